Background: an optimization exercise with open tools, aiming at a short achievable clock period and few clock cycles. Do not read the settings as production practice.
In this exercise RTL edits were held to simulation tests only and were not proved equivalent to the original.
Order is by start time. A run may have started before the one above it ended, and the first run may already hold edits.
The series may have gaps, and a smaller design here may also do less where the tests do not look.
Power and IR drop assume default switching activity.

`run.sh`:
```
#!/bin/bash
# synth_recipe.tcl (not shown) runs the flow's synth.tcl, then flattens the netlist and writes it again
# the make line also repeats each setting of config.mk as NAME=value (left out here)
make -C /OpenROAD-flow-scripts/flow DESIGN_CONFIG=/design/flow/config.mk WORK_HOME=/design/flow/orfs CLKGATE_MAP_FILE= SYNTH_SCRIPT=/design/flow/synth_recipe.tcl finish
```
`config.mk`:
```
export PLATFORM = sky130hd
export DESIGN_NAME = core
export DESIGN_NICKNAME = core
export VERILOG_FILES = /design/flow/design.v
export SDC_FILE = /design/flow/constraint.sdc
export NUM_CORES = 8
export LEC_CHECK = 0
export CAP_MARGIN = 20
export CORE_MARGIN = 2
export CORE_UTILIZATION = 30
export SLEW_MARGIN = 20
```
`constraint.sdc`:
```
create_clock -name core_clock -period 7.5 [get_ports {clk}]
set_input_delay 1.5000 -clock core_clock [delete_from_list [all_inputs] [get_ports {clk}]]
set_output_delay 1.5000 -clock core_clock [all_outputs]
set_load 0.01 [all_outputs]
```
`design.v`:
```
package core_pkg;
    typedef logic [32-1:0]     word_t;
    typedef logic [5-1:0] regAddr_t;
    typedef logic [4-1:0]   aluOp_t;
    typedef logic [1:0]                  fwdSel_t;
    typedef struct packed {
        logic   regWrite;
        logic   memToReg;
        logic   memWrite;
        logic   aluSrcImm;
        logic   aluSrcShamt;
        logic   regDstRd;
        logic   zeroExtend;
        logic   isBranch;
        logic   isJump;
        aluOp_t aluOp;
    } ctrl_t;
    typedef struct packed {
        ctrl_t      ctrl;
        word_t      pc;
        regAddr_t   rs;
        regAddr_t   rt;
        regAddr_t   rd;
        word_t      opA;
        word_t      opB;
        word_t      imm;
        logic [4:0] shamt;
    } idEx_t;
    typedef struct packed {
        logic     regWrite;
        logic     memToReg;
        logic     memWrite;
        regAddr_t dst;
        word_t    aluRes;
        word_t    storeData;
    } exMem_t;
    typedef struct packed {
        logic     regWrite;
        logic     memToReg;
        regAddr_t dst;
        word_t    aluRes;
        word_t    loadData;
    } memWb_t;
endpackage
`timescale 1ns/1ns
module decoder (
    input  core_pkg::word_t instr,
    output core_pkg::ctrl_t ctrl
);
    logic [5:0] opcode;
    logic [5:0] funct;
    assign opcode = instr[31:26];
    assign funct  = instr[5:0];
    always_comb begin
        ctrl = '0;
        ctrl.aluOp = 4'd0;
        case (opcode)
            6'h00: begin
                ctrl.regDstRd = 1'b1;
                ctrl.regWrite = 1'b1;
                case (funct)
                    6'h21: begin
                        ctrl.aluOp = 4'd0;
                    end
                    6'h23: begin
                        ctrl.aluOp = 4'd1;
                    end
                    6'h24: begin
                        ctrl.aluOp = 4'd2;
                    end
                    6'h25: begin
                        ctrl.aluOp = 4'd3;
                    end
                    6'h2a: begin
                        ctrl.aluOp = 4'd4;
                    end
                    6'h00: begin
                        ctrl.aluOp       = 4'd5;
                        ctrl.aluSrcShamt = 1'b1;
                    end
                    default: begin
                        ctrl.regWrite = 1'b0;
                    end
                endcase
            end
            6'h0d: begin
                ctrl.regWrite   = 1'b1;
                ctrl.aluSrcImm  = 1'b1;
                ctrl.zeroExtend = 1'b1;
                ctrl.aluOp      = 4'd3;
            end
            6'h0f: begin
                ctrl.regWrite  = 1'b1;
                ctrl.aluSrcImm = 1'b1;
                ctrl.aluOp     = 4'd6;
            end
            6'h23: begin
                ctrl.regWrite  = 1'b1;
                ctrl.memToReg  = 1'b1;
                ctrl.aluSrcImm = 1'b1;
            end
            6'h2b: begin
                ctrl.memWrite  = 1'b1;
                ctrl.aluSrcImm = 1'b1;
            end
            6'h04: begin
                ctrl.isBranch = 1'b1;
            end
            6'h02: begin
                ctrl.isJump = 1'b1;
            end
            default: begin
            end
        endcase
    end
endmodule
`timescale 1ns/1ns
module regFile (
    input  logic              clk,
    input  logic              rstN,
    input  core_pkg::regAddr_t readAddrA,
    input  core_pkg::regAddr_t readAddrB,
    input  logic              writeEn,
    input  core_pkg::regAddr_t writeAddr,
    input  core_pkg::word_t    writeData,
    output core_pkg::word_t    readDataA,
    output core_pkg::word_t    readDataB
);
    logic [31:0] regs [1:31];
    always_ff @(posedge clk or negedge rstN) begin
        if (!rstN) begin
            for (int i = 1; i < 32; i++) begin
                regs[i] <= '0;
            end
        end else if (writeEn && writeAddr != '0) begin
            regs[writeAddr] <= writeData;
        end
    end
    assign readDataA = (readAddrA == '0) ? '0 :
                       (writeEn && readAddrA == writeAddr) ? writeData : regs[readAddrA];
    assign readDataB = (readAddrB == '0) ? '0 :
                       (writeEn && readAddrB == writeAddr) ? writeData : regs[readAddrB];
endmodule
`timescale 1ns/1ns
module hazardUnit (
    input  core_pkg::regAddr_t rsD,
    input  core_pkg::regAddr_t rtD,
    input  logic              branchD,
    input  core_pkg::idEx_t    idEx,
    input  core_pkg::exMem_t   exMem,
    input  core_pkg::memWb_t   memWb,
    output core_pkg::fwdSel_t  fwdAD,
    output core_pkg::fwdSel_t  fwdBD,
    output core_pkg::fwdSel_t  fwdAE,
    output core_pkg::fwdSel_t  fwdBE,
    output logic              stall
);
    core_pkg::regAddr_t dstE;
    logic     memAluRes;
    logic     loadUse;
    logic     branchOnE;
    logic     branchOnLoadM;
    function automatic logic hits(logic wr, core_pkg::regAddr_t dst, core_pkg::regAddr_t src);
        hits = wr && dst != '0 && dst == src;
    endfunction
    function automatic core_pkg::fwdSel_t pickExec(core_pkg::regAddr_t src);
        if (hits(exMem.regWrite, exMem.dst, src)) begin
            pickExec = 2'd1;
        end else if (hits(memWb.regWrite, memWb.dst, src)) begin
            pickExec = 2'd2;
        end else begin
            pickExec = 2'd0;
        end
    endfunction
    assign dstE = idEx.ctrl.regDstRd ? idEx.rd : idEx.rt;
    assign memAluRes = exMem.regWrite && !exMem.memToReg;
    assign fwdAD = hits(memAluRes, exMem.dst, rsD) ? 2'd1 : 2'd0;
    assign fwdBD = hits(memAluRes, exMem.dst, rtD) ? 2'd1 : 2'd0;
    always_comb begin
        fwdAE = pickExec(idEx.rs);
        fwdBE = pickExec(idEx.rt);
    end
    assign loadUse = idEx.ctrl.memToReg &&
                     (hits(1'b1, dstE, rsD) || hits(1'b1, dstE, rtD));
    assign branchOnE = branchD &&
                       (hits(idEx.ctrl.regWrite, dstE, rsD) ||
                        hits(idEx.ctrl.regWrite, dstE, rtD));
    assign branchOnLoadM = branchD && exMem.memToReg &&
                           (hits(exMem.regWrite, exMem.dst, rsD) ||
                            hits(exMem.regWrite, exMem.dst, rtD));
    assign stall = loadUse || branchOnE || branchOnLoadM;
endmodule
`timescale 1ns/1ns
module alu (
    input  core_pkg::word_t  srcA,
    input  core_pkg::word_t  srcB,
    input  logic [4:0]       shamt,
    input  core_pkg::aluOp_t aluOp,
    output core_pkg::word_t  result
);
    logic lessThan;
    assign lessThan = $signed(srcA) < $signed(srcB);
    always_comb begin
        case (aluOp)
            4'd0: result = srcA + srcB;
            4'd1: result = srcA - srcB;
            4'd2: result = srcA & srcB;
            4'd3:  result = srcA | srcB;
            4'd4: result = core_pkg::word_t'(lessThan);
            4'd5: result = srcB << shamt;
            4'd6: result = {srcB[15:0], 16'h0000};
            default:       result = '0;
        endcase
    end
endmodule
`timescale 1ns/1ns
module core (
    input  logic            clk,
    input  logic            rstN,
    output core_pkg::word_t instrAddr,
    input  core_pkg::word_t instrData,
    output core_pkg::word_t prAddr,
    output core_pkg::word_t prWd,
    output logic            prWe,
    input  core_pkg::word_t prRd
);
    core_pkg::word_t      pcF;
    core_pkg::word_t      pcNext;
    core_pkg::word_t      instrD;
    core_pkg::word_t      pcD;
    core_pkg::word_t      pcPlus4D;
    core_pkg::ctrl_t      ctrlD;
    core_pkg::regAddr_t   rsD;
    core_pkg::regAddr_t   rtD;
    core_pkg::regAddr_t   rdD;
    core_pkg::word_t      immD;
    core_pkg::word_t      rfA;
    core_pkg::word_t      rfB;
    core_pkg::word_t      opAD;
    core_pkg::word_t      opBD;
    core_pkg::word_t      branchTarget;
    core_pkg::word_t      jumpTarget;
    logic       takeBranch;
    logic       stall;
    core_pkg::fwdSel_t    fwdAD;
    core_pkg::fwdSel_t    fwdBD;
    core_pkg::fwdSel_t    fwdAE;
    core_pkg::fwdSel_t    fwdBE;
    core_pkg::idEx_t      idEx;
    core_pkg::exMem_t     exMem;
    core_pkg::memWb_t     memWb;
    core_pkg::word_t      srcAE;
    core_pkg::word_t      rtValE;
    core_pkg::word_t      srcBE;
    core_pkg::word_t      aluResE;
    core_pkg::regAddr_t   dstE;
    logic [4:0] shamtE;
    core_pkg::word_t      wbData;
    function automatic core_pkg::word_t pickOperand(core_pkg::fwdSel_t sel, core_pkg::word_t regVal, core_pkg::word_t memVal,
                                          core_pkg::word_t wbVal);
        case (sel)
            2'd1: pickOperand = memVal;
            2'd2:  pickOperand = wbVal;
            default:       pickOperand = regVal;
        endcase
    endfunction
    assign instrAddr = pcF;
    assign pcNext    = ctrlD.isJump ? jumpTarget :
                       takeBranch   ? branchTarget : pcF + 32'd4;
    always_ff @(posedge clk or negedge rstN) begin
        if (!rstN) begin
            pcF <= 32'h0000_3000;
        end else if (!stall) begin
            pcF <= pcNext;
        end
    end
    always_ff @(posedge clk or negedge rstN) begin
        if (!rstN) begin
            instrD <= '0;
            pcD    <= '0;
        end else if (!stall) begin
            instrD <= instrData;
            pcD    <= pcF;
        end
    end
    assign rsD      = instrD[25:21];
    assign rtD      = instrD[20:16];
    assign rdD      = instrD[15:11];
    assign pcPlus4D = pcD + 32'd4;
    assign immD     = ctrlD.zeroExtend ? {16'h0000, instrD[15:0]} :
                                         {{16{instrD[15]}}, instrD[15:0]};
    decoder decodeUnit (
        .instr(instrD),
        .ctrl (ctrlD)
    );
    regFile regs (
        .clk      (clk),
        .rstN     (rstN),
        .readAddrA(rsD),
        .readAddrB(rtD),
        .writeEn  (memWb.regWrite),
        .writeAddr(memWb.dst),
        .writeData(wbData),
        .readDataA(rfA),
        .readDataB(rfB)
    );
    assign opAD = pickOperand(fwdAD, rfA, exMem.aluRes, wbData);
    assign opBD = pickOperand(fwdBD, rfB, exMem.aluRes, wbData);
    assign takeBranch   = ctrlD.isBranch && (opAD == opBD);
    assign branchTarget = pcPlus4D + {immD[29:0], 2'b00};
    assign jumpTarget   = {pcPlus4D[31:28], instrD[25:0], 2'b00};
    hazardUnit hazards (
        .rsD    (rsD),
        .rtD    (rtD),
        .branchD(ctrlD.isBranch),
        .idEx   (idEx),
        .exMem  (exMem),
        .memWb  (memWb),
        .fwdAD  (fwdAD),
        .fwdBD  (fwdBD),
        .fwdAE  (fwdAE),
        .fwdBE  (fwdBE),
        .stall  (stall)
    );
    always_ff @(posedge clk or negedge rstN) begin
        if (!rstN) begin
            idEx <= '0;
        end else if (stall) begin
            idEx <= '0;
        end else begin
            idEx.ctrl  <= ctrlD;
            idEx.pc    <= pcD;
            idEx.rs    <= rsD;
            idEx.rt    <= rtD;
            idEx.rd    <= rdD;
            idEx.opA   <= opAD;
            idEx.opB   <= opBD;
            idEx.imm   <= immD;
            idEx.shamt <= instrD[10:6];
        end
    end
    assign srcAE  = pickOperand(fwdAE, idEx.opA, exMem.aluRes, wbData);
    assign rtValE = pickOperand(fwdBE, idEx.opB, exMem.aluRes, wbData);
    assign srcBE  = idEx.ctrl.aluSrcImm ? idEx.imm : rtValE;
    assign shamtE = idEx.ctrl.aluSrcShamt ? idEx.shamt : 5'd0;
    assign dstE   = idEx.ctrl.regDstRd ? idEx.rd : idEx.rt;
    alu aluUnit (
        .srcA  (srcAE),
        .srcB  (srcBE),
        .shamt (shamtE),
        .aluOp (idEx.ctrl.aluOp),
        .result(aluResE)
    );
    always_ff @(posedge clk or negedge rstN) begin
        if (!rstN) begin
            exMem <= '0;
        end else begin
            exMem.regWrite  <= idEx.ctrl.regWrite;
            exMem.memToReg  <= idEx.ctrl.memToReg;
            exMem.memWrite  <= idEx.ctrl.memWrite;
            exMem.dst       <= dstE;
            exMem.aluRes    <= aluResE;
            exMem.storeData <= rtValE;
        end
    end
    assign prAddr = exMem.aluRes;
    assign prWd   = exMem.storeData;
    assign prWe   = exMem.memWrite;
    always_ff @(posedge clk or negedge rstN) begin
        if (!rstN) begin
            memWb <= '0;
        end else begin
            memWb.regWrite <= exMem.regWrite;
            memWb.memToReg <= exMem.memToReg;
            memWb.dst      <= exMem.dst;
            memWb.aluRes   <= exMem.aluRes;
            memWb.loadData <= prRd;
        end
    end
    assign wbData = memWb.memToReg ? memWb.loadData : memWb.aluRes;
endmodule
```
==> impl_metrics.py, run 1 <==
metrics = {
    "status": {
        "status": "finished clean",
    },
    "route": {
        "drc": 0,
        "drtIter0Drc": 15600,
        "wl_per_cell_um": 35.2,
        "first_pass_iters": 22,
        "avgViaCountPerCell": 6.54,
        "ant_nets": 0,
        "num_vias": 74500,
        "totalWireLength_um": 401000,
    },
    "die": {
        "row_count": 180,
        "coreArea_mm2": 0.240,
        "die_w_um": 495,
        "die_area_mm2": 0.245,
        "boundaryPins": 163,
        "start_util": 0.301,
        "die_height_um": 495,
    },
    "timing": {
        "period_share": 0.890,
        "worstMarginPinSlew_ps": 1360,
        "tns_ps": 0,
        "period_minus_slack_ps": 6680,
        "postLayoutSetupSlackWorst_ps": 825,
        "drv_slew": 0,
        "setup_viol": 0,
        "max_clock_freq_mhz": 150,
        "hold_viol_final": 0,
        "skew_ps": 77.1,
        "rsz0062_at_grt": "no",
        "slew_headroom": 0.0941,
    },
    "worst_setup_path": {
        "cp-start-kind": "register",
        "rr_endpoint": "pcF[30]",
        "r2r_slack_ps": 820,
        "rr_worst_depth": 13,
        "path_class": "reg -> reg",
        "cpLargestDelayFamily": "simple AND/OR/NAND/NOR gates",
        "required_ps": 8260,
        "cp_slowest_cell": "nor4_2",
        "end_kind": "register",
        "r2r-start": "instrD[20]",
        "crit_chain": "or3b_2 -> nor2_2 -> buf_4 -> a2111oi_0 -> nand3_1 -> nor4_2 -> o221ai_1 -> xor2_1 -> nand4b_1 -> nor4_1 -> nand4_1 -> and3_1 -> o41ai_2",
        "critPathArrivalTime_ps": 7430,
        "worst-path-max-fanout": 28,
        "cp_slowest_stage_delay_ps": 940,
        "path_buf_inv": 1,
    },
    "logic_synthesis": {
        "yosysSeqAreaShare": 0.461,
        "netlist_area_mm2": 0.0723,
        "synth_nets": 8348,
        "yosys-top-cells-count": "dfrtp_1, nor2_1, nand2_1",
        "async_reset_ff_frac": 1.00,
        "synthTopCellsByArea": "dfrtp_1, a22oi_1, a21oi_1",
        "synth_warnings": 6,
        "synth_flop_cell": "dfrtp_1",
        "synth.most_common_cell": "dfrtp_1",
        "syn_avg_cell_area_um2": 8.87,
        "yosys.area.top_type_share": 0.460,
        "synthDistinctLibCells": 87,
        "synth_seq_cells": 1331,
        "synth.largest_area_cell": "dfrtp_1",
        "synth_edf_count": 0,
        "syn-instance-count": 8148,
    },
    "min_path": {
        "min_to": "exMem[69]",
        "worstHoldPathType": "reg -> reg",
        "min_path_cells": 0,
        "hold_start": "idEx[158]",
    },
    "global_routing": {
        "overflow": 0,
        "track_usage": 0.317,
        "antenna_found_initial": 53,
        "grt_pass1_vias": 68300,
        "grt_max_degree": 170,
        "grt_pass1_wl_um": 549000,
    },
    "placement": {
        "pre_cts_ws_ps": 970,
        "port_buffers": 162,
        "gp_congestion": 1.04,
        "place_area_mm2": 0.0785,
        "place_hpwl_um": 260000,
        "dpl.cell_count": 11000,
    },
    "cts": {
        "cts-root-buf": "clkbuf_16",
        "clkTransAtPathRegs_ps": 60,
        "insertion_delay_ps": 900,
        "numCtsBuffers": 156,
        "clock-sinks": 1331,
        "htreeDepth": 4,
        "cts-resized-gates": 0,
        "cts_tree": "built",
        "postCtsSetupBuffers": 0,
        "clk_path_buf_depth": 3,
        "cts_hold_buf": 0,
    },
    "run": {
        "max-cap-violations": 0,
    },
    "layout": {
        "fin_nets": 8217,
        "layout-drive-gt1-share": 0.112,
        "final_cells": 11400,
        "syn2layout_area_growth_pct": 16.8,
        "n_fill_cell": 24400,
        "final_area_mm2": 0.0844,
    },
    "pwr": {
        "power.leakage_nw": 37.0,
        "power_density_mw_per_mm2": 241,
        "vdd_drop_max_mv": 0.197,
    },
}
[how the worst max path moves through the flow]
stage / end / startpoint / depth (start not counted)
after floorplan: exMem[63] / memWb[67] / 20
after global placement: exMem[62] / exMem[66] / 24
after detailed placement: exMem[62] / exMem[66] / 24
after CTS: exMem[62] / exMem[66] / 24
after global routing: exMem[62] / exMem[65] / 24
final: pcF[30] / instrD[20] / 13
[metal layers]
metal	GRT usage	up-vias	wire [um]
met3	0.139	2192	58100
met2	0.426	6828	155000
met4	0.221	34	37300
met1	0.401	36200	150000
li1	-	29300	-
met5	0.00489	-	363
[cell type report]
cell class | instances | area [um^2] | area share
diodes | 56 | 140 | 0.00166
clock buffers | 225 | 4610 | 0.0546
clock inverters | 63 | 996 | 0.0118
inverters | 158 | 593 | 0.00703
multi-input cells | 5888 | 36400 | 0.431
flip-flops and latches | 1331 | 33300 | 0.395
well taps | 3185 | 3990 | 0.0472
repair buffers | 482 | 4370 | 0.0517
[cells by family (layout without fill, tap and decap cells)]
| logic type | count (synthesis) | count (layout) | share of synthesized area |
|---|---|---|---|
| buffers and inverters | 929 | 928 | 0.0532 |
| XOR/XNOR | 193 | 193 | 0.0234 |
| other | 0 | 56 | 0 |
| adder cells (fa/ha/maj) | 134 | 134 | 0.0235 |
| multiplexers | 247 | 247 | 0.0367 |
| AO/OA/AOI/OAI | 2607 | 2607 | 0.228 |
| flip-flops | 1331 | 1331 | 0.461 |
| AND/OR/NAND/NOR | 2707 | 2707 | 0.175 |
[cell usage in the layout, fill, tap and decap left out, types with 56 or more instances in the layout]
cell             synthesis  final
inv_1                  157    157
a21oi_1                768    768
buf_4                   71    291
clkdlybuf4s50_1          0    161
nor2_1                 895    821
xor2_1                  70     70
and3_1                 351    349
a2111oi_0               98     98
mux2_2                  95     95
diode_2                  0     56
dfrtp_1               1329   1319
o21ai_0                675    675
nand2_1                781    774
ha_1                   131    131
o221ai_1                58     58
nand4_1                157    157
xnor2_1                123    123
mux2i_1                146    114
a22oi_1                625    625
clkbuf_16                0    159
nand3_1                171    171
nor2_4                   0     58
nor3_1                  62     56
a221oi_1                59     59
[metrics by stage]
stage | power, mW | hold WS (ps) | util
floorplan | 10.1 | 331 | -
global placement | 11.8 | 345 | 0.326
detailed placement | 11.8 | 351 | 0.327
CTS | 20.2 | 336 | 0.350
global route | 20.9 | 351 | 0.351
finish | 20.3 | 338 | 0.352
[registers in the layout (all words and copies together) (netlist names)]
register and cells:
exMem 72, idEx 100, instrD 32, memWb 71
pcD 32, pcF 32, regs.regs 992
[report_power, final]
group | internal, mW | leakage (nW) | switching, mW
Sequential | 7.69 | 18.0 | 0.761
Combinational | 1.21 | 16.2 | 2.24
Clock | 4.94 | 2.74 | 3.49
Total | 13.8 | 37.0 | 6.49
Testbench counts, summed over its fixed seeds: cycles 52,178.
==> run 2: changes to the inputs <==
==> design.v (replaced) <==
package core_pkg;
    typedef logic [32-1:0]     word_t;
    typedef logic [5-1:0] regAddr_t;
endpackage
`timescale 1ns/1ns
module decoder (
    input  core_pkg::word_t    instr,
    output logic               write,       
    output core_pkg::regAddr_t dst,
    output logic               usesRs,
    output logic               usesRt,
    output logic               immSel,      
    output logic               zeroA,       
    output logic               isLoad,
    output logic               isStore,
    output logic               isBranch,
    output logic               isJump,
    output logic               isSubu,
    output logic               opAdd,
    output logic               opSub,
    output logic               opAnd,
    output logic               opOr,
    output logic               opSlt,
    output logic               opSll,
    output core_pkg::word_t    imm
);
    logic [5:0] op;
    logic [5:0] fn;
    logic       isR;
    logic       rAddu, rSubu, rAnd, rOr, rSlt, rSll;
    logic       isOri, isLui;
    logic       dstIsRd;
    logic       regWrite;
    assign op = instr[31:26];
    assign fn = instr[5:0];
    assign isR   = (op == 6'h00);
    assign rAddu = isR && (fn == 6'h21);
    assign rSubu = isR && (fn == 6'h23);
    assign rAnd  = isR && (fn == 6'h24);
    assign rOr   = isR && (fn == 6'h25);
    assign rSlt  = isR && (fn == 6'h2a);
    assign rSll  = isR && (fn == 6'h00);
    assign isOri    = (op == 6'h0d);
    assign isLui    = (op == 6'h0f);
    assign isLoad   = (op == 6'h23);
    assign isStore  = (op == 6'h2b);
    assign isBranch = (op == 6'h04);
    assign isJump   = (op == 6'h02);
    assign isSubu   = rSubu;
    assign dstIsRd  = rAddu | rSubu | rAnd | rOr | rSlt | rSll;
    assign regWrite = dstIsRd | isOri | isLui | isLoad;
    assign dst      = dstIsRd ? instr[15:11] : instr[20:16];
    assign write    = (dstIsRd && instr[15:11] != '0) ||
                      ((isOri || isLui || isLoad) && instr[20:16] != '0);
    assign usesRs   = rAddu | rSubu | rAnd | rOr | rSlt | isOri | isLoad | isStore | isBranch;
    assign usesRt   = rAddu | rSubu | rAnd | rOr | rSlt | rSll | isStore | isBranch;
    assign immSel   = isOri | isLui | isLoad | isStore;
    assign zeroA    = isLui;
    assign opAdd = rAddu | isLoad | isStore;
    assign opSub = rSubu | rSlt;
    assign opAnd = rAnd;
    assign opOr  = rOr | isOri | isLui;
    assign opSlt = rSlt;
    assign opSll = rSll;
    assign imm = isLui ? {instr[15:0], 16'h0000} :
                 isOri ? {16'h0000, instr[15:0]} :
                         {{16{instr[15]}}, instr[15:0]};
endmodule
`timescale 1ns/1ns
module regFile (
    input  logic               clk,
    input  logic               rstN,
    input  logic [31:1]        readSelA,
    input  logic [31:1]        readSelB,
    input  logic               writeEn,
    input  core_pkg::regAddr_t writeAddr,
    input  core_pkg::word_t    writeData,
    output core_pkg::word_t    readDataA,
    output core_pkg::word_t    readDataB
);
    logic [31:0] regs [1:31];
    always_ff @(posedge clk or negedge rstN) begin
        if (!rstN) begin
            for (int i = 1; i < 32; i++) begin
                regs[i] <= '0;
            end
        end else if (writeEn && writeAddr != '0) begin
            regs[writeAddr] <= writeData;
        end
    end
    always_comb begin
        readDataA = '0;
        readDataB = '0;
        for (int i = 1; i < 32; i++) begin
            readDataA = readDataA | ({32{readSelA[i]}} & regs[i]);
            readDataB = readDataB | ({32{readSelB[i]}} & regs[i]);
        end
    end
endmodule
`timescale 1ns/1ns
module hazardUnit (
    input  core_pkg::regAddr_t rsF,
    input  core_pkg::regAddr_t rtF,
    input  logic               usesRsF,
    input  logic               usesRtF,
    input  logic               loadD,
    input  core_pkg::regAddr_t dstD,
    output logic               hazard
);
    assign hazard = loadD && ((usesRsF && rsF == dstD) || (usesRtF && rtF == dstD));
endmodule
`timescale 1ns/1ns
module alu (
    input  core_pkg::word_t a,
    input  core_pkg::word_t b,
    input  core_pkg::word_t bx,
    input  core_pkg::word_t fwd,
    input  logic            fwdA,
    input  logic            fwdB,
    input  logic [4:0]      shamt,
    input  logic            opSum,       
    input  logic            opSub,       
    input  logic            opAnd,
    input  logic            opOr,
    input  logic            opSlt,
    input  logic            opSll,
    output core_pkg::word_t sum,
    output core_pkg::word_t result
);
    logic [32:0]     sum33;
    logic            lessThan;
    core_pkg::word_t srcA, srcB;
    assign sum33    = {a, 1'b1} + {bx, opSub};
    assign sum      = sum33[32:1];
    assign lessThan = (a[31] ^ b[31]) ? a[31] : sum33[32];
    assign srcA = fwdA ? fwd : a;
    assign srcB = fwdB ? fwd : b;
    assign result = ({32{opSum}} & sum) |
                    ({32{opAnd}} & (srcA & srcB)) |
                    ({32{opOr}}  & (srcA | srcB)) |
                    ({32{opSll}} & (srcB << shamt)) |
                    {31'b0, opSlt & lessThan};
endmodule
`timescale 1ns/1ns
module core (
    input  logic            clk,
    input  logic            rstN,
    output core_pkg::word_t instrAddr,
    input  core_pkg::word_t instrData,
    output core_pkg::word_t prAddr,
    output core_pkg::word_t prWd,
    output logic            prWe,
    input  core_pkg::word_t prRd
);
    core_pkg::word_t    pcF;
    core_pkg::word_t    pcQ;         
    core_pkg::word_t    pcPlus4F;
    core_pkg::word_t    pcIfNeF, pcIfEqF;
    core_pkg::regAddr_t rsF, rtF, dstF;
    logic               writeF, usesRsF, usesRtF, immSelF, zeroAF;
    logic               isLoadF, isStoreF, isBranchF, isJumpF, isSubuF;
    logic               opAddF, opSubF, opAndF, opOrF, opSltF, opSllF;
    core_pkg::word_t    immF;
    logic [8:0]         lowSumF;
    logic               sameF, hazardF, adderUseF, fuseF;
    logic               fwdAF, fwdBF, fwdSF;
    core_pkg::word_t    instrD;
    logic               validD;
    core_pkg::regAddr_t rsD, rtD, dstD;
    core_pkg::regAddr_t rsNext, rtNext;
    logic [31:1]        selAF, selBF, selAD, selBD;
    logic               bypMAF, bypWAF, bypMBF, bypWBF;
    logic               bypMAD, bypWAD, bypMBD, bypWBD;
    logic               writeD, usesRsD, immSelD, zeroAD;
    logic               loadD, storeD, jumpD, subuD;
    logic               goD;         
    logic               brD;         
    logic               opAddD, opSubD, opAndD, opOrD, opSltD, opSllD;
    logic               opSumD;
    core_pkg::word_t    immD;
    logic [8:0]         lowSumD;
    logic               hazardD, fuseD;
    logic               fwdAD, fwdBD, fwdSD;
    logic [21:0]        hiD;
    core_pkg::word_t    targetD;
    core_pkg::word_t    rfA, rfB;
    core_pkg::word_t    valM;
    core_pkg::word_t    rsVal, rtVal;
    core_pkg::word_t    aD, bD;
    logic               stall;
    logic               writeE, loadE, storeE, branchE;
    core_pkg::regAddr_t dstE;
    logic               opSumE, opSubE, opAndE, opOrE, opSltE, opSllE;
    logic               fwdAE, fwdBE, fwdSE;
    core_pkg::word_t    aE, bE, bxE, sdE, targetE;
    logic [4:0]         shamtE;
    core_pkg::word_t    sdValE, resE, addrE;
    logic               eqE;
    logic               redirectE;
    logic               writeM, loadM, storeM;
    core_pkg::regAddr_t dstM;
    core_pkg::word_t    resM, addrM, sdM;
    logic               writeW;
    core_pkg::regAddr_t dstW;
    core_pkg::word_t    valW;
    assign pcF       = pcQ ^ 32'h0000_3000;
    assign instrAddr = pcF;
    assign pcPlus4F  = pcF + 32'd4;
    assign rsF = instrData[25:21];
    assign rtF = instrData[20:16];
    decoder predecode (
        .instr   (instrData),
        .write   (writeF),
        .dst     (dstF),
        .usesRs  (usesRsF),
        .usesRt  (usesRtF),
        .immSel  (immSelF),
        .zeroA   (zeroAF),
        .isLoad  (isLoadF),
        .isStore (isStoreF),
        .isBranch(isBranchF),
        .isJump  (isJumpF),
        .isSubu  (isSubuF),
        .opAdd   (opAddF),
        .opSub   (opSubF),
        .opAnd   (opAndF),
        .opOr    (opOrF),
        .opSlt   (opSltF),
        .opSll   (opSllF),
        .imm     (immF)
    );
    assign sameF = rsF == rtF;
    assign lowSumF = {1'b0, pcPlus4F[9:2]} + {1'b0, instrData[7:0]};
    hazardUnit hazards (
        .rsF    (rsF),
        .rtF    (rtF),
        .usesRsF(usesRsF),
        .usesRtF(usesRtF),
        .loadD  (validD && loadD),
        .dstD   (dstD),
        .hazard (hazardF)
    );
    assign fwdAF = validD && writeD && usesRsF && !zeroAF && (rsF == dstD);
    assign fwdBF = validD && writeD && usesRtF && !immSelF && (rtF == dstD);
    assign fwdSF = validD && writeD && isStoreF && (rtF == dstD);
    assign adderUseF = (fwdAF || fwdBF) && (opAddF || opSubF);
    assign fuseF = isBranchF && !sameF && validD && writeD && subuD &&
                   ((rsF == dstD && rtF == '0) || (rtF == dstD && rsF == '0));
    assign rsNext = stall ? instrD[25:21] : rsF;
    assign rtNext = stall ? instrD[20:16] : rtF;
    always_comb begin
        for (int i = 1; i < 32; i++) begin
            selAF[i] = rsNext == 5'(i);
            selBF[i] = rtNext == 5'(i);
        end
    end
    assign bypMAF = writeE && dstE == rsNext;
    assign bypWAF = writeM && dstM == rsNext;
    assign bypMBF = writeE && dstE == rtNext;
    assign bypWBF = writeM && dstM == rtNext;
    always_ff @(posedge clk) begin
        selAD  <= selAF;
        selBD  <= selBF;
        bypMAD <= bypMAF;
        bypWAD <= bypWAF;
        bypMBD <= bypMBF;
        bypWBD <= bypWBF;
    end
    assign pcIfNeF = stall ? pcF : ((validD && goD) ? targetD : pcPlus4F);
    assign pcIfEqF = branchE ? targetE :
                     (validD && fuseD && !stall) ? targetD : pcIfNeF;
    always_ff @(posedge clk or negedge rstN) begin
        if (!rstN) begin
            pcQ <= '0;
        end else begin
            pcQ <= (eqE ? pcIfEqF : pcIfNeF) ^ 32'h0000_3000;
        end
    end
    always_ff @(posedge clk or negedge rstN) begin
        if (!rstN) begin
            validD  <= 1'b0;
            hazardD <= 1'b0;
            fuseD   <= 1'b0;
            fwdAD   <= 1'b0;
            fwdBD   <= 1'b0;
            fwdSD   <= 1'b0;
        end else if (stall) begin
            hazardD <= 1'b0;
            fuseD   <= 1'b0;
            fwdAD   <= 1'b0;
            fwdBD   <= 1'b0;
            fwdSD   <= 1'b0;
        end else begin
            validD  <= !redirectE;
            hazardD <= hazardF || adderUseF;
            fuseD   <= fuseF;
            fwdAD   <= fwdAF;
            fwdBD   <= fwdBF;
            fwdSD   <= fwdSF;
        end
    end
    always_ff @(posedge clk) begin
        if (!stall) begin
            instrD  <= instrData;
            dstD    <= dstF;
            writeD  <= writeF;
            usesRsD <= usesRsF;
            immSelD <= immSelF;
            zeroAD  <= zeroAF;
            loadD   <= isLoadF && writeF;
            storeD  <= isStoreF;
            jumpD   <= isJumpF;
            subuD   <= isSubuF;
            goD     <= isJumpF || (isBranchF && sameF);
            brD     <= isBranchF && !sameF;
            opAddD  <= opAddF;
            opSumD  <= opAddF || (opSubF && !opSltF);
            opSubD  <= opSubF;
            opAndD  <= opAndF;
            opOrD   <= opOrF;
            opSltD  <= opSltF;
            opSllD  <= opSllF;
            immD    <= immF;
            lowSumD <= lowSumF;
        end
    end
    assign rsD = instrD[25:21];
    assign rtD = instrD[20:16];
    assign hiD     = pcF[31:10] + {{14{instrD[15]}}, instrD[15:8]} + {21'b0, lowSumD[8]};
    assign targetD = jumpD ? {pcF[31:28], instrD[25:0], 2'b00} :
                             {hiD, lowSumD[7:0], 2'b00};
    assign stall  = validD && hazardD;
    regFile regs (
        .clk      (clk),
        .rstN     (rstN),
        .readSelA (selAD),
        .readSelB (selBD),
        .writeEn  (writeW),
        .writeAddr(dstW),
        .writeData(valW),
        .readDataA(rfA),
        .readDataB(rfB)
    );
    assign valM  = loadM ? prRd : resM;
    assign rsVal = bypMAD ? valM : bypWAD ? valW : rfA;
    assign rtVal = bypMBD ? valM : bypWBD ? valW : rfB;
    assign aD = zeroAD ? '0 : rsVal;
    assign bD = immSelD ? immD : rtVal;
    always_ff @(posedge clk or negedge rstN) begin
        if (!rstN) begin
            writeE  <= 1'b0;
            loadE   <= 1'b0;
            storeE  <= 1'b0;
            branchE <= 1'b0;
        end else if (stall) begin
            writeE  <= 1'b0;
            loadE   <= 1'b0;
            storeE  <= 1'b0;
            branchE <= 1'b0;
        end else begin
            writeE  <= validD && writeD;
            loadE   <= validD && loadD;
            storeE  <= validD && storeD;
            branchE <= validD && brD && !fuseD;
        end
    end
    always_ff @(posedge clk) begin
        dstE    <= dstD;
        opSumE  <= opSumD;
        opSubE  <= opSubD;
        opAndE  <= opAndD;
        opOrE   <= opOrD;
        opSltE  <= opSltD;
        opSllE  <= opSllD;
        fwdAE   <= fwdAD;
        fwdBE   <= fwdBD;
        fwdSE   <= fwdSD;
        aE      <= aD;
        bE      <= bD;
        bxE     <= opSubD ? ~bD : bD;
        sdE     <= rtVal;
        shamtE  <= instrD[10:6];
        targetE <= targetD;
    end
    assign sdValE = fwdSE ? resM : sdE;
    alu aluUnit (
        .a     (aE),
        .b     (bE),
        .bx    (bxE),
        .fwd   (resM),
        .fwdA  (fwdAE),
        .fwdB  (fwdBE),
        .shamt (shamtE),
        .opSum (opSumE),
        .opSub (opSubE),
        .opAnd (opAndE),
        .opOr  (opOrE),
        .opSlt (opSltE),
        .opSll (opSllE),
        .sum   (addrE),
        .result(resE)
    );
    assign eqE = fwdAE ? (fwdBE ? 1'b1 : (resM == bE)) :
                         (fwdBE ? (aE == resM) : (aE == bE));
    assign redirectE = branchE && eqE;
    always_ff @(posedge clk or negedge rstN) begin
        if (!rstN) begin
            writeM <= 1'b0;
            loadM  <= 1'b0;
            storeM <= 1'b0;
        end else begin
            writeM <= writeE;
            loadM  <= loadE;
            storeM <= storeE;
        end
    end
    always_ff @(posedge clk) begin
        dstM  <= dstE;
        resM  <= resE;
        addrM <= addrE;
        sdM   <= sdValE;
    end
    assign prAddr = addrM;
    assign prWd   = sdM;
    assign prWe   = storeM;
    always_ff @(posedge clk or negedge rstN) begin
        if (!rstN) begin
            writeW <= 1'b0;
        end else begin
            writeW <= writeM;
        end
    end
    always_ff @(posedge clk) begin
        dstW <= dstM;
        valW <= valM;
    end
endmodule
--- a/config.mk
+++ b/config.mk
@@ -5,7 +5,9 @@
 export SDC_FILE = /design/flow/constraint.sdc
 export NUM_CORES = 8
 export LEC_CHECK = 0
+export ABC_CLOCK_PERIOD_IN_PS = 2000
 export CAP_MARGIN = 20
 export CORE_MARGIN = 2
 export CORE_UTILIZATION = 30
+export SETUP_SLACK_MARGIN = 5
 export SLEW_MARGIN = 20
==> impl_metrics.py, run 2 <==
metrics = {
    "pwr": {
        "power.leakage_nw": 40.2,
        "vdd_drop_max_mv": 0.197,
        "internal_power_mw": 14.2,
        "combPwrFrac": 0.109,
        "power_switching_mw": 4.95,
        "power_density_mw_per_mm2": 208,
        "p_sw_frac": 0.258,
        "pwr-share-clk": 0.446,
        "sequentialPowerShare": 0.446,
    },
    "global_routing": {
        "grt_pass1_vias": 61200,
        "grt_pass1_wl_um": 483000,
        "overflow": 0,
        "grt_max_degree": 176,
        "track_usage": 0.278,
        "antenna_found_initial": 34,
    },
    "die": {
        "start_util": 0.301,
        "die_height_um": 494,
        "die_area_mm2": 0.244,
        "die_w_um": 494,
        "row_count": 180,
        "coreArea_mm2": 0.240,
        "boundaryPins": 163,
    },
    "logic_synthesis": {
        "synth_nets": 6311,
        "synthDistinctLibCells": 90,
        "synth_edf_count": 87,
        "synth_flop_cell": "dfrtp_1",
        "yosysSeqAreaShare": 0.502,
        "yosys-top-cells-count": "mux2_2, dfrtp_1, clkbuf_1",
        "synth.most_common_cell": "mux2_2",
        "netlist_area_mm2": 0.0721,
        "syn_avg_cell_area_um2": 11.7,
        "yosys.area.top_type_share": 0.360,
        "syn-instance-count": 6181,
        "synth_warnings": 3,
        "async_reset_ff_frac": 0.689,
        "synth.largest_area_cell": "dfrtp_1",
        "synthTopCellsByArea": "dfrtp_1, mux2_2, dfxtp_1",
        "synth_seq_cells": 1506,
    },
    "layout": {
        "largest_reg_flops": 992,
        "final_common_cell": "mux2_2",
        "syn2layout_area_growth_pct": 27.6,
        "multi_input_area_mm2": 0.0375,
        "regMostFlops": "regs.regs",
        "final_area_mm2": 0.0920,
        "n_fill_cell": 22500,
        "fin_nets": 6650,
        "seqCellArea_mm2": 0.0366,
        "layout-drive-gt1-share": 0.417,
        "final_cell_mix": "mux2_2, dfrtp_1, buf_4",
    },
    "route": {
        "ant_nets": 0,
        "num_vias": 64600,
        "totalWireLength_um": 357000,
        "drc": 0,
        "drtIter0Drc": 12000,
        "first_pass_iters": 10,
        "avgViaCountPerCell": 6.55,
        "wl_per_cell_um": 36.2,
    },
    "placement": {
        "place_hpwl_um": 203000,
        "port_buffers": 162,
        "place_area_mm2": 0.0776,
        "gp_congestion": 0.964,
    },
    "min_path": {
        "worstHoldPathType": "reg -> reg",
    },
    "timing": {
        "period_minus_slack_ps": 3280,
        "hold_viol_final": 0,
        "drv_slew": 0,
        "worstMarginPinSlew_ps": 1200,
        "skew_ps": 36.4,
        "tns_ps": 0,
        "period_share": 0.437,
        "max_clock_freq_mhz": 305,
        "setup_viol": 0,
        "slew_headroom": 0.198,
        "rsz0062_at_grt": "yes",
    },
    "worst_setup_path": {
        "path_common_cell": "buf_12",
        "cp_slowest_cell": "dfxtp_4",
        "path_class": "reg -> reg",
        "critPathArrivalTime_ps": 4000,
        "end_kind": "register",
        "required_ps": 8220,
        "cp-start-kind": "register",
        "crit_chain": "buf_12 -> buf_16 -> mux2_4 -> xor2_2 -> nor4_2 -> nand4_1 -> nor4_4 -> a32oi_4 -> buf_12 -> or2_4 -> o32a_1 -> and2_1",
        "cp_slowest_stage_delay_ps": 430,
        "worst-path-max-fanout": 8,
    },
    "cts": {
        "clock-sinks": 1506,
        "clk_path_buf_depth": 3,
        "insertion_delay_ps": 830,
        "htreeDepth": 4,
        "cts-root-buf": "clkbuf_16",
        "clkTransAtPathRegs_ps": 60,
        "numCtsBuffers": 162,
        "cts_tree": "built",
        "cts_hold_buf": 0,
    },
    "status": {
        "status": "finished clean",
    },
    "run": {
        "max-cap-violations": 0,
    },
}
-- run 2: layout make-up --
class | count | area share
diodes | 18 | 0.000490
repair inverters | 2 | 0.000109
well taps | 3185 | 0.0433
clock inverters | 57 | 0.00783
repair buffers | 730 | 0.0882
flip-flops and latches | 1506 | 0.397
multi-input cells | 4069 | 0.407
clock buffers | 247 | 0.0532
inverters | 49 | 0.00243
-- run 2: path summary, 6_finish.rpt --
check,start,to,slack (ps),cells past startpoint
setup / recovery,fwdBE,pcQ[18],4220,12
hold / removal,opSumD,opSumE,340,0
setup reg to reg,fwdBE,pcQ[18],4220,12
hold reg to reg,opSumD,opSumE,340,0
max in group asynchronous,rstN,pcQ[5],5070,3
min in group asynchronous,rstN,regs.regs[15][4],780,1
-- run 2: power by group through the flow --
stage	clock network, mW	registers [mW]	logic (mW)
after floorplan	0	8.60	0.921
after global placement	0	8.71	1.46
after detailed placement	0	8.71	1.48
after CTS	8.55	8.52	1.80
after global routing	8.89	8.54	2.19
final	8.53	8.53	2.08
-- run 2: cells by family (layout without fill, tap and decap cells) --
| family | Yosys count | count (layout) | share of synthesized area |
|---|---|---|---|
| AO/OA/AOI/OAI | 1655 | 1655 | 0.174 |
| multiplexers | 1252 | 1252 | 0.195 |
| flip-flops | 1506 | 1506 | 0.502 |
| AND/OR/NAND/NOR | 912 | 913 | 0.0613 |
| XOR/XNOR | 185 | 185 | 0.0226 |
| adder cells (fa/ha/maj) | 64 | 64 | 0.0115 |
| other | 0 | 18 | 0 |
| buffers and inverters | 607 | 1085 | 0.0337 |
-- run 2: worst max-delay path, delay by kind of cell (launching register included) --
kind | cells | cell delay (ps)
AND/OR/NAND/NOR | 5 | 1320
AO/OA/AOI/OAI | 2 | 490
flip-flops | 1 | 430
buffers and inverters | 3 | 420
multiplexers | 1 | 320
XOR/XNOR | 1 | 150
-- run 2: timing repair --
action                                  in CTS  in global routing
gates cloned                                15                  8
resized for setup                         1196                458
endpoints found under the setup margin    1036                868
setup buffers                              245                121
pin swaps                                  159                217
-- run 2: routing by layer --
| metal | wire [um] | GRT usage | vias to the layer above |
|---|---|---|---|
| li1 | - | - | 24400 |
| met1 | 130000 | 0.348 | 32300 |
| met2 | 139000 | 0.372 | 5975 |
| met3 | 56700 | 0.136 | 1867 |
| met4 | 30200 | 0.183 | 38 |
| met5 | 792 | 0.00802 | - |
-- run 2: per-stage QoR --
| stage | hold slack (ps) | util | std cells | total power [mW] | setup slack, ps |
|---|---|---|---|---|---|
| 4_1_cts | 345 | 0.370 | 9713 | 18.9 | 4290 |
| 5_1_grt | 365 | 0.384 | 9851 | 19.6 | 4180 |
| 3_3_place_gp | 327 | 0.323 | 9149 | 10.2 | 3380 |
| 2_1_floorplan | 323 | - | 6181 | 9.52 | 4460 |
| 3_5_place_dp | 329 | 0.324 | 9149 | 10.2 | 3200 |
| 6_report | 344 | 0.384 | 9863 | 19.1 | 4220 |
Testbench counts for the RTL of run 2, summed over its fixed seeds: cycles 48,968.
==> run 3: changes to the inputs <==
--- a/design.v
+++ b/design.v
@@ -113,7 +113,8 @@
 module alu (
     input  core_pkg::word_t a,
     input  core_pkg::word_t b,
-    input  core_pkg::word_t bx,
+    input  core_pkg::word_t p,
+    input  core_pkg::word_t g,
     input  core_pkg::word_t fwd,
     input  logic            fwdA,
     input  logic            fwdB,
@@ -127,12 +128,30 @@
     output core_pkg::word_t sum,
     output core_pkg::word_t result
 );
-    logic [32:0]     sum33;
+    logic [31:0]     gs [0:5];
+    logic [31:0]     ps [0:5];
+    logic [31:0]     carry;
     logic            lessThan;
     core_pkg::word_t srcA, srcB;
-    assign sum33    = {a, 1'b1} + {bx, opSub};
-    assign sum      = sum33[32:1];
-    assign lessThan = (a[31] ^ b[31]) ? a[31] : sum33[32];
+    always_comb begin
+        gs[0] = g;
+        ps[0] = p;
+        gs[0][0] = g[0] | (p[0] & opSub);
+        for (int l = 1; l < 6; l++) begin
+            for (int i = 0; i < 32; i++) begin
+                if (i >= (1 << (l - 1))) begin
+                    gs[l][i] = gs[l-1][i] | (ps[l-1][i] & gs[l-1][i - (1 << (l - 1))]);
+                    ps[l][i] = ps[l-1][i] & ps[l-1][i - (1 << (l - 1))];
+                end else begin
+                    gs[l][i] = gs[l-1][i];
+                    ps[l][i] = ps[l-1][i];
+                end
+            end
+        end
+    end
+    assign carry = {gs[5][30:0], opSub};
+    assign sum   = p ^ carry;
+    assign lessThan = (a[31] ^ b[31]) ? a[31] : ~carry[31];
     assign srcA = fwdA ? fwd : a;
     assign srcB = fwdB ? fwd : b;
     assign result = ({32{opSum}} & sum) |
@@ -161,7 +180,7 @@
     logic               isLoadF, isStoreF, isBranchF, isJumpF, isSubuF;
     logic               opAddF, opSubF, opAndF, opOrF, opSltF, opSllF;
     core_pkg::word_t    immF;
-    logic [8:0]         lowSumF;
+    logic [12:0]        lowSumF;
     logic               sameF, hazardF, adderUseF, fuseF;
     logic               fwdAF, fwdBF, fwdSF;
     core_pkg::word_t    instrD;
@@ -178,10 +197,11 @@
     logic               opAddD, opSubD, opAndD, opOrD, opSltD, opSllD;
     logic               opSumD;
     core_pkg::word_t    immD;
-    logic [8:0]         lowSumD;
+    logic [12:0]        lowSumD;
+    logic [18:0]        hiSumD;
     logic               hazardD, fuseD;
     logic               fwdAD, fwdBD, fwdSD;
-    logic [21:0]        hiD;
+    logic [17:0]        hiD;
     core_pkg::word_t    targetD;
     core_pkg::word_t    rfA, rfB;
     core_pkg::word_t    valM;
@@ -192,7 +212,8 @@
     core_pkg::regAddr_t dstE;
     logic               opSumE, opSubE, opAndE, opOrE, opSltE, opSllE;
     logic               fwdAE, fwdBE, fwdSE;
-    core_pkg::word_t    aE, bE, bxE, sdE, targetE;
+    core_pkg::word_t    aE, bE, pE, gE, sdE, targetE;
+    core_pkg::word_t    bxD;
     logic [4:0]         shamtE;
     core_pkg::word_t    sdValE, resE, addrE;
     logic               eqE;
@@ -230,7 +251,7 @@
         .imm     (immF)
     );
     assign sameF = rsF == rtF;
-    assign lowSumF = {1'b0, pcPlus4F[9:2]} + {1'b0, instrData[7:0]};
+    assign lowSumF = {1'b0, pcPlus4F[13:2]} + {1'b0, instrData[11:0]};
     hazardUnit hazards (
         .rsF    (rsF),
         .rtF    (rtF),
@@ -326,9 +347,10 @@
     end
     assign rsD = instrD[25:21];
     assign rtD = instrD[20:16];
-    assign hiD     = pcF[31:10] + {{14{instrD[15]}}, instrD[15:8]} + {21'b0, lowSumD[8]};
+    assign hiSumD  = {pcF[31:14], 1'b1} + {{14{instrD[15]}}, instrD[15:12], lowSumD[12]};
+    assign hiD     = hiSumD[18:1];
     assign targetD = jumpD ? {pcF[31:28], instrD[25:0], 2'b00} :
-                             {hiD, lowSumD[7:0], 2'b00};
+                             {hiD, lowSumD[11:0], 2'b00};
     assign stall  = validD && hazardD;
     regFile regs (
         .clk      (clk),
@@ -346,6 +368,7 @@
     assign rtVal = bypMBD ? valM : bypWBD ? valW : rfB;
     assign aD = zeroAD ? '0 : rsVal;
     assign bD = immSelD ? immD : rtVal;
+    assign bxD = opSubD ? ~bD : bD;
     always_ff @(posedge clk or negedge rstN) begin
         if (!rstN) begin
             writeE  <= 1'b0;
@@ -377,7 +400,8 @@
         fwdSE   <= fwdSD;
         aE      <= aD;
         bE      <= bD;
-        bxE     <= opSubD ? ~bD : bD;
+        pE      <= aD ^ bxD;
+        gE      <= aD & bxD;
         sdE     <= rtVal;
         shamtE  <= instrD[10:6];
         targetE <= targetD;
@@ -386,7 +410,8 @@
     alu aluUnit (
         .a     (aE),
         .b     (bE),
-        .bx    (bxE),
+        .p     (pE),
+        .g     (gE),
         .fwd   (resM),
         .fwdA  (fwdAE),
         .fwdB  (fwdBE),
==> impl_metrics.py, run 3 <==
metrics = {
    "worst_setup_path": {
        "path_common_cell": "buf_12",
        "required_ps": 8260,
        "end_kind": "register",
        "cp_slowest_cell": "o32a_4",
        "r2r-start": "fwdBE",
        "path_depth": 14,
        "path_buf_inv": 6,
        "rr_endpoint": "pcQ[6]",
        "critPathArrivalTime_ps": 3920,
        "cp-endpoint": "pcQ[6]",
        "cp-start-kind": "register",
        "path_class": "reg -> reg",
        "cpLargestDelayFamily": "buffers and inverters",
        "crit_start": "fwdBE",
        "r2r_slack_ps": 4340,
        "worst-path-max-fanout": 7,
        "cp_slowest_stage_delay_ps": 520,
        "crit_chain": "buf_12 -> buf_12 -> buf_16 -> mux2_4 -> xor2_1 -> nor4_2 -> nand4_1 -> o32a_4 -> buf_6 -> buf_12 -> nor2b_4 -> buf_6 -> a22oi_2 -> o21ai_1",
        "rr_worst_depth": 14,
    },
    "min_path": {
        "hold_start": "opSumD",
        "worstHoldPathType": "reg -> reg",
    },
    "pwr": {
        "pwr-share-clk": 0.418,
        "internal_power_mw": 14.5,
        "p_sw_frac": 0.276,
        "sequentialPowerShare": 0.440,
        "power.leakage_nw": 41.2,
        "vdd_drop_max_mv": 0.178,
        "power_switching_mw": 5.52,
        "combPwrFrac": 0.142,
        "totalPowerFinal_mw": 20.0,
        "power_density_mw_per_mm2": 211,
    },
    "die": {
        "die_w_um": 498,
        "boundaryPins": 163,
        "row_count": 181,
        "die_height_um": 498,
        "start_util": 0.301,
        "die_area_mm2": 0.248,
        "coreArea_mm2": 0.243,
    },
    "logic_synthesis": {
        "yosys-top-cells-count": "mux2_2, dfrtp_1, clkbuf_1",
        "synth_warnings": 6,
        "synth.largest_area_cell": "dfrtp_1",
        "async_reset_ff_frac": 0.674,
        "synth_compound_area_frac": 0.171,
        "synth_edf_count": 91,
        "netlist_area_mm2": 0.0732,
        "syn_avg_cell_area_um2": 11.7,
        "synth_seq_cells": 1541,
        "yosysSeqAreaShare": 0.505,
        "synth_flop_cell": "dfrtp_1",
        "yosys.area.top_type_share": 0.355,
        "synth_nets": 6367,
        "syn-instance-count": 6236,
        "synthDistinctLibCells": 88,
        "synthSimpleGateAreaFrac": 0.0615,
        "synthMuxAreaShare": 0.194,
        "synth.most_common_cell": "mux2_2",
        "synth_comb_area_leader": "multiplexers",
        "synthAdderAreaFrac": 0.0115,
        "synthTopCellsByArea": "dfrtp_1, mux2_2, dfxtp_1",
        "synth_xor_xnor_area_share": 0.0230,
    },
    "layout": {
        "fin_nets": 6780,
        "final_cells": 10000,
        "largest_reg_flops": 992,
        "final_cell_mix": "mux2_2, dfrtp_1, buf_4",
        "layout-drive-gt1-share": 0.430,
        "regMostFlops": "regs.regs",
        "syn2layout_area_growth_pct": 29.3,
        "final_common_cell": "mux2_2",
    },
    "placement": {
        "dpl.cell_count": 9222,
        "port_buffers": 162,
        "pre_cts_ws_ps": 3090,
        "gp_congestion": 0.964,
        "place_hpwl_um": 202000,
    },
    "timing": {
        "setup_viol": 0,
        "skew_ps": 52.5,
        "slew_headroom": 0.198,
        "max_clock_freq_mhz": 317,
        "drv_slew": 0,
        "postLayoutSetupSlackWorst_ps": 4340,
        "rsz0062_at_grt": "yes",
        "worstMarginPinSlew_ps": 1200,
        "period_minus_slack_ps": 3160,
        "hold_viol_final": 0,
        "tns_ps": 0,
        "holdWs_ps": 333,
        "period_share": 0.421,
    },
    "route": {
        "wl_per_cell_um": 36.8,
        "drc": 0,
        "first_pass_iters": 10,
        "num_vias": 66000,
        "drtIter0Drc": 12700,
        "totalWireLength_um": 368000,
        "avgViaCountPerCell": 6.60,
        "ant_nets": 0,
    },
    "cts": {
        "htreeDepth": 4,
        "clkTransAtPathRegs_ps": 70,
        "cts-root-buf": "clkbuf_16",
        "clock-sinks": 1541,
        "cts_tree": "built",
        "insertion_delay_ps": 860,
        "numCtsBuffers": 161,
        "clk_path_buf_depth": 3,
    },
    "global_routing": {
        "overflow": 0,
        "grt_pass1_wl_um": 499000,
        "antenna_found_initial": 23,
        "grt_max_degree": 185,
        "track_usage": 0.282,
        "grt_pass1_vias": 62900,
    },
    "run": {
        "max-cap-violations": 0,
    },
    "status": {
        "status": "finished clean",
    },
}
[run 3: how the worst min path moves through the flow]
stage	end	slack, ps	cells past startpoint
6_report	opSumE	330	0
5_1_grt	opSumE	340	0
4_1_cts	opSumE	330	0
3_5_place_dp	opSllE	330	0
3_3_place_gp	opSllE	330	0
2_1_floorplan	opAndE	320	0
[run 3: cell type report]
cell class	instances	area [um^2]
clock inverter	67	786
multi-input combinational	4092	38200
tap	3202	4010
sequential	1541	37300
antenna	10	25.0
fill	22700	148000
timing repair buffer	808	9480
inverter	45	199
clock buffer	235	4610
[run 3: routing by layer]
layer  wire length, um  global-route usage  vias up
li1                  -                   -    24800
met1            134000               0.354    33000
met2            140000               0.376     6208
met3             61100               0.147     1992
met4             31200               0.176       40
met5               715              0.0129        -
[run 3: worst register-to-register path, delay by kind of cell, from the launching register on]
family,cells,cell delay (ps)
xor gates and xnor gates,1,170
and+or+nand+nor,3,650
muxes,1,320
AOI/OAI and AO/OA,3,680
buffers and inverters,6,900
DFF,1,350
[run 3: power by group through the flow]
stage / sequential (mW) / combinational [mW] / clock, mW
after floorplan: 8.86 / 1.33 / 0
after global routing: 8.81 / 3.00 / 8.72
after detailed placement: 9.00 / 1.99 / 0
final: 8.81 / 2.84 / 8.35
after CTS: 8.80 / 2.52 / 8.35
after global placement: 9.00 / 1.97 / 0
[run 3: cell families after synthesis]
group	Yosys count
AND/OR/NAND/NOR	925
buffers and inverters	607
flip-flops	1541
adder cells (fa/ha/maj)	66
AO/OA/AOI/OAI	1657
multiplexers	1248
XOR/XNOR	192
[run 3: repair_timing]
item                        CTS  global route
setup buffers               307           125
gates cloned                 29             5
hold buffers                  0             0
pin swaps                   242           242
setup endpoints to repair   869           667
resized for setup          1343           344
[run 3: through the flow]
| step | instance area (um^2) | util |
|---|---|---|
| 2_1_floorplan | 73800 | - |
| 3_3_place_gp | 78800 | 0.325 |
| 3_5_place_dp | 78800 | 0.325 |
| 4_1_cts | 91700 | 0.378 |
| 5_1_grt | 94600 | 0.390 |
| 6_report | 94600 | 0.390 |
Testbench counts for the RTL of run 3, summed over its fixed seeds: cycles 48,968.
==> run 4: changes to the inputs <==
--- a/design.v
+++ b/design.v
@@ -99,15 +99,16 @@
 endmodule
 `timescale 1ns/1ns
 module hazardUnit (
-    input  core_pkg::regAddr_t rsF,
-    input  core_pkg::regAddr_t rtF,
-    input  logic               usesRsF,
-    input  logic               usesRtF,
-    input  logic               loadD,
-    input  core_pkg::regAddr_t dstD,
-    output logic               hazard
+    input  logic matchA,        
+    input  logic matchB,        
+    input  logic adderUser,     
+    input  logic producerOther, 
+    input  logic isBranch,
+    input  logic producerLoad,  
+    output logic hazard
 );
-    assign hazard = loadD && ((usesRsF && rsF == dstD) || (usesRtF && rtF == dstD));
+    assign hazard = (matchA || matchB) &&
+                    ((adderUser && !producerOther) || (producerLoad && !isBranch));
 endmodule
 `timescale 1ns/1ns
 module alu (
@@ -126,6 +127,7 @@
     input  logic            opSlt,
     input  logic            opSll,
     output core_pkg::word_t sum,
+    output core_pkg::word_t other,       
     output core_pkg::word_t result
 );
     logic [31:0]     gs [0:5];
@@ -151,12 +153,12 @@
     end
     assign carry = {gs[5][30:0], opSub};
     assign sum   = p ^ carry;
-    assign lessThan = (a[31] ^ b[31]) ? a[31] : ~carry[31];
+    assign lessThan = (srcA[31] ^ srcB[31]) ? srcA[31] : ~carry[31];
     assign srcA = fwdA ? fwd : a;
     assign srcB = fwdB ? fwd : b;
-    assign result = ({32{opSum}} & sum) |
-                    ({32{opAnd}} & (srcA & srcB)) |
-                    ({32{opOr}}  & (srcA | srcB)) |
+    assign other  = ({32{opAnd}} & (srcA & srcB)) |
+                    ({32{opOr}}  & (srcA | srcB));
+    assign result = ({32{opSum}} & sum) | other |
                     ({32{opSll}} & (srcB << shamt)) |
                     {31'b0, opSlt & lessThan};
 endmodule
@@ -181,7 +183,8 @@
     logic               opAddF, opSubF, opAndF, opOrF, opSltF, opSllF;
     core_pkg::word_t    immF;
     logic [12:0]        lowSumF;
-    logic               sameF, hazardF, adderUseF, fuseF;
+    logic               sameF, adderUseF, fuseF, producerOther;
+    logic               pfAD, pfBD;    
     logic               fwdAF, fwdBF, fwdSF;
     core_pkg::word_t    instrD;
     logic               validD;
@@ -200,7 +203,8 @@
     logic [12:0]        lowSumD;
     logic [18:0]        hiSumD;
     logic               hazardD, fuseD;
-    logic               fwdAD, fwdBD, fwdSD;
+    logic               fwdAD, fwdBD, fwdSD;       
+    logic               fwdALD, fwdBLD, fwdSLD;    
     logic [17:0]        hiD;
     core_pkg::word_t    targetD;
     core_pkg::word_t    rfA, rfB;
@@ -212,11 +216,15 @@
     core_pkg::regAddr_t dstE;
     logic               opSumE, opSubE, opAndE, opOrE, opSltE, opSllE;
     logic               fwdAE, fwdBE, fwdSE;
+    logic               fwdALE, fwdBLE, fwdSLE;
     core_pkg::word_t    aE, bE, pE, gE, sdE, targetE;
     core_pkg::word_t    bxD;
     logic [4:0]         shamtE;
-    core_pkg::word_t    sdValE, resE, addrE;
+    core_pkg::word_t    sdValE, resE, addrE, othE;
+    core_pkg::word_t    aEff, bxEff;
     logic               eqE;
+    logic               cmpRegE, cmpAE, cmpBE, cmpALE, cmpBLE;    
+    core_pkg::word_t    xabE, diffE;
     logic               redirectE;
     logic               writeM, loadM, storeM;
     core_pkg::regAddr_t dstM;
@@ -252,19 +260,19 @@
     );
     assign sameF = rsF == rtF;
     assign lowSumF = {1'b0, pcPlus4F[13:2]} + {1'b0, instrData[11:0]};
-    hazardUnit hazards (
-        .rsF    (rsF),
-        .rtF    (rtF),
-        .usesRsF(usesRsF),
-        .usesRtF(usesRtF),
-        .loadD  (validD && loadD),
-        .dstD   (dstD),
-        .hazard (hazardF)
-    );
     assign fwdAF = validD && writeD && usesRsF && !zeroAF && (rsF == dstD);
     assign fwdBF = validD && writeD && usesRtF && !immSelF && (rtF == dstD);
     assign fwdSF = validD && writeD && isStoreF && (rtF == dstD);
-    assign adderUseF = (fwdAF || fwdBF) && (opAddF || opSubF);
+    assign producerOther = opAndD || opOrD;
+    hazardUnit hazards (
+        .matchA      (fwdAF),
+        .matchB      (fwdBF),
+        .adderUser   (opAddF || opSubF),
+        .producerOther(producerOther),
+        .isBranch    (isBranchF),
+        .producerLoad(loadD),
+        .hazard      (adderUseF)
+    );
     assign fuseF = isBranchF && !sameF && validD && writeD && subuD &&
                    ((rsF == dstD && rtF == '0) || (rtF == dstD && rsF == '0));
     assign rsNext = stall ? instrD[25:21] : rsF;
@@ -305,19 +313,34 @@
             fwdAD   <= 1'b0;
             fwdBD   <= 1'b0;
             fwdSD   <= 1'b0;
+            fwdALD  <= 1'b0;
+            fwdBLD  <= 1'b0;
+            fwdSLD  <= 1'b0;
+            pfAD    <= 1'b0;
+            pfBD    <= 1'b0;
         end else if (stall) begin
             hazardD <= 1'b0;
             fuseD   <= 1'b0;
             fwdAD   <= 1'b0;
             fwdBD   <= 1'b0;
             fwdSD   <= 1'b0;
+            fwdALD  <= 1'b0;
+            fwdBLD  <= 1'b0;
+            fwdSLD  <= 1'b0;
+            pfAD    <= 1'b0;
+            pfBD    <= 1'b0;
         end else begin
             validD  <= !redirectE;
-            hazardD <= hazardF || adderUseF;
+            hazardD <= adderUseF;
+            pfAD    <= fwdAF && producerOther && (opAddF || opSubF);
+            pfBD    <= fwdBF && producerOther && (opAddF || opSubF);
             fuseD   <= fuseF;
-            fwdAD   <= fwdAF;
-            fwdBD   <= fwdBF;
-            fwdSD   <= fwdSF;
+            fwdAD   <= fwdAF && !loadD;
+            fwdBD   <= fwdBF && !loadD;
+            fwdSD   <= fwdSF && !loadD;
+            fwdALD  <= fwdAF && loadD;
+            fwdBLD  <= fwdBF && loadD;
+            fwdSLD  <= fwdSF && loadD;
         end
     end
     always_ff @(posedge clk) begin
@@ -369,6 +392,8 @@
     assign aD = zeroAD ? '0 : rsVal;
     assign bD = immSelD ? immD : rtVal;
     assign bxD = opSubD ? ~bD : bD;
+    assign aEff  = pfAD ? othE : aD;
+    assign bxEff = pfBD ? (opSubD ? ~othE : othE) : bxD;
     always_ff @(posedge clk or negedge rstN) begin
         if (!rstN) begin
             writeE  <= 1'b0;
@@ -397,16 +422,25 @@
         opSllE  <= opSllD;
         fwdAE   <= fwdAD;
         fwdBE   <= fwdBD;
+        fwdALE  <= fwdALD;
+        fwdBLE  <= fwdBLD;
+        fwdSLE  <= fwdSLD;
+        cmpRegE <= !fwdAD && !fwdBD && !fwdALD && !fwdBLD;
+        cmpAE   <= fwdAD && !fwdBD;
+        cmpBE   <= !fwdAD && fwdBD;
+        cmpALE  <= fwdALD && !fwdBLD;
+        cmpBLE  <= !fwdALD && fwdBLD;
+        xabE    <= aD ^ bD;
         fwdSE   <= fwdSD;
         aE      <= aD;
         bE      <= bD;
-        pE      <= aD ^ bxD;
-        gE      <= aD & bxD;
+        pE      <= aEff ^ bxEff;
+        gE      <= aEff & bxEff;
         sdE     <= rtVal;
         shamtE  <= instrD[10:6];
         targetE <= targetD;
     end
-    assign sdValE = fwdSE ? resM : sdE;
+    assign sdValE = fwdSE ? resM : fwdSLE ? prRd : sdE;
     alu aluUnit (
         .a     (aE),
         .b     (bE),
@@ -423,10 +457,15 @@
         .opSlt (opSltE),
         .opSll (opSllE),
         .sum   (addrE),
+        .other (othE),
         .result(resE)
     );
-    assign eqE = fwdAE ? (fwdBE ? 1'b1 : (resM == bE)) :
-                         (fwdBE ? (aE == resM) : (aE == bE));
+    assign diffE = ({32{cmpRegE}} & xabE) |
+                   ({32{cmpAE}}   & (resM ^ bE)) |
+                   ({32{cmpBE}}   & (aE ^ resM)) |
+                   ({32{cmpALE}}  & (prRd ^ bE)) |
+                   ({32{cmpBLE}}  & (aE ^ prRd));
+    assign eqE   = diffE == '0;
     assign redirectE = branchE && eqE;
     always_ff @(posedge clk or negedge rstN) begin
         if (!rstN) begin
==> impl_metrics.py, run 4 <==
metrics = {
    "status": {
        "status": "finished clean",
    },
    "die": {
        "die_area_mm2": 0.258,
        "row_count": 185,
        "die_w_um": 508,
        "boundaryPins": 163,
        "die_height_um": 508,
        "start_util": 0.301,
        "coreArea_mm2": 0.253,
    },
    "logic_synthesis": {
        "yosys-top-cells-count": "mux2_2, dfrtp_1, clkbuf_1",
        "syn-instance-count": 6739,
        "synthAdderAreaFrac": 0.0112,
        "synth.largest_area_cell": "dfrtp_1",
        "yosysSeqAreaShare": 0.496,
        "synth_edf_count": 91,
        "synthTopCellsByArea": "dfrtp_1, mux2_2, dfxtp_1",
        "syn_avg_cell_area_um2": 11.3,
        "synthDistinctLibCells": 92,
        "synth_comb_area_leader": "multiplexers",
        "synth_nets": 6872,
        "synth_warnings": 6,
        "synthMuxAreaShare": 0.183,
        "synth_flop_cell": "dfrtp_1",
        "yosys.area.top_type_share": 0.342,
        "synth.most_common_cell": "mux2_2",
        "synth_compound_area_frac": 0.172,
        "netlist_area_mm2": 0.0763,
        "synth_xor_xnor_area_share": 0.0324,
        "async_reset_ff_frac": 0.658,
        "synthSimpleGateAreaFrac": 0.0690,
        "synth_seq_cells": 1584,
    },
    "placement": {
        "port_buffers": 162,
        "place_hpwl_um": 216000,
        "gp_congestion": 0.985,
    },
    "worst_setup_path": {
        "critPathArrivalTime_ps": 3850,
        "rr_endpoint": "pcQ[4]",
        "crit_chain": "xor2_1 -> nor4_1 -> nand4_1 -> o21ai_1 -> nand3_2 -> buf_4 -> or3_4 -> buf_12 -> buf_16 -> o22ai_2 -> a21oi_1",
        "required_ps": 8190,
        "cp-start-kind": "register",
        "rr_worst_depth": 11,
        "r2r_slack_ps": 4340,
        "r2r-start": "resM[26]",
        "cp_slowest_cell": "dfxtp_2",
        "worst-path-max-fanout": 7,
        "path_class": "reg -> reg",
        "end_kind": "register",
        "cp_slowest_stage_delay_ps": 530,
    },
    "min_path": {
        "hold_start": "opSltD",
        "worstHoldPathType": "reg -> reg",
        "min_path_cells": 0,
        "min_to": "opSltE",
    },
    "layout": {
        "final_common_cell": "mux2_2",
        "final_util": 0.396,
        "n_fill_cell": 23500,
        "regMostFlops": "regs.regs",
        "final_cell_mix": "mux2_2, dfrtp_1, buf_4",
        "fin_nets": 7389,
        "syn2layout_area_growth_pct": 31.6,
        "layout-drive-gt1-share": 0.424,
        "largest_reg_flops": 992,
    },
    "cts": {
        "cts_tree": "built",
        "numCtsBuffers": 172,
        "clk_path_buf_depth": 3,
        "clkTransAtPathRegs_ps": 60,
        "htreeDepth": 4,
        "cts-root-buf": "clkbuf_16",
        "insertion_delay_ps": 870,
        "clock-sinks": 1584,
    },
    "route": {
        "totalWireLength_um": 404000,
        "num_vias": 71500,
        "ant_nets": 0,
        "wl_per_cell_um": 37.5,
        "avgViaCountPerCell": 6.62,
        "drc": 0,
        "first_pass_iters": 12,
        "drtIter0Drc": 14000,
    },
    "timing": {
        "period_minus_slack_ps": 3160,
        "max_clock_freq_mhz": 317,
        "hold_viol_final": 0,
        "rsz0062_at_grt": "yes",
        "period_share": 0.421,
        "slew_headroom": 0.166,
        "drv_slew": 0,
        "tns_ps": 0,
        "setup_viol": 0,
        "skew_ps": 42.7,
        "worstMarginPinSlew_ps": 1250,
    },
    "global_routing": {
        "grt_pass1_vias": 66400,
        "grt_max_degree": 176,
        "track_usage": 0.297,
        "grt_pass1_wl_um": 538000,
        "antenna_found_initial": 33,
        "overflow": 0,
    },
    "pwr": {
        "p_sw_frac": 0.260,
        "combPwrFrac": 0.100,
        "power.leakage_nw": 43.8,
        "power_density_mw_per_mm2": 198,
        "internal_power_mw": 14.7,
        "vdd_drop_max_mv": 0.251,
        "power_switching_mw": 5.17,
        "sequentialPowerShare": 0.452,
        "pwr-share-clk": 0.448,
    },
    "run": {
        "max-cap-violations": 0,
    },
}
==> run 4: routing by layer <==
layer,vias to the layer above,global-route usage,wire [um],share of wire
met5,-,0.0228,2010,0.0050
met4,62,0.198,38100,0.094
met2,7147,0.387,151000,0.37
met3,2471,0.169,70800,0.18
met1,35300,0.363,142000,0.35
li1,26600,-,-,-
==> run 4: cell type report <==
class / instances / area, um^2 / area share
multi-input combinational: 4445 / 40400 / 0.402
sequential: 1584 / 38200 / 0.381
tap: 3366 / 4210 / 0.0420
timing repair buffer: 937 / 11100 / 0.111
clock buffer: 256 / 5140 / 0.0512
clock inverter: 55 / 631 / 0.00628
antenna: 41 / 103 / 0.00102
inverter: 116 / 541 / 0.00539
==> run 4: power by group through the flow <==
stage	sequential (mW)	combinational [mW]	clock, mW
finish	8.99	1.99	8.90
global route	9.00	2.06	9.25
CTS	8.97	1.76	8.88
detailed placement	9.19	1.32	0
global placement	9.19	1.31	0
floorplan	9.04	0.772	0
==> run 4: critical path: cells and delay by family (launching register included) <==
| kind | cells | cell delay (ps) |
|---|---|---|
| AO/OA/AOI/OAI | 3 | 460 |
| XOR/XNOR | 1 | 220 |
| flip-flops | 1 | 530 |
| buffers and inverters | 3 | 500 |
| AND/OR/NAND/NOR | 4 | 1280 |
==> run 4: timing repair <==
| item | 4_1_cts | 5_1_grt |
|---|---|---|
| gates resized for setup | 1646 | 472 |
| setup buffers | 399 | 151 |
| cloned | 37 | 9 |
| hold buffers | 0 | 0 |
| setup endpoints to repair | 1052 | 1135 |
| pin swaps | 246 | 274 |
==> run 4: worst max path at each step <==
| stage | from | to | depth (start not counted) |
|---|---|---|---|
| 5_1_grt | prRd[4] | pcQ[15] | 12 |
| 3_5_place_dp | prRd[23] | pcQ[30] | 10 |
| 6_report | resM[26] | pcQ[4] | 11 |
| 2_1_floorplan | instrData[0] | lowSumD[12] | 11 |
| 4_1_cts | prRd[2] | pcQ[20] | 11 |
| 3_3_place_gp | prRd[27] | pcQ[30] | 10 |
==> run 4: cell families after synthesis <==
group | after synthesis
flops | 1584
compound gates | 1773
mux | 1240
buf+inv | 711
fa+ha+maj | 67
xor+xnor | 282
simple gates | 1082
==> run 4: per-stage QoR <==
step	setup slack [ps]	cell area, um^2	total power [mW]	std cells	hold slack, ps
after global placement	2710	81900	10.5	9851	329
after detailed placement	2590	81900	10.5	9851	328
final	4340	100000	19.9	10800	340
after global routing	4380	100000	20.3	10800	357
after floorplan	3950	76900	9.82	6739	323
after CTS	4500	96600	19.6	10600	345
Testbench counts for the RTL of run 4, summed over its fixed seeds: cycles 47,833.
==> run 5: changes to the inputs <==
--- a/design.v
+++ b/design.v
@@ -9,6 +9,7 @@
     output core_pkg::regAddr_t dst,
     output logic               usesRs,
     output logic               usesRt,
+    output logic               adderUser,   
     output logic               immSel,      
     output logic               zeroA,       
     output logic               isLoad,
@@ -52,8 +53,9 @@
     assign dst      = dstIsRd ? instr[15:11] : instr[20:16];
     assign write    = (dstIsRd && instr[15:11] != '0) ||
                       ((isOri || isLui || isLoad) && instr[20:16] != '0);
-    assign usesRs   = rAddu | rSubu | rAnd | rOr | rSlt | isOri | isLoad | isStore | isBranch;
-    assign usesRt   = rAddu | rSubu | rAnd | rOr | rSlt | rSll | isStore | isBranch;
+    assign usesRs   = isR | isOri | isLoad | isStore | isBranch;
+    assign usesRt   = isR | isStore | isBranch;
+    assign adderUser = (isR && instr[5] && !instr[2]) || isLoad || isStore;
     assign immSel   = isOri | isLui | isLoad | isStore;
     assign zeroA    = isLui;
     assign opAdd = rAddu | isLoad | isStore;
@@ -103,8 +105,8 @@
     input  logic matchB,        
     input  logic adderUser,     
     input  logic producerOther, 
-    input  logic isBranch,
     input  logic producerLoad,  
+    input  logic isBranch,
     output logic hazard
 );
     assign hazard = (matchA || matchB) &&
@@ -130,17 +132,42 @@
     output core_pkg::word_t other,       
     output core_pkg::word_t result
 );
-    logic [31:0]     gs [0:5];
-    logic [31:0]     ps [0:5];
     logic [31:0]     carry;
     logic            lessThan;
     core_pkg::word_t srcA, srcB;
+    ksAdder #(.W(32), .L(5)) adder (
+        .p    (p),
+        .g    (g),
+        .cin  (opSub),
+        .carry(carry),
+        .sum  (sum)
+    );
+    assign lessThan = (srcA[31] ^ srcB[31]) ? srcA[31] : ~carry[31];
+    assign srcA = fwdA ? fwd : a;
+    assign srcB = fwdB ? fwd : b;
+    assign other  = ({32{opAnd}} & (srcA & srcB)) |
+                    ({32{opOr}}  & (srcA | srcB));
+    assign result = ({32{opSum}} & sum) | other |
+                    ({32{opSll}} & (srcB << shamt)) |
+                    {31'b0, opSlt & lessThan};
+endmodule
+module ksAdder #(
+    parameter int W = 32,
+    parameter int L = 5          
+) (
+    input  logic [W-1:0] p,
+    input  logic [W-1:0] g,
+    input  logic         cin,
+    output logic [W-1:0] carry,
+    output logic [W-1:0] sum
+);
+    logic [W-1:0] gs [0:L];
+    logic [W-1:0] ps [0:L];
     always_comb begin
         gs[0] = g;
         ps[0] = p;
-        gs[0][0] = g[0] | (p[0] & opSub);
-        for (int l = 1; l < 6; l++) begin
-            for (int i = 0; i < 32; i++) begin
+        for (int l = 1; l <= L; l++) begin
+            for (int i = 0; i < W; i++) begin
                 if (i >= (1 << (l - 1))) begin
                     gs[l][i] = gs[l-1][i] | (ps[l-1][i] & gs[l-1][i - (1 << (l - 1))]);
                     ps[l][i] = ps[l-1][i] & ps[l-1][i - (1 << (l - 1))];
@@ -151,16 +178,8 @@
             end
         end
     end
-    assign carry = {gs[5][30:0], opSub};
+    assign carry = {gs[L][W-2:0] | (ps[L][W-2:0] & {(W-1){cin}}), cin};
     assign sum   = p ^ carry;
-    assign lessThan = (srcA[31] ^ srcB[31]) ? srcA[31] : ~carry[31];
-    assign srcA = fwdA ? fwd : a;
-    assign srcB = fwdB ? fwd : b;
-    assign other  = ({32{opAnd}} & (srcA & srcB)) |
-                    ({32{opOr}}  & (srcA | srcB));
-    assign result = ({32{opSum}} & sum) | other |
-                    ({32{opSll}} & (srcB << shamt)) |
-                    {31'b0, opSlt & lessThan};
 endmodule
 `timescale 1ns/1ns
 module core (
@@ -178,11 +197,11 @@
     core_pkg::word_t    pcPlus4F;
     core_pkg::word_t    pcIfNeF, pcIfEqF;
     core_pkg::regAddr_t rsF, rtF, dstF;
-    logic               writeF, usesRsF, usesRtF, immSelF, zeroAF;
+    logic               writeF, usesRsF, usesRtF, adderUserF, immSelF, zeroAF;
     logic               isLoadF, isStoreF, isBranchF, isJumpF, isSubuF;
     logic               opAddF, opSubF, opAndF, opOrF, opSltF, opSllF;
     core_pkg::word_t    immF;
-    logic [12:0]        lowSumF;
+    logic [12:0]        lowSumF, lowCarryF;
     logic               sameF, adderUseF, fuseF, producerOther;
     logic               pfAD, pfBD;    
     logic               fwdAF, fwdBF, fwdSF;
@@ -201,10 +220,11 @@
     logic               opSumD;
     core_pkg::word_t    immD;
     logic [12:0]        lowSumD;
-    logic [18:0]        hiSumD;
+    logic [17:0]        hiOffD, hiCarryD;
     logic               hazardD, fuseD;
+    logic               lateF, lateD, lateAD;    
     logic               fwdAD, fwdBD, fwdSD;       
-    logic               fwdALD, fwdBLD, fwdSLD;    
+    logic               fwdSLD;                    
     logic [17:0]        hiD;
     core_pkg::word_t    targetD;
     core_pkg::word_t    rfA, rfB;
@@ -212,20 +232,22 @@
     core_pkg::word_t    rsVal, rtVal;
     core_pkg::word_t    aD, bD;
     logic               stall;
-    logic               writeE, loadE, storeE, branchE;
+    logic               writeE, loadE, storeE, branchE, lateE, lateAE;
     core_pkg::regAddr_t dstE;
     logic               opSumE, opSubE, opAndE, opOrE, opSltE, opSllE;
     logic               fwdAE, fwdBE, fwdSE;
-    logic               fwdALE, fwdBLE, fwdSLE;
+    logic               fwdSLE;
     core_pkg::word_t    aE, bE, pE, gE, sdE, targetE;
     core_pkg::word_t    bxD;
     logic [4:0]         shamtE;
     core_pkg::word_t    sdValE, resE, addrE, othE;
     core_pkg::word_t    aEff, bxEff;
     logic               eqE;
-    logic               cmpRegE, cmpAE, cmpBE, cmpALE, cmpBLE;    
+    logic               cmpRegE, cmpAE, cmpBE;    
     core_pkg::word_t    xabE, diffE;
     logic               redirectE;
+    logic               lateM, redirectM;
+    core_pkg::word_t    diffLM, targetM;
     logic               writeM, loadM, storeM;
     core_pkg::regAddr_t dstM;
     core_pkg::word_t    resM, addrM, sdM;
@@ -243,6 +265,7 @@
         .dst     (dstF),
         .usesRs  (usesRsF),
         .usesRt  (usesRtF),
+        .adderUser(adderUserF),
         .immSel  (immSelF),
         .zeroA   (zeroAF),
         .isLoad  (isLoadF),
@@ -259,7 +282,13 @@
         .imm     (immF)
     );
     assign sameF = rsF == rtF;
-    assign lowSumF = {1'b0, pcPlus4F[13:2]} + {1'b0, instrData[11:0]};
+    ksAdder #(.W(13), .L(4)) lowAdder (
+        .p    ({1'b0, pcPlus4F[13:2] ^ instrData[11:0]}),
+        .g    ({1'b0, pcPlus4F[13:2] & instrData[11:0]}),
+        .cin  (1'b0),
+        .carry(lowCarryF),
+        .sum  (lowSumF)
+    );
     assign fwdAF = validD && writeD && usesRsF && !zeroAF && (rsF == dstD);
     assign fwdBF = validD && writeD && usesRtF && !immSelF && (rtF == dstD);
     assign fwdSF = validD && writeD && isStoreF && (rtF == dstD);
@@ -267,12 +296,13 @@
     hazardUnit hazards (
         .matchA      (fwdAF),
         .matchB      (fwdBF),
-        .adderUser   (opAddF || opSubF),
+        .adderUser   (adderUserF),
         .producerOther(producerOther),
-        .isBranch    (isBranchF),
         .producerLoad(loadD),
+        .isBranch    (isBranchF),
         .hazard      (adderUseF)
     );
+    assign lateF = isBranchF && !sameF && validD && loadD && (fwdAF || fwdBF);
     assign fuseF = isBranchF && !sameF && validD && writeD && subuD &&
                    ((rsF == dstD && rtF == '0) || (rtF == dstD && rsF == '0));
     assign rsNext = stall ? instrD[25:21] : rsF;
@@ -302,44 +332,49 @@
         if (!rstN) begin
             pcQ <= '0;
         end else begin
-            pcQ <= (eqE ? pcIfEqF : pcIfNeF) ^ 32'h0000_3000;
+            pcQ <= (redirectM ? targetM : (eqE ? pcIfEqF : pcIfNeF)) ^ 32'h0000_3000;
+        end
+    end
+    always_ff @(posedge clk or negedge rstN) begin
+        if (!rstN) begin
+            validD <= 1'b0;
+        end else if (redirectM) begin
+            validD <= 1'b0;
+        end else if (!stall) begin
+            validD <= !redirectE;
         end
     end
     always_ff @(posedge clk or negedge rstN) begin
         if (!rstN) begin
-            validD  <= 1'b0;
             hazardD <= 1'b0;
+            lateD   <= 1'b0;
             fuseD   <= 1'b0;
             fwdAD   <= 1'b0;
             fwdBD   <= 1'b0;
             fwdSD   <= 1'b0;
-            fwdALD  <= 1'b0;
-            fwdBLD  <= 1'b0;
             fwdSLD  <= 1'b0;
             pfAD    <= 1'b0;
             pfBD    <= 1'b0;
         end else if (stall) begin
             hazardD <= 1'b0;
+            lateD   <= 1'b0;
             fuseD   <= 1'b0;
             fwdAD   <= 1'b0;
             fwdBD   <= 1'b0;
             fwdSD   <= 1'b0;
-            fwdALD  <= 1'b0;
-            fwdBLD  <= 1'b0;
             fwdSLD  <= 1'b0;
             pfAD    <= 1'b0;
             pfBD    <= 1'b0;
         end else begin
-            validD  <= !redirectE;
             hazardD <= adderUseF;
-            pfAD    <= fwdAF && producerOther && (opAddF || opSubF);
-            pfBD    <= fwdBF && producerOther && (opAddF || opSubF);
+            lateD   <= lateF;
+            lateAD  <= fwdAF;
+            pfAD    <= fwdAF && producerOther && adderUserF;
+            pfBD    <= fwdBF && producerOther && adderUserF;
             fuseD   <= fuseF;
             fwdAD   <= fwdAF && !loadD;
             fwdBD   <= fwdBF && !loadD;
             fwdSD   <= fwdSF && !loadD;
-            fwdALD  <= fwdAF && loadD;
-            fwdBLD  <= fwdBF && loadD;
             fwdSLD  <= fwdSF && loadD;
         end
     end
@@ -370,8 +405,14 @@
     end
     assign rsD = instrD[25:21];
     assign rtD = instrD[20:16];
-    assign hiSumD  = {pcF[31:14], 1'b1} + {{14{instrD[15]}}, instrD[15:12], lowSumD[12]};
-    assign hiD     = hiSumD[18:1];
+    assign hiOffD = {{14{instrD[15]}}, instrD[15:12]};
+    ksAdder #(.W(18), .L(5)) hiAdder (
+        .p    (pcF[31:14] ^ hiOffD),
+        .g    (pcF[31:14] & hiOffD),
+        .cin  (lowSumD[12]),
+        .carry(hiCarryD),
+        .sum  (hiD)
+    );
     assign targetD = jumpD ? {pcF[31:28], instrD[25:0], 2'b00} :
                              {hiD, lowSumD[11:0], 2'b00};
     assign stall  = validD && hazardD;
@@ -400,16 +441,19 @@
             loadE   <= 1'b0;
             storeE  <= 1'b0;
             branchE <= 1'b0;
-        end else if (stall) begin
+            lateE   <= 1'b0;
+        end else if (stall || redirectM) begin
             writeE  <= 1'b0;
             loadE   <= 1'b0;
             storeE  <= 1'b0;
             branchE <= 1'b0;
+            lateE   <= 1'b0;
         end else begin
             writeE  <= validD && writeD;
             loadE   <= validD && loadD;
             storeE  <= validD && storeD;
-            branchE <= validD && brD && !fuseD;
+            branchE <= validD && brD && !fuseD && !lateD;
+            lateE   <= validD && brD && lateD;
         end
     end
     always_ff @(posedge clk) begin
@@ -422,14 +466,11 @@
         opSllE  <= opSllD;
         fwdAE   <= fwdAD;
         fwdBE   <= fwdBD;
-        fwdALE  <= fwdALD;
-        fwdBLE  <= fwdBLD;
         fwdSLE  <= fwdSLD;
-        cmpRegE <= !fwdAD && !fwdBD && !fwdALD && !fwdBLD;
+        lateAE  <= lateAD;
+        cmpRegE <= !fwdAD && !fwdBD;
         cmpAE   <= fwdAD && !fwdBD;
         cmpBE   <= !fwdAD && fwdBD;
-        cmpALE  <= fwdALD && !fwdBLD;
-        cmpBLE  <= !fwdALD && fwdBLD;
         xabE    <= aD ^ bD;
         fwdSE   <= fwdSD;
         aE      <= aD;
@@ -462,9 +503,7 @@
     );
     assign diffE = ({32{cmpRegE}} & xabE) |
                    ({32{cmpAE}}   & (resM ^ bE)) |
-                   ({32{cmpBE}}   & (aE ^ resM)) |
-                   ({32{cmpALE}}  & (prRd ^ bE)) |
-                   ({32{cmpBLE}}  & (aE ^ prRd));
+                   ({32{cmpBE}}   & (aE ^ resM));
     assign eqE   = diffE == '0;
     assign redirectE = branchE && eqE;
     always_ff @(posedge clk or negedge rstN) begin
@@ -472,18 +511,23 @@
             writeM <= 1'b0;
             loadM  <= 1'b0;
             storeM <= 1'b0;
+            lateM  <= 1'b0;
         end else begin
             writeM <= writeE;
             loadM  <= loadE;
             storeM <= storeE;
+            lateM  <= lateE;
         end
     end
     always_ff @(posedge clk) begin
         dstM  <= dstE;
         resM  <= resE;
         addrM <= addrE;
+        diffLM  <= prRd ^ (lateAE ? bE : aE);
+        targetM <= targetE;
         sdM   <= sdValE;
     end
+    assign redirectM = lateM && (diffLM == '0);
     assign prAddr = addrM;
     assign prWd   = sdM;
     assign prWe   = storeM;
==> impl_metrics.py, run 5 <==
metrics = {
    "layout": {
        "largest_reg_flops": 992,
        "final_cell_mix": "mux2_2, dfrtp_1, buf_4",
        "fin_nets": 7355,
        "final_util": 0.396,
        "regMostFlops": "regs.regs",
        "layout-drive-gt1-share": 0.427,
        "final_common_cell": "mux2_2",
        "multi_input_area_mm2": 0.0409,
        "final_cells": 10800,
        "syn2layout_area_growth_pct": 31.2,
        "n_fill_cell": 23900,
        "seqCellArea_mm2": 0.0395,
    },
    "route": {
        "wl_per_cell_um": 37.5,
        "first_pass_iters": 10,
        "num_vias": 71800,
        "ant_nets": 0,
        "avgViaCountPerCell": 6.66,
        "drc": 0,
        "totalWireLength_um": 404000,
        "drtIter0Drc": 13500,
    },
    "placement": {
        "gp_congestion": 0.971,
        "dpl.cell_count": 9847,
        "port_buffers": 162,
        "place_hpwl_um": 212000,
    },
    "logic_synthesis": {
        "syn-instance-count": 6705,
        "yosysSeqAreaShare": 0.503,
        "synth.most_common_cell": "mux2_2",
        "synthTopCellsByArea": "dfrtp_1, mux2_2, dfxtp_1",
        "synthDistinctLibCells": 84,
        "synth_nets": 6837,
        "synth_seq_cells": 1647,
        "async_reset_ff_frac": 0.634,
        "syn_avg_cell_area_um2": 11.6,
        "synth_flop_cell": "dfrtp_1",
        "synth.largest_area_cell": "dfrtp_1",
        "yosys-top-cells-count": "mux2_2, dfrtp_1, dfxtp_1",
        "synth_edf_count": 92,
        "yosys.area.top_type_share": 0.336,
        "netlist_area_mm2": 0.0778,
        "synth_warnings": 12,
    },
    "min_path": {
        "min_path_cells": 0,
        "hold_start": "fwdSD",
        "min_to": "fwdSE",
        "worstHoldPathType": "reg -> reg",
    },
    "worst_setup_path": {
        "rr_worst_depth": 11,
        "end_kind": "register",
        "critPathArrivalTime_ps": 3810,
        "path_class": "reg -> reg",
        "rr_endpoint": "pE[25]",
        "r2r-start": "selBD[14]",
        "crit_chain": "buf_12 -> buf_16 -> buf_12 -> a22oi_1 -> nand3_2 -> o32ai_4 -> o21ai_2 -> mux2i_1 -> mux2i_1 -> xor2_1 -> ha_2",
        "cp_slowest_cell": "o32ai_4",
        "required_ps": 8220,
        "worst-path-max-fanout": 5,
        "cp-start-kind": "register",
        "r2r_slack_ps": 4420,
        "cp_slowest_stage_delay_ps": 590,
    },
    "global_routing": {
        "grt_max_degree": 186,
        "globalRoute.busiestLayer": "met2",
        "grt_pass1_vias": 67100,
        "use_met3": 0.158,
        "grtUsageMet2": 0.380,
        "met1_usage": 0.361,
        "overflow": 0,
        "antenna_found_initial": 30,
        "grt_pass1_wl_um": 539000,
        "track_usage": 0.289,
    },
    "pwr": {
        "power_density_mw_per_mm2": 214,
        "totalPowerFinal_mw": 21.9,
        "power.leakage_nw": 44.2,
        "vdd_drop_max_mv": 0.239,
    },
    "timing": {
        "max_clock_freq_mhz": 324,
        "period_share": 0.411,
        "hold_viol_final": 0,
        "slew_headroom": 0.168,
        "skew_ps": 45.7,
        "worstMarginPinSlew_ps": 1250,
        "setup_viol": 0,
        "tns_ps": 0,
        "rsz0062_at_grt": "yes",
        "period_minus_slack_ps": 3080,
        "drv_slew": 0,
    },
    "cts": {
        "cts-root-buf": "clkbuf_16",
        "insertion_delay_ps": 860,
        "cts_tree": "built",
        "htreeDepth": 4,
        "clock-sinks": 1647,
        "numCtsBuffers": 175,
        "clk_path_buf_depth": 3,
        "clkTransAtPathRegs_ps": 60,
    },
    "die": {
        "start_util": 0.302,
        "row_count": 186,
        "die_height_um": 513,
        "boundaryPins": 163,
        "die_area_mm2": 0.263,
        "die_w_um": 513,
        "coreArea_mm2": 0.257,
    },
    "run": {
        "max-cap-violations": 0,
    },
    "status": {
        "status": "finished clean",
    },
}
## run 5: cell count changes after synthesis, moves of 25 or more
cell,previous run,this run
dfxtp_1,450,511
o22ai_1,44,19
xnor2_1,108,165
xor2_1,174,66
nand2_1,353,299
mux2i_1,160,256
clkbuf_1,489,452
nor2_1,200,228
buf_1,57,87
a21oi_1,195,148
o21ai_0,284,178
a22oi_1,334,372
## run 5: through the flow
stage	worst slack, ps	hold slack [ps]	area, um^2
2_1_floorplan	4110	323	78300
3_3_place_gp	3200	333	83500
3_5_place_dp	3240	332	83500
4_1_cts	4500	345	98300
5_1_grt	4500	354	102000
6_report	4420	344	102000
## run 5: layout make-up
type | instances | share of cell area
Antenna cell | 23 | 0.000564
Clock buffer | 264 | 0.0519
Clock inverter | 62 | 0.00614
Inverter | 103 | 0.00425
Multi-Input combinational cell | 4366 | 0.401
Sequential cell | 1647 | 0.387
Tap cell | 3384 | 0.0415
Timing Repair Buffer | 928 | 0.107
Timing Repair inverter | 2 | 0.000147
## run 5: logic make-up (layout without fill, tap and decap cells)
group                      Yosys count  count (layout)  synth area share
AOI/OAI and AO/OA                 1665            1665             0.163
xor gates and xnor gates           231             231            0.0260
adders and majority gates           66              66            0.0108
muxes                             1361            1361             0.196
DFF                               1647            1647             0.503
and+or+nand+nor                   1041            1043            0.0660
buffers and inverters              694            1359            0.0359
other                                0              23                 0
## run 5: worst max path at each step
stage | startpoint | to | cells after the start
2_1_floorplan | instrData[0] | lowSumD[12] | 11
3_3_place_gp | instrData[0] | lowSumD[12] | 12
3_5_place_dp | instrData[0] | lowSumD[12] | 12
4_1_cts | pcQ[18] | instrAddr[18] | 1
5_1_grt | pcQ[18] | instrAddr[18] | 1
6_report | selBD[14] | pE[25] | 11
## run 5: critical path, delay by kind of cell, from the launching register on
family,cells,cell delay [ps]
AOI/OAI and AO/OA,3,930
buffers and inverters,3,490
DFF,1,470
muxes,2,380
adders and majority gates,1,310
xor gates and xnor gates,1,230
and+or+nand+nor,1,150
## run 5: repair_timing
| action | 4_1_cts | 5_1_grt |
|---|---|---|
| endpoints found under the setup margin | 981 | 675 |
| cloned | 45 | 8 |
| pin swaps | 266 | 279 |
| hold buffers | 0 | 0 |
| setup buffers | 353 | 177 |
| resized for setup | 1511 | 425 |
## run 5: metal layers
| layer | share of wire | vias up |
|---|---|---|
| li1 | - | 26600 |
| met1 | 0.36 | 35800 |
| met2 | 0.37 | 7091 |
| met3 | 0.17 | 2273 |
| met4 | 0.089 | 52 |
| met5 | 0.0029 | - |
## run 5: where the power goes
group	total (mW)	internal, mW	switching [mW]
combinational	3.17	1.46	1.71
clock	9.08	5.16	3.92
sequential	9.62	9.30	0.324
Testbench counts for the RTL of run 5, summed over its fixed seeds: cycles 47,867.
==> run 6: changes to the inputs <==
--- a/design.v
+++ b/design.v
@@ -105,12 +105,9 @@
     input  logic matchB,        
     input  logic adderUser,     
     input  logic producerOther, 
-    input  logic producerLoad,  
-    input  logic isBranch,
     output logic hazard
 );
-    assign hazard = (matchA || matchB) &&
-                    ((adderUser && !producerOther) || (producerLoad && !isBranch));
+    assign hazard = (matchA || matchB) && adderUser && !producerOther;
 endmodule
 `timescale 1ns/1ns
 module alu (
@@ -121,6 +118,9 @@
     input  core_pkg::word_t fwd,
     input  logic            fwdA,
     input  logic            fwdB,
+    input  core_pkg::word_t ld,          
+    input  logic            fwdAL,
+    input  logic            fwdBL,
     input  logic [4:0]      shamt,
     input  logic            opSum,       
     input  logic            opSub,       
@@ -143,8 +143,8 @@
         .sum  (sum)
     );
     assign lessThan = (srcA[31] ^ srcB[31]) ? srcA[31] : ~carry[31];
-    assign srcA = fwdA ? fwd : a;
-    assign srcB = fwdB ? fwd : b;
+    assign srcA = fwdA ? fwd : fwdAL ? ld : a;
+    assign srcB = fwdB ? fwd : fwdBL ? ld : b;
     assign other  = ({32{opAnd}} & (srcA & srcB)) |
                     ({32{opOr}}  & (srcA | srcB));
     assign result = ({32{opSum}} & sum) | other |
@@ -201,7 +201,8 @@
     logic               isLoadF, isStoreF, isBranchF, isJumpF, isSubuF;
     logic               opAddF, opSubF, opAndF, opOrF, opSltF, opSllF;
     core_pkg::word_t    immF;
-    logic [12:0]        lowSumF, lowCarryF;
+    logic [16:0]        lowSumF, lowCarryF;
+    logic [13:0]        pcUpF, pcDnF;
     logic               sameF, adderUseF, fuseF, producerOther;
     logic               pfAD, pfBD;    
     logic               fwdAF, fwdBF, fwdSF;
@@ -210,8 +211,10 @@
     core_pkg::regAddr_t rsD, rtD, dstD;
     core_pkg::regAddr_t rsNext, rtNext;
     logic [31:1]        selAF, selBF, selAD, selBD;
-    logic               bypMAF, bypWAF, bypMBF, bypWBF;
-    logic               bypMAD, bypWAD, bypMBD, bypWBD;
+    logic               hitMAF, hitWAF, hitMBF, hitWBF;
+    logic               zeroANext, immSelNext;    
+    logic               aMaluF, aMldF, aWF, bMaluF, bMldF, bWF;
+    logic               aMaluD, aMldD, aWD, bMaluD, bMldD, bWD;
     logic               writeD, usesRsD, immSelD, zeroAD;
     logic               loadD, storeD, jumpD, subuD;
     logic               goD;         
@@ -219,13 +222,15 @@
     logic               opAddD, opSubD, opAndD, opOrD, opSltD, opSllD;
     logic               opSumD;
     core_pkg::word_t    immD;
-    logic [12:0]        lowSumD;
-    logic [17:0]        hiOffD, hiCarryD;
-    logic               hazardD, fuseD;
+    logic [16:0]        lowSumD;
+    logic [13:0]        pcHiD;
+    logic [13:0]        pcUpD, pcDnD;
+    logic               advD;        
+    logic               fuseD;
     logic               lateF, lateD, lateAD;    
     logic               fwdAD, fwdBD, fwdSD;       
-    logic               fwdSLD;                    
-    logic [17:0]        hiD;
+    logic               fwdALD, fwdBLD, fwdSLD;    
+    logic [13:0]        hiD;
     core_pkg::word_t    targetD;
     core_pkg::word_t    rfA, rfB;
     core_pkg::word_t    valM;
@@ -236,7 +241,7 @@
     core_pkg::regAddr_t dstE;
     logic               opSumE, opSubE, opAndE, opOrE, opSltE, opSllE;
     logic               fwdAE, fwdBE, fwdSE;
-    logic               fwdSLE;
+    logic               fwdALE, fwdBLE, fwdSLE;
     core_pkg::word_t    aE, bE, pE, gE, sdE, targetE;
     core_pkg::word_t    bxD;
     logic [4:0]         shamtE;
@@ -282,10 +287,12 @@
         .imm     (immF)
     );
     assign sameF = rsF == rtF;
-    ksAdder #(.W(13), .L(4)) lowAdder (
-        .p    ({1'b0, pcPlus4F[13:2] ^ instrData[11:0]}),
-        .g    ({1'b0, pcPlus4F[13:2] & instrData[11:0]}),
-        .cin  (1'b0),
+    assign pcUpF = pcF[31:18] + 14'd1;
+    assign pcDnF = pcF[31:18] - 14'd1;
+    ksAdder #(.W(17), .L(5)) lowAdder (
+        .p    ({1'b0, pcF[17:2] ^ instrData[15:0]}),
+        .g    ({1'b0, pcF[17:2] & instrData[15:0]}),
+        .cin  (1'b1),
         .carry(lowCarryF),
         .sum  (lowSumF)
     );
@@ -298,32 +305,40 @@
         .matchB      (fwdBF),
         .adderUser   (adderUserF),
         .producerOther(producerOther),
-        .producerLoad(loadD),
-        .isBranch    (isBranchF),
         .hazard      (adderUseF)
     );
     assign lateF = isBranchF && !sameF && validD && loadD && (fwdAF || fwdBF);
     assign fuseF = isBranchF && !sameF && validD && writeD && subuD &&
                    ((rsF == dstD && rtF == '0) || (rtF == dstD && rsF == '0));
-    assign rsNext = stall ? instrD[25:21] : rsF;
-    assign rtNext = stall ? instrD[20:16] : rtF;
+    assign rsNext     = stall ? instrD[25:21] : rsF;
+    assign rtNext     = stall ? instrD[20:16] : rtF;
+    assign zeroANext  = stall ? zeroAD : zeroAF;
+    assign immSelNext = stall ? (immSelD && !storeD) : (immSelF && !isStoreF);
+    assign hitMAF = writeE && dstE == rsNext;
+    assign hitWAF = writeM && dstM == rsNext;
+    assign hitMBF = writeE && dstE == rtNext;
+    assign hitWBF = writeM && dstM == rtNext;
     always_comb begin
         for (int i = 1; i < 32; i++) begin
-            selAF[i] = rsNext == 5'(i);
-            selBF[i] = rtNext == 5'(i);
+            selAF[i] = rsNext == 5'(i) && !hitMAF && !hitWAF && !zeroANext;
+            selBF[i] = rtNext == 5'(i) && !hitMBF && !hitWBF && !immSelNext;
         end
     end
-    assign bypMAF = writeE && dstE == rsNext;
-    assign bypWAF = writeM && dstM == rsNext;
-    assign bypMBF = writeE && dstE == rtNext;
-    assign bypWBF = writeM && dstM == rtNext;
+    assign aMaluF = hitMAF && !loadE && !zeroANext;
+    assign aMldF  = hitMAF && loadE && !zeroANext;
+    assign aWF    = hitWAF && !hitMAF && !zeroANext;
+    assign bMaluF = hitMBF && !loadE && !immSelNext;
+    assign bMldF  = hitMBF && loadE && !immSelNext;
+    assign bWF    = hitWBF && !hitMBF && !immSelNext;
     always_ff @(posedge clk) begin
         selAD  <= selAF;
         selBD  <= selBF;
-        bypMAD <= bypMAF;
-        bypWAD <= bypWAF;
-        bypMBD <= bypMBF;
-        bypWBD <= bypWBF;
+        aMaluD <= aMaluF;
+        aMldD  <= aMldF;
+        aWD    <= aWF;
+        bMaluD <= bMaluF;
+        bMldD  <= bMldF;
+        bWD    <= bWF;
     end
     assign pcIfNeF = stall ? pcF : ((validD && goD) ? targetD : pcPlus4F);
     assign pcIfEqF = branchE ? targetE :
@@ -337,6 +352,13 @@
     end
     always_ff @(posedge clk or negedge rstN) begin
         if (!rstN) begin
+            advD <= 1'b1;
+        end else begin
+            advD <= !(adderUseF && !stall && !redirectE && !redirectM);
+        end
+    end
+    always_ff @(posedge clk or negedge rstN) begin
+        if (!rstN) begin
             validD <= 1'b0;
         end else if (redirectM) begin
             validD <= 1'b0;
@@ -346,27 +368,28 @@
     end
     always_ff @(posedge clk or negedge rstN) begin
         if (!rstN) begin
-            hazardD <= 1'b0;
             lateD   <= 1'b0;
             fuseD   <= 1'b0;
             fwdAD   <= 1'b0;
             fwdBD   <= 1'b0;
             fwdSD   <= 1'b0;
             fwdSLD  <= 1'b0;
+            fwdALD  <= 1'b0;
+            fwdBLD  <= 1'b0;
             pfAD    <= 1'b0;
             pfBD    <= 1'b0;
         end else if (stall) begin
-            hazardD <= 1'b0;
             lateD   <= 1'b0;
             fuseD   <= 1'b0;
             fwdAD   <= 1'b0;
             fwdBD   <= 1'b0;
             fwdSD   <= 1'b0;
             fwdSLD  <= 1'b0;
+            fwdALD  <= 1'b0;
+            fwdBLD  <= 1'b0;
             pfAD    <= 1'b0;
             pfBD    <= 1'b0;
         end else begin
-            hazardD <= adderUseF;
             lateD   <= lateF;
             lateAD  <= fwdAF;
             pfAD    <= fwdAF && producerOther && adderUserF;
@@ -376,6 +399,8 @@
             fwdBD   <= fwdBF && !loadD;
             fwdSD   <= fwdSF && !loadD;
             fwdSLD  <= fwdSF && loadD;
+            fwdALD  <= fwdAF && loadD;
+            fwdBLD  <= fwdBF && loadD;
         end
     end
     always_ff @(posedge clk) begin
@@ -399,23 +424,25 @@
             opOrD   <= opOrF;
             opSltD  <= opSltF;
             opSllD  <= opSllF;
-            immD    <= immF;
+            immD    <= immSelF ? immF : '0;
             lowSumD <= lowSumF;
+            pcHiD   <= pcF[31:18];
+            pcUpD   <= pcUpF;
+            pcDnD   <= pcDnF;
         end
     end
     assign rsD = instrD[25:21];
     assign rtD = instrD[20:16];
-    assign hiOffD = {{14{instrD[15]}}, instrD[15:12]};
-    ksAdder #(.W(18), .L(5)) hiAdder (
-        .p    (pcF[31:14] ^ hiOffD),
-        .g    (pcF[31:14] & hiOffD),
-        .cin  (lowSumD[12]),
-        .carry(hiCarryD),
-        .sum  (hiD)
-    );
+    always_comb begin
+        case ({instrD[15], lowSumD[16]})
+            2'b01:   hiD = pcUpD;
+            2'b10:   hiD = pcDnD;
+            default: hiD = pcHiD;
+        endcase
+    end
     assign targetD = jumpD ? {pcF[31:28], instrD[25:0], 2'b00} :
-                             {hiD, lowSumD[11:0], 2'b00};
-    assign stall  = validD && hazardD;
+                             {hiD, lowSumD[15:0], 2'b00};
+    assign stall  = !advD;
     regFile regs (
         .clk      (clk),
         .rstN     (rstN),
@@ -428,10 +455,10 @@
         .readDataB(rfB)
     );
     assign valM  = loadM ? prRd : resM;
-    assign rsVal = bypMAD ? valM : bypWAD ? valW : rfA;
-    assign rtVal = bypMBD ? valM : bypWBD ? valW : rfB;
-    assign aD = zeroAD ? '0 : rsVal;
-    assign bD = immSelD ? immD : rtVal;
+    assign rsVal = rfA | ({32{aMaluD}} & resM) | ({32{aMldD}} & prRd) | ({32{aWD}} & valW);
+    assign rtVal = rfB | ({32{bMaluD}} & resM) | ({32{bMldD}} & prRd) | ({32{bWD}} & valW);
+    assign aD = rsVal;
+    assign bD = (rtVal & {32{!storeD}}) | immD;
     assign bxD = opSubD ? ~bD : bD;
     assign aEff  = pfAD ? othE : aD;
     assign bxEff = pfBD ? (opSubD ? ~othE : othE) : bxD;
@@ -467,6 +494,8 @@
         fwdAE   <= fwdAD;
         fwdBE   <= fwdBD;
         fwdSLE  <= fwdSLD;
+        fwdALE  <= fwdALD;
+        fwdBLE  <= fwdBLD;
         lateAE  <= lateAD;
         cmpRegE <= !fwdAD && !fwdBD;
         cmpAE   <= fwdAD && !fwdBD;
@@ -490,6 +519,9 @@
         .fwd   (resM),
         .fwdA  (fwdAE),
         .fwdB  (fwdBE),
+        .ld    (prRd),
+        .fwdAL (fwdALE),
+        .fwdBL (fwdBLE),
         .shamt (shamtE),
         .opSum (opSumE),
         .opSub (opSubE),
--- a/config.mk
+++ b/config.mk
@@ -5,7 +5,6 @@
 export SDC_FILE = /design/flow/constraint.sdc
 export NUM_CORES = 8
 export LEC_CHECK = 0
-export ABC_CLOCK_PERIOD_IN_PS = 2000
 export CAP_MARGIN = 20
 export CORE_MARGIN = 2
 export CORE_UTILIZATION = 30
==> impl_metrics.py, run 6 <==
metrics = {
    "timing": {
        "period_minus_slack_ps": 2980,
        "skew_ps": 70.4,
        "slew_headroom": 0.128,
        "worstMarginPinSlew_ps": 1290,
        "hold_viol_final": 0,
        "period_share": 0.397,
        "tns_ps": 0,
        "drv_slew": 0,
        "rsz0062_at_grt": "yes",
        "setup_viol": 0,
        "postLayoutSetupSlackWorst_ps": 4520,
        "max_clock_freq_mhz": 336,
    },
    "route": {
        "ant_nets": 0,
        "drc": 0,
        "totalWireLength_um": 413000,
        "num_vias": 72900,
        "drtIter0Drc": 14500,
        "wl_per_cell_um": 37.4,
        "avgViaCountPerCell": 6.61,
        "first_pass_iters": 14,
    },
    "pwr": {
        "vdd_drop_max_mv": 0.232,
        "power.leakage_nw": 43.9,
        "totalPowerFinal_mw": 21.4,
        "power_density_mw_per_mm2": 211,
    },
    "worst_setup_path": {
        "path_class": "in -> reg",
        "r2r-start": "resM[12]",
        "cp-start-kind": "primary input",
        "worst-path-max-fanout": 3,
        "critPathArrivalTime_ps": 3710,
        "crit_start": "prRd[13]",
        "end_kind": "register",
        "required_ps": 8230,
    },
    "min_path": {
        "hold_start": "opSltD",
        "worstHoldPathType": "reg -> reg",
    },
    "layout": {
        "largest_reg_flops": 992,
        "layout-drive-gt1-share": 0.404,
        "n_fill_cell": 24900,
        "fin_nets": 7443,
        "final_common_cell": "mux2_2",
        "regMostFlops": "regs.regs",
        "final_cell_mix": "mux2_2, dfrtp_1, a22oi_1",
        "syn2layout_area_growth_pct": 27.7,
    },
    "cts": {
        "clkTransAtPathRegs_ps": 60,
        "clock-sinks": 1698,
        "htreeDepth": 4,
        "insertion_delay_ps": 870,
        "numCtsBuffers": 174,
        "clk_path_buf_depth": 3,
        "cts-root-buf": "clkbuf_16",
        "cts_tree": "built",
    },
    "die": {
        "coreArea_mm2": 0.263,
        "die_w_um": 518,
        "boundaryPins": 163,
        "start_util": 0.302,
        "die_area_mm2": 0.268,
        "die_height_um": 518,
        "row_count": 188,
    },
    "status": {
        "status": "finished clean",
    },
    "logic_synthesis": {
        "synth_edf_count": 136,
        "syn-instance-count": 6865,
        "yosys.area.top_type_share": 0.330,
        "syn_avg_cell_area_um2": 11.5,
        "async_reset_ff_frac": 0.616,
        "synth_seq_cells": 1698,
        "yosys-top-cells-count": "mux2_2, dfrtp_1, a22oi_1",
        "netlist_area_mm2": 0.0793,
        "synth_flop_cell": "dfrtp_1",
        "synthTopCellsByArea": "dfrtp_1, mux2_2, dfxtp_1",
        "synth.largest_area_cell": "dfrtp_1",
        "synth_nets": 6987,
        "synth.most_common_cell": "mux2_2",
        "synthDistinctLibCells": 83,
        "yosysSeqAreaShare": 0.512,
        "synth_warnings": 9,
    },
    "placement": {
        "pre_cts_ws_ps": 2850,
        "port_buffers": 162,
        "place_hpwl_um": 222000,
        "gp_congestion": 1.00,
    },
    "global_routing": {
        "track_usage": 0.290,
        "grt_max_degree": 173,
        "grt_pass1_wl_um": 552000,
        "overflow": 0,
        "antenna_found_initial": 34,
        "grt_pass1_vias": 68200,
    },
    "run": {
        "max-cap-violations": 0,
    },
}
[run 6: cell type report]
cell class | count | area [um^2] | area share
clock buffer | 274 | 5200 | 0.0513
tap | 3515 | 4400 | 0.0434
sequential | 1698 | 41000 | 0.405
timing repair buffer | 901 | 9870 | 0.0975
timing repair inverter | 1 | 7.51 | 0.0000741
clock inverter | 53 | 652 | 0.00644
inverter | 92 | 369 | 0.00365
multi-input combinational | 4453 | 39600 | 0.391
antenna | 52 | 130 | 0.00129
[run 6: metal layers]
metal	GRT usage	vias up	wire, um
met2	0.379	7416	154000
met3	0.165	2513	73500
met4	0.196	43	39100
met5	0.00978	-	867
li1	-	27000	-
met1	0.354	36000	145000
[run 6: final timing paths]
kind | to | slack (ps) | cells past startpoint
max | resM[24] | 4520 | 10
min | opSltE | 330 | 0
max reg2reg | pcQ[17] | 4540 | 11
min reg2reg | opSltE | 330 | 0
max in group asynchronous | regs.regs[11][19] | 5150 | 3
min in group asynchronous | branchE | 660 | 1
[run 6: cell families after synthesis]
kind of cell             Yosys count  share of synthesized area
multiplexers                    1325                      0.187
flip-flops                      1698                      0.512
XOR/XNOR                         237                     0.0262
buffers and inverters            716                     0.0359
AO/OA/AOI/OAI                   1664                      0.156
adder cells (fa/ha/maj)           56                    0.00884
AND/OR/NAND/NOR                 1169                     0.0735
[run 6: what timing repair did]
| item | CTS | global route |
|---|---|---|
| gates resized for setup | 1464 | 325 |
| pin swaps | 234 | 199 |
| setup buffers | 392 | 131 |
| cloned | 25 | 6 |
| endpoints found under the hold margin | 0 | 0 |
| hold buffers | 0 | 0 |
| setup endpoints to repair | 873 | 1241 |
[run 6: stage by stage]
step / instance area, um^2 / instances / utilization / hold WS (ps)
after floorplan: 80600 / 6865 / - / 323
after global placement: 85800 / 10100 / 0.327 / 326
after detailed placement: 85800 / 10100 / 0.327 / 327
after CTS: 98500 / 10900 / 0.375 / 338
final: 101000 / 11000 / 0.386 / 332
after global routing: 101000 / 11000 / 0.385 / 340
[run 6: critical path, stage by stage]
cell and delay [ps]:
buf_6 100, buf_12 140, mux2_4 300, mux4_2 580, or2_0 240, o211ai_1 110, o21ai_2 110, mux2i_1 230
o21ai_1 90, a221o_1 320
[run 6: report_power, final]
group	switching, mW	internal, mW	total (mW)
clock network	4.05	5.05	9.10
logic	1.35	0.969	2.32
registers	0.303	9.68	9.98
Testbench counts for the RTL of run 6, summed over its fixed seeds: cycles 47,591.
==> run 7: changes to the inputs <==
--- a/config.mk
+++ b/config.mk
@@ -7,6 +7,6 @@
 export LEC_CHECK = 0
 export CAP_MARGIN = 20
 export CORE_MARGIN = 2
-export CORE_UTILIZATION = 30
+export CORE_UTILIZATION = 40
 export SETUP_SLACK_MARGIN = 5
 export SLEW_MARGIN = 20
==> impl_metrics.py, run 7 <==
metrics = {
    "worst_setup_path": {
        "path_common_cell": "buf_6",
        "critPathArrivalTime_ps": 3910,
        "required_ps": 8240,
        "cp-start-kind": "register",
        "crit_chain": "buf_6 -> xor2_2 -> nor4_4 -> nand4_1 -> o41ai_4 -> buf_4 -> nand4b_1 -> buf_6 -> buf_12 -> a21oi_4 -> o2111ai_1 -> o21a_1",
        "r2r_slack_ps": 4330,
        "cpLargestDelayFamily": "compound AO/OA/AOI/OAI gates",
        "worst-path-max-fanout": 6,
        "path_class": "reg -> reg",
        "end_kind": "register",
        "path_buf_inv": 4,
        "cp_slowest_stage_delay_ps": 450,
        "cp_slowest_cell": "o41ai_4",
    },
    "layout": {
        "syn2layout_area_growth_pct": 27.1,
        "largest_reg_flops": 992,
        "fin_nets": 7478,
        "regMostFlops": "regs.regs",
        "multi_input_area_mm2": 0.0397,
        "final_cell_mix": "mux2_2, dfrtp_1, a22oi_1",
        "seqCellArea_mm2": 0.0410,
        "n_fill_cell": 17000,
        "layout-drive-gt1-share": 0.410,
        "final_common_cell": "mux2_2",
    },
    "timing": {
        "drv_slew": 0,
        "worstMarginPinSlew_ps": 1260,
        "max_clock_freq_mhz": 316,
        "hold_viol_final": 0,
        "period_minus_slack_ps": 3170,
        "skew_ps": 52.8,
        "slew_headroom": 0.158,
        "setup_viol": 0,
        "period_share": 0.422,
        "rsz0062_at_grt": "yes",
        "tns_ps": 0,
    },
    "global_routing": {
        "grt_pass1_vias": 67800,
        "track_usage": 0.383,
        "antenna_found_initial": 27,
        "grt_max_degree": 174,
        "overflow": 0,
        "grt_pass1_wl_um": 545000,
    },
    "cts": {
        "clkTransAtPathRegs_ps": 70,
        "numCtsBuffers": 176,
        "clock-sinks": 1698,
        "htreeDepth": 4,
        "clk_path_buf_depth": 3,
        "insertion_delay_ps": 870,
        "cts-root-buf": "clkbuf_16",
        "cts_tree": "built",
    },
    "pwr": {
        "power.leakage_nw": 44.2,
        "totalPowerFinal_mw": 21.5,
        "power_density_mw_per_mm2": 213,
        "vdd_drop_max_mv": 0.232,
    },
    "route": {
        "wl_met3_um": 67200,
        "highest_layer": "met5",
        "first_pass_iters": 10,
        "ant_nets": 0,
        "met2_length_um": 156000,
        "met1_length_um": 144000,
        "totalWireLength_um": 404000,
        "num_vias": 71900,
        "avgViaCountPerCell": 7.07,
        "drc": 0,
        "drtIter0Drc": 14000,
        "wl_per_cell_um": 39.7,
    },
    "logic_synthesis": {
        "yosysSeqAreaShare": 0.512,
        "synth.most_common_cell": "mux2_2",
        "syn-instance-count": 6865,
        "synthTopCellsByArea": "dfrtp_1, mux2_2, dfxtp_1",
        "synth_flop_cell": "dfrtp_1",
        "synth.largest_area_cell": "dfrtp_1",
        "synth_seq_cells": 1698,
        "synth_nets": 6987,
        "yosys-top-cells-count": "mux2_2, dfrtp_1, a22oi_1",
        "synth_warnings": 9,
        "yosys.area.top_type_share": 0.330,
        "netlist_area_mm2": 0.0793,
        "syn_avg_cell_area_um2": 11.5,
        "async_reset_ff_frac": 0.616,
        "synthDistinctLibCells": 83,
        "synth_edf_count": 136,
    },
    "die": {
        "die_height_um": 449,
        "die_w_um": 449,
        "coreArea_mm2": 0.197,
        "start_util": 0.402,
        "row_count": 163,
        "boundaryPins": 163,
        "die_area_mm2": 0.202,
    },
    "status": {
        "status": "finished clean",
    },
    "placement": {
        "port_buffers": 162,
        "place_hpwl_um": 214000,
        "gp_congestion": 0.966,
    },
    "run": {
        "max-cap-violations": 0,
    },
    "min_path": {
        "worstHoldPathType": "reg -> reg",
    },
}
## run 7: path summary, 6_finish.rpt
path | startpoint | to | depth (start not counted)
worst max-delay path | resM[11] | pcQ[11] | 12
worst min-delay path | fwdBLD | fwdBLE | 0
worst max register to register | resM[11] | pcQ[11] | 12
worst min register to register | fwdBLD | fwdBLE | 0
max in group asynchronous | rstN | regs.regs[7][20] | 3
min in group asynchronous | rstN | regs.regs[11][24] | 1
## run 7: logic make-up after synthesis
| logic type | share of synthesized area |
|---|---|
| AO/OA/AOI/OAI | 0.156 |
| XOR/XNOR | 0.0262 |
| adder cells (fa/ha/maj) | 0.00884 |
| buffers and inverters | 0.0359 |
| flip-flops | 0.512 |
| multiplexers | 0.187 |
| AND/OR/NAND/NOR | 0.0735 |
## run 7: worst register-to-register path, delay by kind of cell, from the launching register on
| family | cells | cell delay [ps] |
|---|---|---|
| and+or+nand+nor | 3 | 930 |
| DFF | 1 | 310 |
| xor gates and xnor gates | 1 | 180 |
| AOI/OAI and AO/OA | 4 | 990 |
| buffers and inverters | 4 | 650 |
## run 7: metal layers
layer / vias to the layer above / GRT usage
met5: - / 0.0137
met4: 46 / 0.262
met3: 2153 / 0.194
met2: 6834 / 0.509
met1: 35900 / 0.476
li1: 27000 / -
## run 7: layout make-up
type	instances	area share
Sequential cell	1698	0.407
Multi-Input combinational cell	4453	0.394
Timing Repair Buffer	935	0.103
Clock buffer	265	0.0508
Tap cell	2640	0.0328
Clock inverter	68	0.00842
Inverter	92	0.00361
Antenna cell	24	0.000596
## run 7: power breakdown
part,switching (mW),total [mW],internal (mW)
clock,4.04,9.24,5.20
combinational,1.32,2.27,0.953
sequential,0.279,9.96,9.68
## run 7: through the flow
stage | util | hold WS, ps | setup slack (ps) | area, um^2 | std cells
5_1_grt | 0.510 | 347 | 4350 | 101000 | 10200
6_report | 0.511 | 316 | 4330 | 101000 | 10200
4_1_cts | 0.496 | 330 | 4490 | 97800 | 10000
3_5_place_dp | 0.429 | 329 | 2740 | 84600 | 9234
2_1_floorplan | - | 323 | 4030 | 80600 | 6865
3_3_place_gp | 0.429 | 331 | 2730 | 84600 | 9233
## run 7: what timing repair did
action	4_1_cts	5_1_grt
hold buffers	0	0
gates resized for setup	1470	355
gates cloned	15	7
endpoints found under the setup margin	875	851
pin swaps	256	227
setup buffers	422	140
==> run 8: changes to the inputs <==
--- a/design.v
+++ b/design.v
@@ -74,8 +74,7 @@
     input  logic               rstN,
     input  logic [31:1]        readSelA,
     input  logic [31:1]        readSelB,
-    input  logic               writeEn,
-    input  core_pkg::regAddr_t writeAddr,
+    input  logic [31:1]        writeSel,    
     input  core_pkg::word_t    writeData,
     output core_pkg::word_t    readDataA,
     output core_pkg::word_t    readDataB
@@ -86,8 +85,12 @@
             for (int i = 1; i < 32; i++) begin
                 regs[i] <= '0;
             end
-        end else if (writeEn && writeAddr != '0) begin
-            regs[writeAddr] <= writeData;
+        end else begin
+            for (int i = 1; i < 32; i++) begin
+                if (writeSel[i]) begin
+                    regs[i] <= writeData;
+                end
+            end
         end
     end
     always_comb begin
@@ -104,16 +107,16 @@
     input  logic matchA,        
     input  logic matchB,        
     input  logic adderUser,     
-    input  logic producerOther, 
+    input  logic producerLoad,  
     output logic hazard
 );
-    assign hazard = (matchA || matchB) && adderUser && !producerOther;
+    assign hazard = (matchA || matchB) && adderUser && producerLoad;
 endmodule
 `timescale 1ns/1ns
 module alu (
     input  core_pkg::word_t a,
     input  core_pkg::word_t b,
-    input  core_pkg::word_t p,
+    input  core_pkg::word_t t,
     input  core_pkg::word_t g,
     input  core_pkg::word_t fwd,
     input  logic            fwdA,
@@ -130,14 +133,15 @@
     input  logic            opSll,
     output core_pkg::word_t sum,
     output core_pkg::word_t other,       
+    output logic            lessThan,
     output core_pkg::word_t result
 );
     logic [31:0]     carry;
-    logic            lessThan;
     core_pkg::word_t srcA, srcB;
     ksAdder #(.W(32), .L(5)) adder (
-        .p    (p),
+        .p    (t),
         .g    (g),
+        .x    (t & ~g),
         .cin  (opSub),
         .carry(carry),
         .sum  (sum)
@@ -155,7 +159,8 @@
     parameter int W = 32,
     parameter int L = 5          
 ) (
-    input  logic [W-1:0] p,
+    input  logic [W-1:0] p,      
+    input  logic [W-1:0] x,      
     input  logic [W-1:0] g,
     input  logic         cin,
     output logic [W-1:0] carry,
@@ -179,7 +184,7 @@
         end
     end
     assign carry = {gs[L][W-2:0] | (ps[L][W-2:0] & {(W-1){cin}}), cin};
-    assign sum   = p ^ carry;
+    assign sum   = x ^ carry;
 endmodule
 `timescale 1ns/1ns
 module core (
@@ -203,8 +208,10 @@
     core_pkg::word_t    immF;
     logic [16:0]        lowSumF, lowCarryF;
     logic [13:0]        pcUpF, pcDnF;
-    logic               sameF, adderUseF, fuseF, producerOther;
-    logic               pfAD, pfBD;    
+    logic               sameF, adderUseF, fuseF;
+    logic               pfAF, pfBF;
+    logic               pfSumAD, pfOthAD, pfSltAD, pfNoAD;
+    logic               pfSumBD, pfOthBD, pfSltBD, pfNoBD;
     logic               fwdAF, fwdBF, fwdSF;
     core_pkg::word_t    instrD;
     logic               validD;
@@ -242,22 +249,22 @@
     logic               opSumE, opSubE, opAndE, opOrE, opSltE, opSllE;
     logic               fwdAE, fwdBE, fwdSE;
     logic               fwdALE, fwdBLE, fwdSLE;
-    core_pkg::word_t    aE, bE, pE, gE, sdE, targetE;
-    core_pkg::word_t    bxD;
+    core_pkg::word_t    aE, bE, tE, gE, sdE, targetE;
     logic [4:0]         shamtE;
     core_pkg::word_t    sdValE, resE, addrE, othE;
+    logic               ltE;
+    core_pkg::word_t    bEff;
     core_pkg::word_t    aEff, bxEff;
     logic               eqE;
-    logic               cmpRegE, cmpAE, cmpBE;    
-    core_pkg::word_t    xabE, diffE;
+    logic               cmpRegE, cmpFwdE;    
+    core_pkg::word_t    xabE, otherE;        
     logic               redirectE;
     logic               lateM, redirectM;
     core_pkg::word_t    diffLM, targetM;
     logic               writeM, loadM, storeM;
     core_pkg::regAddr_t dstM;
     core_pkg::word_t    resM, addrM, sdM;
-    logic               writeW;
-    core_pkg::regAddr_t dstW;
+    logic [31:1]        writeSelW;   
     core_pkg::word_t    valW;
     assign pcF       = pcQ ^ 32'h0000_3000;
     assign instrAddr = pcF;
@@ -292,6 +299,7 @@
     ksAdder #(.W(17), .L(5)) lowAdder (
         .p    ({1'b0, pcF[17:2] ^ instrData[15:0]}),
         .g    ({1'b0, pcF[17:2] & instrData[15:0]}),
+        .x    ({1'b0, pcF[17:2] ^ instrData[15:0]}),
         .cin  (1'b1),
         .carry(lowCarryF),
         .sum  (lowSumF)
@@ -299,12 +307,13 @@
     assign fwdAF = validD && writeD && usesRsF && !zeroAF && (rsF == dstD);
     assign fwdBF = validD && writeD && usesRtF && !immSelF && (rtF == dstD);
     assign fwdSF = validD && writeD && isStoreF && (rtF == dstD);
-    assign producerOther = opAndD || opOrD;
+    assign pfAF = fwdAF && !loadD && !opSllD && adderUserF;
+    assign pfBF = fwdBF && !loadD && !opSllD && adderUserF;
     hazardUnit hazards (
         .matchA      (fwdAF),
         .matchB      (fwdBF),
         .adderUser   (adderUserF),
-        .producerOther(producerOther),
+        .producerLoad(loadD || opSllD),
         .hazard      (adderUseF)
     );
     assign lateF = isBranchF && !sameF && validD && loadD && (fwdAF || fwdBF);
@@ -330,6 +339,30 @@
     assign bMaluF = hitMBF && !loadE && !immSelNext;
     assign bMldF  = hitMBF && loadE && !immSelNext;
     assign bWF    = hitWBF && !hitMBF && !immSelNext;
+    always_ff @(posedge clk or negedge rstN) begin
+        if (!rstN) begin
+            pfSumAD <= 1'b0;
+            pfOthAD <= 1'b0;
+            pfSltAD <= 1'b0;
+            pfSumBD <= 1'b0;
+            pfOthBD <= 1'b0;
+            pfSltBD <= 1'b0;
+        end else if (stall) begin
+            pfSumAD <= 1'b0;
+            pfOthAD <= 1'b0;
+            pfSltAD <= 1'b0;
+            pfSumBD <= 1'b0;
+            pfOthBD <= 1'b0;
+            pfSltBD <= 1'b0;
+        end else begin
+            pfSumAD <= pfAF && opSumD;
+            pfOthAD <= pfAF && (opAndD || opOrD);
+            pfSltAD <= pfAF && opSltD;
+            pfSumBD <= pfBF && opSumD;
+            pfOthBD <= pfBF && (opAndD || opOrD);
+            pfSltBD <= pfBF && opSltD;
+        end
+    end
     always_ff @(posedge clk) begin
         selAD  <= selAF;
         selBD  <= selBF;
@@ -376,8 +409,8 @@
             fwdSLD  <= 1'b0;
             fwdALD  <= 1'b0;
             fwdBLD  <= 1'b0;
-            pfAD    <= 1'b0;
-            pfBD    <= 1'b0;
+            pfNoAD  <= 1'b1;
+            pfNoBD  <= 1'b1;
         end else if (stall) begin
             lateD   <= 1'b0;
             fuseD   <= 1'b0;
@@ -387,13 +420,13 @@
             fwdSLD  <= 1'b0;
             fwdALD  <= 1'b0;
             fwdBLD  <= 1'b0;
-            pfAD    <= 1'b0;
-            pfBD    <= 1'b0;
+            pfNoAD  <= 1'b1;
+            pfNoBD  <= 1'b1;
         end else begin
             lateD   <= lateF;
             lateAD  <= fwdAF;
-            pfAD    <= fwdAF && producerOther && adderUserF;
-            pfBD    <= fwdBF && producerOther && adderUserF;
+            pfNoAD  <= !pfAF;
+            pfNoBD  <= !pfBF;
             fuseD   <= fuseF;
             fwdAD   <= fwdAF && !loadD;
             fwdBD   <= fwdBF && !loadD;
@@ -448,8 +481,7 @@
         .rstN     (rstN),
         .readSelA (selAD),
         .readSelB (selBD),
-        .writeEn  (writeW),
-        .writeAddr(dstW),
+        .writeSel (writeSelW),
         .writeData(valW),
         .readDataA(rfA),
         .readDataB(rfB)
@@ -459,9 +491,13 @@
     assign rtVal = rfB | ({32{bMaluD}} & resM) | ({32{bMldD}} & prRd) | ({32{bWD}} & valW);
     assign aD = rsVal;
     assign bD = (rtVal & {32{!storeD}}) | immD;
-    assign bxD = opSubD ? ~bD : bD;
-    assign aEff  = pfAD ? othE : aD;
-    assign bxEff = pfBD ? (opSubD ? ~othE : othE) : bxD;
+    assign aEff  = ({32{pfSumAD}} & addrE) | ({32{pfOthAD}} & othE) |
+                   {31'b0, pfSltAD & ltE} |
+                   ({32{pfNoAD}} & aD);
+    assign bEff  = ({32{pfSumBD}} & addrE) | ({32{pfOthBD}} & othE) |
+                   {31'b0, pfSltBD & ltE} |
+                   ({32{pfNoBD}} & bD);
+    assign bxEff = opSubD ? ~bEff : bEff;
     always_ff @(posedge clk or negedge rstN) begin
         if (!rstN) begin
             writeE  <= 1'b0;
@@ -498,13 +534,13 @@
         fwdBLE  <= fwdBLD;
         lateAE  <= lateAD;
         cmpRegE <= !fwdAD && !fwdBD;
-        cmpAE   <= fwdAD && !fwdBD;
-        cmpBE   <= !fwdAD && fwdBD;
+        cmpFwdE <= fwdAD != fwdBD;
         xabE    <= aD ^ bD;
+        otherE  <= fwdAD ? bD : aD;
         fwdSE   <= fwdSD;
         aE      <= aD;
         bE      <= bD;
-        pE      <= aEff ^ bxEff;
+        tE      <= aEff | bxEff;
         gE      <= aEff & bxEff;
         sdE     <= rtVal;
         shamtE  <= instrD[10:6];
@@ -514,7 +550,7 @@
     alu aluUnit (
         .a     (aE),
         .b     (bE),
-        .p     (pE),
+        .t     (tE),
         .g     (gE),
         .fwd   (resM),
         .fwdA  (fwdAE),
@@ -531,12 +567,10 @@
         .opSll (opSllE),
         .sum   (addrE),
         .other (othE),
+        .lessThan(ltE),
         .result(resE)
     );
-    assign diffE = ({32{cmpRegE}} & xabE) |
-                   ({32{cmpAE}}   & (resM ^ bE)) |
-                   ({32{cmpBE}}   & (aE ^ resM));
-    assign eqE   = diffE == '0;
+    assign eqE = (({32{cmpRegE}} & xabE) | ({32{cmpFwdE}} & (resM ^ otherE))) == '0;
     assign redirectE = branchE && eqE;
     always_ff @(posedge clk or negedge rstN) begin
         if (!rstN) begin
@@ -565,13 +599,14 @@
     assign prWe   = storeM;
     always_ff @(posedge clk or negedge rstN) begin
         if (!rstN) begin
-            writeW <= 1'b0;
+            writeSelW <= '0;
         end else begin
-            writeW <= writeM;
+            for (int i = 1; i < 32; i++) begin
+                writeSelW[i] <= writeM && dstM == 5'(i);
+            end
         end
     end
     always_ff @(posedge clk) begin
-        dstW <= dstM;
         valW <= valM;
     end
 endmodule
--- a/config.mk
+++ b/config.mk
@@ -7,6 +7,6 @@
 export LEC_CHECK = 0
 export CAP_MARGIN = 20
 export CORE_MARGIN = 2
-export CORE_UTILIZATION = 40
+export CORE_UTILIZATION = 30
 export SETUP_SLACK_MARGIN = 5
 export SLEW_MARGIN = 20
==> impl_metrics.py, run 8 <==
metrics = {
    "status": {
        "status": "finished clean",
    },
    "pwr": {
        "power.leakage_nw": 45.0,
        "combPwrFrac": 0.091,
        "p_sw_frac": 0.254,
        "power_switching_mw": 5.50,
        "vdd_drop_max_mv": 0.247,
        "totalPowerFinal_mw": 21.6,
        "power_density_mw_per_mm2": 205,
        "pwr-share-clk": 0.438,
        "internal_power_mw": 16.1,
        "sequentialPowerShare": 0.471,
    },
    "layout": {
        "final_common_cell": "mux2_2",
        "regMostFlops": "regs.regs",
        "final_area_mm2": 0.105,
        "largest_reg_flops": 992,
        "layout-drive-gt1-share": 0.408,
        "fin_nets": 7780,
        "final_cells": 11500,
        "final_cell_mix": "mux2_2, dfrtp_1, a22oi_1",
        "syn2layout_area_growth_pct": 28.8,
    },
    "route": {
        "avgViaCountPerCell": 6.58,
        "totalWireLength_um": 425000,
        "first_pass_iters": 11,
        "drc": 0,
        "num_vias": 75400,
        "ant_nets": 0,
        "drtIter0Drc": 14000,
        "wl_per_cell_um": 37.1,
    },
    "logic_synthesis": {
        "synth_seq_cells": 1761,
        "syn-instance-count": 7185,
        "async_reset_ff_frac": 0.614,
        "synth_flop_cell": "dfrtp_1",
        "synth_edf_count": 136,
        "yosysSeqAreaShare": 0.514,
        "synth_nets": 7276,
        "synthTopCellsByArea": "dfrtp_1, mux2_2, dfxtp_1",
        "synth.most_common_cell": "dfrtp_1",
        "synth.largest_area_cell": "dfrtp_1",
        "yosys.area.top_type_share": 0.330,
        "netlist_area_mm2": 0.0818,
        "syn_avg_cell_area_um2": 11.4,
        "synthDistinctLibCells": 101,
        "yosys-top-cells-count": "dfrtp_1, mux2_2, a22oi_1",
        "synth_warnings": 9,
    },
    "worst_setup_path": {
        "crit_chain": "buf_6",
        "required_ps": 6000,
        "cp_slowest_stage_delay_ps": 520,
        "cp_slowest_cell": "dfrtp_4",
        "critPathArrivalTime_ps": 1500,
        "path_buf_inv": 1,
        "cpLargestDelayFamily": "flip-flops",
        "cp-start-kind": "register",
        "path_class": "reg -> out",
        "end_kind": "output pin",
        "worst-path-max-fanout": 2,
    },
    "cts": {
        "numCtsBuffers": 180,
        "insertion_delay_ps": 860,
        "clk_path_buf_depth": 3,
        "clock-sinks": 1761,
        "cts_tree": "built",
        "clkTransAtPathRegs_ps": 60,
        "htreeDepth": 4,
        "cts-root-buf": "clkbuf_16",
    },
    "placement": {
        "gp_congestion": 0.956,
        "place_area_mm2": 0.0877,
        "dpl.cell_count": 10400,
        "place_hpwl_um": 223000,
        "port_buffers": 162,
    },
    "global_routing": {
        "grt_pass1_vias": 70400,
        "track_usage": 0.289,
        "overflow": 0,
        "antenna_found_initial": 39,
        "grt_max_degree": 202,
        "grt_pass1_wl_um": 567000,
    },
    "die": {
        "die_w_um": 526,
        "die_area_mm2": 0.277,
        "coreArea_mm2": 0.271,
        "die_height_um": 526,
        "start_util": 0.302,
        "row_count": 191,
        "boundaryPins": 163,
    },
    "timing": {
        "skew_ps": 52.3,
        "worstMarginPinSlew_ps": 1340,
        "drv_slew": 0,
        "rsz0062_at_grt": "yes",
        "max_clock_freq_mhz": 333,
        "tns_ps": 0,
        "setup_viol": 0,
        "slew_headroom": 0.104,
        "holdWs_ps": 351,
        "hold_viol_final": 0,
        "period_minus_slack_ps": 3000,
        "period_share": 0.400,
    },
    "run": {
        "max-cap-violations": 0,
    },
    "min_path": {
        "worstHoldPathType": "reg -> reg",
    },
}
[run 8: changes by cell type after synthesis, moves of 22 or more]
cell      before   now
a21oi_2        1    24
ha_1          56    25
nor2_1       290   395
dfrtp_1     1045  1079
clkbuf_1     457   396
nor3_1        99    77
buf_2         20    66
xor2_1       104    57
dfxtp_1      516   543
a221oi_1     216   183
mux2i_1      220   190
nand2_1      240   275
buf_1        114   165
[run 8: worst paths after layout]
kind | cells after the start | slack, ps | to | startpoint
worst max-delay path | 1 | 4500 | instrAddr[22] | pcQ[22]
worst min-delay path | 0 | 350 | lateM | lateE
worst max register to register | 10 | 4550 | tE[4] | bWD
worst min register to register | 0 | 350 | lateM | lateE
max in group asynchronous | 3 | 5170 | regs.regs[25][8] | rstN
min in group asynchronous | 1 | 660 | lateE | rstN
[run 8: through the flow]
step / worst slack [ps] / utilization
after global routing: 4430 / 0.388
after CTS: 4460 / 0.376
after global placement: 2560 / 0.324
final: 4500 / 0.389
after detailed placement: 2560 / 0.324
after floorplan: 3830 / -
[run 8: power groups by stage]
stage,combinational [mW],clock [mW],sequential [mW]
after floorplan,0.857,0,10.3
final,1.97,9.48,10.2
after CTS,1.78,9.47,10.2
after detailed placement,1.31,0,10.5
after global placement,1.29,0,10.5
after global routing,2.06,9.89,10.2
[run 8: timing repair]
item,in CTS,in global routing
gates resized for setup,1475,385
setup endpoints to repair,615,375
cloned,26,14
pin swaps,348,281
hold buffers,0,0
setup buffers,473,169
[run 8: final cells by class]
type / count / area, um^2
Sequential cell: 1761 / 42600
Inverter: 93 / 372
Fill cell: 25500 / 166000
Clock buffer: 291 / 5460
Antenna cell: 48 / 120
Multi-Input combinational cell: 4659 / 40700
Tap cell: 3570 / 4470
Clock inverter: 49 / 634
Timing Repair Buffer: 994 / 11100
[run 8: worst reg2reg max path, cell delays in order (launching register included)]
cell and delay (ps):
dfxtp_2 330, buf_12 160, a22o_1 570, a221oi_2 190, nand4_1 140, or3_4 460, a21oi_4 250, inv_2 90
a222oi_1 370, xnor2_1 210, nand2_1 80
[run 8: kinds of logic after synthesis]
group,share of synthesized area
fa+ha+maj,0.00382
xor+xnor,0.0223
flops,0.514
simple gates,0.0807
compound gates,0.165
mux,0.176
buf+inv,0.0391
[run 8: layer usage]
metal | global-route usage | vias to the layer above | share of wire
met5 | 0.00450 | - | 0.0019
li1 | - | 28200 | -
met1 | 0.356 | 37300 | 0.35
met3 | 0.149 | 2406 | 0.17
met2 | 0.385 | 7395 | 0.38
met4 | 0.198 | 32 | 0.094
Testbench counts for the RTL of run 8, summed over its fixed seeds: cycles 47,118.
==> run 9: changes to the inputs <==
--- a/config.mk
+++ b/config.mk
@@ -7,6 +7,6 @@
 export LEC_CHECK = 0
 export CAP_MARGIN = 20
 export CORE_MARGIN = 2
-export CORE_UTILIZATION = 30
+export CORE_UTILIZATION = 25
 export SETUP_SLACK_MARGIN = 5
 export SLEW_MARGIN = 20
==> impl_metrics.py, run 9 <==
metrics = {
    "timing": {
        "period_minus_slack_ps": 3000,
        "skew_ps": 92.0,
        "max_clock_freq_mhz": 333,
        "postLayoutSetupSlackWorst_ps": 4500,
        "drv_slew": 0,
        "hold_viol_final": 0,
        "worstMarginPinSlew_ps": 1390,
        "slew_headroom": 0.0731,
        "period_share": 0.401,
        "setup_viol": 0,
        "rsz0062_at_grt": "yes",
        "tns_ps": 0,
    },
    "route": {
        "met1_length_um": 151000,
        "drc": 0,
        "avgViaCountPerCell": 6.20,
        "first_pass_iters": 14,
        "totalWireLength_um": 427000,
        "met2_length_um": 160000,
        "wl_per_cell_um": 34.9,
        "ant_nets": 0,
        "num_vias": 75700,
        "wl_met3_um": 74900,
        "highest_layer": "met5",
        "drtIter0Drc": 14500,
    },
    "placement": {
        "place_hpwl_um": 229000,
        "port_buffers": 162,
        "gp_congestion": 0.960,
        "place_area_mm2": 0.0889,
        "pre_cts_ws_ps": 2690,
    },
    "worst_setup_path": {
        "r2r_slack_ps": 4580,
        "crit_start": "pcQ[18]",
        "path_depth": 1,
        "worst-path-max-fanout": 2,
        "cp-endpoint": "instrAddr[18]",
        "path_buf_inv": 1,
        "rr_worst_depth": 12,
        "cp-start-kind": "register",
        "r2r-start": "bMaluD",
        "critPathArrivalTime_ps": 1500,
        "path_class": "reg -> out",
        "required_ps": 6000,
        "rr_endpoint": "tE[4]",
        "cpLargestDelayFamily": "flip-flops",
        "end_kind": "output pin",
        "cp_slowest_stage_delay_ps": 480,
        "cp_slowest_cell": "dfrtp_2",
        "crit_chain": "buf_6",
    },
    "logic_synthesis": {
        "yosys.area.top_type_share": 0.330,
        "synthTopCellsByArea": "dfrtp_1, mux2_2, dfxtp_1",
        "synthDistinctLibCells": 101,
        "synth_warnings": 9,
        "synth.most_common_cell": "dfrtp_1",
        "synth_edf_count": 136,
        "synth.largest_area_cell": "dfrtp_1",
        "synth_nets": 7276,
        "yosys-top-cells-count": "dfrtp_1, mux2_2, a22oi_1",
        "synth_flop_cell": "dfrtp_1",
        "synth_seq_cells": 1761,
        "yosysSeqAreaShare": 0.514,
        "netlist_area_mm2": 0.0818,
        "syn-instance-count": 7185,
        "async_reset_ff_frac": 0.614,
        "syn_avg_cell_area_um2": 11.4,
    },
    "pwr": {
        "power_switching_mw": 5.64,
        "power.leakage_nw": 44.9,
        "sequentialPowerShare": 0.464,
        "vdd_drop_max_mv": 0.209,
        "power_density_mw_per_mm2": 207,
        "internal_power_mw": 16.3,
        "totalPowerFinal_mw": 21.9,
        "pwr-share-clk": 0.445,
        "combPwrFrac": 0.091,
        "p_sw_frac": 0.257,
    },
    "layout": {
        "layout-drive-gt1-share": 0.408,
        "final_area_mm2": 0.106,
        "largest_reg_flops": 992,
        "fin_nets": 7772,
        "syn2layout_area_growth_pct": 29.5,
        "final_common_cell": "mux2_2",
        "final_cell_mix": "mux2_2, dfrtp_1, a22oi_1",
        "regMostFlops": "regs.regs",
    },
    "min_path": {
        "min_path_cells": 0,
        "worstHoldPathType": "reg -> reg",
    },
    "cts": {
        "numCtsBuffers": 184,
        "cts-root-buf": "clkbuf_16",
        "insertion_delay_ps": 900,
        "htreeDepth": 4,
        "clkTransAtPathRegs_ps": 70,
        "clk_path_buf_depth": 4,
        "cts_hold_buf": 0,
        "cts_tree": "built",
        "clock-sinks": 1761,
    },
    "die": {
        "coreArea_mm2": 0.327,
        "boundaryPins": 163,
        "row_count": 210,
        "start_util": 0.251,
        "die_height_um": 576,
        "die_w_um": 576,
        "die_area_mm2": 0.332,
    },
    "run": {
        "max-cap-violations": 0,
    },
    "global_routing": {
        "track_usage": 0.241,
        "grt_pass1_wl_um": 568000,
        "grt_max_degree": 185,
        "antenna_found_initial": 42,
        "grt_pass1_vias": 70800,
        "overflow": 0,
    },
    "status": {
        "status": "finished clean",
    },
}
[run 9: cell counts after synthesis]
No cell type changed its count.
[run 9: cell families (layout without fill, tap and decap cells)]
logic type,count (synthesis),count (layout),share of synthesized area
muxes,1283,1283,0.176
and+or+nand+nor,1339,1341,0.0807
AOI/OAI and AO/OA,1802,1802,0.165
other,0,37,0
xor gates and xnor gates,208,208,0.0223
adders and majority gates,25,25,0.00382
DFF,1761,1761,0.514
buffers and inverters,767,1407,0.0391
[run 9: final cells by class]
type	instances	area, um^2
antenna	37	92.6
multi-input combinational	4659	40700
tap	4346	5440
timing repair buffer	982	10700
clock inverter	78	998
inverter	93	370
fill	32100	221000
sequential	1761	42500
clock buffer	254	5190
[run 9: how the worst min path moves through the flow]
stage | start | slack [ps] | end
finish | fwdSD | 350 | fwdSE
global route | targetE[3] | 360 | targetM[3]
CTS | fwdSD | 350 | fwdSE
detailed placement | fwdSD | 330 | fwdSE
global placement | fwdBLD | 330 | fwdBLE
floorplan | lateAD | 320 | lateAE
[run 9: layer usage]
metal	global-route usage	vias up
met4	0.164	24
met3	0.131	2420
met5	0.00187	-
li1	-	28200
met2	0.318	7675
met1	0.296	37400
[run 9: power by group through the flow]
stage	combinational, mW	sequential [mW]	clock, mW
2_1_floorplan	0.857	10.3	0
3_3_place_gp	1.31	10.4	0
3_5_place_dp	1.32	10.5	0
4_1_cts	1.76	10.2	9.71
5_1_grt	2.08	10.2	10.1
6_report	2.00	10.2	9.75
[run 9: stage by stage]
stage	cells	util	hold slack (ps)
6_report	12200	0.325	346
5_1_grt	12200	0.324	355
2_1_floorplan	7185	-	323
4_1_cts	12000	0.313	348
3_3_place_gp	11200	0.272	329
3_5_place_dp	11200	0.272	334
[run 9: repair_timing]
item                                   4_1_cts  5_1_grt
setup buffers                              436      181
setup endpoints to repair                  575      792
resized for setup                         1401      451
pin swaps                                  304      300
gates cloned                                23       10
endpoints found under the hold margin        0        0
==> run 10: changes to the inputs <==
--- a/design.v
+++ b/design.v
@@ -137,7 +137,7 @@
     output core_pkg::word_t result
 );
     logic [31:0]     carry;
-    core_pkg::word_t srcA, srcB;
+    core_pkg::word_t srcA, srcB, srcAr, srcBr;
     ksAdder #(.W(32), .L(5)) adder (
         .p    (t),
         .g    (g),
@@ -146,12 +146,16 @@
         .carry(carry),
         .sum  (sum)
     );
-    assign lessThan = (srcA[31] ^ srcB[31]) ? srcA[31] : ~carry[31];
-    assign srcA = fwdA ? fwd : fwdAL ? ld : a;
-    assign srcB = fwdB ? fwd : fwdBL ? ld : b;
-    assign other  = ({32{opAnd}} & (srcA & srcB)) |
-                    ({32{opOr}}  & (srcA | srcB));
-    assign result = ({32{opSum}} & sum) | other |
+    assign lessThan = (srcAr[31] ^ srcBr[31]) ? srcAr[31] : ~carry[31];
+    assign srcAr = fwdA ? fwd : a;
+    assign srcBr = fwdB ? fwd : b;
+    assign srcA  = fwdAL ? ld : srcAr;
+    assign srcB  = fwdBL ? ld : srcBr;
+    assign other  = ({32{opAnd}} & (srcAr & srcBr)) |
+                    ({32{opOr}}  & (srcAr | srcBr));
+    assign result = ({32{opSum}} & sum) |
+                    ({32{opAnd}} & (srcA & srcB)) |
+                    ({32{opOr}}  & (srcA | srcB)) |
                     ({32{opSll}} & (srcB << shamt)) |
                     {31'b0, opSlt & lessThan};
 endmodule
@@ -210,6 +214,7 @@
     logic [13:0]        pcUpF, pcDnF;
     logic               sameF, adderUseF, fuseF;
     logic               pfAF, pfBF;
+    logic               lateResD;    
     logic               pfSumAD, pfOthAD, pfSltAD, pfNoAD;
     logic               pfSumBD, pfOthBD, pfSltBD, pfNoBD;
     logic               fwdAF, fwdBF, fwdSF;
@@ -307,13 +312,14 @@
     assign fwdAF = validD && writeD && usesRsF && !zeroAF && (rsF == dstD);
     assign fwdBF = validD && writeD && usesRtF && !immSelF && (rtF == dstD);
     assign fwdSF = validD && writeD && isStoreF && (rtF == dstD);
-    assign pfAF = fwdAF && !loadD && !opSllD && adderUserF;
-    assign pfBF = fwdBF && !loadD && !opSllD && adderUserF;
+    assign lateResD = loadD || opSllD || ((opAndD || opOrD) && (fwdALD || fwdBLD));
+    assign pfAF = fwdAF && !lateResD && adderUserF;
+    assign pfBF = fwdBF && !lateResD && adderUserF;
     hazardUnit hazards (
         .matchA      (fwdAF),
         .matchB      (fwdBF),
         .adderUser   (adderUserF),
-        .producerLoad(loadD || opSllD),
+        .producerLoad(lateResD),
         .hazard      (adderUseF)
     );
     assign lateF = isBranchF && !sameF && validD && loadD && (fwdAF || fwdBF);
--- a/config.mk
+++ b/config.mk
@@ -7,6 +7,6 @@
 export LEC_CHECK = 0
 export CAP_MARGIN = 20
 export CORE_MARGIN = 2
-export CORE_UTILIZATION = 25
+export CORE_UTILIZATION = 30
 export SETUP_SLACK_MARGIN = 5
 export SLEW_MARGIN = 20
==> impl_metrics.py, run 10 <==
metrics = {
    "layout": {
        "syn2layout_area_growth_pct": 29.3,
        "layout-drive-gt1-share": 0.415,
        "largest_reg_flops": 992,
        "final_cell_mix": "mux2_2, dfrtp_1, a22oi_1",
        "final_area_mm2": 0.105,
        "fin_nets": 7794,
        "regMostFlops": "regs.regs",
        "final_util": 0.391,
        "final_common_cell": "mux2_2",
    },
    "pwr": {
        "power_density_mw_per_mm2": 205,
        "vdd_drop_max_mv": 0.256,
        "power.leakage_nw": 45.0,
    },
    "route": {
        "ant_nets": 0,
        "first_pass_iters": 14,
        "num_vias": 76400,
        "drtIter0Drc": 15500,
        "totalWireLength_um": 435000,
        "drc": 0,
        "avgViaCountPerCell": 6.67,
        "wl_per_cell_um": 38.0,
    },
    "cts": {
        "cts-root-buf": "clkbuf_16",
        "cts_tree": "built",
        "htreeDepth": 4,
        "clk_path_buf_depth": 3,
        "numCtsBuffers": 178,
        "insertion_delay_ps": 870,
        "cts_hold_buf": 0,
        "clkTransAtPathRegs_ps": 60,
        "clock-sinks": 1761,
    },
    "status": {
        "status": "finished clean",
    },
    "logic_synthesis": {
        "synth_warnings": 9,
        "synth_seq_cells": 1761,
        "syn-instance-count": 7146,
        "synth.most_common_cell": "mux2_2",
        "async_reset_ff_frac": 0.614,
        "synth_edf_count": 136,
        "synth_flop_cell": "dfrtp_1",
        "synthTopCellsByArea": "dfrtp_1, mux2_2, dfxtp_1",
        "synth.largest_area_cell": "dfrtp_1",
        "syn_avg_cell_area_um2": 11.4,
        "synth_nets": 7237,
        "yosysSeqAreaShare": 0.518,
        "netlist_area_mm2": 0.0811,
        "yosys.area.top_type_share": 0.333,
        "yosys-top-cells-count": "mux2_2, dfrtp_1, a22oi_1",
        "synthDistinctLibCells": 74,
    },
    "worst_setup_path": {
        "crit_chain": "dlygate4sd2_1 -> ha_1 -> or3_1 -> o211ai_1 -> a31oi_2 -> o21a_1 -> o21a_1 -> a21oi_2 -> o21bai_1",
        "r2r-start": "selBD[26]",
        "rr_endpoint": "tE[6]",
        "critPathArrivalTime_ps": 3660,
        "cp-start-kind": "primary input",
        "path_common_cell": "o21a_1",
        "end_kind": "register",
        "cp_slowest_cell": "or3_1",
        "cpLargestDelayFamily": "compound AO/OA/AOI/OAI gates",
        "cp-endpoint": "lowSumD[16]",
        "crit_start": "instrData[6]",
        "required_ps": 8090,
        "path_depth": 9,
        "path_buf_inv": 1,
        "cp_slowest_stage_delay_ps": 390,
        "rr_worst_depth": 12,
        "worst-path-max-fanout": 4,
        "r2r_slack_ps": 4490,
        "path_class": "in -> reg",
    },
    "timing": {
        "hold_viol_final": 0,
        "postLayoutSetupSlackWorst_ps": 4430,
        "slew_headroom": 0.0603,
        "tns_ps": 0,
        "rsz0062_at_grt": "yes",
        "period_minus_slack_ps": 3070,
        "max_clock_freq_mhz": 326,
        "skew_ps": 46.4,
        "drv_slew": 0,
        "period_share": 0.409,
        "setup_viol": 0,
        "worstMarginPinSlew_ps": 1410,
    },
    "min_path": {
        "hold_start": "fwdSD",
        "worstHoldPathType": "reg -> reg",
    },
    "global_routing": {
        "grt_max_degree": 164,
        "grt_pass1_vias": 71400,
        "antenna_found_initial": 36,
        "grt_pass1_wl_um": 581000,
        "track_usage": 0.302,
        "overflow": 0,
    },
    "die": {
        "start_util": 0.302,
        "coreArea_mm2": 0.268,
        "die_area_mm2": 0.275,
        "row_count": 190,
        "die_height_um": 524,
        "boundaryPins": 163,
        "die_w_um": 524,
    },
    "placement": {
        "place_area_mm2": 0.0875,
        "pre_cts_ws_ps": 2730,
        "place_hpwl_um": 233000,
        "gp_congestion": 0.972,
        "port_buffers": 162,
    },
    "run": {
        "max-cap-violations": 0,
    },
}
[run 10: logic make-up after synthesis]
logic type | after synthesis | synth area share
xor+xnor | 222 | 0.0240
flops | 1761 | 0.518
buf+inv | 738 | 0.0355
fa+ha+maj | 25 | 0.00385
simple gates | 1325 | 0.0784
mux | 1297 | 0.178
compound gates | 1778 | 0.162
[run 10: cell type report]
type                       instances  area, um^2
sequential                      1761       42600
timing repair buffer            1025       11100
clock inverter                    66         754
inverter                          90         365
multi-input combinational       4647       40200
tap                             3552        4440
antenna                           37        92.6
fill                           25100      163000
clock buffer                     269        5340
[run 10: how the worst min path moves through the flow]
stage / end / slack [ps] / depth (start not counted)
CTS: fwdSE / 330 / 0
global placement: lateAE / 320 / 0
detailed placement: fwdSE / 330 / 0
finish: fwdSE / 320 / 0
floorplan: lateAE / 320 / 0
global route: fwdSE / 340 / 0
[run 10: worst register-to-register path, stage by stage, from the launching register on]
cell	delay (ps)
dfxtp_4	430
buf_12	180
a22o_1	210
a221oi_2	210
nand3_1	170
nor3_4	320
nand4_1	150
buf_6	170
a21oi_4	160
inv_1	70
a222oi_1	470
xor2_1	290
nand2_1	80
[run 10: what timing repair did]
action                     4_1_cts  5_1_grt
setup buffers                  513      125
resized for setup             1493      393
pin swaps                      325      261
setup endpoints to repair      676      737
cloned                          28        7
[run 10: where the power goes]
group | internal (mW) | switching (mW)
clock | 5.38 | 4.12
sequential | 9.86 | 0.211
combinational | 0.749 | 1.19
total | 16.0 | 5.52
[run 10: metal layers]
metal / global-route usage / part of all wire / vias to the layer above
met5: 0.0390 / 0.0049 / -
met4: 0.208 / 0.098 / 63
met3: 0.179 / 0.18 / 2731
met1: 0.355 / 0.34 / 37700
met2: 0.401 / 0.38 / 7800
li1: - / - / 28100
[run 10: through the flow]
stage | total power, mW | hold slack [ps] | instances
after global routing | 21.9 | 341 | 11400
after floorplan | 11.0 | 323 | 7146
final | 21.5 | 324 | 11400
after global placement | 11.6 | 325 | 10400
after detailed placement | 11.7 | 328 | 10400
after CTS | 21.3 | 329 | 11300
Testbench counts for the RTL of run 10, summed over its fixed seeds: cycles 47,126.
==> run 11: changes to the inputs <==
--- a/design.v
+++ b/design.v
@@ -204,7 +204,8 @@
     core_pkg::word_t    pcF;
     core_pkg::word_t    pcQ;         
     core_pkg::word_t    pcPlus4F;
-    core_pkg::word_t    pcIfNeF, pcIfEqF;
+    core_pkg::word_t    pcNextF;
+    logic               fuseOkF, restF, selTE, selTD, selPc, selP4;
     core_pkg::regAddr_t rsF, rtF, dstF;
     logic               writeF, usesRsF, usesRtF, adderUserF, immSelF, zeroAF;
     logic               isLoadF, isStoreF, isBranchF, isJumpF, isSubuF;
@@ -379,14 +380,21 @@
         bMldD  <= bMldF;
         bWD    <= bWF;
     end
-    assign pcIfNeF = stall ? pcF : ((validD && goD) ? targetD : pcPlus4F);
-    assign pcIfEqF = branchE ? targetE :
-                     (validD && fuseD && !stall) ? targetD : pcIfNeF;
+    assign fuseOkF = validD && fuseD && !stall;
+    assign restF   = !redirectM && !(eqE && (branchE || fuseOkF));
+    assign selTE   = !redirectM && eqE && branchE;
+    assign selTD   = (!redirectM && eqE && !branchE && fuseOkF) ||
+                     (restF && !stall && validD && goD);
+    assign selPc   = restF && stall;
+    assign selP4   = restF && !stall && !(validD && goD);
+    assign pcNextF = ({32{redirectM}} & targetM) | ({32{selTE}} & targetE) |
+                     ({32{selTD}} & targetD) | ({32{selPc}} & pcF) |
+                     ({32{selP4}} & pcPlus4F);
     always_ff @(posedge clk or negedge rstN) begin
         if (!rstN) begin
             pcQ <= '0;
         end else begin
-            pcQ <= (redirectM ? targetM : (eqE ? pcIfEqF : pcIfNeF)) ^ 32'h0000_3000;
+            pcQ <= pcNextF ^ 32'h0000_3000;
         end
     end
     always_ff @(posedge clk or negedge rstN) begin
--- a/config.mk
+++ b/config.mk
@@ -7,6 +7,6 @@
 export LEC_CHECK = 0
 export CAP_MARGIN = 20
 export CORE_MARGIN = 2
-export CORE_UTILIZATION = 30
+export CORE_UTILIZATION = 25
 export SETUP_SLACK_MARGIN = 5
 export SLEW_MARGIN = 20
==> impl_metrics.py, run 11 <==
metrics = {
    "route": {
        "ant_nets": 0,
        "drtIter0Drc": 14500,
        "drc": 0,
        "avgViaCountPerCell": 6.24,
        "first_pass_iters": 11,
        "totalWireLength_um": 429000,
        "wl_per_cell_um": 35.7,
        "num_vias": 74900,
    },
    "pwr": {
        "power_density_mw_per_mm2": 208,
        "totalPowerFinal_mw": 21.9,
        "power.leakage_nw": 44.6,
        "vdd_drop_max_mv": 0.183,
    },
    "worst_setup_path": {
        "required_ps": 6000,
        "end_kind": "output pin",
        "path_class": "reg -> out",
        "worst-path-max-fanout": 2,
        "r2r-start": "resM[10]",
        "crit_start": "pcQ[12]",
        "critPathArrivalTime_ps": 1520,
        "rr_endpoint": "pcQ[11]",
        "cp-start-kind": "register",
        "r2r_slack_ps": 4530,
        "cp-endpoint": "instrAddr[12]",
        "rr_worst_depth": 12,
    },
    "global_routing": {
        "grt_max_degree": 192,
        "track_usage": 0.245,
        "antenna_found_initial": 36,
        "overflow": 0,
        "grt_pass1_wl_um": 573000,
        "grt_pass1_vias": 70300,
    },
    "timing": {
        "setup_viol": 0,
        "skew_ps": 88.6,
        "holdWs_ps": 328,
        "tns_ps": 0,
        "max_clock_freq_mhz": 332,
        "period_minus_slack_ps": 3020,
        "hold_viol_final": 0,
        "period_share": 0.402,
        "worstMarginPinSlew_ps": 1410,
        "rsz0062_at_grt": "yes",
        "drv_slew": 0,
        "slew_headroom": 0.0625,
    },
    "cts": {
        "clk_path_buf_depth": 4,
        "clkTransAtPathRegs_ps": 70,
        "clock-sinks": 1761,
        "cts-root-buf": "clkbuf_16",
        "cts_tree": "built",
        "htreeDepth": 4,
        "cts_hold_buf": 0,
        "insertion_delay_ps": 920,
        "numCtsBuffers": 182,
    },
    "run": {
        "max-cap-violations": 0,
    },
    "die": {
        "boundaryPins": 163,
        "row_count": 209,
        "die_area_mm2": 0.329,
        "die_height_um": 573,
        "coreArea_mm2": 0.323,
        "die_w_um": 573,
        "start_util": 0.251,
    },
    "placement": {
        "gp_congestion": 0.963,
        "port_buffers": 162,
        "place_hpwl_um": 227000,
    },
    "layout": {
        "layout-drive-gt1-share": 0.422,
        "syn2layout_area_growth_pct": 30.0,
        "regMostFlops": "regs.regs",
        "final_cell_mix": "mux2_2, dfrtp_1, a22oi_1",
        "final_common_cell": "mux2_2",
        "fin_nets": 7589,
        "largest_reg_flops": 992,
    },
    "logic_synthesis": {
        "async_reset_ff_frac": 0.614,
        "synth_warnings": 9,
        "synth.most_common_cell": "mux2_2",
        "netlist_area_mm2": 0.0810,
        "synth_seq_cells": 1761,
        "synthDistinctLibCells": 85,
        "syn-instance-count": 7031,
        "yosys-top-cells-count": "mux2_2, dfrtp_1, a22oi_1",
        "syn_avg_cell_area_um2": 11.5,
        "yosysSeqAreaShare": 0.519,
        "synthTopCellsByArea": "dfrtp_1, mux2_2, dfxtp_1",
        "synth_nets": 7122,
        "synth_flop_cell": "dfrtp_1",
        "yosys.area.top_type_share": 0.333,
        "synth.largest_area_cell": "dfrtp_1",
        "synth_edf_count": 136,
    },
    "status": {
        "status": "finished clean",
    },
    "min_path": {
        "min_path_cells": 0,
        "hold_start": "fwdSD",
        "worstHoldPathType": "reg -> reg",
    },
}
-- run 11: cell count changes after synthesis, sizes merged, moves of 18 or more --
cell / previous run / this run
and3: 17 / 40
or3: 10 / 31
buf: 212 / 256
a22oi: 794 / 742
nor2: 380 / 286
nor3: 103 / 71
a21oi: 212 / 182
nor4: 31 / 49
mux2: 1136 / 1160
clkbuf: 436 / 386
-- run 11: routing by layer --
| metal | part of all wire | vias up | track usage |
|---|---|---|---|
| li1 | - | 27600 | - |
| met1 | 0.36 | 37400 | 0.304 |
| met2 | 0.38 | 7515 | 0.321 |
| met3 | 0.17 | 2341 | 0.131 |
| met4 | 0.090 | 33 | 0.164 |
| met5 | 0.0018 | - | 0.0166 |
-- run 11: logic make-up after synthesis --
| group | after synthesis | share of synthesized area |
|---|---|---|
| adder cells (fa/ha/maj) | 25 | 0.00386 |
| multiplexers | 1332 | 0.183 |
| buffers and inverters | 721 | 0.0356 |
| AO/OA/AOI/OAI | 1700 | 0.157 |
| AND/OR/NAND/NOR | 1267 | 0.0774 |
| XOR/XNOR | 225 | 0.0244 |
| flip-flops | 1761 | 0.519 |
-- run 11: worst min-delay path by stage --
stage | slack, ps | to
4_1_cts | 320 | fwdSE
3_3_place_gp | 330 | targetM[6]
3_5_place_dp | 330 | fwdSE
6_report | 330 | fwdSE
5_1_grt | 330 | fwdSE
2_1_floorplan | 320 | targetM[11]
-- run 11: critical path, stage by stage (launching register included) --
cell	delay, ps
dfrtp_1	390
inv_2	120
buf_6	120
-- run 11: report_power, final --
| group | total [mW] | internal [mW] | leakage (nW) | switching [mW] |
|---|---|---|---|---|
| Sequential | 10.3 | 10.0 | 21.0 | 0.297 |
| Clock | 9.28 | 5.13 | 2.86 | 4.15 |
| Combinational | 2.30 | 0.948 | 20.7 | 1.35 |
-- run 11: cell type report --
type / instances / area, um^2
antenna: 39 / 97.6
clock buffer: 260 / 5220
clock inverter: 66 / 601
fill: 31700 / 218000
inverter: 78 / 312
multi-input combinational: 4551 / 40600
sequential: 1761 / 42600
tap: 4325 / 5410
timing repair buffer: 923 / 10500
timing repair inverter: 1 / 7.51
-- run 11: what timing repair did --
action | CTS | global route
gates resized for setup | 1492 | 510
cloned | 35 | 10
endpoints found under the setup margin | 533 | 682
setup buffers | 420 | 132
pin swaps | 268 | 257
-- run 11: metrics by stage --
stage	area [um^2]	cells	utilization	worst slack, ps
2_1_floorplan	82500	7031	-	3830
3_3_place_gp	88200	11000	0.273	2440
3_5_place_dp	88200	11000	0.273	2480
4_1_cts	102000	11800	0.315	4500
5_1_grt	105000	12000	0.325	4440
6_report	105000	12000	0.326	4480
Testbench counts for the RTL of run 11, summed over its fixed seeds: cycles 47,126.
==> run 12: changes to the inputs <==
--- a/design.v
+++ b/design.v
@@ -211,7 +211,7 @@
     logic               isLoadF, isStoreF, isBranchF, isJumpF, isSubuF;
     logic               opAddF, opSubF, opAndF, opOrF, opSltF, opSllF;
     core_pkg::word_t    immF;
-    logic [16:0]        lowSumF, lowCarryF;
+    logic [14:0]        lowSumF, lowCarryF;
     logic [13:0]        pcUpF, pcDnF;
     logic               sameF, adderUseF, fuseF;
     logic               pfAF, pfBF;
@@ -235,8 +235,9 @@
     logic               opAddD, opSubD, opAndD, opOrD, opSltD, opSllD;
     logic               opSumD;
     core_pkg::word_t    immD;
-    logic [16:0]        lowSumD;
-    logic [13:0]        pcHiD;
+    logic [14:0]        lowSumD;
+    logic [2:0]         midD, midCarryD;
+    logic [15:0]        pcHiD;
     logic [13:0]        pcUpD, pcDnD;
     logic               advD;        
     logic               fuseD;
@@ -302,10 +303,10 @@
     assign sameF = rsF == rtF;
     assign pcUpF = pcF[31:18] + 14'd1;
     assign pcDnF = pcF[31:18] - 14'd1;
-    ksAdder #(.W(17), .L(5)) lowAdder (
-        .p    ({1'b0, pcF[17:2] ^ instrData[15:0]}),
-        .g    ({1'b0, pcF[17:2] & instrData[15:0]}),
-        .x    ({1'b0, pcF[17:2] ^ instrData[15:0]}),
+    ksAdder #(.W(15), .L(4)) lowAdder (
+        .p    ({1'b0, pcF[15:2] ^ instrData[13:0]}),
+        .g    ({1'b0, pcF[15:2] & instrData[13:0]}),
+        .x    ({1'b0, pcF[15:2] ^ instrData[13:0]}),
         .cin  (1'b1),
         .carry(lowCarryF),
         .sum  (lowSumF)
@@ -473,22 +474,30 @@
             opSllD  <= opSllF;
             immD    <= immSelF ? immF : '0;
             lowSumD <= lowSumF;
-            pcHiD   <= pcF[31:18];
+            pcHiD   <= pcF[31:16];
             pcUpD   <= pcUpF;
             pcDnD   <= pcDnF;
         end
     end
     assign rsD = instrD[25:21];
     assign rtD = instrD[20:16];
+    ksAdder #(.W(3), .L(2)) midAdder (
+        .p    ({1'b0, pcHiD[1:0] ^ instrD[15:14]}),
+        .g    ({1'b0, pcHiD[1:0] & instrD[15:14]}),
+        .x    ({1'b0, pcHiD[1:0] ^ instrD[15:14]}),
+        .cin  (lowSumD[14]),
+        .carry(midCarryD),
+        .sum  (midD)
+    );
     always_comb begin
-        case ({instrD[15], lowSumD[16]})
+        case ({instrD[15], midD[2]})
             2'b01:   hiD = pcUpD;
             2'b10:   hiD = pcDnD;
-            default: hiD = pcHiD;
+            default: hiD = pcHiD[15:2];
         endcase
     end
     assign targetD = jumpD ? {pcF[31:28], instrD[25:0], 2'b00} :
-                             {hiD, lowSumD[15:0], 2'b00};
+                             {hiD, midD[1:0], lowSumD[13:0], 2'b00};
     assign stall  = !advD;
     regFile regs (
         .clk      (clk),
==> impl_metrics.py, run 12 <==
metrics = {
    "route": {
        "drc": 0,
        "first_pass_iters": 12,
        "drtIter0Drc": 14900,
        "totalWireLength_um": 429000,
        "num_vias": 75100,
        "wl_per_cell_um": 35.6,
        "ant_nets": 0,
        "avgViaCountPerCell": 6.22,
    },
    "timing": {
        "period_minus_slack_ps": 3150,
        "slew_headroom": 0.106,
        "hold_viol_final": 0,
        "worstMarginPinSlew_ps": 1340,
        "setup_viol": 0,
        "drv_slew": 0,
        "postLayoutSetupSlackWorst_ps": 4350,
        "tns_ps": 0,
        "period_share": 0.421,
        "rsz0062_at_grt": "yes",
        "skew_ps": 106,
        "max_clock_freq_mhz": 317,
    },
    "status": {
        "status": "finished clean",
    },
    "cts": {
        "insertion_delay_ps": 900,
        "cts_tree": "built",
        "clk_path_buf_depth": 4,
        "numCtsBuffers": 183,
        "clkTransAtPathRegs_ps": 60,
        "cts-root-buf": "clkbuf_16",
        "htreeDepth": 4,
        "clock-sinks": 1761,
        "cts_hold_buf": 0,
    },
    "die": {
        "coreArea_mm2": 0.324,
        "row_count": 209,
        "start_util": 0.251,
        "die_area_mm2": 0.329,
        "die_height_um": 574,
        "die_w_um": 574,
        "boundaryPins": 163,
    },
    "logic_synthesis": {
        "synth_seq_cells": 1761,
        "synth_warnings": 12,
        "syn_avg_cell_area_um2": 11.6,
        "syn-instance-count": 7018,
        "yosysSeqAreaShare": 0.518,
        "synth_edf_count": 136,
        "async_reset_ff_frac": 0.614,
        "synthDistinctLibCells": 91,
        "netlist_area_mm2": 0.0812,
        "yosys.area.top_type_share": 0.333,
        "synth_flop_cell": "dfrtp_1",
        "synth.largest_area_cell": "dfrtp_1",
        "synth_nets": 7110,
        "yosys-top-cells-count": "mux2_2, dfrtp_1, a22oi_1",
        "synth.most_common_cell": "mux2_2",
        "synthTopCellsByArea": "dfrtp_1, mux2_2, dfxtp_1",
    },
    "placement": {
        "port_buffers": 162,
        "pre_cts_ws_ps": 2810,
        "gp_congestion": 0.973,
        "place_hpwl_um": 228000,
        "place_area_mm2": 0.0885,
    },
    "worst_setup_path": {
        "end_kind": "register",
        "worst-path-max-fanout": 7,
        "path_class": "reg -> reg",
        "critPathArrivalTime_ps": 3870,
        "r2r-start": "resM[27]",
        "crit_start": "resM[27]",
        "required_ps": 8220,
        "cp-start-kind": "register",
    },
    "pwr": {
        "internal_power_mw": 16.4,
        "sequentialPowerShare": 0.466,
        "combPwrFrac": 0.106,
        "pwr-share-clk": 0.429,
        "power_density_mw_per_mm2": 209,
        "vdd_drop_max_mv": 0.259,
        "power.leakage_nw": 45.0,
        "totalPowerFinal_mw": 22.2,
        "power_switching_mw": 5.81,
        "p_sw_frac": 0.261,
    },
    "global_routing": {
        "track_usage": 0.245,
        "overflow": 0,
        "grt_max_degree": 163,
        "grt_pass1_vias": 70300,
        "antenna_found_initial": 38,
        "grt_pass1_wl_um": 574000,
    },
    "min_path": {
        "worstHoldPathType": "reg -> reg",
        "hold_start": "targetE[29]",
    },
    "layout": {
        "final_area_mm2": 0.106,
        "final_cell_mix": "mux2_2, dfrtp_1, a22oi_1",
        "layout-drive-gt1-share": 0.418,
        "final_common_cell": "mux2_2",
        "largest_reg_flops": 992,
        "fin_nets": 7651,
        "regMostFlops": "regs.regs",
        "syn2layout_area_growth_pct": 30.8,
    },
    "run": {
        "max-cap-violations": 0,
    },
}
[run 12: cell types whose count changed in the layout (fill, tap and decap cells not counted), sizes merged, moves of 16 or more]
cell,previous run,this run
a21oi,182,146
inv,82,105
a221oi,211,239
mux2,1160,1136
a22oi,742,677
o221ai,14,30
a22o,213,246
buf,883,933
nand4,221,196
[run 12: power by group through the flow]
stage / Sequential [mW] / Clock (mW) / Combinational [mW]
5_1_grt: 10.4 / 9.91 / 2.47
2_1_floorplan: 10.4 / 0 / 1.06
6_report: 10.4 / 9.53 / 2.35
4_1_cts: 10.3 / 9.50 / 2.13
3_5_place_dp: 10.6 / 0 / 1.62
3_3_place_gp: 10.6 / 0 / 1.60
[run 12: routing by layer]
layer  track usage  vias up  wire length [um]
li1              -    27800                 -
met1         0.304    37300            153000
met2         0.323     7589            161000
met3         0.134     2383             76400
met4         0.159       28             38000
met5        0.0143        -               964
[run 12: cells by family (layout without fill, tap and decap cells)]
family          after synthesis  after routing  share of synthesized area
fa+ha+maj                    26             26                    0.00410
other cells                   0             45                          0
buf+inv                     724           1406                     0.0353
compound gates             1698           1699                      0.161
flops                      1761           1761                      0.518
simple gates               1258           1262                     0.0763
mux                        1315           1315                      0.180
xor+xnor                    236            236                     0.0255
[run 12: layout make-up]
class	instances	area [um^2]
multi-input cells	4538	40700
clock inverters	58	644
inverters	99	388
diodes	45	113
well taps	4325	5410
fillers	31800	218000
clock buffers	273	5390
repair buffers	976	11000
flip-flops and latches	1761	42600
[run 12: repair_timing]
action,in CTS,in global routing
endpoints found under the setup margin,552,600
pin swaps,298,255
setup buffers,430,173
resized for setup,1488,448
cloned,36,5
[run 12: worst max-delay path, cell delays in order, from the launching register on]
cell and delay (ps):
dfxtp_2 340, buf_6 140, xor2_4 180, nor4_4 280
nand4_1 480, o21ai_2 320, buf_6 190, and3_4 250
buf_12 140, nor3_4 70, buf_6 140, buf_16 140
a221o_1 320
[run 12: final timing paths]
check                      slack [ps]           endpoint  cells after the start
max                              4350            pcQ[11]                     12
min                               320        targetM[29]                      0
max reg2reg                      4350            pcQ[11]                     12
min reg2reg                       320        targetM[29]                      0
max in group asynchronous        5250  regs.regs[17][18]                      3
min in group asynchronous         600   regs.regs[11][6]                      1
[run 12: stage by stage]
stage               instances  hold WS, ps  utilization
global route            12000          336        0.328
floorplan                7018          323            -
finish                  12100          322        0.328
global placement        11100          330        0.273
CTS                     11900          322        0.317
detailed placement      11100          335        0.273
Testbench counts for the RTL of run 12, summed over its fixed seeds: cycles 47,126.
==> run 13: changes to the inputs <==
==> design.v: back to that of run 8 <==
--- a/config.mk
+++ b/config.mk
@@ -7,6 +7,6 @@
 export LEC_CHECK = 0
 export CAP_MARGIN = 20
 export CORE_MARGIN = 2
-export CORE_UTILIZATION = 25
+export CORE_UTILIZATION = 20
 export SETUP_SLACK_MARGIN = 5
 export SLEW_MARGIN = 20
==> impl_metrics.py, run 13 <==
metrics = {
    "status": {
        "status": "finished clean",
    },
    "die": {
        "coreArea_mm2": 0.407,
        "start_util": 0.201,
        "boundaryPins": 163,
        "die_area_mm2": 0.414,
        "row_count": 234,
        "die_height_um": 644,
        "die_w_um": 644,
    },
    "route": {
        "first_pass_iters": 10,
        "met1_length_um": 151000,
        "num_vias": 75300,
        "highest_layer": "met5",
        "drc": 0,
        "drtIter0Drc": 14600,
        "totalWireLength_um": 429000,
        "ant_nets": 0,
        "avgViaCountPerCell": 5.64,
        "met2_length_um": 165000,
        "wl_per_cell_um": 32.1,
        "wl_met3_um": 73500,
    },
    "worst_setup_path": {
        "crit_chain": "buf_8 -> buf_8",
        "cp_slowest_cell": "dfrtp_1",
        "required_ps": 6000,
        "r2r-start": "selBD[3]",
        "end_kind": "output pin",
        "path_common_cell": "buf_8",
        "cp-start-kind": "register",
        "worst-path-max-fanout": 2,
        "critPathArrivalTime_ps": 1540,
        "crit_start": "pcQ[22]",
        "path_class": "reg -> out",
        "cp_slowest_stage_delay_ps": 380,
    },
    "pwr": {
        "vdd_drop_max_mv": 0.215,
        "power.leakage_nw": 45.4,
        "power_density_mw_per_mm2": 205,
    },
    "cts": {
        "clock-sinks": 1761,
        "cts_hold_buf": 0,
        "insertion_delay_ps": 910,
        "htreeDepth": 4,
        "cts-root-buf": "clkbuf_16",
        "numCtsBuffers": 188,
        "clk_path_buf_depth": 4,
        "clkTransAtPathRegs_ps": 70,
        "cts_tree": "built",
    },
    "timing": {
        "period_minus_slack_ps": 3040,
        "hold_viol_final": 0,
        "worstMarginPinSlew_ps": 1260,
        "slew_headroom": 0.159,
        "setup_viol": 0,
        "rsz0062_at_grt": "yes",
        "period_share": 0.405,
        "skew_ps": 103,
        "drv_slew": 0,
        "max_clock_freq_mhz": 329,
        "tns_ps": 0,
    },
    "min_path": {
        "worstHoldPathType": "reg -> reg",
        "hold_start": "fwdBLD",
    },
    "logic_synthesis": {
        "synthTopCellsByArea": "dfrtp_1, mux2_2, dfxtp_1",
        "yosys-top-cells-count": "dfrtp_1, mux2_2, a22oi_1",
        "synth.largest_area_cell": "dfrtp_1",
        "syn-instance-count": 7185,
        "async_reset_ff_frac": 0.614,
        "yosysSeqAreaShare": 0.514,
        "synth_seq_cells": 1761,
        "synth_nets": 7276,
        "synth_flop_cell": "dfrtp_1",
        "synth.most_common_cell": "dfrtp_1",
        "synth_warnings": 9,
        "syn_avg_cell_area_um2": 11.4,
        "netlist_area_mm2": 0.0818,
        "yosys.area.top_type_share": 0.330,
        "synthDistinctLibCells": 101,
        "synth_edf_count": 136,
    },
    "placement": {
        "place_hpwl_um": 240000,
        "gp_congestion": 0.966,
        "place_area_mm2": 0.0906,
        "port_buffers": 162,
    },
    "global_routing": {
        "overflow": 0,
        "antenna_found_initial": 38,
        "grt_max_degree": 186,
        "track_usage": 0.195,
        "grt_pass1_wl_um": 574000,
        "grt_pass1_vias": 70000,
    },
    "layout": {
        "fin_nets": 7833,
        "largest_reg_flops": 992,
        "final_cell_mix": "mux2_2, dfrtp_1, a22oi_1",
        "final_common_cell": "mux2_2",
        "regMostFlops": "regs.regs",
        "syn2layout_area_growth_pct": 32.4,
        "final_util": 0.266,
        "final_area_mm2": 0.108,
        "layout-drive-gt1-share": 0.419,
    },
    "run": {
        "max-cap-violations": 0,
    },
}
-- run 13: final timing paths --
path,slack (ps),endpoint,depth (start not counted)
max,4460,instrAddr[22],2
min,330,fwdBLE,0
max reg2reg,4520,gE[20],10
min reg2reg,330,fwdBLE,0
max in group asynchronous,5300,regs.regs[26][15],2
min in group asynchronous,610,writeSelW[20],1
-- run 13: per-stage QoR --
step | hold WS [ps] | total power, mW | setup slack (ps) | cells
final | 335 | 22.2 | 4460 | 13300
after global routing | 351 | 22.7 | 4430 | 13300
after CTS | 339 | 22.0 | 4430 | 13200
after detailed placement | 327 | 11.9 | 2720 | 12300
after global placement | 325 | 11.8 | 2720 | 12300
after floorplan | 323 | 11.1 | 3830 | 7185
-- run 13: logic make-up after synthesis --
| logic type | share of synthesized area |
|---|---|
| adder cells (fa/ha/maj) | 0.00382 |
| AO/OA/AOI/OAI | 0.165 |
| AND/OR/NAND/NOR | 0.0807 |
| flip-flops | 0.514 |
| multiplexers | 0.176 |
| XOR/XNOR | 0.0223 |
| buffers and inverters | 0.0391 |
-- run 13: final cells by class --
class                           count  area, um^2
Antenna cell                       26        65.1
Clock buffer                      275        5580
Clock inverter                     65         867
Fill cell                       42100      299000
Inverter                           93         369
Multi-Input combinational cell   4659       40800
Sequential cell                  1761       42500
Tap cell                         5428        6790
Timing Repair Buffer             1039       11400
-- run 13: where the power goes --
part           leakage, nW  total, mW  switching [mW]  internal, mW
Sequential            21.0       10.2           0.234          9.94
Clock                 3.16       9.97            4.18          5.79
Combinational         21.3       2.04            1.24         0.800
-- run 13: worst max-delay path: cells and delay by family, from the launching register on --
kind	cells	cell delay [ps]
flip-flops	1	380
buffers and inverters	2	270
-- run 13: per-layer routing --
| metal | GRT usage | vias up |
|---|---|---|
| li1 | - | 28300 |
| met1 | 0.235 | 37300 |
| met2 | 0.264 | 7378 |
| met3 | 0.101 | 2250 |
| met4 | 0.135 | 42 |
| met5 | 0.00601 | - |
-- run 13: repair_timing --
item	4_1_cts	5_1_grt
setup endpoints to repair	576	486
gates cloned	28	6
pin swaps	332	232
setup buffers	469	138
resized for setup	1641	403
Testbench counts for the RTL of run 13, summed over its fixed seeds: cycles 47,118.

## separate check: timing with driven ports
How much do the figures lean on ideal ports? The routed layouts below were timed once more, with nothing changed but the port constraints.
Step 1 (the two cells are an assumption about what drives the block):
set clk [get_ports {clk}]
set_driving_cell -lib_cell sky130_fd_sc_hd__clkbuf_16 $clk
set_driving_cell -lib_cell sky130_fd_sc_hd__buf_2 [delete_from_list [all_inputs] $clk]
Step 2 adds t to the input delays and takes it off the output delays; t is the mean of the earliest and latest rising clock arrival at the registers after step 1. Input paths then give back, and output paths get back, about the clock's delay inside the block.
Slacks: ideal ports / drivers / drivers and shift; pairs: ideal ports / drivers.
run | t, ns | setup slack, ns | latest minus earliest clock arrival (ns)
run 1 | 0.953 | 0.825 / 0.825 / 0.825 | 0.078 / 0.078
run 2 | 0.905 | 4.221 / 4.221 / 4.156 | 0.039 / 0.039
run 3 | 0.914 | 4.344 / 4.344 / 3.808 | 0.055 / 0.056
run 4 | 0.939 | 4.341 / 4.341 / 3.436 | 0.047 / 0.048
run 5 | 0.927 | 4.418 / 4.418 / 3.703 | 0.052 / 0.052
run 6 | 0.917 | 4.520 / 4.448 / 3.611 | 0.074 / 0.074
run 7 | 0.935 | 4.335 / 4.335 / 3.575 | 0.061 / 0.061
run 8 | 0.932 | 4.498 / 4.403 / 3.580 | 0.055 / 0.054
run 9 | 0.944 | 4.496 / 4.409 / 3.545 | 0.093 / 0.093
run 10 | 0.942 | 4.434 / 4.456 / 3.552 | 0.051 / 0.051
run 11 | 0.970 | 4.485 / 4.394 / 3.559 | 0.096 / 0.097
run 12 | 0.944 | 4.345 / 4.345 / 3.519 | 0.107 / 0.107
run 13 | 0.951 | 4.464 / 4.372 / 3.645 | 0.103 / 0.103
After both steps setup and hold are still met in every run listed. For run 9, which loses most, drivers alone change the setup slack by -0.087 ns; drivers and shift together by -0.951 ns.
